Background: an optimization exercise with open tools, aiming at small area, a short achievable clock period and few clock cycles per item. Do not read the settings as production practice. Where RTL was checked, it was by simulation tests only, not by an equivalence proof against the original. The runs stand in the order in which they began. Some may have run side by side, so a run need not build on the results above it, and the first need not be the original design. Some runs may be left out. An edit can pass the tests and still lose a function that they never use. No functional check of the RTL was part of runs 2, 3 and 5. Power is estimated from default activity; no workload was simulated.

`design/flow/run.sh`:
```
#!/bin/bash
# synth_recipe.tcl (not shown) runs the flow's synth.tcl, then flattens the netlist and writes it again
# the make line also repeats each setting of config.mk as NAME=value (left out here)
make -C /OpenROAD-flow-scripts/flow DESIGN_CONFIG=/design/flow/config.mk WORK_HOME=/design/flow/orfs CLKGATE_MAP_FILE= SYNTH_SCRIPT=/design/flow/synth_recipe.tcl finish
```
`design/flow/config.mk`:
```
export PLATFORM = sky130hd
export DESIGN_NAME = cct_two_channel_led_mixer_unit
export DESIGN_NICKNAME = cct_two_channel_led_mixer_unit
export VERILOG_FILES = /design/flow/design.v
export SDC_FILE = /design/flow/constraint.sdc
export NUM_CORES = 4
export LEC_CHECK = 0
export CAP_MARGIN = 20
export CORE_MARGIN = 2
export CORE_UTILIZATION = 40
export SLEW_MARGIN = 20
```
`design/flow/constraint.sdc`:
```
create_clock -name core_clock -period 8.0 [get_ports {i_clk}]
set_input_delay 1.6000 -clock core_clock [delete_from_list [all_inputs] [get_ports {i_clk}]]
set_output_delay 1.6000 -clock core_clock [all_outputs]
set_load 0.01 [all_outputs]
```
`design/flow/design.v`:
```
package cmx_pkg;
    localparam int KELVIN_W = 16;
    localparam int MARGIN_W = 10;
    localparam int DUTY_W   = 16;
    localparam int CFG_W    = 16;
    localparam int CFG_IDX_W = 2;
    localparam int DIV_W    = 32;
    localparam int STEP_W   = 5;
    localparam int GAMMA_DIVISOR = 20;
    localparam logic [CFG_IDX_W-1:0] CFG_WARM_KELVIN = 2'd0;
    localparam logic [CFG_IDX_W-1:0] CFG_COLD_KELVIN = 2'd1;
    localparam logic [CFG_IDX_W-1:0] CFG_SNAP_MARGIN = 2'd2;
    localparam logic [CFG_IDX_W-1:0] CFG_PWM_FULL    = 2'd3;
    localparam logic [KELVIN_W-1:0] RST_WARM_KELVIN = 16'd2700;
    localparam logic [KELVIN_W-1:0] RST_COLD_KELVIN = 16'd6500;
    localparam logic [MARGIN_W-1:0] RST_SNAP_MARGIN = 10'd75;
    localparam logic [DUTY_W-1:0]   RST_PWM_FULL    = 16'd1023;
    typedef struct packed {
        logic busy;
        logic done;
    } t_unit_sts;
    typedef struct packed {
        logic              start;
        logic [STEP_W-1:0] steps;
    } t_div_cmd;
endpackage
module cmx_mul #(
    parameter int MW = 17
) (
    input  logic                i_clk,
    input  logic                i_rst_n,
    input  logic                i_start,
    input  logic [MW-1:0]       i_a,
    input  logic [MW-1:0]       i_b,
    output cmx_pkg::t_unit_sts  o_sts,
    output logic [2*MW-1:0]     o_prod
);
    localparam int CW = $clog2(MW + 1);
    logic [2*MW-1:0] r_p;
    logic [MW-1:0]   r_a;
    logic [CW-1:0]   r_cnt;
    logic            r_done;
    logic [MW:0]     sum;
    assign sum = {1'b0, r_p[2*MW-1:MW]} + (r_p[0] ? {1'b0, r_a} : {(MW+1){1'b0}});
    always_ff @(posedge i_clk) begin
        if (!i_rst_n) begin
            r_cnt  <= '0;
            r_done <= 1'b0;
        end else begin
            r_done <= (r_cnt == CW'(1));
            if (i_start) begin
                r_cnt <= CW'(MW);
            end else if (r_cnt != '0) begin
                r_cnt <= r_cnt - CW'(1);
            end
        end
    end
    always_ff @(posedge i_clk) begin
        if (i_start) begin
            r_a <= i_a;
            r_p <= {{MW{1'b0}}, i_b};
        end else if (r_cnt != '0) begin
            r_p <= {sum, r_p[MW-1:1]};
        end
    end
    assign o_sts.busy = (r_cnt != '0);
    assign o_sts.done = r_done;
    assign o_prod     = r_p;
endmodule
module cmx_div #(
    parameter int LOW = 19
) (
    input  logic                            i_clk,
    input  logic                            i_rst_n,
    input  cmx_pkg::t_div_cmd               i_cmd,
    input  logic [cmx_pkg::DIV_W-1:0]       i_rem_init,
    input  logic [LOW-1:0]                  i_lo,
    input  logic [cmx_pkg::DIV_W-1:0]       i_divisor,
    output cmx_pkg::t_unit_sts              o_sts,
    output logic [LOW-1:0]                  o_quot
);
    localparam int DW = cmx_pkg::DIV_W;
    localparam int SW = cmx_pkg::STEP_W;
    logic [DW-1:0] r_rem;
    logic [DW-1:0] r_div;
    logic [LOW-1:0] r_lo;
    logic [LOW-1:0] r_quot;
    logic [SW-1:0] r_cnt;
    logic          r_done;
    logic [DW:0]   rem2;
    logic [DW:0]   diff;
    logic          ge;
    assign rem2 = {r_rem, r_lo[LOW-1]};
    assign diff = rem2 - {1'b0, r_div};
    assign ge   = (rem2 >= {1'b0, r_div});
    always_ff @(posedge i_clk) begin
        if (!i_rst_n) begin
            r_cnt  <= '0;
            r_done <= 1'b0;
        end else begin
            r_done <= (r_cnt == SW'(1));
            if (i_cmd.start) begin
                r_cnt <= i_cmd.steps;
            end else if (r_cnt != '0) begin
                r_cnt <= r_cnt - SW'(1);
            end
        end
    end
    always_ff @(posedge i_clk) begin
        if (i_cmd.start) begin
            r_rem  <= i_rem_init;
            r_div  <= i_divisor;
            r_lo   <= i_lo;
            r_quot <= '0;
        end else if (r_cnt != '0) begin
            r_rem  <= ge ? diff[DW-1:0] : rem2[DW-1:0];
            r_lo   <= {r_lo[LOW-2:0], 1'b0};
            r_quot <= {r_quot[LOW-2:0], ge};
        end
    end
    assign o_sts.busy = (r_cnt != '0);
    assign o_sts.done = r_done;
    assign o_quot     = r_quot;
endmodule
module cct_two_channel_led_mixer_unit #(
    parameter int FRAC_BITS = 16
) (
    input  logic                                i_clk,
    input  logic                                i_rst_n,
    input  logic                                i_cfg_we,
    input  logic [cmx_pkg::CFG_IDX_W-1:0]       i_cfg_idx,
    input  logic [cmx_pkg::CFG_W-1:0]           i_cfg_data,
    input  logic                                i_in_valid,
    output logic                                o_in_ready,
    input  logic                                i_in_light_on,
    input  logic [FRAC_BITS:0]                  i_in_level,
    input  logic [cmx_pkg::KELVIN_W-1:0]        i_in_color_temp,
    output logic                                o_out_valid,
    input  logic                                i_out_ready,
    output logic [cmx_pkg::DUTY_W-1:0]          o_out_warm_duty,
    output logic [cmx_pkg::DUTY_W-1:0]          o_out_cold_duty,
    output logic                                o_out_level_rejected
);
    localparam int LW  = FRAC_BITS + 1;
    localparam int MW  = (FRAC_BITS + 1 > 16) ? FRAC_BITS + 1 : 16;
    localparam int DLW = FRAC_BITS + 3;
    localparam int GW  = FRAC_BITS + 6;
    localparam int KW  = cmx_pkg::KELVIN_W;
    localparam int DW  = cmx_pkg::DIV_W;
    localparam int SW  = cmx_pkg::STEP_W;
    localparam int UW  = cmx_pkg::DUTY_W;
    localparam logic [LW-1:0] ONE       = {1'b1, {FRAC_BITS{1'b0}}};
    localparam logic [GW-1:0] THREE_ONE = GW'(3) << FRAC_BITS;
    localparam logic [3:0] ST_IDLE   = 4'd0;
    localparam logic [3:0] ST_GAM    = 4'd1;
    localparam logic [3:0] ST_GAM_MW = 4'd2;
    localparam logic [3:0] ST_GAM_DW = 4'd3;
    localparam logic [3:0] ST_SHARE  = 4'd4;
    localparam logic [3:0] ST_NUM_W  = 4'd5;
    localparam logic [3:0] ST_DEN    = 4'd6;
    localparam logic [3:0] ST_DEN_W  = 4'd7;
    localparam logic [3:0] ST_QUO    = 4'd8;
    localparam logic [3:0] ST_QUO_W  = 4'd9;
    localparam logic [3:0] ST_DA     = 4'd10;
    localparam logic [3:0] ST_DA_W   = 4'd11;
    localparam logic [3:0] ST_DB     = 4'd12;
    localparam logic [3:0] ST_DB_W   = 4'd13;
    localparam logic [3:0] ST_OUT    = 4'd14;
    logic [KW-1:0]                r_warm_k;
    logic [KW-1:0]                r_cold_k;
    logic [cmx_pkg::MARGIN_W-1:0] r_margin;
    logic [UW-1:0]                r_pwm_full;
    logic [3:0]      r_state;
    logic            r_on;
    logic [LW-1:0]   r_level;
    logic [KW-1:0]   r_ct;
    logic            r_rejected;
    logic [LW-1:0]   r_kept;
    logic [LW-1:0]   r_share;
    logic [2*KW-1:0] r_num;
    logic [2*KW-1:0] r_den;
    logic [LW-1:0]   r_scaled;
    logic            r_chan;
    logic [UW-1:0]   r_warm_duty;
    logic [UW-1:0]   r_cold_duty;
    logic            r_out_valid;
    logic [UW-1:0]   r_out_warm;
    logic [UW-1:0]   r_out_cold;
    logic            r_out_rej;
    logic               mul_start;
    logic [MW-1:0]      mul_a;
    logic [MW-1:0]      mul_b;
    cmx_pkg::t_unit_sts mul_sts;
    logic [2*MW-1:0]    mul_prod;
    cmx_pkg::t_div_cmd  div_cmd;
    logic [DW-1:0]      div_rem;
    logic [DLW-1:0]     div_lo;
    logic [DW-1:0]      div_den;
    cmx_pkg::t_unit_sts div_sts;
    logic [DLW-1:0]     div_quot;
    logic [GW-1:0]   level_x20;
    logic [DLW-1:0]  level_x3;
    logic            gamma_square;
    logic [KW:0]     warm_plus_m;
    logic [KW:0]     ct_plus_m;
    logic [LW-1:0]   chan_share;
    logic            out_free;
    assign level_x20    = (GW'(r_level) << 4) + (GW'(r_level) << 2);
    assign level_x3     = (DLW'(r_level) << 1) + DLW'(r_level);
    assign gamma_square = (level_x20 > THREE_ONE);
    assign warm_plus_m  = {1'b0, r_warm_k} + (KW+1)'(r_margin);
    assign ct_plus_m    = {1'b0, r_ct} + (KW+1)'(r_margin);
    assign chan_share   = r_chan ? r_share : (ONE - r_share);
    assign out_free     = !r_out_valid || i_out_ready;
    cmx_mul #(.MW(MW)) u_mul (
        .i_clk   (i_clk),
        .i_rst_n (i_rst_n),
        .i_start (mul_start),
        .i_a     (mul_a),
        .i_b     (mul_b),
        .o_sts   (mul_sts),
        .o_prod  (mul_prod)
    );
    cmx_div #(.LOW(DLW)) u_div (
        .i_clk      (i_clk),
        .i_rst_n    (i_rst_n),
        .i_cmd      (div_cmd),
        .i_rem_init (div_rem),
        .i_lo       (div_lo),
        .i_divisor  (div_den),
        .o_sts      (div_sts),
        .o_quot     (div_quot)
    );
    always_comb begin
        mul_start     = 1'b0;
        mul_a         = MW'(r_level);
        mul_b         = MW'(r_level);
        div_cmd.start = 1'b0;
        div_cmd.steps = SW'(DLW);
        div_rem       = '0;
        div_lo        = level_x3;
        div_den       = DW'(cmx_pkg::GAMMA_DIVISOR);
        case (r_state)
            ST_GAM: begin
                mul_start     = !r_rejected && gamma_square;
                div_cmd.start = !r_rejected && !gamma_square;
            end
            ST_SHARE: begin
                mul_start = r_on && (r_cold_k > r_warm_k)
                            && ({1'b0, r_ct} > warm_plus_m)
                            && (ct_plus_m < {1'b0, r_cold_k});
                mul_a     = MW'(r_cold_k);
                mul_b     = MW'(r_ct - r_warm_k);
            end
            ST_DEN: begin
                mul_start = 1'b1;
                mul_a     = MW'(r_ct);
                mul_b     = MW'(r_cold_k - r_warm_k);
            end
            ST_QUO: begin
                div_cmd.start = (r_num < r_den);
                div_cmd.steps = SW'(FRAC_BITS);
                div_rem       = DW'(r_num);
                div_lo        = '0;
                div_den       = DW'(r_den);
            end
            ST_DA: begin
                mul_start = 1'b1;
                mul_a     = MW'(chan_share);
                mul_b     = MW'(r_kept);
            end
            ST_DB: begin
                mul_start = 1'b1;
                mul_a     = MW'(r_scaled);
                mul_b     = MW'(r_pwm_full);
            end
            default: begin
            end
        endcase
    end
    always_ff @(posedge i_clk) begin
        if (!i_rst_n) begin
            r_warm_k   <= cmx_pkg::RST_WARM_KELVIN;
            r_cold_k   <= cmx_pkg::RST_COLD_KELVIN;
            r_margin   <= cmx_pkg::RST_SNAP_MARGIN;
            r_pwm_full <= cmx_pkg::RST_PWM_FULL;
        end else if (i_cfg_we) begin
            case (i_cfg_idx)
                cmx_pkg::CFG_WARM_KELVIN: r_warm_k   <= i_cfg_data;
                cmx_pkg::CFG_COLD_KELVIN: r_cold_k   <= i_cfg_data;
                cmx_pkg::CFG_SNAP_MARGIN: r_margin   <= i_cfg_data[cmx_pkg::MARGIN_W-1:0];
                cmx_pkg::CFG_PWM_FULL:    r_pwm_full <= i_cfg_data;
                default: begin
                end
            endcase
        end
    end
    always_ff @(posedge i_clk) begin
        if (!i_rst_n) begin
            r_state     <= ST_IDLE;
            r_kept      <= '0;
            r_out_valid <= 1'b0;
        end else begin
            if (r_state == ST_OUT && out_free) begin
                r_out_valid <= 1'b1;
            end else if (i_out_ready) begin
                r_out_valid <= 1'b0;
            end
            case (r_state)
                ST_IDLE: begin
                    if (i_in_valid) begin
                        r_state <= ST_GAM;
                    end
                end
                ST_GAM: begin
                    if (r_rejected) begin
                        r_state <= ST_SHARE;
                    end else if (gamma_square) begin
                        r_state <= ST_GAM_MW;
                    end else begin
                        r_state <= ST_GAM_DW;
                    end
                end
                ST_GAM_MW: begin
                    if (mul_sts.done) begin
                        r_kept  <= mul_prod[FRAC_BITS +: LW];
                        r_state <= ST_SHARE;
                    end
                end
                ST_GAM_DW: begin
                    if (div_sts.done) begin
                        r_kept  <= div_quot[LW-1:0];
                        r_state <= ST_SHARE;
                    end
                end
                ST_SHARE: begin
                    if (!r_on) begin
                        r_state <= ST_OUT;
                    end else if (mul_start) begin
                        r_state <= ST_NUM_W;
                    end else begin
                        r_state <= ST_DA;
                    end
                end
                ST_NUM_W: begin
                    if (mul_sts.done) begin
                        r_state <= ST_DEN;
                    end
                end
                ST_DEN: begin
                    r_state <= ST_DEN_W;
                end
                ST_DEN_W: begin
                    if (mul_sts.done) begin
                        r_state <= ST_QUO;
                    end
                end
                ST_QUO: begin
                    r_state <= div_cmd.start ? ST_QUO_W : ST_DA;
                end
                ST_QUO_W: begin
                    if (div_sts.done) begin
                        r_state <= ST_DA;
                    end
                end
                ST_DA: begin
                    r_state <= ST_DA_W;
                end
                ST_DA_W: begin
                    if (mul_sts.done) begin
                        r_state <= ST_DB;
                    end
                end
                ST_DB: begin
                    r_state <= ST_DB_W;
                end
                ST_DB_W: begin
                    if (mul_sts.done) begin
                        r_state <= r_chan ? ST_OUT : ST_DA;
                    end
                end
                ST_OUT: begin
                    if (out_free) begin
                        r_state <= ST_IDLE;
                    end
                end
                default: begin
                    r_state <= ST_IDLE;
                end
            endcase
        end
    end
    always_ff @(posedge i_clk) begin
        case (r_state)
            ST_IDLE: begin
                r_on        <= i_in_light_on;
                r_level     <= i_in_level;
                r_ct        <= i_in_color_temp;
                r_rejected  <= i_in_level[FRAC_BITS] && (|i_in_level[FRAC_BITS-1:0]);
                r_chan      <= 1'b0;
                r_warm_duty <= '0;
                r_cold_duty <= '0;
            end
            ST_SHARE: begin
                if (r_cold_k <= r_warm_k || {1'b0, r_ct} <= warm_plus_m) begin
                    r_share <= '0;
                end else begin
                    r_share <= ONE;
                end
            end
            ST_NUM_W: begin
                if (mul_sts.done) begin
                    r_num <= mul_prod[2*KW-1:0];
                end
            end
            ST_DEN_W: begin
                if (mul_sts.done) begin
                    r_den <= mul_prod[2*KW-1:0];
                end
            end
            ST_QUO: begin
                if (!div_cmd.start) begin
                    r_share <= ONE;
                end
            end
            ST_QUO_W: begin
                if (div_sts.done) begin
                    r_share <= {1'b0, div_quot[FRAC_BITS-1:0]};
                end
            end
            ST_DA_W: begin
                if (mul_sts.done) begin
                    r_scaled <= mul_prod[FRAC_BITS +: LW];
                end
            end
            ST_DB_W: begin
                if (mul_sts.done) begin
                    if (r_chan) begin
                        r_cold_duty <= mul_prod[FRAC_BITS +: UW];
                    end else begin
                        r_warm_duty <= mul_prod[FRAC_BITS +: UW];
                    end
                    r_chan <= 1'b1;
                end
            end
            ST_OUT: begin
                if (out_free) begin
                    r_out_warm <= r_warm_duty;
                    r_out_cold <= r_cold_duty;
                    r_out_rej  <= r_rejected;
                end
            end
            default: begin
            end
        endcase
    end
    assign o_in_ready           = (r_state == ST_IDLE);
    assign o_out_valid          = r_out_valid;
    assign o_out_warm_duty      = r_out_warm;
    assign o_out_cold_duty      = r_out_cold;
    assign o_out_level_rejected = r_out_rej;
endmodule
```
==> report_table.html, run 1 <==
<table>
<tr><th>Metric</th><th>Value</th></tr>
<tr><th colspan="2">Outcome</th></tr>
<tr><td>Result of the run</td><td>complete, no violations</td></tr>
<tr><th colspan="2">Floorplanning</th></tr>
<tr><td>Cell row count</td><td>92</td></tr>
<tr><td>Initial standard-cell utilization of the core</td><td>0.403</td></tr>
<tr><td>Placeable core area</td><td>62700 µm²</td></tr>
<tr><td>Die outline area</td><td>65200 µm²</td></tr>
<tr><td>Number of I/O pins</td><td>92</td></tr>
<tr><td>Die Width</td><td>255 µm</td></tr>
<tr><td>Die Y</td><td>255 µm</td></tr>
<tr><th colspan="2">GRT</th></tr>
<tr><td>Final global-route overflow total</td><td>0</td></tr>
<tr><td>Antenna violations before repair</td><td>2</td></tr>
<tr><td>Vias in the first global route</td><td>18900</td></tr>
<tr><td>Largest net degree at the start of global routing</td><td>63</td></tr>
<tr><td>Overall track demand over capacity in global routing</td><td>0.216</td></tr>
<tr><td>Wire length of the first global-routing pass</td><td>110 mm</td></tr>
<tr><th colspan="2">Worst setup path</th></tr>
<tr><td>Slowest stage cell, crit path</td><td>sky130_fd_sc_hd__a21bo_2</td></tr>
<tr><td>Critical Path Fanout Max</td><td>22</td></tr>
<tr><td>Element type at the critical path start</td><td>flip-flop</td></tr>
<tr><td>Required time at the worst-slack endpoint</td><td>8.21 ns</td></tr>
<tr><td>Worst-path cell chain</td><td>ha_1, a21o_1, a21oi_1, o21bai_1, a21oi_1, o21bai_1, a21o_1, a311oi_1, o21ai_0, nand2_1, xnor2_1, ha_1, nand3_1, nor3_1, a211oi_1, or4_1, a211oi_1, a21oi_1, a21bo_2, or2_1</td></tr>
<tr><td>Longest individual stage delay on the worst path</td><td>0.69 ns</td></tr>
<tr><td>Most used cell, CP</td><td>sky130_fd_sc_hd__a21oi_1</td></tr>
<tr><td>Category of the most critical setup path</td><td>flip-flop to flip-flop</td></tr>
<tr><td>Crit path capture type</td><td>flip-flop</td></tr>
<tr><td>WP data arrival</td><td>6.49 ns</td></tr>
<tr><th colspan="2">Timing</th></tr>
<tr><td>Highest clock rate</td><td>0.159 GHz</td></tr>
<tr><td>Setup repair after global routing missed its margin</td><td>no</td></tr>
<tr><td>Clock period minus worst slack</td><td>6.28 ns</td></tr>
<tr><td>Post-layout worst setup margin</td><td>1.72 ns</td></tr>
<tr><td>Fraction of the cycle the final worst path needs</td><td>0.785</td></tr>
<tr><td>Count of final hold-check violations</td><td>0</td></tr>
<tr><td>Slew headroom</td><td>0.272</td></tr>
<tr><td>Final Slew Violations</td><td>0</td></tr>
<tr><td>Setup TNS</td><td>0 ns</td></tr>
<tr><td>Setup clock skew after layout</td><td>0.0265 ns</td></tr>
<tr><td>Count of final setup violators</td><td>0</td></tr>
<tr><td>Least-Margin Pin Slew</td><td>1.09 ns</td></tr>
<tr><th colspan="2">Clocking</th></tr>
<tr><td>CTS Root Cell</td><td>sky130_fd_sc_hd__clkbuf_16</td></tr>
<tr><td>Clock sinks</td><td>442</td></tr>
<tr><td>CTS hold repair buffers</td><td>0</td></tr>
<tr><td>CTS tree</td><td>built</td></tr>
<tr><td>Insertion delay of the later-clocked pin in the worst-skew pair</td><td>0.60 ns</td></tr>
<tr><td>Post CTS Setup Buffer Count</td><td>0</td></tr>
<tr><td>TritonCTS Buffers</td><td>49</td></tr>
<tr><td>Longest Clk Path Bufs</td><td>3</td></tr>
<tr><td>Number of instances resized during post-cts repair</td><td>0</td></tr>
<tr><td>H-tree level count</td><td>2</td></tr>
<tr><td>CTS clk-pin slew, worst paths</td><td>0.06 ns</td></tr>
<tr><th colspan="2">Drt</th></tr>
<tr><td>Met1 WL</td><td>31.4 mm</td></tr>
<tr><td>Pre-Repair DR Iteration Count</td><td>10</td></tr>
<tr><td>Iteration-0 DRC count of the detailed router</td><td>1815</td></tr>
<tr><td>Highest routed metal layer</td><td>met5</td></tr>
<tr><td>DRC violations left</td><td>0</td></tr>
<tr><td>Total detailed-routing wirelength</td><td>71.9 mm</td></tr>
<tr><td>Vias per cell</td><td>5.61</td></tr>
<tr><td>Number of nets with antenna violations after detailed routing</td><td>0</td></tr>
<tr><td>Total number of vias</td><td>19400</td></tr>
<tr><td>Met3 Wirelength</td><td>3.71 mm</td></tr>
<tr><td>Routed wl met2</td><td>34.8 mm</td></tr>
<tr><td>Average wire length per cell after detail routing</td><td>20.8 µm</td></tr>
<tr><th colspan="2">Pwr</th></tr>
<tr><td>Internal power of the cells</td><td>6920 µW</td></tr>
<tr><td>Proportion of power drawn by combinational gates</td><td>0.447</td></tr>
<tr><td>Switching power share of the total</td><td>0.406</td></tr>
<tr><td>Pwr dens</td><td>405 nW/µm²</td></tr>
<tr><td>Clock share of power</td><td>0.202</td></tr>
<tr><td>Part of the power in registers</td><td>0.351</td></tr>
<tr><td>VDD IR-drop max</td><td>238 µV</td></tr>
<tr><td>Leak Pwr</td><td>0.0112 µW</td></tr>
<tr><td>PnR Total Power</td><td>11600 µW</td></tr>
<tr><td>Net switching power of the design</td><td>4730 µW</td></tr>
<tr><th colspan="2">Synthesis</th></tr>
<tr><td>Flops &amp; latches, synth</td><td>442</td></tr>
<tr><td>Post-synthesis net count</td><td>2774</td></tr>
<tr><td>EDFF count, synth</td><td>316</td></tr>
<tr><td>Fraction of the yosys area taken by sequential cells</td><td>0.475</td></tr>
<tr><td>Count of warnings emitted by yosys</td><td>3</td></tr>
<tr><td>Post-synthesis area per instance</td><td>10.1 µm²</td></tr>
<tr><td>Syn Inst Count</td><td>2505</td></tr>
<tr><td>Prevailing post-synth register cell</td><td>sky130_fd_sc_hd__edfxtp_1</td></tr>
<tr><td>Distinct cell type count of the synthesized netlist</td><td>81</td></tr>
<tr><td>Syn Std Cell Area</td><td>25300 µm²</td></tr>
<tr><td>Fraction of registers with async set/reset</td><td>0</td></tr>
<tr><th colspan="2">Placement</th></tr>
<tr><td>Final RePlAce weighted congestion</td><td>0.931</td></tr>
<tr><td>Half-perimeter wire length after placement</td><td>53.6 mm</td></tr>
<tr><td>Count of placed standard cells including taps</td><td>3368</td></tr>
<tr><td>Post-Place Worst Slack</td><td>1.76 ns</td></tr>
<tr><td>Number of port buffers</td><td>91</td></tr>
<tr><th colspan="2">Worst hold path</th></tr>
<tr><td>Worst hold path type</td><td>flip-flop to flip-flop</td></tr>
<tr><th colspan="2">Finish</th></tr>
<tr><td>Area overhead of the layout relative to synthesis</td><td>14.0%</td></tr>
<tr><td>Fillers</td><td>5805</td></tr>
<tr><td>Number of standard cells in the final layout excluding fillers</td><td>3459</td></tr>
<tr><td>Proportion of layout cells with a drive suffix above 1</td><td>0.0612</td></tr>
<tr><td>Most common cell after layout, fill and taps aside</td><td>sky130_fd_sc_hd__edfxtp_1</td></tr>
<tr><td>Commonest non-fill, non-tap cells in the layout</td><td>sky130_fd_sc_hd__edfxtp_1, sky130_fd_sc_hd__nand2_1, sky130_fd_sc_hd__ha_1, sky130_fd_sc_hd__a21oi_1, sky130_fd_sc_hd__nor2_1</td></tr>
<tr><td>Antenna Cells</td><td>0</td></tr>
<tr><td>Register Area</td><td>12000 µm²</td></tr>
<tr><td>Net count, final</td><td>2842</td></tr>
<tr><td>Multi-input gate area</td><td>12400 µm²</td></tr>
<tr><th colspan="2">Flow run</th></tr>
<tr><td>Maximum Capacitance Violations</td><td>0</td></tr>
</table>
[critical path: cells and delay by family, from the launching register on]
kind,cells,cell delay [ns]
adders and majority gates,2,0.59
and+or+nand+nor,5,1.75
DFF,1,0.46
AOI/OAI and AO/OA,12,2.99
xor gates and xnor gates,1,0.07
[registers in the layout (all words and copies together) (netlist names), 4 cells and up]
register,cells
r_state,4
r_out_cold,16
r_level,17
u_mul.r_cnt,5
r_warm_k,16
r_share,17
u_mul.r_p,34
u_div.r_rem,32
r_scaled,17
r_den,32
r_warm_duty,16
r_out_warm,16
u_mul.r_a,17
r_ct,16
r_cold_duty,16
u_div.r_quot,17
r_kept,17
u_div.r_div,32
r_margin,10
u_div.r_cnt,5
r_cold_k,16
r_num,32
r_pwm_full,16
u_div.r_lo,19
[layer usage]
| metal | vias to the layer above | global-route usage |
|---|---|---|
| met5 | - | 0 |
| met4 | 2 | 0.0691 |
| met3 | 110 | 0.0289 |
| met2 | 552 | 0.369 |
| met1 | 9409 | 0.282 |
| li1 | 9320 | - |
[power groups by stage]
stage | clock (µW) | combinational (µW) | sequential (µW)
detailed placement | 0 | 5150 | 4120
finish | 2350 | 5210 | 4090
floorplan | 0 | 4010 | 3730
CTS | 2400 | 5180 | 4080
global placement | 0 | 5040 | 4110
global route | 2490 | 5800 | 4150
[synth_stat cells, types with 9 or more instances]
cell type,instances,area [µm²]
sky130_fd_sc_hd__o2111ai_1,9,78.8
sky130_fd_sc_hd__xnor2_1,77,674
sky130_fd_sc_hd__buf_2,10,50.1
sky130_fd_sc_hd__a211oi_1,45,338
sky130_fd_sc_hd__ha_1,204,2550
sky130_fd_sc_hd__and3_1,22,138
sky130_fd_sc_hd__nor3b_1,9,67.6
sky130_fd_sc_hd__nor4_1,15,93.8
sky130_fd_sc_hd__nor2_1,190,713
sky130_fd_sc_hd__mux2i_1,31,310
sky130_fd_sc_hd__nand4_1,14,87.6
sky130_fd_sc_hd__a22oi_1,13,97.6
sky130_fd_sc_hd__a31oi_1,17,106
sky130_fd_sc_hd__xor2_1,43,377
sky130_fd_sc_hd__nor3_1,55,275
sky130_fd_sc_hd__mux2_4,14,210
sky130_fd_sc_hd__nand3_1,51,255
sky130_fd_sc_hd__and2_1,59,369
sky130_fd_sc_hd__o2bb2ai_1,15,131
sky130_fd_sc_hd__o21bai_1,16,120
sky130_fd_sc_hd__clkbuf_1,76,285
sky130_fd_sc_hd__o211ai_1,39,293
sky130_fd_sc_hd__a222oi_1,26,260
sky130_fd_sc_hd__a21oi_1,188,941
sky130_fd_sc_hd__dfxtp_1,126,2520
sky130_fd_sc_hd__nor2b_1,25,156
sky130_fd_sc_hd__o21ai_0,77,385
sky130_fd_sc_hd__nand2_1,284,1070
sky130_fd_sc_hd__nand2b_1,28,175
sky130_fd_sc_hd__edfxtp_1,316,9490
sky130_fd_sc_hd__inv_1,159,597
sky130_fd_sc_hd__o21ai_1,27,135
sky130_fd_sc_hd__o21a_1,20,150
sky130_fd_sc_hd__a21o_1,60,450
[final timing paths]
check	start	to	slack [ns]	cells after the start
worst max register to register	r_margin[1]	u_mul.r_p[14]	1.72	20
worst min register to register	r_cold_duty[12]	r_out_cold[12]	0.42	0
worst min-delay path	r_cold_duty[12]	r_out_cold[12]	0.42	0
worst max-delay path	r_margin[1]	u_mul.r_p[14]	1.72	20
[metrics by stage]
stage / cell area (µm²) / util / hold WS [ns]
floorplan: 25300 / - / 0.400
global placement: 27100 / 0.432 / 0.404
detailed placement: 27100 / 0.432 / 0.405
CTS: 28800 / 0.459 / 0.419
global route: 28800 / 0.459 / 0.423
finish: 28800 / 0.459 / 0.419
[cell families (layout without fill, tap and decap cells)]
kind of cell / after synthesis / count (layout) / synth area share
DFF: 442 / 442 / 0.475
xor gates and xnor gates: 120 / 120 / 0.0416
adders and majority gates: 212 / 212 / 0.107
and+or+nand+nor: 788 / 788 / 0.145
muxes: 53 / 53 / 0.0242
AOI/OAI and AO/OA: 632 / 632 / 0.166
buffers and inverters: 258 / 366 / 0.0397
[layout make-up]
class	instances	share of cell area
clock buffers	67	0.0489
flip-flops and latches	442	0.417
clock inverters	24	0.00978
repair buffers	114	0.0376
inverters	161	0.0210
multi-input cells	1805	0.429
well taps	846	0.0368
Testbench counts, summed over its fixed seeds: cycles 314,182, items 2,400.
==> run 2, diff against run 1 <==
==> design/flow/design.v (replaced) <==
package cmx_pkg;
    localparam int KELVIN_W = 16;
    localparam int MARGIN_W = 10;
    localparam int DUTY_W   = 16;
    localparam int CFG_W    = 16;
    localparam int CFG_IDX_W = 2;
    localparam logic [CFG_IDX_W-1:0] CFG_WARM_KELVIN = 2'd0;
    localparam logic [CFG_IDX_W-1:0] CFG_COLD_KELVIN = 2'd1;
    localparam logic [CFG_IDX_W-1:0] CFG_SNAP_MARGIN = 2'd2;
    localparam logic [CFG_IDX_W-1:0] CFG_PWM_FULL    = 2'd3;
    localparam logic [KELVIN_W-1:0] RST_WARM_KELVIN = 16'd2700;
    localparam logic [KELVIN_W-1:0] RST_COLD_KELVIN = 16'd6500;
    localparam logic [MARGIN_W-1:0] RST_SNAP_MARGIN = 10'd75;
    localparam logic [DUTY_W-1:0]   RST_PWM_FULL    = 16'd1023;
endpackage
module cmx_mul #(
    parameter int AW = 16,
    parameter int BW = 8
) (
    input  logic [AW-1:0]    i_a,
    input  logic [BW-1:0]    i_b,
    output logic [AW+BW-1:0] o_prod
);
    assign o_prod = (AW+BW)'(i_a) * (AW+BW)'(i_b);
endmodule
module cmx_div #(
    parameter int STEPS = 2
) (
    input  logic [33:0]      i_ws,
    input  logic [33:0]      i_wc,
    input  logic [30:0]      i_d,
    output logic [33:0]      o_ws,
    output logic [33:0]      o_wc,
    output logic [STEPS-1:0] o_qp,
    output logic [STEPS-1:0] o_qn
);
    logic [33:0] ws [STEPS+1];
    logic [33:0] wc [STEPS+1];
    logic [33:0] dv;
    assign dv = {3'b001, i_d};
    assign ws[0] = i_ws;
    assign wc[0] = i_wc;
    for (genvar s = 0; s < STEPS; s++) begin : g_step
        logic [3:0]  est;
        logic        qp, qn;
        logic [33:0] a, b, y;
        assign est = ws[s][33:30] + wc[s][33:30];
        assign qp  = !est[3];
        assign qn  = est[3] && (est != 4'hF);
        assign a   = {ws[s][32:0], 1'b0};
        assign b   = {wc[s][32:0], 1'b0};
        assign y   = qp ? ~dv : (qn ? dv : 34'd0);
        assign ws[s+1] = a ^ b ^ y;
        assign wc[s+1] = {(a[32:0] & b[32:0]) | (a[32:0] & y[32:0]) | (b[32:0] & y[32:0]), qp};
        assign o_qp[STEPS-1-s] = qp;
        assign o_qn[STEPS-1-s] = qn;
    end
    assign o_ws = ws[STEPS];
    assign o_wc = wc[STEPS];
endmodule
module cct_two_channel_led_mixer_unit #(
    parameter int FRAC_BITS = 16
) (
    input  logic                                i_clk,
    input  logic                                i_rst_n,
    input  logic                                i_cfg_we,
    input  logic [cmx_pkg::CFG_IDX_W-1:0]       i_cfg_idx,
    input  logic [cmx_pkg::CFG_W-1:0]           i_cfg_data,
    input  logic                                i_in_valid,
    output logic                                o_in_ready,
    input  logic                                i_in_light_on,
    input  logic [FRAC_BITS:0]                  i_in_level,
    input  logic [cmx_pkg::KELVIN_W-1:0]        i_in_color_temp,
    output logic                                o_out_valid,
    input  logic                                i_out_ready,
    output logic [cmx_pkg::DUTY_W-1:0]          o_out_warm_duty,
    output logic [cmx_pkg::DUTY_W-1:0]          o_out_cold_duty,
    output logic                                o_out_level_rejected
);
    localparam int DIV_SPS = 2;                  
    localparam int NDS     = 16 / DIV_SPS;       
    function automatic logic [3:0] lzc16(input logic [15:0] x);
        lzc16 = 4'd15;
        for (int i = 0; i < 16; i++) begin
            if (x[i]) lzc16 = 4'(15 - i);
        end
    endfunction
    logic [15:0] r_warm_k;
    logic [15:0] r_cold_k;
    logic [9:0]  r_margin;
    logic [15:0] r_pwm_full;
    always_ff @(posedge i_clk) begin
        if (!i_rst_n) begin
            r_warm_k   <= cmx_pkg::RST_WARM_KELVIN;
            r_cold_k   <= cmx_pkg::RST_COLD_KELVIN;
            r_margin   <= cmx_pkg::RST_SNAP_MARGIN;
            r_pwm_full <= cmx_pkg::RST_PWM_FULL;
        end else if (i_cfg_we) begin
            case (i_cfg_idx)
                cmx_pkg::CFG_WARM_KELVIN: r_warm_k   <= i_cfg_data;
                cmx_pkg::CFG_COLD_KELVIN: r_cold_k   <= i_cfg_data;
                cmx_pkg::CFG_SNAP_MARGIN: r_margin   <= i_cfg_data[9:0];
                cmx_pkg::CFG_PWM_FULL:    r_pwm_full <= i_cfg_data;
                default: begin
                end
            endcase
        end
    end
    logic        r_cw_le;         
    logic [16:0] r_wm;            
    logic [16:0] r_cm;            
    logic        r_cm_neg;        
    logic [15:0] r_cw;            
    logic [15:0] r_cwn;           
    logic [3:0]  r_cwz;           
    always_ff @(posedge i_clk) begin
        r_cw_le  <= (r_cold_k <= r_warm_k);
        r_wm     <= {1'b0, r_warm_k} + 17'(r_margin);
        r_cm     <= {1'b0, r_cold_k} - 17'(r_margin);
        r_cm_neg <= (17'(r_margin) > {1'b0, r_cold_k});
        r_cw     <= r_cold_k - r_warm_k;
        r_cwz    <= lzc16(r_cw);
        r_cwn    <= r_cw << lzc16(r_cw);
    end
    logic r_adv;
    logic r_q0_v, r_q1_v;
    logic push, pop;
    logic q0_v_n, q1_v_n;
    logic        r0_v, r0_on, r0_rej, r0_sq;
    logic [16:0] r0_lv;
    logic [15:0] r0_ct, r0_tw;
    always_ff @(posedge i_clk) begin
        if (!i_rst_n) r0_v <= 1'b0;
        else if (r_adv) r0_v <= i_in_valid;
    end
    always_ff @(posedge i_clk) begin
        if (r_adv) begin
            r0_on  <= i_in_light_on;
            r0_lv  <= i_in_level;
            r0_ct  <= i_in_color_temp;
            r0_tw  <= i_in_color_temp - r_warm_k;
            r0_rej <= i_in_level[16] && (|i_in_level[15:0]);
            r0_sq  <= (i_in_level > 17'd9830);
        end
    end
    logic [3:0]  tz;
    logic [15:0] phh, phl, pll;
    logic [28:0] plin;
    logic        snap0, snap1;
    logic        r1_v, r1_on, r1_rej, r1_sq, r1_l16, r1_mix, r1_one;
    logic [15:0] r1_tn, r1_an;
    logic [15:0] r1_phh, r1_phl, r1_pll;
    logic [10:0] r1_klin;
    assign tz = lzc16(r0_ct);
    cmx_mul #(.AW(8), .BW(8)) u_phh (.i_a(r0_lv[15:8]), .i_b(r0_lv[15:8]), .o_prod(phh));
    cmx_mul #(.AW(8), .BW(8)) u_phl (.i_a(r0_lv[15:8]), .i_b(r0_lv[7:0]),  .o_prod(phl));
    cmx_mul #(.AW(8), .BW(8)) u_pll (.i_a(r0_lv[7:0]),  .i_b(r0_lv[7:0]),  .o_prod(pll));
    assign plin  = r0_lv[13:0] * 15'd19661;
    assign snap0 = r_cw_le || ({1'b0, r0_ct} <= r_wm);
    assign snap1 = r_cm_neg || ({1'b0, r0_ct} >= r_cm);
    always_ff @(posedge i_clk) begin
        if (!i_rst_n) r1_v <= 1'b0;
        else if (r_adv) r1_v <= r0_v;
    end
    always_ff @(posedge i_clk) begin
        if (r_adv) begin
            r1_on   <= r0_on;
            r1_rej  <= r0_rej;
            r1_sq   <= r0_sq;
            r1_l16  <= r0_lv[16];
            r1_mix  <= !snap0 && !snap1;
            r1_one  <= !snap0 && snap1;
            r1_tn   <= r0_ct << tz;
            r1_an   <= r0_tw << tz;
            r1_phh  <= phh;
            r1_phl  <= phl;
            r1_pll  <= pll;
            r1_klin <= plin[27:17];
        end
    end
    logic [31:0] lsq;
    logic [16:0] k_new, k_eff, r_kept;
    logic [23:0] dlo, dhi, nlo, nhi;
    logic        r2_v, r2_rej, r2_mix, r2_one;
    logic [16:0] r2_kd;
    logic [23:0] r2_dlo, r2_dhi, r2_nlo, r2_nhi;
    assign lsq   = {r1_phh, 16'd0} + {7'd0, r1_phl, 9'd0} + {16'd0, r1_pll};
    assign k_new = !r1_sq ? {6'd0, r1_klin} : (r1_l16 ? 17'h10000 : {1'b0, lsq[31:16]});
    assign k_eff = r1_rej ? r_kept : k_new;
    cmx_mul #(.AW(16), .BW(8)) u_dlo (.i_a(r1_tn), .i_b(r_cwn[7:0]),     .o_prod(dlo));
    cmx_mul #(.AW(16), .BW(8)) u_dhi (.i_a(r1_tn), .i_b(r_cwn[15:8]),    .o_prod(dhi));
    cmx_mul #(.AW(16), .BW(8)) u_nlo (.i_a(r1_an), .i_b(r_cold_k[7:0]),  .o_prod(nlo));
    cmx_mul #(.AW(16), .BW(8)) u_nhi (.i_a(r1_an), .i_b(r_cold_k[15:8]), .o_prod(nhi));
    always_ff @(posedge i_clk) begin
        if (!i_rst_n) begin
            r2_v   <= 1'b0;
            r_kept <= '0;
        end else if (r_adv) begin
            r2_v <= r1_v;
            if (r1_v) r_kept <= k_eff;
        end
    end
    always_ff @(posedge i_clk) begin
        if (r_adv) begin
            r2_rej <= r1_rej;
            r2_mix <= r1_mix;
            r2_one <= r1_one;
            r2_kd  <= r1_on ? k_eff : 17'd0;
            r2_dlo <= dlo;
            r2_dhi <= dhi;
            r2_nlo <= nlo;
            r2_nhi <= nhi;
        end
    end
    logic [31:0] d1, n1, n2;
    logic        dsh;
    assign d1  = {8'd0, r2_dlo} + {r2_dhi, 8'd0};
    assign n1  = {8'd0, r2_nlo} + {r2_nhi, 8'd0};
    assign dsh = !d1[31];
    assign n2  = n1 << r_cwz;
    logic        rd_v   [NDS+1];
    logic        rd_rej [NDS+1];
    logic        rd_mix [NDS+1];
    logic        rd_one [NDS+1];
    logic [16:0] rd_kd  [NDS+1];
    logic [30:0] rd_d   [NDS+1];
    logic [33:0] rd_ws  [NDS+1];
    logic [33:0] rd_wc  [NDS+1];
    logic [15:0] rd_qp  [NDS+1];
    logic [15:0] rd_qn  [NDS+1];
    always_ff @(posedge i_clk) begin
        if (!i_rst_n) rd_v[0] <= 1'b0;
        else if (r_adv) rd_v[0] <= r2_v;
    end
    always_ff @(posedge i_clk) begin
        if (r_adv) begin
            rd_rej[0] <= r2_rej;
            rd_mix[0] <= r2_mix;
            rd_one[0] <= r2_one;
            rd_kd[0]  <= r2_kd;
            rd_d[0]   <= dsh ? {d1[29:0], 1'b0} : d1[30:0];
            rd_ws[0]  <= {2'b00, dsh ? {n2[30:0], 1'b0} : n2};
            rd_wc[0]  <= '0;
            rd_qp[0]  <= '0;
            rd_qn[0]  <= '0;
        end
    end
    for (genvar g = 0; g < NDS; g++) begin : g_div
        logic [33:0]        ws_n, wc_n;
        logic [DIV_SPS-1:0] qp, qn;
        cmx_div #(.STEPS(DIV_SPS)) u_div (
            .i_ws (rd_ws[g]),
            .i_wc (rd_wc[g]),
            .i_d  (rd_d[g]),
            .o_ws (ws_n),
            .o_wc (wc_n),
            .o_qp (qp),
            .o_qn (qn)
        );
        always_ff @(posedge i_clk) begin
            if (!i_rst_n) rd_v[g+1] <= 1'b0;
            else if (r_adv) rd_v[g+1] <= rd_v[g];
        end
        always_ff @(posedge i_clk) begin
            if (r_adv) begin
                rd_rej[g+1] <= rd_rej[g];
                rd_mix[g+1] <= rd_mix[g];
                rd_one[g+1] <= rd_one[g];
                rd_kd[g+1]  <= rd_kd[g];
                rd_d[g+1]   <= rd_d[g];
                rd_ws[g+1]  <= ws_n;
                rd_wc[g+1]  <= wc_n;
                rd_qp[g+1]  <= 16'({rd_qp[g], qp});
                rd_qn[g+1]  <= 16'({rd_qn[g], qn});
            end
        end
    end
    logic [33:0] wfin;
    logic [15:0] quo;
    logic        rc_v, rc_rej;
    logic [16:0] rc_kd, rc_s;
    assign wfin = rd_ws[NDS] + rd_wc[NDS];
    assign quo  = rd_qp[NDS] - rd_qn[NDS] - 16'(wfin[33]);
    always_ff @(posedge i_clk) begin
        if (!i_rst_n) rc_v <= 1'b0;
        else if (r_adv) rc_v <= rd_v[NDS];
    end
    always_ff @(posedge i_clk) begin
        if (r_adv) begin
            rc_rej <= rd_rej[NDS];
            rc_kd  <= rd_kd[NDS];
            rc_s   <= rd_one[NDS] ? 17'h10000 : (rd_mix[NDS] ? {1'b0, quo} : 17'd0);
        end
    end
    logic [24:0] mlo;
    logic [25:0] mhi;
    logic [33:0] sk;
    logic        rm_v, rm_rej;
    logic [16:0] rm_kd;
    logic [24:0] rm_lo;
    logic [25:0] rm_hi;
    cmx_mul #(.AW(17), .BW(8)) u_mlo (.i_a(rc_s), .i_b(rc_kd[7:0]),  .o_prod(mlo));
    cmx_mul #(.AW(17), .BW(9)) u_mhi (.i_a(rc_s), .i_b(rc_kd[16:8]), .o_prod(mhi));
    always_ff @(posedge i_clk) begin
        if (!i_rst_n) rm_v <= 1'b0;
        else if (r_adv) rm_v <= rc_v;
    end
    always_ff @(posedge i_clk) begin
        if (r_adv) begin
            rm_rej <= rc_rej;
            rm_kd  <= rc_kd;
            rm_lo  <= mlo;
            rm_hi  <= mhi;
        end
    end
    logic        rx_v, rx_rej;
    logic [16:0] rx_x, rx_y;
    assign sk = {9'd0, rm_lo} + {rm_hi, 8'd0};
    always_ff @(posedge i_clk) begin
        if (!i_rst_n) rx_v <= 1'b0;
        else if (r_adv) rx_v <= rm_v;
    end
    always_ff @(posedge i_clk) begin
        if (r_adv) begin
            rx_rej <= rm_rej;
            rx_y   <= sk[32:16];
            rx_x   <= rm_kd - sk[32:16] - 17'(|sk[15:0]);
        end
    end
    logic [24:0] xlo, xhi, ylo, yhi;
    logic        rp_v, rp_rej;
    logic [24:0] rp_xlo, rp_xhi, rp_ylo, rp_yhi;
    cmx_mul #(.AW(17), .BW(8)) u_xlo (.i_a(rx_x), .i_b(r_pwm_full[7:0]),  .o_prod(xlo));
    cmx_mul #(.AW(17), .BW(8)) u_xhi (.i_a(rx_x), .i_b(r_pwm_full[15:8]), .o_prod(xhi));
    cmx_mul #(.AW(17), .BW(8)) u_ylo (.i_a(rx_y), .i_b(r_pwm_full[7:0]),  .o_prod(ylo));
    cmx_mul #(.AW(17), .BW(8)) u_yhi (.i_a(rx_y), .i_b(r_pwm_full[15:8]), .o_prod(yhi));
    always_ff @(posedge i_clk) begin
        if (!i_rst_n) rp_v <= 1'b0;
        else if (r_adv) rp_v <= rx_v;
    end
    always_ff @(posedge i_clk) begin
        if (r_adv) begin
            rp_rej <= rx_rej;
            rp_xlo <= xlo;
            rp_xhi <= xhi;
            rp_ylo <= ylo;
            rp_yhi <= yhi;
        end
    end
    logic [32:0] xp, yp;
    logic [15:0] warm, cold;
    assign xp   = {8'd0, rp_xlo} + {rp_xhi, 8'd0};
    assign yp   = {8'd0, rp_ylo} + {rp_yhi, 8'd0};
    assign warm = xp[31:16];
    assign cold = yp[31:16];
    logic [15:0] r_q0_warm, r_q0_cold, r_q1_warm, r_q1_cold;
    logic        r_q0_rej, r_q1_rej;
    assign push   = r_adv && rp_v;
    assign pop    = r_q0_v && i_out_ready;
    assign q0_v_n = pop ? (r_q1_v || push) : (r_q0_v || push);
    assign q1_v_n = pop ? (r_q1_v && push) : (r_q1_v || (r_q0_v && push));
    always_ff @(posedge i_clk) begin
        if (!i_rst_n) begin
            r_q0_v <= 1'b0;
            r_q1_v <= 1'b0;
            r_adv  <= 1'b1;
        end else begin
            r_q0_v <= q0_v_n;
            r_q1_v <= q1_v_n;
            r_adv  <= !(q0_v_n && q1_v_n);
        end
    end
    always_ff @(posedge i_clk) begin
        if (pop ? r_q1_v : !r_q0_v) begin
            r_q0_warm <= r_q1_v ? r_q1_warm : warm;
            r_q0_cold <= r_q1_v ? r_q1_cold : cold;
            r_q0_rej  <= r_q1_v ? r_q1_rej  : rp_rej;
        end else if (pop) begin
            r_q0_warm <= warm;
            r_q0_cold <= cold;
            r_q0_rej  <= rp_rej;
        end
        if (push) begin
            r_q1_warm <= warm;
            r_q1_cold <= cold;
            r_q1_rej  <= rp_rej;
        end
    end
    assign o_in_ready           = r_adv;
    assign o_out_valid          = r_q0_v;
    assign o_out_warm_duty      = r_q0_warm;
    assign o_out_cold_duty      = r_q0_cold;
    assign o_out_level_rejected = r_q0_rej;
endmodule
--- a/design/flow/config.mk
+++ b/design/flow/config.mk
@@ -6,6 +6,8 @@
 export NUM_CORES = 4
 export LEC_CHECK = 0
+export ABC_CLOCK_PERIOD_IN_PS = 3500
 export CAP_MARGIN = 20
 export CORE_MARGIN = 2
 export CORE_UTILIZATION = 40
+export SETUP_SLACK_MARGIN = 4.5
 export SLEW_MARGIN = 20
==> run 2 against run 1 <==
Net effect:
- still clean on timing, DRC and antenna
- setup slack gained 0.42 ns
- final cell count grew to 5.1 times the previous value
- routed wire length grew to 4.7 times the previous value
- non-clock buffer count grew 1060
- critical path depth shrank 1
- hold slack lost 0.041 ns
- die area grew to 5.3 times the previous value
- utilization grew 4.5 points
- via count grew to 4.6 times the previous value
==> report_table.html, run 2 <==
<table>
<tr><th>Metric</th><th>Value</th></tr>
<tr><th colspan="2">Floorplanning</th></tr>
<tr><td>Cell row count</td><td>213 (+130%)</td></tr>
<tr><td>Placeable core area</td><td>337000 µm² (+440%)</td></tr>
<tr><td>Die Width</td><td>586 µm (+130%)</td></tr>
<tr><td>Number of I/O pins</td><td>92 (unchanged)</td></tr>
<tr><td>Die Y</td><td>586 µm (+130%)</td></tr>
<tr><td>Initial standard-cell utilization of the core</td><td>0.402 (-0.000597)</td></tr>
<tr><td>Die outline area</td><td>344000 µm² (+430%)</td></tr>
<tr><th colspan="2">Synthesis</th></tr>
<tr><td>Syn Inst Count</td><td>12100 (+380%)</td></tr>
<tr><td>Flops &amp; latches, synth</td><td>1824 (+310%)</td></tr>
<tr><td>Cell accounting for the most synthesized area</td><td>sky130_fd_sc_hd__edfxtp_1</td></tr>
<tr><td>Syn Std Cell Area</td><td>136000 µm² (+440%)</td></tr>
<tr><td>Count of warnings emitted by yosys</td><td>24 (+21)</td></tr>
<tr><td>Post-synthesis area per instance</td><td>11.2 µm² (+12%)</td></tr>
<tr><td>Cell with the most instances after synthesis</td><td>sky130_fd_sc_hd__inv_1</td></tr>
<tr><td>Fraction of registers with async set/reset</td><td>0 (unchanged)</td></tr>
<tr><td>Most instantiated cells after synthesis</td><td>sky130_fd_sc_hd__inv_1, sky130_fd_sc_hd__edfxtp_1, sky130_fd_sc_hd__fa_1</td></tr>
<tr><td>EDFF count, synth</td><td>1658 (+420%)</td></tr>
<tr><td>Post-synthesis net count</td><td>14600 (+430%)</td></tr>
<tr><td>Distinct cell type count of the synthesized netlist</td><td>101 (+25%)</td></tr>
<tr><td>Prevailing post-synth register cell</td><td>sky130_fd_sc_hd__edfxtp_1</td></tr>
<tr><td>Fraction of the yosys area taken by sequential cells</td><td>0.392 (-0.0836)</td></tr>
<tr><td>Leading cell types by total area after synthesis</td><td>sky130_fd_sc_hd__edfxtp_1, sky130_fd_sc_hd__fa_1, sky130_fd_sc_hd__ha_1, sky130_fd_sc_hd__inv_1, sky130_fd_sc_hd__and2_1</td></tr>
<tr><td>Area share of the largest cell type after synthesis</td><td>0.367 (-0.00833)</td></tr>
<tr><th colspan="2">Worst setup path</th></tr>
<tr><td>Most used cell, CP</td><td>sky130_fd_sc_hd__fa_1</td></tr>
<tr><td>Register-to-register setup slack</td><td>2.13 ns (+0.42 ns)</td></tr>
<tr><td>Required time at the worst-slack endpoint</td><td>8.69 ns (+0.48 ns)</td></tr>
<tr><td>Worst-path cell chain</td><td>ha_4, inv_2, fa_1, fa_1, fa_1, fa_1, inv_1, fa_1, ha_4, a21o_1, a21o_1, a21o_1, a221oi_4, a211oi_2, a41o_1, o41a_1, a21oi_2, o21bai_1, xnor2_1</td></tr>
<tr><td>Critical Path Fanout Max</td><td>4 (-82%)</td></tr>
<tr><td>RR Startpoint</td><td>r0_lv[11]</td></tr>
<tr><td>Category of the most critical setup path</td><td>flip-flop to flip-flop</td></tr>
<tr><td>Slowest stage cell, crit path</td><td>sky130_fd_sc_hd__fa_1</td></tr>
<tr><td>Element type at the critical path start</td><td>flip-flop</td></tr>
<tr><td>Reg-to-reg endpoint</td><td>r1_klin[10]</td></tr>
<tr><td>Longest individual stage delay on the worst path</td><td>0.53 ns (-0.16 ns)</td></tr>
<tr><td>Crit path capture type</td><td>flip-flop</td></tr>
<tr><td>Reg2Reg Depth</td><td>19 (-5.0%)</td></tr>
<tr><td>WP data arrival</td><td>6.56 ns (+0.07 ns)</td></tr>
<tr><th colspan="2">Placement</th></tr>
<tr><td>Final RePlAce weighted congestion</td><td>0.858 (-7.8%)</td></tr>
<tr><td>Number of port buffers</td><td>91 (unchanged)</td></tr>
<tr><td>Half-perimeter wire length after placement</td><td>222 mm (+310%)</td></tr>
<tr><td>Cell area after placement</td><td>142000 µm² (+420%)</td></tr>
<tr><th colspan="2">GRT</th></tr>
<tr><td>Overall track demand over capacity in global routing</td><td>0.197 (-0.0183)</td></tr>
<tr><td>Vias in the first global route</td><td>93700 (+400%)</td></tr>
<tr><td>Antenna violations before repair</td><td>15 (+13)</td></tr>
<tr><td>Final global-route overflow total</td><td>0 (unchanged)</td></tr>
<tr><td>Largest net degree at the start of global routing</td><td>187 (+200%)</td></tr>
<tr><td>Wire length of the first global-routing pass</td><td>533 mm (+380%)</td></tr>
<tr><th colspan="2">Flow run</th></tr>
<tr><td>Maximum Capacitance Violations</td><td>0 (unchanged)</td></tr>
<tr><th colspan="2">Clocking</th></tr>
<tr><td>Insertion delay of the later-clocked pin in the worst-skew pair</td><td>0.93 ns (+0.33 ns)</td></tr>
<tr><td>H-tree level count</td><td>4 (+2)</td></tr>
<tr><td>Longest Clk Path Bufs</td><td>4 (+1)</td></tr>
<tr><td>CTS tree</td><td>built</td></tr>
<tr><td>TritonCTS Buffers</td><td>205 (+320%)</td></tr>
<tr><td>Clock sinks</td><td>1824 (+310%)</td></tr>
<tr><td>CTS clk-pin slew, worst paths</td><td>0.07 ns (about the same)</td></tr>
<tr><td>CTS Root Cell</td><td>sky130_fd_sc_hd__clkbuf_16</td></tr>
<tr><th colspan="2">Drt</th></tr>
<tr><td>Met3 Wirelength</td><td>15.2 mm (+310%)</td></tr>
<tr><td>Met1 WL</td><td>146 mm (+360%)</td></tr>
<tr><td>Highest routed metal layer</td><td>met5</td></tr>
<tr><td>Total number of vias</td><td>89700 (+360%)</td></tr>
<tr><td>Routed wl met2</td><td>168 mm (+380%)</td></tr>
<tr><td>Total detailed-routing wirelength</td><td>340 mm (+370%)</td></tr>
<tr><td>Iteration-0 DRC count of the detailed router</td><td>5997 (+230%)</td></tr>
<tr><td>Pre-Repair DR Iteration Count</td><td>6 (-4)</td></tr>
<tr><td>DRC violations left</td><td>0 (unchanged)</td></tr>
<tr><td>Average wire length per cell after detail routing</td><td>19.2 µm (-7.7%)</td></tr>
<tr><td>Number of nets with antenna violations after detailed routing</td><td>0 (unchanged)</td></tr>
<tr><td>Vias per cell</td><td>5.06 (-9.7%)</td></tr>
<tr><th colspan="2">Timing</th></tr>
<tr><td>Count of final setup violators</td><td>0 (unchanged)</td></tr>
<tr><td>Count of final hold-check violations</td><td>0 (unchanged)</td></tr>
<tr><td>Clock period minus worst slack</td><td>5.87 ns (-0.416 ns)</td></tr>
<tr><td>Fraction of the cycle the final worst path needs</td><td>0.733 (-0.0520)</td></tr>
<tr><td>Final Slew Violations</td><td>0 (unchanged)</td></tr>
<tr><td>Setup clock skew after layout</td><td>0.0496 ns (+0.0231 ns)</td></tr>
<tr><td>Slew headroom</td><td>0.297 (+0.0258)</td></tr>
<tr><td>Setup repair after global routing missed its margin</td><td>yes</td></tr>
<tr><td>Highest clock rate</td><td>0.170 GHz (+7.1%)</td></tr>
<tr><td>Least-Margin Pin Slew</td><td>1.05 ns (-0.0391 ns)</td></tr>
<tr><th colspan="2">Worst hold path</th></tr>
<tr><td>Worst Hold End</td><td>rd_kd[4][12]</td></tr>
<tr><td>Worst hold path type</td><td>flip-flop to flip-flop</td></tr>
<tr><td>Hold Path Depth</td><td>0 (unchanged)</td></tr>
<tr><td>Startpoint of the lowest-slack hold path</td><td>rd_kd[3][12]</td></tr>
<tr><th colspan="2">Finish</th></tr>
<tr><td>Net count, final</td><td>15600 (+450%)</td></tr>
<tr><td>Max reg flops</td><td>272 (+700%)</td></tr>
<tr><td>Proportion of layout cells with a drive suffix above 1</td><td>0.251 (+0.190)</td></tr>
<tr><td>Most common cell after layout, fill and taps aside</td><td>sky130_fd_sc_hd__edfxtp_1</td></tr>
<tr><td>Area overhead of the layout relative to synthesis</td><td>25.4%</td></tr>
<tr><td>Fillers</td><td>28800 (+400%)</td></tr>
<tr><td>Largest reg by FF count</td><td>rd_ws</td></tr>
<tr><td>Registers with the highest flip-flop counts</td><td>rd_ws (272), rd_wc (257), rd_d (248)</td></tr>
<tr><td>Summed area of non-filler cells in the final layout</td><td>170000 µm² (+490%)</td></tr>
<tr><td>Commonest non-fill, non-tap cells in the layout</td><td>sky130_fd_sc_hd__edfxtp_1, sky130_fd_sc_hd__inv_1, sky130_fd_sc_hd__nand2_1, sky130_fd_sc_hd__fa_1, sky130_fd_sc_hd__ha_1</td></tr>
<tr><th colspan="2">Outcome</th></tr>
<tr><td>Result of the run</td><td>complete, no violations</td></tr>
</table>
-- run 2: changes by cell type after synthesis, sizes merged, moves of 365 or more --
cell / change
nand2: +992
inv: +1540
and2: +776
nor2: +458
ha: +797
a21oi: +365
edfxtp: +1342
fa: +1497
-- run 2: layout make-up --
class / instances / area (µm²) / share of cell area
Clock inverter: 141 / 1570 / 0.00925
Tap cell: 4515 / 5650 / 0.0332
Timing Repair Buffer: 1174 / 12700 / 0.0746
Sequential cell: 1824 / 53200 / 0.313
Inverter: 1702 / 6480 / 0.0381
Multi-Input combinational cell: 8121 / 85100 / 0.501
Antenna cell: 7 / 17.5 / 0.000103
Clock buffer: 239 / 5340 / 0.0314
-- run 2: critical path, delay by kind of cell (launching register included) --
family	cells	cell delay, ns
AO/OA/AOI/OAI	9	1.88
XOR/XNOR	1	0.12
adder cells (fa/ha/maj)	7	3.02
buffers and inverters	2	0.09
flip-flops	1	0.52
-- run 2: per-stage QoR --
step | utilization | hold WS (ns) | setup TNS [ns] | setup slack [ns] | std cells
5_1_grt | 0.504 | 0.381 | 0 | 1.91 | 17700
2_1_floorplan | - | 0.400 | -6161.02 | -4.42 | 12100
4_1_cts | 0.490 | 0.366 | 0 | 2.11 | 17500
3_5_place_dp | 0.420 | 0.405 | 0 | 1.21 | 16400
3_3_place_gp | 0.420 | 0.400 | 0 | 1.25 | 16400
6_report | 0.504 | 0.378 | 0 | 2.13 | 17700
-- run 2: per-layer routing --
layer  vias up  global-route usage
met5         -                   0
met3       561              0.0237
li1      42000                   -
met1     45300               0.259
met4         4              0.0619
met2      1838               0.340
-- run 2: cell families after synthesis --
group	after synthesis	share of synthesized area
AOI/OAI and AO/OA	1615	0.0731
xor gates and xnor gates	442	0.0286
DFF	1824	0.392
muxes	176	0.0140
buffers and inverters	2111	0.0591
adders and majority gates	2506	0.315
and+or+nand+nor	3380	0.119
-- run 2: worst max-delay path by stage --
stage / from / to / slack (ns) / cells past startpoint
final: r0_lv[11] / r1_klin[10] / 2.13 / 19
after global routing: r0_lv[11] / r1_klin[10] / 1.91 / 19
after detailed placement: r0_lv[8] / r1_klin[10] / 1.21 / 20
after floorplan: r_adv / r_q1_v / -4.42 / 6
after CTS: r0_lv[11] / r1_klin[10] / 2.11 / 19
after global placement: r0_lv[8] / r1_klin[10] / 1.25 / 20
-- run 2: repair_timing --
action,4_1_cts,5_1_grt
pin swaps,930,529
setup buffers,707,190
setup endpoints to repair,815,888
hold buffers,0,0
resized for setup,2370,748
cloned,57,3
Power of run 2 is left out: the tool's default activity adds up to more than one toggle a clock period on the data nets, which glitch-free logic cannot reach.
==> run 3, diff against run 2 <==
--- a/design/flow/config.mk
+++ b/design/flow/config.mk
@@ -6,8 +6,6 @@
 export NUM_CORES = 4
 export LEC_CHECK = 0
-export ABC_CLOCK_PERIOD_IN_PS = 3500
 export CAP_MARGIN = 20
 export CORE_MARGIN = 2
 export CORE_UTILIZATION = 40
-export SETUP_SLACK_MARGIN = 4.5
 export SLEW_MARGIN = 20
==> run 3 against run 2 <==
Net effect:
- area after synthesis stayed put
- still clean on timing, DRC and antenna
- sequential share of layout area is 4.5 points higher
- setup slack worse by 0.91 ns
- critical path depth is 1 higher
- via count is 7.3% lower
- clock-buffer cell count stayed put
- first-iteration DRC count is 7.0% lower
- global-route usage is 2.2 points lower
- maximum frequency is 13% lower
- utilization is 6.4 points lower
- non-clock buffer count is 955 lower
==> report_table.html, run 3 <==
<table>
<tr><th>Metric</th><th>Value</th></tr>
<tr><th colspan="2">Clocking</th></tr>
<tr><td>CTS Root Cell</td><td>sky130_fd_sc_hd__clkbuf_16</td></tr>
<tr><td>Clock sinks</td><td>1824 (unchanged)</td></tr>
<tr><td>TritonCTS Buffers</td><td>205 (unchanged)</td></tr>
<tr><td>Insertion delay of the later-clocked pin in the worst-skew pair</td><td>0.92 ns (about the same)</td></tr>
<tr><td>CTS clk-pin slew, worst paths</td><td>0.07 ns (about the same)</td></tr>
<tr><td>Post CTS Setup Buffer Count</td><td>0 (-100%)</td></tr>
<tr><td>Number of instances resized during post-cts repair</td><td>0 (-100%)</td></tr>
<tr><td>CTS hold repair buffers</td><td>0 (unchanged)</td></tr>
<tr><td>H-tree level count</td><td>4 (unchanged)</td></tr>
<tr><td>CTS tree</td><td>built</td></tr>
<tr><td>Longest Clk Path Bufs</td><td>4 (unchanged)</td></tr>
<tr><th colspan="2">Drt</th></tr>
<tr><td>Pre-Repair DR Iteration Count</td><td>5 (-1)</td></tr>
<tr><td>Average wire length per cell after detail routing</td><td>17.5 µm (-8.8%)</td></tr>
<tr><td>Highest routed metal layer</td><td>met4</td></tr>
<tr><td>Vias per cell</td><td>4.96 (-2.0%)</td></tr>
<tr><td>Iteration-0 DRC count of the detailed router</td><td>5580 (-7.0%)</td></tr>
<tr><td>Routed wl met2</td><td>138 mm (-18%)</td></tr>
<tr><td>Number of nets with antenna violations after detailed routing</td><td>0 (unchanged)</td></tr>
<tr><td>Total detailed-routing wirelength</td><td>293 mm (-14%)</td></tr>
<tr><td>Met3 Wirelength</td><td>12.5 mm (-18%)</td></tr>
<tr><td>Met1 WL</td><td>137 mm (-6.3%)</td></tr>
<tr><td>DRC violations left</td><td>0 (unchanged)</td></tr>
<tr><td>Total number of vias</td><td>83100 (-7.3%)</td></tr>
<tr><th colspan="2">Finish</th></tr>
<tr><td>Register Area</td><td>53100 µm² (-0.16%)</td></tr>
<tr><td>Max reg flops</td><td>272 (unchanged)</td></tr>
<tr><td>Largest reg by FF count</td><td>rd_ws</td></tr>
<tr><td>Proportion of layout cells with a drive suffix above 1</td><td>0.0492 (-0.202)</td></tr>
<tr><td>Summed area of non-filler cells in the final layout</td><td>149000 µm² (-13%)</td></tr>
<tr><td>Most common cell after layout, fill and taps aside</td><td>sky130_fd_sc_hd__inv_1</td></tr>
<tr><td>Registers with the highest flip-flop counts</td><td>rd_ws (272), rd_wc (257), rd_d (248)</td></tr>
<tr><td>Net count, final</td><td>14600 (-6.1%)</td></tr>
<tr><td>Area overhead of the layout relative to synthesis</td><td>9.60%</td></tr>
<tr><td>Multi-input gate area</td><td>74600 µm² (-12%)</td></tr>
<tr><td>Number of standard cells in the final layout excluding fillers</td><td>16800 (-5.4%)</td></tr>
<tr><td>Commonest non-fill, non-tap cells in the layout</td><td>sky130_fd_sc_hd__inv_1, sky130_fd_sc_hd__edfxtp_1, sky130_fd_sc_hd__fa_1, sky130_fd_sc_hd__nand2_1, sky130_fd_sc_hd__ha_1</td></tr>
<tr><td>Fillers</td><td>31400 (+9.0%)</td></tr>
<tr><th colspan="2">Placement</th></tr>
<tr><td>Final RePlAce weighted congestion</td><td>0.858 (unchanged)</td></tr>
<tr><td>Post-Place Worst Slack</td><td>1.21 ns (unchanged)</td></tr>
<tr><td>Cell area after placement</td><td>142000 µm² (unchanged)</td></tr>
<tr><td>Half-perimeter wire length after placement</td><td>222 mm (unchanged)</td></tr>
<tr><td>Count of placed standard cells including taps</td><td>16400 (unchanged)</td></tr>
<tr><td>Number of port buffers</td><td>91 (unchanged)</td></tr>
<tr><th colspan="2">GRT</th></tr>
<tr><td>Vias in the first global route</td><td>86200 (-8.0%)</td></tr>
<tr><td>Largest net degree at the start of global routing</td><td>187 (unchanged)</td></tr>
<tr><td>Final global-route overflow total</td><td>0 (unchanged)</td></tr>
<tr><td>Antenna violations before repair</td><td>10 (-5)</td></tr>
<tr><td>Wire length of the first global-routing pass</td><td>481 mm (-9.7%)</td></tr>
<tr><td>Overall track demand over capacity in global routing</td><td>0.175 (-0.0222)</td></tr>
<tr><th colspan="2">Outcome</th></tr>
<tr><td>Result of the run</td><td>complete, no violations</td></tr>
<tr><th colspan="2">Timing</th></tr>
<tr><td>Fraction of the cycle the final worst path needs</td><td>0.848 (+0.114)</td></tr>
<tr><td>Post-layout worst setup margin</td><td>1.22 ns (-0.913 ns)</td></tr>
<tr><td>Count of final hold-check violations</td><td>0 (unchanged)</td></tr>
<tr><td>Setup repair after global routing missed its margin</td><td>no</td></tr>
<tr><td>Count of final setup violators</td><td>0 (unchanged)</td></tr>
<tr><td>Setup clock skew after layout</td><td>0.0503 ns (+0.000688 ns)</td></tr>
<tr><td>Slew headroom</td><td>0.280 (-0.0171)</td></tr>
<tr><td>Final Slew Violations</td><td>0 (unchanged)</td></tr>
<tr><td>Least-Margin Pin Slew</td><td>1.08 ns (+0.0281 ns)</td></tr>
<tr><td>Highest clock rate</td><td>0.147 GHz (-13%)</td></tr>
<tr><td>Clock period minus worst slack</td><td>6.78 ns (+0.913 ns)</td></tr>
<tr><th colspan="2">Worst setup path</th></tr>
<tr><td>Element type at the critical path start</td><td>flip-flop</td></tr>
<tr><td>Category of the most critical setup path</td><td>flip-flop to flip-flop</td></tr>
<tr><td>WP data arrival</td><td>7.47 ns (+0.91 ns)</td></tr>
<tr><td>Critical Path Fanout Max</td><td>13 (+9)</td></tr>
<tr><td>Crit path capture type</td><td>flip-flop</td></tr>
<tr><td>Required time at the worst-slack endpoint</td><td>8.69 ns (about the same)</td></tr>
<tr><th colspan="2">Synthesis</th></tr>
<tr><td>Fraction of registers with async set/reset</td><td>0 (unchanged)</td></tr>
<tr><td>Leading cell types by total area after synthesis</td><td>sky130_fd_sc_hd__edfxtp_1, sky130_fd_sc_hd__fa_1, sky130_fd_sc_hd__ha_1, sky130_fd_sc_hd__inv_1, sky130_fd_sc_hd__and2_1</td></tr>
<tr><td>Cell with the most instances after synthesis</td><td>sky130_fd_sc_hd__inv_1</td></tr>
<tr><td>Fraction of the yosys area taken by sequential cells</td><td>0.392 (unchanged)</td></tr>
<tr><td>Syn Inst Count</td><td>12100 (unchanged)</td></tr>
<tr><td>Most instantiated cells after synthesis</td><td>sky130_fd_sc_hd__inv_1, sky130_fd_sc_hd__edfxtp_1, sky130_fd_sc_hd__fa_1</td></tr>
<tr><td>Post-synthesis net count</td><td>14600 (unchanged)</td></tr>
<tr><td>Post-synthesis area per instance</td><td>11.2 µm² (unchanged)</td></tr>
<tr><td>Cell accounting for the most synthesized area</td><td>sky130_fd_sc_hd__edfxtp_1</td></tr>
<tr><td>Prevailing post-synth register cell</td><td>sky130_fd_sc_hd__edfxtp_1</td></tr>
<tr><td>Flops &amp; latches, synth</td><td>1824 (unchanged)</td></tr>
<tr><td>Area share of the largest cell type after synthesis</td><td>0.367 (unchanged)</td></tr>
<tr><td>EDFF count, synth</td><td>1658 (unchanged)</td></tr>
<tr><td>Distinct cell type count of the synthesized netlist</td><td>101 (unchanged)</td></tr>
<tr><td>Syn Std Cell Area</td><td>136000 µm² (unchanged)</td></tr>
<tr><td>Count of warnings emitted by yosys</td><td>24 (unchanged)</td></tr>
<tr><th colspan="2">Flow run</th></tr>
<tr><td>Maximum Capacitance Violations</td><td>0 (unchanged)</td></tr>
<tr><th colspan="2">Floorplanning</th></tr>
<tr><td>Cell row count</td><td>213 (unchanged)</td></tr>
<tr><td>Die Width</td><td>586 µm (unchanged)</td></tr>
<tr><td>Initial standard-cell utilization of the core</td><td>0.402 (unchanged)</td></tr>
<tr><td>Die outline area</td><td>344000 µm² (unchanged)</td></tr>
<tr><td>Placeable core area</td><td>337000 µm² (unchanged)</td></tr>
<tr><td>Die Y</td><td>586 µm (unchanged)</td></tr>
<tr><td>Number of I/O pins</td><td>92 (unchanged)</td></tr>
<tr><th colspan="2">Worst hold path</th></tr>
<tr><td>Worst hold path type</td><td>flip-flop to flip-flop</td></tr>
</table>
[run 3: cell counts after synthesis]
No cell type changed its count.
[run 3: cell families after synthesis]
family	synth area share
xor gates and xnor gates	0.0286
adders and majority gates	0.315
and+or+nand+nor	0.119
DFF	0.392
AOI/OAI and AO/OA	0.0731
buffers and inverters	0.0591
muxes	0.0140
[run 3: path summary, 6_finish.rpt]
kind | from | end | slack (ns) | cells past startpoint
worst max register to register | r0_lv[8] | r1_klin[10] | 1.22 | 20
worst min register to register | rd_kd[3][12] | rd_kd[4][12] | 0.37 | 0
worst max-delay path | r0_lv[8] | r1_klin[10] | 1.22 | 20
worst min-delay path | rd_kd[3][12] | rd_kd[4][12] | 0.37 | 0
[run 3: metrics by stage]
step | utilization | TNS, ns | hold WS [ns]
final | 0.441 | 0 | 0.371
after global routing | 0.441 | 0 | 0.379
after CTS | 0.441 | 0 | 0.366
after detailed placement | 0.420 | 0 | 0.405
after global placement | 0.420 | 0 | 0.400
after floorplan | - | -6161.02 | 0.400
[run 3: area by class of cell]
cell class                      instances  area share
Antenna cell                            3   0.0000505
Tap cell                             4515      0.0380
Multi-Input combinational cell       8119       0.502
Sequential cell                      1824       0.357
Clock inverter                        141      0.0106
Clock buffer                          239      0.0359
Inverter                             1702      0.0430
Timing Repair Buffer                  219      0.0127
[run 3: per-layer routing]
metal | GRT usage | vias to the layer above
li1 | - | 40000
met1 | 0.245 | 41400
met2 | 0.290 | 1343
met3 | 0.0207 | 369
met4 | 0.0428 | 0
met5 | 0 | -
[run 3: critical path, cell delays in order, from the launching register on]
cell	delay, ns
sky130_fd_sc_hd__edfxtp_1	0.74
sky130_fd_sc_hd__clkinv_1	0.45
sky130_fd_sc_hd__ha_1	0.40
sky130_fd_sc_hd__inv_1	0.08
sky130_fd_sc_hd__fa_1	0.55
sky130_fd_sc_hd__inv_1	0.08
sky130_fd_sc_hd__fa_1	0.51
sky130_fd_sc_hd__fa_1	0.43
sky130_fd_sc_hd__fa_1	0.51
sky130_fd_sc_hd__inv_1	0.05
sky130_fd_sc_hd__ha_1	0.27
sky130_fd_sc_hd__ha_1	0.29
sky130_fd_sc_hd__o2111a_1	0.25
sky130_fd_sc_hd__and3_1	0.18
sky130_fd_sc_hd__a221oi_1	0.35
sky130_fd_sc_hd__a211oi_1	0.22
sky130_fd_sc_hd__a41o_1	0.31
sky130_fd_sc_hd__o41a_1	0.35
sky130_fd_sc_hd__a21oi_1	0.26
sky130_fd_sc_hd__o21bai_1	0.12
sky130_fd_sc_hd__xnor2_1	0.13
Power of run 3 is left out for the same reason.
==> run 4, diff against run 3 <==
--- a/design/flow/design.v
+++ b/design/flow/design.v
@@ -14,13 +14,79 @@
     localparam logic [DUTY_W-1:0]   RST_PWM_FULL    = 16'd1023;
 endpackage
-module cmx_mul #(
+module cmx_csa #(
+    parameter int NR = 16,
+    parameter int W  = 32
+) (
+    input  logic [NR-1:0][W-1:0] i_rows,
+    output logic [W-1:0]         o_s,
+    output logic [W-1:0]         o_c
+);
+    function automatic int rows_at(input int lv);
+        rows_at = NR;
+        for (int i = 0; i < lv; i++) begin
+            if (rows_at > 2) rows_at = (rows_at / 3) * 2 + (rows_at % 3);
+        end
+    endfunction
+    function automatic int levels();
+        levels = 0;
+        for (int i = 0; i < 12; i++) begin
+            if (rows_at(i) > 2) levels = i + 1;
+        end
+    endfunction
+    localparam int NL = levels();
+    logic [W-1:0] r [NL+1][NR];
+    for (genvar i = 0; i < NR; i++) begin : g_in
+        assign r[0][i] = i_rows[i];
+    end
+    for (genvar lv = 0; lv < NL; lv++) begin : g_lv
+        localparam int N  = rows_at(lv);
+        localparam int NG = N / 3;
+        for (genvar g = 0; g < NG; g++) begin : g_fa
+            assign r[lv+1][2*g]   = r[lv][3*g] ^ r[lv][3*g+1] ^ r[lv][3*g+2];
+            assign r[lv+1][2*g+1] = ((r[lv][3*g] & r[lv][3*g+1]) | (r[lv][3*g] & r[lv][3*g+2])
+                                     | (r[lv][3*g+1] & r[lv][3*g+2])) << 1;
+        end
+        for (genvar k = 3 * NG; k < N; k++) begin : g_pass
+            assign r[lv+1][2*NG+k-3*NG] = r[lv][k];
+        end
+        for (genvar k = 2 * NG + N - 3 * NG; k < NR; k++) begin : g_zero
+            assign r[lv+1][k] = '0;
+        end
+    end
+    assign o_s = r[NL][0];
+    assign o_c = (NR > 1) ? r[NL][1] : '0;
+endmodule
+module cmx_mulcs #(
     parameter int AW = 16,
-    parameter int BW = 8
+    parameter int BW = 16,
+    parameter int W  = AW + BW
 ) (
-    input  logic [AW-1:0]    i_a,
-    input  logic [BW-1:0]    i_b,
-    output logic [AW+BW-1:0] o_prod
+    input  logic [AW-1:0] i_a,
+    input  logic [BW-1:0] i_b,
+    output logic [W-1:0]  o_s,
+    output logic [W-1:0]  o_c
 );
-    assign o_prod = (AW+BW)'(i_a) * (AW+BW)'(i_b);
+    logic [BW-1:0][W-1:0] rows;
+    always_comb begin
+        for (int i = 0; i < BW; i++) rows[i] = W'(i_a & {AW{i_b[i]}}) << i;
+    end
+    cmx_csa #(.NR(BW), .W(W)) u_csa (.i_rows(rows), .o_s(o_s), .o_c(o_c));
+endmodule
+module cmx_sqcs #(
+    parameter int AW = 16
+) (
+    input  logic [AW-1:0]   i_a,
+    output logic [2*AW-1:0] o_s,
+    output logic [2*AW-1:0] o_c
+);
+    logic [AW-1:0][2*AW-1:0] rows;
+    always_comb begin
+        for (int i = 0; i < AW; i++) begin
+            rows[i] = (2*AW)'(i_a[i]) << (2 * i);
+            for (int j = i + 1; j < AW; j++)
+                rows[i][i+j+1] = i_a[i] & i_a[j];
+        end
+    end
+    cmx_csa #(.NR(AW), .W(2*AW)) u_csa (.i_rows(rows), .o_s(o_s), .o_c(o_c));
 endmodule
 module cmx_div #(
@@ -111,4 +177,5 @@
     logic [16:0] r_cm;            
     logic        r_cm_neg;        
+    logic        r_w0;            
     logic [15:0] r_cw;            
     logic [15:0] r_cwn;           
@@ -119,4 +186,5 @@
         r_cm     <= {1'b0, r_cold_k} - 17'(r_margin);
         r_cm_neg <= (17'(r_margin) > {1'b0, r_cold_k});
+        r_w0     <= (r_warm_k == 16'd0);
         r_cw     <= r_cold_k - r_warm_k;
         r_cwz    <= lzc16(r_cw);
@@ -144,17 +212,28 @@
         end
     end
+    localparam logic [14:0] LIN_M = 15'd19661;    
     logic [3:0]  tz;
-    logic [15:0] phh, phl, pll;
-    logic [28:0] plin;
+    logic [31:0] sq_s, sq_c;
+    logic [28:0] lin_s, lin_c;
+    logic [7:0][28:0] lin_rows;
     logic        snap0, snap1;
     logic        r1_v, r1_on, r1_rej, r1_sq, r1_l16, r1_mix, r1_one;
     logic [15:0] r1_tn, r1_an;
-    logic [15:0] r1_phh, r1_phl, r1_pll;
-    logic [10:0] r1_klin;
+    logic [31:0] r1_sq_s, r1_sq_c;
+    logic [28:0] r1_lin_s, r1_lin_c;
     assign tz = lzc16(r0_ct);
-    cmx_mul #(.AW(8), .BW(8)) u_phh (.i_a(r0_lv[15:8]), .i_b(r0_lv[15:8]), .o_prod(phh));
-    cmx_mul #(.AW(8), .BW(8)) u_phl (.i_a(r0_lv[15:8]), .i_b(r0_lv[7:0]),  .o_prod(phl));
-    cmx_mul #(.AW(8), .BW(8)) u_pll (.i_a(r0_lv[7:0]),  .i_b(r0_lv[7:0]),  .o_prod(pll));
-    assign plin  = r0_lv[13:0] * 15'd19661;
+    cmx_sqcs #(.AW(16)) u_sq (.i_a(r0_lv[15:0]), .o_s(sq_s), .o_c(sq_c));
+    always_comb begin
+        int n;
+        n = 0;
+        lin_rows = '0;
+        for (int i = 0; i < 15; i++) begin
+            if (LIN_M[i]) begin
+                lin_rows[n] = 29'(r0_lv[13:0]) << i;
+                n = n + 1;
+            end
+        end
+    end
+    cmx_csa #(.NR(8), .W(29)) u_lin (.i_rows(lin_rows), .o_s(lin_s), .o_c(lin_c));
     assign snap0 = r_cw_le || ({1'b0, r0_ct} <= r_wm);
     assign snap1 = r_cm_neg || ({1'b0, r0_ct} >= r_cm);
@@ -165,31 +244,31 @@
     always_ff @(posedge i_clk) begin
         if (r_adv) begin
-            r1_on   <= r0_on;
-            r1_rej  <= r0_rej;
-            r1_sq   <= r0_sq;
-            r1_l16  <= r0_lv[16];
-            r1_mix  <= !snap0 && !snap1;
-            r1_one  <= !snap0 && snap1;
-            r1_tn   <= r0_ct << tz;
-            r1_an   <= r0_tw << tz;
-            r1_phh  <= phh;
-            r1_phl  <= phl;
-            r1_pll  <= pll;
-            r1_klin <= plin[27:17];
+            r1_on    <= r0_on;
+            r1_rej   <= r0_rej;
+            r1_sq    <= r0_sq;
+            r1_l16   <= r0_lv[16];
+            r1_mix   <= !snap0 && !snap1 && !r_w0;
+            r1_one   <= !snap0 && (snap1 || r_w0);
+            r1_tn    <= r0_ct << tz;
+            r1_an    <= r0_tw << tz;
+            r1_sq_s  <= sq_s;
+            r1_sq_c  <= sq_c;
+            r1_lin_s <= lin_s;
+            r1_lin_c <= lin_c;
         end
     end
     logic [31:0] lsq;
+    logic [28:0] llin;
     logic [16:0] k_new, k_eff, r_kept;
-    logic [23:0] dlo, dhi, nlo, nhi;
+    logic [31:0] ds, dc, ns, nc;
     logic        r2_v, r2_rej, r2_mix, r2_one;
     logic [16:0] r2_kd;
-    logic [23:0] r2_dlo, r2_dhi, r2_nlo, r2_nhi;
-    assign lsq   = {r1_phh, 16'd0} + {7'd0, r1_phl, 9'd0} + {16'd0, r1_pll};
-    assign k_new = !r1_sq ? {6'd0, r1_klin} : (r1_l16 ? 17'h10000 : {1'b0, lsq[31:16]});
+    logic [31:0] r2_ds, r2_dc, r2_ns, r2_nc;
+    assign lsq   = r1_sq_s + r1_sq_c;
+    assign llin  = r1_lin_s + r1_lin_c;
+    assign k_new = !r1_sq ? {6'd0, llin[27:17]} : (r1_l16 ? 17'h10000 : {1'b0, lsq[31:16]});
     assign k_eff = r1_rej ? r_kept : k_new;
-    cmx_mul #(.AW(16), .BW(8)) u_dlo (.i_a(r1_tn), .i_b(r_cwn[7:0]),     .o_prod(dlo));
-    cmx_mul #(.AW(16), .BW(8)) u_dhi (.i_a(r1_tn), .i_b(r_cwn[15:8]),    .o_prod(dhi));
-    cmx_mul #(.AW(16), .BW(8)) u_nlo (.i_a(r1_an), .i_b(r_cold_k[7:0]),  .o_prod(nlo));
-    cmx_mul #(.AW(16), .BW(8)) u_nhi (.i_a(r1_an), .i_b(r_cold_k[15:8]), .o_prod(nhi));
+    cmx_mulcs #(.AW(16), .BW(16)) u_d (.i_a(r1_tn), .i_b(r_cwn),    .o_s(ds), .o_c(dc));
+    cmx_mulcs #(.AW(16), .BW(16)) u_n (.i_a(r1_an), .i_b(r_cold_k), .o_s(ns), .o_c(nc));
     always_ff @(posedge i_clk) begin
         if (!i_rst_n) begin
@@ -207,14 +286,14 @@
             r2_one <= r1_one;
             r2_kd  <= r1_on ? k_eff : 17'd0;
-            r2_dlo <= dlo;
-            r2_dhi <= dhi;
-            r2_nlo <= nlo;
-            r2_nhi <= nhi;
+            r2_ds  <= ds;
+            r2_dc  <= dc;
+            r2_ns  <= ns;
+            r2_nc  <= nc;
         end
     end
     logic [31:0] d1, n1, n2;
     logic        dsh;
-    assign d1  = {8'd0, r2_dlo} + {r2_dhi, 8'd0};
-    assign n1  = {8'd0, r2_nlo} + {r2_nhi, 8'd0};
+    assign d1  = r2_ds + r2_dc;
+    assign n1  = r2_ns + r2_nc;
     assign dsh = !d1[31];
     assign n2  = n1 << r_cwz;
@@ -277,9 +356,10 @@
     end
     logic [33:0] wfin;
-    logic [15:0] quo;
+    logic [15:0] quo0, quo1;
     logic        rc_v, rc_rej;
     logic [16:0] rc_kd, rc_s;
     assign wfin = rd_ws[NDS] + rd_wc[NDS];
-    assign quo  = rd_qp[NDS] - rd_qn[NDS] - 16'(wfin[33]);
+    assign quo1 = rd_qp[NDS] + ~rd_qn[NDS];           
+    assign quo0 = rd_qp[NDS] + ~rd_qn[NDS] + 16'd1;   
     always_ff @(posedge i_clk) begin
         if (!i_rst_n) rc_v <= 1'b0;
@@ -290,16 +370,13 @@
             rc_rej <= rd_rej[NDS];
             rc_kd  <= rd_kd[NDS];
-            rc_s   <= rd_one[NDS] ? 17'h10000 : (rd_mix[NDS] ? {1'b0, quo} : 17'd0);
+            rc_s   <= rd_one[NDS] ? 17'h10000
+                    : (rd_mix[NDS] ? {1'b0, wfin[33] ? quo1 : quo0} : 17'd0);
         end
     end
-    logic [24:0] mlo;
-    logic [25:0] mhi;
-    logic [33:0] sk;
+    logic [32:0] ms, mc;
     logic        rm_v, rm_rej;
     logic [16:0] rm_kd;
-    logic [24:0] rm_lo;
-    logic [25:0] rm_hi;
-    cmx_mul #(.AW(17), .BW(8)) u_mlo (.i_a(rc_s), .i_b(rc_kd[7:0]),  .o_prod(mlo));
-    cmx_mul #(.AW(17), .BW(9)) u_mhi (.i_a(rc_s), .i_b(rc_kd[16:8]), .o_prod(mhi));
+    logic [32:0] rm_s, rm_c;
+    cmx_mulcs #(.AW(17), .BW(17), .W(33)) u_m (.i_a(rc_s), .i_b(rc_kd), .o_s(ms), .o_c(mc));
     always_ff @(posedge i_clk) begin
         if (!i_rst_n) rm_v <= 1'b0;
@@ -310,11 +387,16 @@
             rm_rej <= rc_rej;
             rm_kd  <= rc_kd;
-            rm_lo  <= mlo;
-            rm_hi  <= mhi;
+            rm_s   <= ms;
+            rm_c   <= mc;
         end
     end
+    logic [32:0] sk, xa, xs, xc, xt;
     logic        rx_v, rx_rej;
     logic [16:0] rx_x, rx_y;
-    assign sk = {9'd0, rm_lo} + {rm_hi, 8'd0};
+    assign sk = rm_s + rm_c;
+    assign xa = {rm_kd[16:0], 16'h0001};
+    assign xs = xa ^ ~rm_s ^ ~rm_c;
+    assign xc = {((xa[31:0] & ~rm_s[31:0]) | (xa[31:0] & ~rm_c[31:0]) | (~rm_s[31:0] & ~rm_c[31:0])), 1'b1};
+    assign xt = xs + xc;
     always_ff @(posedge i_clk) begin
         if (!i_rst_n) rx_v <= 1'b0;
@@ -325,14 +407,12 @@
             rx_rej <= rm_rej;
             rx_y   <= sk[32:16];
-            rx_x   <= rm_kd - sk[32:16] - 17'(|sk[15:0]);
+            rx_x   <= xt[32:16];
         end
     end
-    logic [24:0] xlo, xhi, ylo, yhi;
+    logic [31:0] pxs, pxc, pys, pyc;
     logic        rp_v, rp_rej;
-    logic [24:0] rp_xlo, rp_xhi, rp_ylo, rp_yhi;
-    cmx_mul #(.AW(17), .BW(8)) u_xlo (.i_a(rx_x), .i_b(r_pwm_full[7:0]),  .o_prod(xlo));
-    cmx_mul #(.AW(17), .BW(8)) u_xhi (.i_a(rx_x), .i_b(r_pwm_full[15:8]), .o_prod(xhi));
-    cmx_mul #(.AW(17), .BW(8)) u_ylo (.i_a(rx_y), .i_b(r_pwm_full[7:0]),  .o_prod(ylo));
-    cmx_mul #(.AW(17), .BW(8)) u_yhi (.i_a(rx_y), .i_b(r_pwm_full[15:8]), .o_prod(yhi));
+    logic [31:0] rp_xs, rp_xc, rp_ys, rp_yc;
+    cmx_mulcs #(.AW(17), .BW(16), .W(32)) u_px (.i_a(rx_x), .i_b(r_pwm_full), .o_s(pxs), .o_c(pxc));
+    cmx_mulcs #(.AW(17), .BW(16), .W(32)) u_py (.i_a(rx_y), .i_b(r_pwm_full), .o_s(pys), .o_c(pyc));
     always_ff @(posedge i_clk) begin
         if (!i_rst_n) rp_v <= 1'b0;
@@ -342,14 +422,14 @@
         if (r_adv) begin
             rp_rej <= rx_rej;
-            rp_xlo <= xlo;
-            rp_xhi <= xhi;
-            rp_ylo <= ylo;
-            rp_yhi <= yhi;
+            rp_xs  <= pxs;
+            rp_xc  <= pxc;
+            rp_ys  <= pys;
+            rp_yc  <= pyc;
         end
     end
-    logic [32:0] xp, yp;
+    logic [31:0] xp, yp;
     logic [15:0] warm, cold;
-    assign xp   = {8'd0, rp_xlo} + {rp_xhi, 8'd0};
-    assign yp   = {8'd0, rp_ylo} + {rp_yhi, 8'd0};
+    assign xp   = rp_xs + rp_xc;
+    assign yp   = rp_ys + rp_yc;
     assign warm = xp[31:16];
     assign cold = yp[31:16];
--- a/design/flow/config.mk
+++ b/design/flow/config.mk
@@ -9,3 +9,4 @@
 export CORE_MARGIN = 2
 export CORE_UTILIZATION = 40
+export SETUP_SLACK_MARGIN = 3.0
 export SLEW_MARGIN = 20
==> run 4 against run 3 <==
Net effect:
- still clean on timing, DRC and antenna
- synthesized cell count decreased by 8.6%
- maximum frequency grew 38%
- final cell count down 6.6%
- via count decreased by 5.1%
- area after synthesis fell by 1.1%
- sequential share of layout area increased by 1.7 points
- clock-buffer cell count up 22
- die area decreased by 1.1%
- critical path type unchanged
- critical endpoint is now rd_ws[4][16]
- largest cell class unchanged
==> report_table.html, run 4 <==
<table>
<tr><th>Metric</th><th>Value</th></tr>
<tr><th colspan="2">GRT</th></tr>
<tr><td>Overall track demand over capacity in global routing</td><td>0.167 (-0.00816)</td></tr>
<tr><td>Largest net degree at the start of global routing</td><td>178 (-4.8%)</td></tr>
<tr><td>Final global-route overflow total</td><td>0 (unchanged)</td></tr>
<tr><td>Antenna violations before repair</td><td>4 (-6)</td></tr>
<tr><td>Wire length of the first global-routing pass</td><td>461 mm (-4.2%)</td></tr>
<tr><td>Vias in the first global route</td><td>84400 (-2.2%)</td></tr>
<tr><th colspan="2">Floorplanning</th></tr>
<tr><td>Cell row count</td><td>212 (-0.47%)</td></tr>
<tr><td>Initial standard-cell utilization of the core</td><td>0.402 (about the same)</td></tr>
<tr><td>Number of I/O pins</td><td>92 (unchanged)</td></tr>
<tr><td>Die Width</td><td>583 µm (-0.57%)</td></tr>
<tr><td>Die outline area</td><td>340000 µm² (-1.1%)</td></tr>
<tr><td>Placeable core area</td><td>333000 µm² (-1.1%)</td></tr>
<tr><td>Die Y</td><td>583 µm (-0.57%)</td></tr>
<tr><th colspan="2">Finish</th></tr>
<tr><td>Max reg flops</td><td>272 (unchanged)</td></tr>
<tr><td>Largest reg by FF count</td><td>rd_ws</td></tr>
<tr><td>Net count, final</td><td>13700 (-6.6%)</td></tr>
<tr><td>Proportion of layout cells with a drive suffix above 1</td><td>0.0664 (+0.0172)</td></tr>
<tr><td>Registers with the highest flip-flop counts</td><td>rd_ws (272), rd_wc (257), rd_d (248)</td></tr>
<tr><td>Number of standard cells in the final layout excluding fillers</td><td>15700 (-6.6%)</td></tr>
<tr><td>Area overhead of the layout relative to synthesis</td><td>10.8%</td></tr>
<tr><td>Most common cell after layout, fill and taps aside</td><td>sky130_fd_sc_hd__edfxtp_1</td></tr>
<tr><td>Commonest non-fill, non-tap cells in the layout</td><td>sky130_fd_sc_hd__edfxtp_1, sky130_fd_sc_hd__fa_1, sky130_fd_sc_hd__inv_1, sky130_fd_sc_hd__and2_1, sky130_fd_sc_hd__ha_1</td></tr>
<tr><td>Fillers</td><td>29800 (-5.0%)</td></tr>
<tr><td>Core occupancy in the finished layout</td><td>0.445 (+0.00471)</td></tr>
<tr><th colspan="2">Outcome</th></tr>
<tr><td>Result of the run</td><td>complete, no violations</td></tr>
<tr><th colspan="2">Drt</th></tr>
<tr><td>DRC violations left</td><td>0 (unchanged)</td></tr>
<tr><td>Routed wl met2</td><td>138 mm (about the same)</td></tr>
<tr><td>Highest routed metal layer</td><td>met4</td></tr>
<tr><td>Met1 WL</td><td>129 mm (-5.6%)</td></tr>
<tr><td>Iteration-0 DRC count of the detailed router</td><td>4920 (-12%)</td></tr>
<tr><td>Pre-Repair DR Iteration Count</td><td>5 (unchanged)</td></tr>
<tr><td>Vias per cell</td><td>5.04 (+1.6%)</td></tr>
<tr><td>Met3 Wirelength</td><td>11.8 mm (-5.5%)</td></tr>
<tr><td>Total number of vias</td><td>78900 (-5.1%)</td></tr>
<tr><td>Average wire length per cell after detail routing</td><td>18.3 µm (+4.3%)</td></tr>
<tr><td>Number of nets with antenna violations after detailed routing</td><td>0 (unchanged)</td></tr>
<tr><td>Total detailed-routing wirelength</td><td>286 mm (-2.6%)</td></tr>
<tr><th colspan="2">Timing</th></tr>
<tr><td>Setup clock skew after layout</td><td>0.0859 ns (+0.0356 ns)</td></tr>
<tr><td>Least-Margin Pin Slew</td><td>1.09 ns (+0.00875 ns)</td></tr>
<tr><td>Slew headroom</td><td>0.274 (-0.00584)</td></tr>
<tr><td>Clock period minus worst slack</td><td>4.90 ns (-1.88 ns)</td></tr>
<tr><td>Count of final setup violators</td><td>0 (unchanged)</td></tr>
<tr><td>Count of final hold-check violations</td><td>0 (unchanged)</td></tr>
<tr><td>Highest clock rate</td><td>0.204 GHz (+38%)</td></tr>
<tr><td>Post-layout worst setup margin</td><td>3.10 ns (+1.88 ns)</td></tr>
<tr><td>Fraction of the cycle the final worst path needs</td><td>0.612 (-0.235)</td></tr>
<tr><td>Setup repair after global routing missed its margin</td><td>yes</td></tr>
<tr><td>Final Slew Violations</td><td>0 (unchanged)</td></tr>
<tr><th colspan="2">Placement</th></tr>
<tr><td>Number of port buffers</td><td>91 (unchanged)</td></tr>
<tr><td>Post-Place Worst Slack</td><td>1.72 ns (+0.507 ns)</td></tr>
<tr><td>Count of placed standard cells including taps</td><td>15200 (-7.3%)</td></tr>
<tr><td>Half-perimeter wire length after placement</td><td>208 mm (-6.3%)</td></tr>
<tr><td>Final RePlAce weighted congestion</td><td>0.843 (-1.9%)</td></tr>
<tr><th colspan="2">Synthesis</th></tr>
<tr><td>Distinct cell type count of the synthesized netlist</td><td>94 (-6.9%)</td></tr>
<tr><td>Most instantiated cells after synthesis</td><td>sky130_fd_sc_hd__edfxtp_1, sky130_fd_sc_hd__fa_1, sky130_fd_sc_hd__inv_1</td></tr>
<tr><td>Syn Std Cell Area</td><td>134000 µm² (-1.1%)</td></tr>
<tr><td>Flops &amp; latches, synth</td><td>1909 (+4.7%)</td></tr>
<tr><td>Cell accounting for the most synthesized area</td><td>sky130_fd_sc_hd__edfxtp_1</td></tr>
<tr><td>Syn Inst Count</td><td>11000 (-8.6%)</td></tr>
<tr><td>EDFF count, synth</td><td>1742 (+5.1%)</td></tr>
<tr><td>Leading cell types by total area after synthesis</td><td>sky130_fd_sc_hd__edfxtp_1, sky130_fd_sc_hd__fa_1, sky130_fd_sc_hd__ha_1, sky130_fd_sc_hd__and2_1, sky130_fd_sc_hd__inv_1</td></tr>
<tr><td>Fraction of registers with async set/reset</td><td>0 (unchanged)</td></tr>
<tr><td>Cell with the most instances after synthesis</td><td>sky130_fd_sc_hd__edfxtp_1</td></tr>
<tr><td>Prevailing post-synth register cell</td><td>sky130_fd_sc_hd__edfxtp_1</td></tr>
<tr><td>Area share of the largest cell type after synthesis</td><td>0.390 (+0.0231)</td></tr>
<tr><td>Count of warnings emitted by yosys</td><td>34 (+42%)</td></tr>
<tr><td>Post-synthesis area per instance</td><td>12.2 µm² (+8.1%)</td></tr>
<tr><td>Post-synthesis net count</td><td>13600 (-7.0%)</td></tr>
<tr><td>Fraction of the yosys area taken by sequential cells</td><td>0.415 (+0.0235)</td></tr>
<tr><th colspan="2">Clocking</th></tr>
<tr><td>CTS hold repair buffers</td><td>0 (unchanged)</td></tr>
<tr><td>Clock sinks</td><td>1909 (+4.7%)</td></tr>
<tr><td>TritonCTS Buffers</td><td>210 (+2.4%)</td></tr>
<tr><td>H-tree level count</td><td>4 (unchanged)</td></tr>
<tr><td>CTS clk-pin slew, worst paths</td><td>0.06 ns (about the same)</td></tr>
<tr><td>Longest Clk Path Bufs</td><td>4 (unchanged)</td></tr>
<tr><td>CTS Root Cell</td><td>sky130_fd_sc_hd__clkbuf_16</td></tr>
<tr><td>CTS tree</td><td>built</td></tr>
<tr><td>Insertion delay of the later-clocked pin in the worst-skew pair</td><td>0.91 ns (about the same)</td></tr>
<tr><th colspan="2">Worst setup path</th></tr>
<tr><td>WP data arrival</td><td>5.52 ns (-1.95 ns)</td></tr>
<tr><td>Worst-path cell chain</td><td>ha_1, a21o_1, a21oi_4, xnor2_4, buf_12, and2_4, buf_12, a21oi_1, fa_2, inv_1, ha_1, a21o_1, a21oi_2, xnor2_2, xnor2_2, clkinvlp_4, buf_6, nand2_8, a21oi_2, fa_1</td></tr>
<tr><td>Critical Path Fanout Max</td><td>31 (+18)</td></tr>
<tr><td>Crit path capture type</td><td>flip-flop</td></tr>
<tr><td>Slowest stage cell, crit path</td><td>sky130_fd_sc_hd__fa_2</td></tr>
<tr><td>Longest individual stage delay on the worst path</td><td>0.57 ns (-0.17 ns)</td></tr>
<tr><td>Category of the most critical setup path</td><td>flip-flop to flip-flop</td></tr>
<tr><td>Element type at the critical path start</td><td>flip-flop</td></tr>
<tr><td>Required time at the worst-slack endpoint</td><td>8.62 ns (-0.07 ns)</td></tr>
<tr><th colspan="2">Worst hold path</th></tr>
<tr><td>Worst hold path type</td><td>flip-flop to flip-flop</td></tr>
<tr><th colspan="2">Flow run</th></tr>
<tr><td>Maximum Capacitance Violations</td><td>0 (unchanged)</td></tr>
</table>
run 4: cell types whose count changed after synthesis, moves of 97 or more:
| cell | change |
|---|---|
| sky130_fd_sc_hd__nor2_1 | -97 |
| sky130_fd_sc_hd__ha_1 | -167 |
| sky130_fd_sc_hd__fa_1 | +182 |
| sky130_fd_sc_hd__inv_1 | -111 |
| sky130_fd_sc_hd__nand2_1 | -465 |
| sky130_fd_sc_hd__xnor2_1 | -158 |
| sky130_fd_sc_hd__and2_1 | +286 |
run 4: layout make-up:
class	instances	area, µm²	share of cell area
clock buffers	261	5580	0.0376
flip-flops and latches	1909	55700	0.375
inverters	1597	6020	0.0405
multi-input cells	7142	71900	0.484
well taps	4387	5490	0.0370
clock inverters	124	1250	0.00841
repair buffers	236	2600	0.0175
diodes	2	5.00	0.0000337
run 4: kinds of logic after synthesis:
| group | Yosys count | share of synthesized area |
|---|---|---|
| muxes | 209 | 0.0173 |
| adders and majority gates | 2521 | 0.330 |
| buffers and inverters | 1983 | 0.0559 |
| xor gates and xnor gates | 243 | 0.0159 |
| and+or+nand+nor | 2867 | 0.108 |
| DFF | 1909 | 0.415 |
| AOI/OAI and AO/OA | 1286 | 0.0582 |
run 4: timing repair:
action,4_1_cts,5_1_grt
cloned,6,22
pin swaps,8,23
resized for setup,69,149
setup buffers,10,46
endpoints found under the setup margin,450,408
run 4: per-stage QoR:
stage	area [µm²]	hold slack (ns)	TNS [ns]
floorplan	134000	0.400	-7483.24
global placement	140000	0.401	0
detailed placement	140000	0.405	0
CTS	147000	0.372	0
global route	149000	0.385	0
finish	149000	0.363	0
run 4: path summary, 6_finish.rpt:
check	from	to	cells after the start	slack (ns)
hold reg to reg	rd_qn[2][2]	rd_qn[3][4]	0	0.36
hold / removal	rd_qn[2][2]	rd_qn[3][4]	0	0.36
setup reg to reg	rd_wc[3][31]	rd_ws[4][16]	20	3.10
setup / recovery	rd_wc[3][31]	rd_ws[4][16]	20	3.10
run 4: routing by layer:
metal | track usage | vias to the layer above
met5 | 0 | -
met1 | 0.234 | 40300
met2 | 0.275 | 1741
met4 | 0.0429 | 0
met3 | 0.0193 | 432
li1 | - | 36400
run 4: critical path: cells and delay by family, from the launching register on:
kind	cells	cell delay, ns
buffers and inverters	5	0.91
AOI/OAI and AO/OA	6	0.93
and+or+nand+nor	2	0.28
DFF	1	0.42
adders and majority gates	4	1.59
xor gates and xnor gates	3	0.50
Testbench counts for the RTL of run 4, summed over its fixed seeds: cycles 2,536, items 2,400.
Power of run 4 is left out for the same reason.
==> run 5, diff against run 4 <==
--- a/design/flow/design.v
+++ b/design/flow/design.v
@@ -13,4 +13,13 @@
     localparam logic [MARGIN_W-1:0] RST_SNAP_MARGIN = 10'd75;
     localparam logic [DUTY_W-1:0]   RST_PWM_FULL    = 16'd1023;
+    function automatic logic [26:0] booth16(input logic [15:0] b);
+        logic [18:0] x;
+        x = {2'b00, b, 1'b0};
+        for (int i = 0; i < 9; i++) begin
+            booth16[3*i+2] = x[2*i+1] ^ x[2*i];
+            booth16[3*i+1] = (x[2*i+2] & !x[2*i+1] & !x[2*i]) | (!x[2*i+2] & x[2*i+1] & x[2*i]);
+            booth16[3*i]   = x[2*i+2];
+        end
+    endfunction
 endpackage
 module cmx_csa #(
@@ -73,55 +82,383 @@
     cmx_csa #(.NR(BW), .W(W)) u_csa (.i_rows(rows), .o_s(o_s), .o_c(o_c));
 endmodule
-module cmx_sqcs #(
-    parameter int AW = 16
+module cmx_sqcs (
+    input  logic [15:0] i_a,
+    output logic [31:0] o_s,
+    output logic [31:0] o_c
+);
+    localparam int NR = 9;
+    logic [NR-1:0][31:0] rows;
+    assign rows[0][0] = i_a[0];
+    assign rows[0][1] = 1'b0;
+    assign rows[0][2] = i_a[1];
+    assign rows[0][3] = (i_a[0] & i_a[2]);
+    assign rows[0][4] = i_a[2];
+    assign rows[0][5] = (i_a[0] & i_a[4]);
+    assign rows[0][6] = i_a[3];
+    assign rows[0][7] = (i_a[0] & i_a[6]);
+    assign rows[0][8] = i_a[4];
+    assign rows[0][9] = (i_a[0] & i_a[8]);
+    assign rows[0][10] = i_a[5];
+    assign rows[0][11] = (i_a[0] & i_a[10]);
+    assign rows[0][12] = i_a[6];
+    assign rows[0][13] = (i_a[0] & i_a[12]);
+    assign rows[0][14] = i_a[7];
+    assign rows[0][15] = (i_a[0] & i_a[14]);
+    assign rows[0][16] = i_a[8];
+    assign rows[0][17] = (i_a[1] & i_a[15]);
+    assign rows[0][18] = i_a[9];
+    assign rows[0][19] = (i_a[3] & i_a[15]);
+    assign rows[0][20] = i_a[10];
+    assign rows[0][21] = (i_a[5] & i_a[15]);
+    assign rows[0][22] = i_a[11];
+    assign rows[0][23] = (i_a[7] & i_a[15]);
+    assign rows[0][24] = i_a[12];
+    assign rows[0][25] = (i_a[9] & i_a[15]);
+    assign rows[0][26] = i_a[13];
+    assign rows[0][27] = (i_a[11] & i_a[15]);
+    assign rows[0][28] = i_a[14];
+    assign rows[0][29] = (i_a[13] & i_a[15]);
+    assign rows[0][30] = i_a[15];
+    assign rows[0][31] = 1'b0;
+    assign rows[1][0] = 1'b0;
+    assign rows[1][1] = 1'b0;
+    assign rows[1][2] = (i_a[0] & i_a[1]);
+    assign rows[1][3] = 1'b0;
+    assign rows[1][4] = (i_a[0] & i_a[3]);
+    assign rows[1][5] = (i_a[1] & i_a[3]);
+    assign rows[1][6] = (i_a[0] & i_a[5]);
+    assign rows[1][7] = (i_a[1] & i_a[5]);
+    assign rows[1][8] = (i_a[0] & i_a[7]);
+    assign rows[1][9] = (i_a[1] & i_a[7]);
+    assign rows[1][10] = (i_a[0] & i_a[9]);
+    assign rows[1][11] = (i_a[1] & i_a[9]);
+    assign rows[1][12] = (i_a[0] & i_a[11]);
+    assign rows[1][13] = (i_a[1] & i_a[11]);
+    assign rows[1][14] = (i_a[0] & i_a[13]);
+    assign rows[1][15] = (i_a[1] & i_a[13]);
+    assign rows[1][16] = (i_a[0] & i_a[15]);
+    assign rows[1][17] = (i_a[2] & i_a[14]);
+    assign rows[1][18] = (i_a[2] & i_a[15]);
+    assign rows[1][19] = (i_a[4] & i_a[14]);
+    assign rows[1][20] = (i_a[4] & i_a[15]);
+    assign rows[1][21] = (i_a[6] & i_a[14]);
+    assign rows[1][22] = (i_a[6] & i_a[15]);
+    assign rows[1][23] = (i_a[8] & i_a[14]);
+    assign rows[1][24] = (i_a[8] & i_a[15]);
+    assign rows[1][25] = (i_a[10] & i_a[14]);
+    assign rows[1][26] = (i_a[10] & i_a[15]);
+    assign rows[1][27] = (i_a[12] & i_a[14]);
+    assign rows[1][28] = (i_a[12] & i_a[15]);
+    assign rows[1][29] = 1'b0;
+    assign rows[1][30] = (i_a[14] & i_a[15]);
+    assign rows[1][31] = 1'b0;
+    assign rows[2][0] = 1'b0;
+    assign rows[2][1] = 1'b0;
+    assign rows[2][2] = 1'b0;
+    assign rows[2][3] = 1'b0;
+    assign rows[2][4] = (i_a[1] & i_a[2]);
+    assign rows[2][5] = 1'b0;
+    assign rows[2][6] = (i_a[1] & i_a[4]);
+    assign rows[2][7] = (i_a[2] & i_a[4]);
+    assign rows[2][8] = (i_a[1] & i_a[6]);
+    assign rows[2][9] = (i_a[2] & i_a[6]);
+    assign rows[2][10] = (i_a[1] & i_a[8]);
+    assign rows[2][11] = (i_a[2] & i_a[8]);
+    assign rows[2][12] = (i_a[1] & i_a[10]);
+    assign rows[2][13] = (i_a[2] & i_a[10]);
+    assign rows[2][14] = (i_a[1] & i_a[12]);
+    assign rows[2][15] = (i_a[2] & i_a[12]);
+    assign rows[2][16] = (i_a[1] & i_a[14]);
+    assign rows[2][17] = (i_a[3] & i_a[13]);
+    assign rows[2][18] = (i_a[3] & i_a[14]);
+    assign rows[2][19] = (i_a[5] & i_a[13]);
+    assign rows[2][20] = (i_a[5] & i_a[14]);
+    assign rows[2][21] = (i_a[7] & i_a[13]);
+    assign rows[2][22] = (i_a[7] & i_a[14]);
+    assign rows[2][23] = (i_a[9] & i_a[13]);
+    assign rows[2][24] = (i_a[9] & i_a[14]);
+    assign rows[2][25] = (i_a[11] & i_a[13]);
+    assign rows[2][26] = (i_a[11] & i_a[14]);
+    assign rows[2][27] = 1'b0;
+    assign rows[2][28] = (i_a[13] & i_a[14]);
+    assign rows[2][29] = 1'b0;
+    assign rows[2][30] = 1'b0;
+    assign rows[2][31] = 1'b0;
+    assign rows[3][0] = 1'b0;
+    assign rows[3][1] = 1'b0;
+    assign rows[3][2] = 1'b0;
+    assign rows[3][3] = 1'b0;
+    assign rows[3][4] = 1'b0;
+    assign rows[3][5] = 1'b0;
+    assign rows[3][6] = (i_a[2] & i_a[3]);
+    assign rows[3][7] = 1'b0;
+    assign rows[3][8] = (i_a[2] & i_a[5]);
+    assign rows[3][9] = (i_a[3] & i_a[5]);
+    assign rows[3][10] = (i_a[2] & i_a[7]);
+    assign rows[3][11] = (i_a[3] & i_a[7]);
+    assign rows[3][12] = (i_a[2] & i_a[9]);
+    assign rows[3][13] = (i_a[3] & i_a[9]);
+    assign rows[3][14] = (i_a[2] & i_a[11]);
+    assign rows[3][15] = (i_a[3] & i_a[11]);
+    assign rows[3][16] = (i_a[2] & i_a[13]);
+    assign rows[3][17] = (i_a[4] & i_a[12]);
+    assign rows[3][18] = (i_a[4] & i_a[13]);
+    assign rows[3][19] = (i_a[6] & i_a[12]);
+    assign rows[3][20] = (i_a[6] & i_a[13]);
+    assign rows[3][21] = (i_a[8] & i_a[12]);
+    assign rows[3][22] = (i_a[8] & i_a[13]);
+    assign rows[3][23] = (i_a[10] & i_a[12]);
+    assign rows[3][24] = (i_a[10] & i_a[13]);
+    assign rows[3][25] = 1'b0;
+    assign rows[3][26] = (i_a[12] & i_a[13]);
+    assign rows[3][27] = 1'b0;
+    assign rows[3][28] = 1'b0;
+    assign rows[3][29] = 1'b0;
+    assign rows[3][30] = 1'b0;
+    assign rows[3][31] = 1'b0;
+    assign rows[4][0] = 1'b0;
+    assign rows[4][1] = 1'b0;
+    assign rows[4][2] = 1'b0;
+    assign rows[4][3] = 1'b0;
+    assign rows[4][4] = 1'b0;
+    assign rows[4][5] = 1'b0;
+    assign rows[4][6] = 1'b0;
+    assign rows[4][7] = 1'b0;
+    assign rows[4][8] = (i_a[3] & i_a[4]);
+    assign rows[4][9] = 1'b0;
+    assign rows[4][10] = (i_a[3] & i_a[6]);
+    assign rows[4][11] = (i_a[4] & i_a[6]);
+    assign rows[4][12] = (i_a[3] & i_a[8]);
+    assign rows[4][13] = (i_a[4] & i_a[8]);
+    assign rows[4][14] = (i_a[3] & i_a[10]);
+    assign rows[4][15] = (i_a[4] & i_a[10]);
+    assign rows[4][16] = (i_a[3] & i_a[12]);
+    assign rows[4][17] = (i_a[5] & i_a[11]);
+    assign rows[4][18] = (i_a[5] & i_a[12]);
+    assign rows[4][19] = (i_a[7] & i_a[11]);
+    assign rows[4][20] = (i_a[7] & i_a[12]);
+    assign rows[4][21] = (i_a[9] & i_a[11]);
+    assign rows[4][22] = (i_a[9] & i_a[12]);
+    assign rows[4][23] = 1'b0;
+    assign rows[4][24] = (i_a[11] & i_a[12]);
+    assign rows[4][25] = 1'b0;
+    assign rows[4][26] = 1'b0;
+    assign rows[4][27] = 1'b0;
+    assign rows[4][28] = 1'b0;
+    assign rows[4][29] = 1'b0;
+    assign rows[4][30] = 1'b0;
+    assign rows[4][31] = 1'b0;
+    assign rows[5][0] = 1'b0;
+    assign rows[5][1] = 1'b0;
+    assign rows[5][2] = 1'b0;
+    assign rows[5][3] = 1'b0;
+    assign rows[5][4] = 1'b0;
+    assign rows[5][5] = 1'b0;
+    assign rows[5][6] = 1'b0;
+    assign rows[5][7] = 1'b0;
+    assign rows[5][8] = 1'b0;
+    assign rows[5][9] = 1'b0;
+    assign rows[5][10] = (i_a[4] & i_a[5]);
+    assign rows[5][11] = 1'b0;
+    assign rows[5][12] = (i_a[4] & i_a[7]);
+    assign rows[5][13] = (i_a[5] & i_a[7]);
+    assign rows[5][14] = (i_a[4] & i_a[9]);
+    assign rows[5][15] = (i_a[5] & i_a[9]);
+    assign rows[5][16] = (i_a[4] & i_a[11]);
+    assign rows[5][17] = (i_a[6] & i_a[10]);
+    assign rows[5][18] = (i_a[6] & i_a[11]);
+    assign rows[5][19] = (i_a[8] & i_a[10]);
+    assign rows[5][20] = (i_a[8] & i_a[11]);
+    assign rows[5][21] = 1'b0;
+    assign rows[5][22] = (i_a[10] & i_a[11]);
+    assign rows[5][23] = 1'b0;
+    assign rows[5][24] = 1'b0;
+    assign rows[5][25] = 1'b0;
+    assign rows[5][26] = 1'b0;
+    assign rows[5][27] = 1'b0;
+    assign rows[5][28] = 1'b0;
+    assign rows[5][29] = 1'b0;
+    assign rows[5][30] = 1'b0;
+    assign rows[5][31] = 1'b0;
+    assign rows[6][0] = 1'b0;
+    assign rows[6][1] = 1'b0;
+    assign rows[6][2] = 1'b0;
+    assign rows[6][3] = 1'b0;
+    assign rows[6][4] = 1'b0;
+    assign rows[6][5] = 1'b0;
+    assign rows[6][6] = 1'b0;
+    assign rows[6][7] = 1'b0;
+    assign rows[6][8] = 1'b0;
+    assign rows[6][9] = 1'b0;
+    assign rows[6][10] = 1'b0;
+    assign rows[6][11] = 1'b0;
+    assign rows[6][12] = (i_a[5] & i_a[6]);
+    assign rows[6][13] = 1'b0;
+    assign rows[6][14] = (i_a[5] & i_a[8]);
+    assign rows[6][15] = (i_a[6] & i_a[8]);
+    assign rows[6][16] = (i_a[5] & i_a[10]);
+    assign rows[6][17] = (i_a[7] & i_a[9]);
+    assign rows[6][18] = (i_a[7] & i_a[10]);
+    assign rows[6][19] = 1'b0;
+    assign rows[6][20] = (i_a[9] & i_a[10]);
+    assign rows[6][21] = 1'b0;
+    assign rows[6][22] = 1'b0;
+    assign rows[6][23] = 1'b0;
+    assign rows[6][24] = 1'b0;
+    assign rows[6][25] = 1'b0;
+    assign rows[6][26] = 1'b0;
+    assign rows[6][27] = 1'b0;
+    assign rows[6][28] = 1'b0;
+    assign rows[6][29] = 1'b0;
+    assign rows[6][30] = 1'b0;
+    assign rows[6][31] = 1'b0;
+    assign rows[7][0] = 1'b0;
+    assign rows[7][1] = 1'b0;
+    assign rows[7][2] = 1'b0;
+    assign rows[7][3] = 1'b0;
+    assign rows[7][4] = 1'b0;
+    assign rows[7][5] = 1'b0;
+    assign rows[7][6] = 1'b0;
+    assign rows[7][7] = 1'b0;
+    assign rows[7][8] = 1'b0;
+    assign rows[7][9] = 1'b0;
+    assign rows[7][10] = 1'b0;
+    assign rows[7][11] = 1'b0;
+    assign rows[7][12] = 1'b0;
+    assign rows[7][13] = 1'b0;
+    assign rows[7][14] = (i_a[6] & i_a[7]);
+    assign rows[7][15] = 1'b0;
+    assign rows[7][16] = (i_a[6] & i_a[9]);
+    assign rows[7][17] = 1'b0;
+    assign rows[7][18] = (i_a[8] & i_a[9]);
+    assign rows[7][19] = 1'b0;
+    assign rows[7][20] = 1'b0;
+    assign rows[7][21] = 1'b0;
+    assign rows[7][22] = 1'b0;
+    assign rows[7][23] = 1'b0;
+    assign rows[7][24] = 1'b0;
+    assign rows[7][25] = 1'b0;
+    assign rows[7][26] = 1'b0;
+    assign rows[7][27] = 1'b0;
+    assign rows[7][28] = 1'b0;
+    assign rows[7][29] = 1'b0;
+    assign rows[7][30] = 1'b0;
+    assign rows[7][31] = 1'b0;
+    assign rows[8][0] = 1'b0;
+    assign rows[8][1] = 1'b0;
+    assign rows[8][2] = 1'b0;
+    assign rows[8][3] = 1'b0;
+    assign rows[8][4] = 1'b0;
+    assign rows[8][5] = 1'b0;
+    assign rows[8][6] = 1'b0;
+    assign rows[8][7] = 1'b0;
+    assign rows[8][8] = 1'b0;
+    assign rows[8][9] = 1'b0;
+    assign rows[8][10] = 1'b0;
+    assign rows[8][11] = 1'b0;
+    assign rows[8][12] = 1'b0;
+    assign rows[8][13] = 1'b0;
+    assign rows[8][14] = 1'b0;
+    assign rows[8][15] = 1'b0;
+    assign rows[8][16] = (i_a[7] & i_a[8]);
+    assign rows[8][17] = 1'b0;
+    assign rows[8][18] = 1'b0;
+    assign rows[8][19] = 1'b0;
+    assign rows[8][20] = 1'b0;
+    assign rows[8][21] = 1'b0;
+    assign rows[8][22] = 1'b0;
+    assign rows[8][23] = 1'b0;
+    assign rows[8][24] = 1'b0;
+    assign rows[8][25] = 1'b0;
+    assign rows[8][26] = 1'b0;
+    assign rows[8][27] = 1'b0;
+    assign rows[8][28] = 1'b0;
+    assign rows[8][29] = 1'b0;
+    assign rows[8][30] = 1'b0;
+    assign rows[8][31] = 1'b0;
+    cmx_csa #(.NR(NR), .W(32)) u_csa (.i_rows(rows), .o_s(o_s), .o_c(o_c));
+endmodule
+module cmx_mulbcs #(
+    parameter int AW = 16,
+    parameter int W  = 32
 ) (
-    input  logic [AW-1:0]   i_a,
-    output logic [2*AW-1:0] o_s,
-    output logic [2*AW-1:0] o_c
+    input  logic [AW-1:0] i_a,
+    input  logic [26:0]   i_b,
+    output logic [W-1:0]  o_s,
+    output logic [W-1:0]  o_c
 );
-    logic [AW-1:0][2*AW-1:0] rows;
-    always_comb begin
-        for (int i = 0; i < AW; i++) begin
-            rows[i] = (2*AW)'(i_a[i]) << (2 * i);
-            for (int j = i + 1; j < AW; j++)
-                rows[i][i+j+1] = i_a[i] & i_a[j];
+    logic [8:0][W-1:0] rows;
+    for (genvar i = 0; i < 9; i++) begin : g_row
+        logic          one, two, neg;
+        logic [AW:0]   m;
+        logic [W-1:0]  mz, v, nb;
+        assign one = i_b[3*i+2];
+        assign two = i_b[3*i+1];
+        assign neg = i_b[3*i];
+        assign m   = one ? {1'b0, i_a} : (two ? {i_a, 1'b0} : '0);
+        assign mz  = {{(W-AW-1){1'b0}}, m};
+        assign v   = neg ? ~mz : mz;
+        if (i == 0) begin : g_first
+            assign rows[i] = v;
+        end else begin : g_next
+            assign nb      = {{(W-1){1'b0}}, i_b[3*(i-1)]};
+            assign rows[i] = (v << (2 * i)) | (nb << (2 * (i - 1)));
         end
     end
-    cmx_csa #(.NR(AW), .W(2*AW)) u_csa (.i_rows(rows), .o_s(o_s), .o_c(o_c));
+    cmx_csa #(.NR(9), .W(W)) u_csa (.i_rows(rows), .o_s(o_s), .o_c(o_c));
 endmodule
-module cmx_div #(
-    parameter int STEPS = 2
-) (
-    input  logic [33:0]      i_ws,
-    input  logic [33:0]      i_wc,
-    input  logic [30:0]      i_d,
-    output logic [33:0]      o_ws,
-    output logic [33:0]      o_wc,
-    output logic [STEPS-1:0] o_qp,
-    output logic [STEPS-1:0] o_qn
+module cmx_div (
+    input  logic [33:0] i_ws,
+    input  logic [33:0] i_wc,
+    input  logic [30:0] i_d,
+    output logic [33:0] o_ws,
+    output logic [33:0] o_wc,
+    output logic [1:0]  o_qp,
+    output logic [1:0]  o_qn
 );
-    logic [33:0] ws [STEPS+1];
-    logic [33:0] wc [STEPS+1];
     logic [33:0] dv;
     assign dv = {3'b001, i_d};
-    assign ws[0] = i_ws;
-    assign wc[0] = i_wc;
-    for (genvar s = 0; s < STEPS; s++) begin : g_step
-        logic [3:0]  est;
-        logic        qp, qn;
-        logic [33:0] a, b, y;
-        assign est = ws[s][33:30] + wc[s][33:30];
-        assign qp  = !est[3];
-        assign qn  = est[3] && (est != 4'hF);
-        assign a   = {ws[s][32:0], 1'b0};
-        assign b   = {wc[s][32:0], 1'b0};
-        assign y   = qp ? ~dv : (qn ? dv : 34'd0);
-        assign ws[s+1] = a ^ b ^ y;
-        assign wc[s+1] = {(a[32:0] & b[32:0]) | (a[32:0] & y[32:0]) | (b[32:0] & y[32:0]), qp};
-        assign o_qp[STEPS-1-s] = qp;
-        assign o_qn[STEPS-1-s] = qn;
-    end
-    assign o_ws = ws[STEPS];
-    assign o_wc = wc[STEPS];
+    function automatic logic [33:0] addend(input logic qp, input logic qn, input logic [33:0] d);
+        addend = qp ? ~d : (qn ? d : 34'd0);
+    endfunction
+    function automatic logic [67:0] step(input logic [33:0] ws, input logic [33:0] wc,
+                                         input logic qp, input logic qn, input logic [33:0] d);
+        logic [33:0] a, b, y, s, c;
+        a = {ws[32:0], 1'b0};
+        b = {wc[32:0], 1'b0};
+        y = addend(qp, qn, d);
+        s = a ^ b ^ y;
+        c = {(a[32:0] & b[32:0]) | (a[32:0] & y[32:0]) | (b[32:0] & y[32:0]), qp};
+        step = {s, c};
+    endfunction
+    function automatic logic [1:0] digit(input logic [3:0] es, input logic [3:0] ec);
+        logic [3:0] e;
+        e = es + ec;
+        digit = {!e[3], e[3] && (e != 4'hF)};
+    endfunction
+    logic [1:0]  q0, q1;
+    logic [33:0] ws1, wc1, ws2, wc2;
+    assign q0 = digit(i_ws[33:30], i_wc[33:30]);
+    assign {ws1, wc1} = step(i_ws, i_wc, q0[1], q0[0], dv);
+    logic [5:0] t1s [3];
+    logic [5:0] t1c [3];
+    logic [1:0] e1  [3];
+    for (genvar k = 0; k < 3; k++) begin : g_t1
+        localparam logic KP = (k == 0);
+        localparam logic KN = (k == 2);
+        logic [33:0] y;
+        assign y = addend(KP, KN, dv);
+        for (genvar b = 28; b < 34; b++) begin : g_b
+            assign t1s[k][b-28] = i_ws[b-1] ^ i_wc[b-1] ^ y[b];
+            assign t1c[k][b-28] = (i_ws[b-2] & i_wc[b-2]) | (i_ws[b-2] & y[b-1]) | (i_wc[b-2] & y[b-1]);
+        end
+        assign e1[k] = digit(t1s[k][5:2], t1c[k][5:2]);
+    end
+    assign q1 = q0[1] ? e1[0] : (q0[0] ? e1[2] : e1[1]);
+    assign {ws2, wc2} = step(ws1, wc1, q1[1], q1[0], dv);
+    assign o_ws = ws2;
+    assign o_wc = wc2;
+    assign o_qp = {q0[1], q1[1]};
+    assign o_qn = {q0[0], q1[0]};
 endmodule
 module cct_two_channel_led_mixer_unit #(
@@ -179,5 +516,7 @@
     logic        r_w0;            
     logic [15:0] r_cw;            
-    logic [15:0] r_cwn;           
+    logic [26:0] r_cwb;           
+    logic [26:0] r_cb;            
+    logic [26:0] r_pb;            
     logic [3:0]  r_cwz;           
     always_ff @(posedge i_clk) begin
@@ -189,5 +528,7 @@
         r_cw     <= r_cold_k - r_warm_k;
         r_cwz    <= lzc16(r_cw);
-        r_cwn    <= r_cw << lzc16(r_cw);
+        r_cwb    <= cmx_pkg::booth16(r_cw << lzc16(r_cw));
+        r_cb     <= cmx_pkg::booth16(r_cold_k);
+        r_pb     <= cmx_pkg::booth16(r_pwm_full);
     end
     logic r_adv;
@@ -223,5 +564,5 @@
     logic [28:0] r1_lin_s, r1_lin_c;
     assign tz = lzc16(r0_ct);
-    cmx_sqcs #(.AW(16)) u_sq (.i_a(r0_lv[15:0]), .o_s(sq_s), .o_c(sq_c));
+    cmx_sqcs u_sq (.i_a(r0_lv[15:0]), .o_s(sq_s), .o_c(sq_c));
     always_comb begin
         int n;
@@ -269,6 +610,6 @@
     assign k_new = !r1_sq ? {6'd0, llin[27:17]} : (r1_l16 ? 17'h10000 : {1'b0, lsq[31:16]});
     assign k_eff = r1_rej ? r_kept : k_new;
-    cmx_mulcs #(.AW(16), .BW(16)) u_d (.i_a(r1_tn), .i_b(r_cwn),    .o_s(ds), .o_c(dc));
-    cmx_mulcs #(.AW(16), .BW(16)) u_n (.i_a(r1_an), .i_b(r_cold_k), .o_s(ns), .o_c(nc));
+    cmx_mulbcs #(.AW(16), .W(32)) u_d (.i_a(r1_tn), .i_b(r_cwb), .o_s(ds), .o_c(dc));
+    cmx_mulbcs #(.AW(16), .W(32)) u_n (.i_a(r1_an), .i_b(r_cb),  .o_s(ns), .o_c(nc));
     always_ff @(posedge i_clk) begin
         if (!i_rst_n) begin
@@ -328,5 +669,5 @@
         logic [33:0]        ws_n, wc_n;
         logic [DIV_SPS-1:0] qp, qn;
-        cmx_div #(.STEPS(DIV_SPS)) u_div (
+        cmx_div u_div (
             .i_ws (rd_ws[g]),
             .i_wc (rd_wc[g]),
@@ -413,6 +754,6 @@
     logic        rp_v, rp_rej;
     logic [31:0] rp_xs, rp_xc, rp_ys, rp_yc;
-    cmx_mulcs #(.AW(17), .BW(16), .W(32)) u_px (.i_a(rx_x), .i_b(r_pwm_full), .o_s(pxs), .o_c(pxc));
-    cmx_mulcs #(.AW(17), .BW(16), .W(32)) u_py (.i_a(rx_y), .i_b(r_pwm_full), .o_s(pys), .o_c(pyc));
+    cmx_mulbcs #(.AW(17), .W(32)) u_px (.i_a(rx_x), .i_b(r_pb), .o_s(pxs), .o_c(pxc));
+    cmx_mulbcs #(.AW(17), .W(32)) u_py (.i_a(rx_y), .i_b(r_pb), .o_s(pys), .o_c(pyc));
     always_ff @(posedge i_clk) begin
         if (!i_rst_n) rp_v <= 1'b0;
--- a/design/flow/config.mk
+++ b/design/flow/config.mk
@@ -9,4 +9,4 @@
 export CORE_MARGIN = 2
 export CORE_UTILIZATION = 40
-export SETUP_SLACK_MARGIN = 3.0
+export SETUP_SLACK_MARGIN = 3.5
 export SLEW_MARGIN = 20
==> run 5 against run 4 <==
Net effect:
- hold slack improved by 0.015 ns
- critical path type unchanged
- cell area increased by 0.25%
- still clean
- setup slack improved by 0.48 ns
- area after synthesis increased by 0.85%
- utilization decreased by 0.31 points
- routed wire length increased by 9.2%
- register-to-register slack improved by 0.48 ns
- die area increased by 0.85%
==> report_table.html, run 5 <==
<table>
<tr><th>Metric</th><th>Value</th></tr>
<tr><th colspan="2">Floorplanning</th></tr>
<tr><td>Initial standard-cell utilization of the core</td><td>0.402 (about the same)</td></tr>
<tr><td>Number of I/O pins</td><td>92 (unchanged)</td></tr>
<tr><td>Cell row count</td><td>213 (+0.47%)</td></tr>
<tr><td>Die Y</td><td>585 µm (+0.42%)</td></tr>
<tr><td>Placeable core area</td><td>337000 µm² (+0.95%)</td></tr>
<tr><td>Die Width</td><td>585 µm (+0.42%)</td></tr>
<tr><td>Die outline area</td><td>343000 µm² (+0.85%)</td></tr>
<tr><th colspan="2">Worst setup path</th></tr>
<tr><td>Reg-to-reg endpoint</td><td>rm_s[15]</td></tr>
<tr><td>WP data arrival</td><td>5.06 ns (-0.46 ns)</td></tr>
<tr><td>RR Startpoint</td><td>rc_kd[6]</td></tr>
<tr><td>Most used cell, CP</td><td>sky130_fd_sc_hd__fa_1</td></tr>
<tr><td>Longest individual stage delay on the worst path</td><td>0.96 ns (+0.39 ns)</td></tr>
<tr><td>Reg2Reg Depth</td><td>9 (-55%)</td></tr>
<tr><td>Worst-path cell chain</td><td>and2_1, fa_1, inv_1, fa_1, fa_1, fa_1, inv_1, fa_1, fa_1</td></tr>
<tr><td>Slowest stage cell, crit path</td><td>sky130_fd_sc_hd__edfxtp_1</td></tr>
<tr><td>Category of the most critical setup path</td><td>flip-flop to flip-flop</td></tr>
<tr><td>Register-to-register setup slack</td><td>3.58 ns (+0.48 ns)</td></tr>
<tr><td>Required time at the worst-slack endpoint</td><td>8.64 ns (+0.02 ns)</td></tr>
<tr><td>Critical Path Fanout Max</td><td>18 (-42%)</td></tr>
<tr><td>Count of buffering cells on the critical path with inverters included</td><td>2 (-3)</td></tr>
<tr><td>Element type at the critical path start</td><td>flip-flop</td></tr>
<tr><td>Cell type group with the largest total delay on the critical path</td><td>adder cells</td></tr>
<tr><td>Crit path capture type</td><td>flip-flop</td></tr>
<tr><th colspan="2">Drt</th></tr>
<tr><td>Average wire length per cell after detail routing</td><td>19.3 µm (+5.7%)</td></tr>
<tr><td>Iteration-0 DRC count of the detailed router</td><td>5997 (+22%)</td></tr>
<tr><td>DRC violations left</td><td>0 (unchanged)</td></tr>
<tr><td>Total detailed-routing wirelength</td><td>312 mm (+9.2%)</td></tr>
<tr><td>Number of nets with antenna violations after detailed routing</td><td>0 (unchanged)</td></tr>
<tr><td>Total number of vias</td><td>83100 (+5.3%)</td></tr>
<tr><td>Pre-Repair DR Iteration Count</td><td>7 (+2)</td></tr>
<tr><td>Vias per cell</td><td>5.14 (+2.0%)</td></tr>
<tr><th colspan="2">GRT</th></tr>
<tr><td>Vias in the first global route</td><td>88200 (+4.5%)</td></tr>
<tr><td>Largest net degree at the start of global routing</td><td>173 (-2.8%)</td></tr>
<tr><td>Wire length of the first global-routing pass</td><td>499 mm (+8.3%)</td></tr>
<tr><td>Overall track demand over capacity in global routing</td><td>0.183 (+0.0166)</td></tr>
<tr><td>Antenna violations before repair</td><td>7 (+3)</td></tr>
<tr><td>Final global-route overflow total</td><td>0 (unchanged)</td></tr>
<tr><th colspan="2">Synthesis</th></tr>
<tr><td>Fraction of the yosys area taken by sequential cells</td><td>0.424 (+0.00922)</td></tr>
<tr><td>Flops &amp; latches, synth</td><td>1985 (+4.0%)</td></tr>
<tr><td>Leading cell types by total area after synthesis</td><td>sky130_fd_sc_hd__edfxtp_1, sky130_fd_sc_hd__fa_1, sky130_fd_sc_hd__ha_1, sky130_fd_sc_hd__xnor2_1, sky130_fd_sc_hd__inv_1</td></tr>
<tr><td>Count of warnings emitted by yosys</td><td>32 (-5.9%)</td></tr>
<tr><td>Post-synthesis area per instance</td><td>11.7 µm² (-3.5%)</td></tr>
<tr><td>Fraction of registers with async set/reset</td><td>0 (unchanged)</td></tr>
<tr><td>Cell accounting for the most synthesized area</td><td>sky130_fd_sc_hd__edfxtp_1</td></tr>
<tr><td>Most instantiated cells after synthesis</td><td>sky130_fd_sc_hd__edfxtp_1, sky130_fd_sc_hd__fa_1, sky130_fd_sc_hd__inv_1</td></tr>
<tr><td>EDFF count, synth</td><td>1762 (+1.1%)</td></tr>
<tr><td>Syn Std Cell Area</td><td>135000 µm² (+0.85%)</td></tr>
<tr><td>Area share of the largest cell type after synthesis</td><td>0.391 (+0.00114)</td></tr>
<tr><td>Syn Inst Count</td><td>11500 (+4.6%)</td></tr>
<tr><td>Post-synthesis net count</td><td>13800 (+1.2%)</td></tr>
<tr><td>Distinct cell type count of the synthesized netlist</td><td>87 (-7.4%)</td></tr>
<tr><td>Prevailing post-synth register cell</td><td>sky130_fd_sc_hd__edfxtp_1</td></tr>
<tr><td>Cell with the most instances after synthesis</td><td>sky130_fd_sc_hd__edfxtp_1</td></tr>
<tr><th colspan="2">Timing</th></tr>
<tr><td>Count of final setup violators</td><td>0 (unchanged)</td></tr>
<tr><td>Clock period minus worst slack</td><td>4.42 ns (-0.478 ns)</td></tr>
<tr><td>Count of final hold-check violations</td><td>0 (unchanged)</td></tr>
<tr><td>Setup TNS</td><td>0 ns (unchanged)</td></tr>
<tr><td>Setup clock skew after layout</td><td>0.0934 ns (+0.00748 ns)</td></tr>
<tr><td>Final Slew Violations</td><td>0 (unchanged)</td></tr>
<tr><td>Slew headroom</td><td>0.239 (-0.0352)</td></tr>
<tr><td>Highest clock rate</td><td>0.226 GHz (+11%)</td></tr>
<tr><td>Fraction of the cycle the final worst path needs</td><td>0.553 (-0.0597)</td></tr>
<tr><td>Post-layout worst setup margin</td><td>3.58 ns (+0.478 ns)</td></tr>
<tr><td>Setup repair after global routing missed its margin</td><td>no</td></tr>
<tr><td>Least-Margin Pin Slew</td><td>1.14 ns (+0.0519 ns)</td></tr>
<tr><th colspan="2">Worst hold path</th></tr>
<tr><td>Worst hold path type</td><td>flip-flop to flip-flop</td></tr>
<tr><td>Startpoint of the lowest-slack hold path</td><td>rd_qn[6][9]</td></tr>
<tr><td>Hold Path Depth</td><td>0 (unchanged)</td></tr>
<tr><td>Worst Hold End</td><td>rd_qn[7][11]</td></tr>
<tr><th colspan="2">Finish</th></tr>
<tr><td>Registers with the highest flip-flop counts</td><td>rd_ws (272), rd_wc (257), rd_d (248)</td></tr>
<tr><td>Proportion of layout cells with a drive suffix above 1</td><td>0.0585 (-0.00791)</td></tr>
<tr><td>Max reg flops</td><td>272 (unchanged)</td></tr>
<tr><td>Fillers</td><td>30500 (+2.3%)</td></tr>
<tr><td>Number of standard cells in the final layout excluding fillers</td><td>16200 (+3.2%)</td></tr>
<tr><td>Net count, final</td><td>13700 (+0.20%)</td></tr>
<tr><td>Commonest non-fill, non-tap cells in the layout</td><td>sky130_fd_sc_hd__edfxtp_1, sky130_fd_sc_hd__fa_1, sky130_fd_sc_hd__inv_1, sky130_fd_sc_hd__nand2_1, sky130_fd_sc_hd__ha_1</td></tr>
<tr><td>Most common cell after layout, fill and taps aside</td><td>sky130_fd_sc_hd__edfxtp_1</td></tr>
<tr><td>Core occupancy in the finished layout</td><td>0.442 (-0.00307)</td></tr>
<tr><td>Largest reg by FF count</td><td>rd_ws</td></tr>
<tr><td>Area overhead of the layout relative to synthesis</td><td>10.2%</td></tr>
<tr><th colspan="2">Placement</th></tr>
<tr><td>Number of port buffers</td><td>91 (unchanged)</td></tr>
<tr><td>Final RePlAce weighted congestion</td><td>0.868 (+3.1%)</td></tr>
<tr><td>Count of placed standard cells including taps</td><td>15700 (+3.3%)</td></tr>
<tr><td>Post-Place Worst Slack</td><td>3.07 ns (+1.34 ns)</td></tr>
<tr><td>Half-perimeter wire length after placement</td><td>227 mm (+9.4%)</td></tr>
<tr><th colspan="2">Clocking</th></tr>
<tr><td>TritonCTS Buffers</td><td>226 (+7.6%)</td></tr>
<tr><td>CTS tree</td><td>built</td></tr>
<tr><td>Longest Clk Path Bufs</td><td>4 (unchanged)</td></tr>
<tr><td>Insertion delay of the later-clocked pin in the worst-skew pair</td><td>0.92 ns (about the same)</td></tr>
<tr><td>Clock sinks</td><td>1985 (+4.0%)</td></tr>
<tr><td>CTS clk-pin slew, worst paths</td><td>0.07 ns (about the same)</td></tr>
<tr><td>H-tree level count</td><td>4 (unchanged)</td></tr>
<tr><td>CTS Root Cell</td><td>sky130_fd_sc_hd__clkbuf_16</td></tr>
<tr><td>CTS hold repair buffers</td><td>0 (unchanged)</td></tr>
<tr><th colspan="2">Outcome</th></tr>
<tr><td>Result of the run</td><td>complete, no violations</td></tr>
<tr><th colspan="2">Flow run</th></tr>
<tr><td>Maximum Capacitance Violations</td><td>0 (unchanged)</td></tr>
</table>
[run 5: changes by cell type after synthesis, sizes merged, moves of 56 or more]
cell / previous run / this run
inv: 1589 / 1405
and2: 1120 / 249
o21ai: 370 / 614
dfxtp: 167 / 223
nand2: 811 / 1205
a22oi: 18 / 348
xor2: 80 / 214
ha: 834 / 765
xnor2: 163 / 674
clkbuf: 367 / 492
fa: 1687 / 1422
[run 5: what timing repair did]
action | in CTS | in global routing
resized for setup | 4 | 27
setup buffers | 30 | 34
setup endpoints to repair | 101 | 401
[run 5: how the worst max path moves through the flow]
stage          cells after the start  slack [ns]           end               start
6_report                           9        3.58      rm_s[15]            rc_kd[6]
5_1_grt                           14        3.48  rd_ws[6][11]        rd_wc[5][30]
4_1_cts                           10        3.51     r2_ns[21]            r_cb[17]
3_5_place_dp                      15        3.07     r0_tw[14]  i_in_color_temp[0]
3_3_place_gp                      15        2.99     r0_tw[14]  i_in_color_temp[0]
2_1_floorplan                      5       -6.76        r_q1_v               r_adv
[run 5: metrics by stage]
step / area (µm²) / hold slack, ns
floorplan: 135000 / 0.351
global placement: 141000 / 0.378
detailed placement: 141000 / 0.377
CTS: 148000 / 0.388
global route: 149000 / 0.402
finish: 149000 / 0.377
[run 5: worst register-to-register path: stages (launching register included)]
cell                       delay, ns
sky130_fd_sc_hd__edfxtp_1       0.96
sky130_fd_sc_hd__and2_1         0.26
sky130_fd_sc_hd__fa_1           0.43
sky130_fd_sc_hd__inv_1          0.09
sky130_fd_sc_hd__fa_1           0.44
sky130_fd_sc_hd__fa_1           0.51
sky130_fd_sc_hd__fa_1           0.50
sky130_fd_sc_hd__inv_1          0.05
sky130_fd_sc_hd__fa_1           0.51
sky130_fd_sc_hd__fa_1           0.43
[run 5: cell families after synthesis]
family,share of synthesized area
flops,0.424
simple gates,0.0788
compound gates,0.0857
mux,0.0171
fa+ha+maj,0.281
xor+xnor,0.0575
buf+inv,0.0550
[run 5: routing by layer]
layer	global-route usage	wire (µm)	vias to the layer above
met5	0	13	-
met4	0.0538	9480	2
met3	0.0232	15700	542
met2	0.314	153000	2195
met1	0.243	134000	41800
li1	-	-	38500
[run 5: area by class of cell]
| class | count | area [µm²] | share of cell area |
|---|---|---|---|
| antenna | 2 | 5.00 | 0.0000336 |
| inverter | 1416 | 5320 | 0.0357 |
| clock buffer | 283 | 6110 | 0.0410 |
| tap | 4515 | 5650 | 0.0379 |
| timing repair buffer | 267 | 2600 | 0.0175 |
| sequential | 1985 | 57400 | 0.385 |
| multi-input combinational | 7561 | 70600 | 0.474 |
| clock inverter | 135 | 1260 | 0.00848 |
Power of run 5 is left out for the same reason.
==> run 6, diff against run 5 <==
--- a/design/flow/design.v
+++ b/design/flow/design.v
@@ -13,7 +13,7 @@
     localparam logic [MARGIN_W-1:0] RST_SNAP_MARGIN = 10'd75;
     localparam logic [DUTY_W-1:0]   RST_PWM_FULL    = 16'd1023;
-    function automatic logic [26:0] booth16(input logic [15:0] b);
+    function automatic logic [26:0] booth16(input logic [16:0] b);
         logic [18:0] x;
-        x = {2'b00, b, 1'b0};
+        x = {1'b0, b, 1'b0};
         for (int i = 0; i < 9; i++) begin
             booth16[3*i+2] = x[2*i+1] ^ x[2*i];
@@ -528,9 +528,10 @@
         r_cw     <= r_cold_k - r_warm_k;
         r_cwz    <= lzc16(r_cw);
-        r_cwb    <= cmx_pkg::booth16(r_cw << lzc16(r_cw));
-        r_cb     <= cmx_pkg::booth16(r_cold_k);
-        r_pb     <= cmx_pkg::booth16(r_pwm_full);
+        r_cwb    <= cmx_pkg::booth16({1'b0, r_cw << lzc16(r_cw)});
+        r_cb     <= cmx_pkg::booth16({1'b0, r_cold_k});
+        r_pb     <= cmx_pkg::booth16({1'b0, r_pwm_full});
     end
     logic r_adv;
+    logic r_rdy;                  
     logic r_q0_v, r_q1_v;
     logic push, pop;
@@ -538,5 +539,5 @@
     logic        r0_v, r0_on, r0_rej, r0_sq;
     logic [16:0] r0_lv;
-    logic [15:0] r0_ct, r0_tw;
+    logic [15:0] r0_ct;
     always_ff @(posedge i_clk) begin
         if (!i_rst_n) r0_v <= 1'b0;
@@ -548,5 +549,4 @@
             r0_lv  <= i_in_level;
             r0_ct  <= i_in_color_temp;
-            r0_tw  <= i_in_color_temp - r_warm_k;
             r0_rej <= i_in_level[16] && (|i_in_level[15:0]);
             r0_sq  <= (i_in_level > 17'd9830);
@@ -555,4 +555,5 @@
     localparam logic [14:0] LIN_M = 15'd19661;    
     logic [3:0]  tz;
+    logic [15:0] tw;
     logic [31:0] sq_s, sq_c;
     logic [28:0] lin_s, lin_c;
@@ -564,4 +565,5 @@
     logic [28:0] r1_lin_s, r1_lin_c;
     assign tz = lzc16(r0_ct);
+    assign tw = r0_ct - r_warm_k;
     cmx_sqcs u_sq (.i_a(r0_lv[15:0]), .o_s(sq_s), .o_c(sq_c));
     always_comb begin
@@ -592,5 +594,5 @@
             r1_one   <= !snap0 && (snap1 || r_w0);
             r1_tn    <= r0_ct << tz;
-            r1_an    <= r0_tw << tz;
+            r1_an    <= tw << tz;
             r1_sq_s  <= sq_s;
             r1_sq_c  <= sq_c;
@@ -700,4 +702,5 @@
     logic        rc_v, rc_rej;
     logic [16:0] rc_kd, rc_s;
+    logic [26:0] rc_kb;
     assign wfin = rd_ws[NDS] + rd_wc[NDS];
     assign quo1 = rd_qp[NDS] + ~rd_qn[NDS];           
@@ -711,4 +714,5 @@
             rc_rej <= rd_rej[NDS];
             rc_kd  <= rd_kd[NDS];
+            rc_kb  <= cmx_pkg::booth16(rd_kd[NDS]);
             rc_s   <= rd_one[NDS] ? 17'h10000
                     : (rd_mix[NDS] ? {1'b0, wfin[33] ? quo1 : quo0} : 17'd0);
@@ -719,5 +723,5 @@
     logic [16:0] rm_kd;
     logic [32:0] rm_s, rm_c;
-    cmx_mulcs #(.AW(17), .BW(17), .W(33)) u_m (.i_a(rc_s), .i_b(rc_kd), .o_s(ms), .o_c(mc));
+    cmx_mulbcs #(.AW(17), .W(33)) u_m (.i_a(rc_s), .i_b(rc_kb), .o_s(ms), .o_c(mc));
     always_ff @(posedge i_clk) begin
         if (!i_rst_n) rm_v <= 1'b0;
@@ -786,8 +790,10 @@
             r_q1_v <= 1'b0;
             r_adv  <= 1'b1;
+            r_rdy  <= 1'b0;
         end else begin
             r_q0_v <= q0_v_n;
             r_q1_v <= q1_v_n;
             r_adv  <= !(q0_v_n && q1_v_n);
+            r_rdy  <= !(q0_v_n && q1_v_n);
         end
     end
@@ -808,5 +814,5 @@
         end
     end
-    assign o_in_ready           = r_adv;
+    assign o_in_ready           = r_rdy;
     assign o_out_valid          = r_q0_v;
     assign o_out_warm_duty      = r_q0_warm;
--- a/design/flow/config.mk
+++ b/design/flow/config.mk
@@ -9,4 +9,4 @@
 export CORE_MARGIN = 2
 export CORE_UTILIZATION = 40
-export SETUP_SLACK_MARGIN = 3.5
+export SETUP_SLACK_MARGIN = 4.0
 export SLEW_MARGIN = 20
==> run 6 against run 5 <==
Net effect:
- area after synthesis is 0.18% higher
- maximum frequency is 12% higher
- non-clock buffer count is 46 higher
- die area is 0.18% higher
- critical path type unchanged
- utilization is 0.36 points higher
- setup slack better by 0.49 ns
- via count is 1.5% higher
- global-route usage is 0.32 points higher
- clock-buffer cell count is 12 lower
- highest routed layer unchanged
- routed wire length is 3.3% higher
==> report_table.html, run 6 <==
<table>
<tr><th>Metric</th><th>Value</th></tr>
<tr><th colspan="2">Synthesis</th></tr>
<tr><td>Syn Inst Count</td><td>11600 (+0.70%)</td></tr>
<tr><td>Syn Std Cell Area</td><td>135000 µm² (+0.18%)</td></tr>
<tr><td>Distinct cell type count of the synthesized netlist</td><td>106 (+22%)</td></tr>
<tr><td>Count of warnings emitted by yosys</td><td>31 (-3.1%)</td></tr>
<tr><td>Leading cell types by total area after synthesis</td><td>sky130_fd_sc_hd__edfxtp_1, sky130_fd_sc_hd__fa_1, sky130_fd_sc_hd__ha_1, sky130_fd_sc_hd__xnor2_1, sky130_fd_sc_hd__inv_1</td></tr>
<tr><td>Most instantiated cells after synthesis</td><td>sky130_fd_sc_hd__edfxtp_1, sky130_fd_sc_hd__fa_1, sky130_fd_sc_hd__inv_1</td></tr>
<tr><td>EDFF count, synth</td><td>1765 (+0.17%)</td></tr>
<tr><td>Cell with the most instances after synthesis</td><td>sky130_fd_sc_hd__edfxtp_1</td></tr>
<tr><td>Fraction of registers with async set/reset</td><td>0 (unchanged)</td></tr>
<tr><td>Fraction of the yosys area taken by sequential cells</td><td>0.425 (about the same)</td></tr>
<tr><td>Area share of the largest cell type after synthesis</td><td>0.391 (about the same)</td></tr>
<tr><td>Cell accounting for the most synthesized area</td><td>sky130_fd_sc_hd__edfxtp_1</td></tr>
<tr><td>Post-synthesis net count</td><td>13700 (-0.25%)</td></tr>
<tr><td>Post-synthesis area per instance</td><td>11.7 µm² (-0.52%)</td></tr>
<tr><td>Flops &amp; latches, synth</td><td>1989 (+0.20%)</td></tr>
<tr><td>Prevailing post-synth register cell</td><td>sky130_fd_sc_hd__edfxtp_1</td></tr>
<tr><th colspan="2">Floorplanning</th></tr>
<tr><td>Cell row count</td><td>213 (unchanged)</td></tr>
<tr><td>Initial standard-cell utilization of the core</td><td>0.402 (+0.000403)</td></tr>
<tr><td>Number of I/O pins</td><td>92 (unchanged)</td></tr>
<tr><td>Die outline area</td><td>343000 µm² (+0.18%)</td></tr>
<tr><td>Die Y</td><td>586 µm (about the same)</td></tr>
<tr><td>Die Width</td><td>586 µm (about the same)</td></tr>
<tr><td>Placeable core area</td><td>337000 µm² (about the same)</td></tr>
<tr><th colspan="2">Clocking</th></tr>
<tr><td>CTS tree</td><td>built</td></tr>
<tr><td>CTS Root Cell</td><td>sky130_fd_sc_hd__clkbuf_16</td></tr>
<tr><td>Longest Clk Path Bufs</td><td>4 (unchanged)</td></tr>
<tr><td>Insertion delay of the later-clocked pin in the worst-skew pair</td><td>0.89 ns (-0.03 ns)</td></tr>
<tr><td>CTS hold repair buffers</td><td>0 (unchanged)</td></tr>
<tr><td>Clock sinks</td><td>1989 (+0.20%)</td></tr>
<tr><td>CTS clk-pin slew, worst paths</td><td>0.06 ns (about the same)</td></tr>
<tr><td>TritonCTS Buffers</td><td>220 (-2.7%)</td></tr>
<tr><td>H-tree level count</td><td>4 (unchanged)</td></tr>
<tr><th colspan="2">Finish</th></tr>
<tr><td>Largest reg by FF count</td><td>rd_ws</td></tr>
<tr><td>Most common cell after layout, fill and taps aside</td><td>sky130_fd_sc_hd__edfxtp_1</td></tr>
<tr><td>Max reg flops</td><td>272 (unchanged)</td></tr>
<tr><td>Net count, final</td><td>13700 (-0.17%)</td></tr>
<tr><td>Summed area of non-filler cells in the final layout</td><td>150000 µm² (+0.90%)</td></tr>
<tr><td>Area overhead of the layout relative to synthesis</td><td>11.0%</td></tr>
<tr><td>Multi-input gate area</td><td>71400 µm² (+1.1%)</td></tr>
<tr><td>Commonest non-fill, non-tap cells in the layout</td><td>sky130_fd_sc_hd__edfxtp_1, sky130_fd_sc_hd__fa_1, sky130_fd_sc_hd__inv_1, sky130_fd_sc_hd__nand2_1, sky130_fd_sc_hd__xnor2_1</td></tr>
<tr><td>Register Area</td><td>57500 µm² (+0.22%)</td></tr>
<tr><td>Registers with the highest flip-flop counts</td><td>rd_ws (272), rd_wc (257), rd_d (248)</td></tr>
<tr><td>Proportion of layout cells with a drive suffix above 1</td><td>0.0778 (+0.0194)</td></tr>
<tr><td>Fillers</td><td>30700 (+0.49%)</td></tr>
<tr><th colspan="2">Worst setup path</th></tr>
<tr><td>Element type at the critical path start</td><td>flip-flop</td></tr>
<tr><td>Critical Path Fanout Max</td><td>10 (-8)</td></tr>
<tr><td>Required time at the worst-slack endpoint</td><td>8.61 ns (-0.03 ns)</td></tr>
<tr><td>Crit path capture type</td><td>flip-flop</td></tr>
<tr><td>Reg2Reg Depth</td><td>10 (+1)</td></tr>
<tr><td>WP data arrival</td><td>4.54 ns (-0.52 ns)</td></tr>
<tr><td>Category of the most critical setup path</td><td>flip-flop to flip-flop</td></tr>
<tr><th colspan="2">Timing</th></tr>
<tr><td>Least-Margin Pin Slew</td><td>1.05 ns (-0.0850 ns)</td></tr>
<tr><td>Slew headroom</td><td>0.298 (+0.0582)</td></tr>
<tr><td>Setup clock skew after layout</td><td>0.0433 ns (-0.0501 ns)</td></tr>
<tr><td>Count of final hold-check violations</td><td>0 (unchanged)</td></tr>
<tr><td>Setup TNS</td><td>0 ns (unchanged)</td></tr>
<tr><td>Highest clock rate</td><td>0.254 GHz (+12%)</td></tr>
<tr><td>Count of final setup violators</td><td>0 (unchanged)</td></tr>
<tr><td>Setup repair after global routing missed its margin</td><td>no</td></tr>
<tr><td>Final Slew Violations</td><td>0 (unchanged)</td></tr>
<tr><td>Final hold slack</td><td>0.388 ns (+0.0101 ns)</td></tr>
<tr><td>Fraction of the cycle the final worst path needs</td><td>0.491 (-0.0611)</td></tr>
<tr><td>Clock period minus worst slack</td><td>3.93 ns (-0.489 ns)</td></tr>
<tr><th colspan="2">Drt</th></tr>
<tr><td>Average wire length per cell after detail routing</td><td>19.8 µm (+2.7%)</td></tr>
<tr><td>Total detailed-routing wirelength</td><td>322 mm (+3.3%)</td></tr>
<tr><td>DRC violations left</td><td>0 (unchanged)</td></tr>
<tr><td>Pre-Repair DR Iteration Count</td><td>6 (-1)</td></tr>
<tr><td>Iteration-0 DRC count of the detailed router</td><td>6356 (+6.0%)</td></tr>
<tr><td>Total number of vias</td><td>84300 (+1.5%)</td></tr>
<tr><td>Number of nets with antenna violations after detailed routing</td><td>0 (unchanged)</td></tr>
<tr><td>Vias per cell</td><td>5.19 (+0.97%)</td></tr>
<tr><th colspan="2">GRT</th></tr>
<tr><td>Wire length of the first global-routing pass</td><td>507 mm (+1.6%)</td></tr>
<tr><td>Antenna violations before repair</td><td>7 (unchanged)</td></tr>
<tr><td>Overall track demand over capacity in global routing</td><td>0.187 (+0.00324)</td></tr>
<tr><td>Vias in the first global route</td><td>88600 (+0.45%)</td></tr>
<tr><td>Final global-route overflow total</td><td>0 (unchanged)</td></tr>
<tr><td>Largest net degree at the start of global routing</td><td>174 (+0.58%)</td></tr>
<tr><th colspan="2">Placement</th></tr>
<tr><td>Cell area after placement</td><td>141000 µm² (about the same)</td></tr>
<tr><td>Final RePlAce weighted congestion</td><td>0.866 (-0.25%)</td></tr>
<tr><td>Number of port buffers</td><td>91 (unchanged)</td></tr>
<tr><td>Half-perimeter wire length after placement</td><td>231 mm (+1.7%)</td></tr>
<tr><th colspan="2">Flow run</th></tr>
<tr><td>Maximum Capacitance Violations</td><td>0 (unchanged)</td></tr>
<tr><th colspan="2">Worst hold path</th></tr>
<tr><td>Hold Path Depth</td><td>0 (unchanged)</td></tr>
<tr><td>Worst hold path type</td><td>flip-flop to flip-flop</td></tr>
<tr><th colspan="2">Outcome</th></tr>
<tr><td>Result of the run</td><td>complete, no violations</td></tr>
</table>
[run 6: path summary, 6_finish.rpt]
check | start | endpoint | slack [ns]
worst max-delay path | rc_kb[13] | rm_s[11] | 4.07
worst min-delay path | r_cold_k[0] | r_cb[2] | 0.39
worst max register to register | rc_kb[13] | rm_s[11] | 4.07
worst min register to register | r_cold_k[0] | r_cb[2] | 0.39
[run 6: critical path, stage by stage (launching register included)]
cell	delay [ns]
sky130_fd_sc_hd__edfxtp_1	0.57
sky130_fd_sc_hd__nor2b_2	0.59
sky130_fd_sc_hd__a22oi_1	0.19
sky130_fd_sc_hd__xnor2_1	0.21
sky130_fd_sc_hd__fa_1	0.52
sky130_fd_sc_hd__inv_1	0.06
sky130_fd_sc_hd__fa_1	0.53
sky130_fd_sc_hd__inv_1	0.05
sky130_fd_sc_hd__fa_1	0.48
sky130_fd_sc_hd__inv_1	0.05
sky130_fd_sc_hd__fa_1	0.42
[run 6: cell type report]
class,count,area share
tap,4515,0.0376
clock buffer,271,0.0393
antenna,2,0.0000333
clock inverter,130,0.00978
inverter,1345,0.0338
sequential,1989,0.383
timing repair inverter,2,0.0000999
multi-input combinational,7679,0.475
timing repair buffer,313,0.0215
[run 6: kinds of logic after synthesis]
kind of cell,after synthesis,synth area share
AO/OA/AOI/OAI,2059,0.0956
XOR/XNOR,1037,0.0671
adder cells (fa/ha/maj),2071,0.265
buffers and inverters,1940,0.0542
flip-flops,1989,0.425
multiplexers,243,0.0204
AND/OR/NAND/NOR,2263,0.0729
[run 6: per-layer routing]
layer	routed length, µm	share of wire	track usage
met1	138000	0.43	0.250
met2	158000	0.49	0.320
met3	16300	0.051	0.0221
met4	8990	0.028	0.0505
met5	13	0.000040	0
[run 6: per-stage QoR]
step                instances   util  setup WS, ns
floorplan               11600      -         -5.23
global placement        15700  0.418          3.21
detailed placement      15700  0.418          3.22
CTS                     16200  0.443          3.91
global route            16200  0.446          3.97
finish                  16200  0.446          4.07
[run 6: repair_timing]
item                                   CTS  global route
cloned                                   9             7
gates resized for setup                113           109
endpoints found under the hold margin    0             0
setup buffers                           33            61
setup endpoints to repair              704           567
pin swaps                               10            12
Testbench counts for the RTL of run 6, summed over its fixed seeds: cycles 2,536, items 2,400.
Power of run 6 is left out for the same reason.
==> run 7, diff against run 6 <==
--- a/design/flow/config.mk
+++ b/design/flow/config.mk
@@ -8,5 +8,6 @@
 export CAP_MARGIN = 20
 export CORE_MARGIN = 2
-export CORE_UTILIZATION = 40
+export CORE_UTILIZATION = 65
+export PLACE_DENSITY = 0.75
 export SETUP_SLACK_MARGIN = 4.0
 export SLEW_MARGIN = 20
==> run 7 against run 6 <==
Net effect:
- routed wire length shrank 1.6%
- critical path depth grew 5
- global-route usage grew 11 points
- sequential share of layout area grew 0.70 points
- area after synthesis is the same
- register-to-register slack lost 0.04 ns
- critical path type unchanged
- critical endpoint is now rd_ws[6][9]
- largest cell class unchanged
==> report_table.html, run 7 <==
<table>
<tr><th>Metric</th><th>Value</th></tr>
<tr><th colspan="2">Synthesis</th></tr>
<tr><td>Post-synthesis net count</td><td>13700 (unchanged)</td></tr>
<tr><td>EDFF count, synth</td><td>1765 (unchanged)</td></tr>
<tr><td>Count of warnings emitted by yosys</td><td>31 (unchanged)</td></tr>
<tr><td>Prevailing post-synth register cell</td><td>sky130_fd_sc_hd__edfxtp_1</td></tr>
<tr><td>Flops &amp; latches, synth</td><td>1989 (unchanged)</td></tr>
<tr><td>Cell with the most instances after synthesis</td><td>sky130_fd_sc_hd__edfxtp_1</td></tr>
<tr><td>Fraction of registers with async set/reset</td><td>0 (unchanged)</td></tr>
<tr><td>Syn Inst Count</td><td>11600 (unchanged)</td></tr>
<tr><td>Leading cell types by total area after synthesis</td><td>sky130_fd_sc_hd__edfxtp_1, sky130_fd_sc_hd__fa_1, sky130_fd_sc_hd__ha_1, sky130_fd_sc_hd__xnor2_1, sky130_fd_sc_hd__inv_1</td></tr>
<tr><td>Fraction of the yosys area taken by sequential cells</td><td>0.425 (unchanged)</td></tr>
<tr><td>Post-synthesis area per instance</td><td>11.7 µm² (unchanged)</td></tr>
<tr><td>Most instantiated cells after synthesis</td><td>sky130_fd_sc_hd__edfxtp_1, sky130_fd_sc_hd__fa_1, sky130_fd_sc_hd__inv_1</td></tr>
<tr><td>Area share of the largest cell type after synthesis</td><td>0.391 (unchanged)</td></tr>
<tr><td>Distinct cell type count of the synthesized netlist</td><td>106 (unchanged)</td></tr>
<tr><td>Cell accounting for the most synthesized area</td><td>sky130_fd_sc_hd__edfxtp_1</td></tr>
<tr><td>Syn Std Cell Area</td><td>135000 µm² (unchanged)</td></tr>
<tr><th colspan="2">Floorplanning</th></tr>
<tr><td>Number of I/O pins</td><td>92 (unchanged)</td></tr>
<tr><td>Die Y</td><td>460 µm (-21%)</td></tr>
<tr><td>Die outline area</td><td>212000 µm² (-38%)</td></tr>
<tr><td>Placeable core area</td><td>207000 µm² (-39%)</td></tr>
<tr><td>Cell row count</td><td>167 (-22%)</td></tr>
<tr><td>Die Width</td><td>460 µm (-21%)</td></tr>
<tr><td>Initial standard-cell utilization of the core</td><td>0.654 (+0.252)</td></tr>
<tr><th colspan="2">Clocking</th></tr>
<tr><td>Insertion delay of the later-clocked pin in the worst-skew pair</td><td>0.89 ns (about the same)</td></tr>
<tr><td>CTS hold repair buffers</td><td>0 (unchanged)</td></tr>
<tr><td>TritonCTS Buffers</td><td>204 (-7.3%)</td></tr>
<tr><td>CTS clk-pin slew, worst paths</td><td>0.06 ns (about the same)</td></tr>
<tr><td>CTS tree</td><td>built</td></tr>
<tr><td>Clock sinks</td><td>1989 (unchanged)</td></tr>
<tr><td>Longest Clk Path Bufs</td><td>3 (-1)</td></tr>
<tr><td>H-tree level count</td><td>4 (unchanged)</td></tr>
<tr><td>CTS Root Cell</td><td>sky130_fd_sc_hd__clkbuf_16</td></tr>
<tr><th colspan="2">Worst hold path</th></tr>
<tr><td>Worst hold path type</td><td>flip-flop to flip-flop</td></tr>
<tr><th colspan="2">Worst setup path</th></tr>
<tr><td>Critical Path Fanout Max</td><td>17 (+7)</td></tr>
<tr><td>Category of the most critical setup path</td><td>flip-flop to flip-flop</td></tr>
<tr><td>Required time at the worst-slack endpoint</td><td>8.60 ns (about the same)</td></tr>
<tr><td>Crit path capture type</td><td>flip-flop</td></tr>
<tr><td>WP data arrival</td><td>4.57 ns (+0.03 ns)</td></tr>
<tr><td>Element type at the critical path start</td><td>flip-flop</td></tr>
<tr><th colspan="2">Placement</th></tr>
<tr><td>Half-perimeter wire length after placement</td><td>225 mm (-2.8%)</td></tr>
<tr><td>Cell area after placement</td><td>139000 µm² (-1.5%)</td></tr>
<tr><td>Final RePlAce weighted congestion</td><td>0.920 (+6.2%)</td></tr>
<tr><td>Number of port buffers</td><td>91 (unchanged)</td></tr>
<tr><th colspan="2">Finish</th></tr>
<tr><td>Net count, final</td><td>13600 (-0.23%)</td></tr>
<tr><td>Area overhead of the layout relative to synthesis</td><td>8.98%</td></tr>
<tr><td>Fillers</td><td>14200 (-54%)</td></tr>
<tr><td>Largest reg by FF count</td><td>rd_ws</td></tr>
<tr><td>Summed area of non-filler cells in the final layout</td><td>148000 µm² (-1.8%)</td></tr>
<tr><td>Register Area</td><td>57500 µm² (about the same)</td></tr>
<tr><td>Max reg flops</td><td>272 (unchanged)</td></tr>
<tr><td>Most common cell after layout, fill and taps aside</td><td>sky130_fd_sc_hd__edfxtp_1</td></tr>
<tr><td>Proportion of layout cells with a drive suffix above 1</td><td>0.0752 (-0.00268)</td></tr>
<tr><td>Multi-input gate area</td><td>71500 µm² (+0.11%)</td></tr>
<tr><td>Registers with the highest flip-flop counts</td><td>rd_ws (272), rd_wc (257), rd_d (248)</td></tr>
<tr><td>Commonest non-fill, non-tap cells in the layout</td><td>sky130_fd_sc_hd__edfxtp_1, sky130_fd_sc_hd__fa_1, sky130_fd_sc_hd__inv_1, sky130_fd_sc_hd__nand2_1, sky130_fd_sc_hd__xnor2_1</td></tr>
<tr><th colspan="2">Timing</th></tr>
<tr><td>Count of final setup violators</td><td>0 (unchanged)</td></tr>
<tr><td>Least-Margin Pin Slew</td><td>1.08 ns (+0.0248 ns)</td></tr>
<tr><td>Setup repair after global routing missed its margin</td><td>yes</td></tr>
<tr><td>Highest clock rate</td><td>0.252 GHz (-0.90%)</td></tr>
<tr><td>Slew headroom</td><td>0.273 (-0.0241)</td></tr>
<tr><td>Fraction of the cycle the final worst path needs</td><td>0.496 (+0.00448)</td></tr>
<tr><td>Setup clock skew after layout</td><td>0.0526 ns (+0.00932 ns)</td></tr>
<tr><td>Clock period minus worst slack</td><td>3.97 ns (+0.0358 ns)</td></tr>
<tr><td>Final Slew Violations</td><td>0 (unchanged)</td></tr>
<tr><td>Setup TNS</td><td>0 ns (unchanged)</td></tr>
<tr><td>Count of final hold-check violations</td><td>0 (unchanged)</td></tr>
<tr><th colspan="2">Drt</th></tr>
<tr><td>Average wire length per cell after detail routing</td><td>21.9 µm (+10%)</td></tr>
<tr><td>Vias per cell</td><td>5.94 (+15%)</td></tr>
<tr><td>Iteration-0 DRC count of the detailed router</td><td>7199 (+13%)</td></tr>
<tr><td>Total number of vias</td><td>86100 (+2.1%)</td></tr>
<tr><td>Total detailed-routing wirelength</td><td>317 mm (-1.6%)</td></tr>
<tr><td>Pre-Repair DR Iteration Count</td><td>6 (unchanged)</td></tr>
<tr><td>DRC violations left</td><td>0 (unchanged)</td></tr>
<tr><td>Number of nets with antenna violations after detailed routing</td><td>0 (unchanged)</td></tr>
<tr><th colspan="2">GRT</th></tr>
<tr><td>Overall track demand over capacity in global routing</td><td>0.300 (+0.114)</td></tr>
<tr><td>Wire length of the first global-routing pass</td><td>495 mm (-2.3%)</td></tr>
<tr><td>Vias in the first global route</td><td>89600 (+1.2%)</td></tr>
<tr><td>Antenna violations before repair</td><td>4 (-3)</td></tr>
<tr><td>Final global-route overflow total</td><td>0 (unchanged)</td></tr>
<tr><td>Largest net degree at the start of global routing</td><td>218 (+25%)</td></tr>
<tr><th colspan="2">Outcome</th></tr>
<tr><td>Result of the run</td><td>complete, no violations</td></tr>
<tr><th colspan="2">Flow run</th></tr>
<tr><td>Maximum Capacitance Violations</td><td>0 (unchanged)</td></tr>
</table>
run 7: cell types whose count changed in the layout (fill, tap and decap cells not counted), sizes merged:
cell      delta
clkbuf      -13
bufbuf       -1
clkinvlp     +4
a21oi        -1
diode        +2
o211a        +7
bufinv       -5
xnor2        +1
clkinv       -3
inv          -1
buf         -22
run 7: worst paths after layout:
| path | startpoint | end | slack (ns) | depth (start not counted) |
|---|---|---|---|---|
| hold / removal | rd_kd[3][11] | rd_kd[4][11] | 0.41 | 0 |
| setup / recovery | rd_wc[5][30] | rd_ws[6][9] | 4.03 | 15 |
| setup reg to reg | rd_wc[5][30] | rd_ws[6][9] | 4.03 | 15 |
| hold reg to reg | rd_kd[3][11] | rd_kd[4][11] | 0.41 | 0 |
run 7: per-layer routing:
layer	global-route usage	wire length, µm
met5	0	9
met1	0.393	125000
met4	0.127	14100
met3	0.0442	21700
met2	0.504	156000
run 7: layout make-up:
type | count | area share
Timing Repair inverter | 3 | 0.000153
Timing Repair Buffer | 290 | 0.0202
Clock buffer | 258 | 0.0371
Inverter | 1345 | 0.0345
Sequential cell | 1989 | 0.390
Tap cell | 2788 | 0.0236
Antenna cell | 4 | 0.0000678
Clock inverter | 124 | 0.0103
Multi-Input combinational cell | 7686 | 0.484
run 7: cells by family after synthesis:
logic type      after synthesis  share of synthesized area
buf+inv                    1940                     0.0542
xor+xnor                   1037                     0.0671
compound gates             2059                     0.0956
flops                      1989                      0.425
mux                         243                     0.0204
simple gates               2263                     0.0729
fa+ha+maj                  2071                      0.265
run 7: stage by stage:
| stage | instances | hold slack [ns] | utilization | setup WS, ns |
|---|---|---|---|---|
| floorplan | 11600 | 0.351 | - | -5.23 |
| global placement | 14000 | 0.392 | 0.669 | 3.33 |
| detailed placement | 14000 | 0.401 | 0.670 | 3.34 |
| CTS | 14400 | 0.410 | 0.707 | 3.93 |
| global route | 14500 | 0.417 | 0.713 | 3.93 |
| finish | 14500 | 0.406 | 0.713 | 4.03 |
run 7: worst max-delay path: stages, from the launching register on:
cell,delay [ns]
sky130_fd_sc_hd__edfxtp_1,0.39
sky130_fd_sc_hd__ha_1,0.26
sky130_fd_sc_hd__inv_1,0.10
sky130_fd_sc_hd__fa_2,0.49
sky130_fd_sc_hd__or3_4,0.41
sky130_fd_sc_hd__nor3_1,0.21
sky130_fd_sc_hd__a21oi_1,0.08
sky130_fd_sc_hd__xnor2_1,0.14
sky130_fd_sc_hd__a21oi_2,0.23
sky130_fd_sc_hd__buf_12,0.13
sky130_fd_sc_hd__inv_1,0.05
sky130_fd_sc_hd__o211ai_1,0.11
sky130_fd_sc_hd__buf_4,0.21
sky130_fd_sc_hd__buf_8,0.23
sky130_fd_sc_hd__a21oi_2,0.12
sky130_fd_sc_hd__fa_1,0.51
run 7: what timing repair did:
action | CTS | global route
pin swaps | 10 | 21
endpoints found under the setup margin | 672 | 491
endpoints found under the hold margin | 0 | 0
resized for setup | 86 | 122
gates cloned | 15 | 7
setup buffers | 31 | 50
Power of run 7 is left out for the same reason.
==> run 8, diff against run 7 <==
--- a/design/flow/design.v
+++ b/design/flow/design.v
@@ -388,20 +388,32 @@
     output logic [W-1:0]  o_c
 );
+    localparam int T0 = AW + 1;
+    function automatic logic [W-1:0] cneg();
+        logic [W-1:0] c;
+        c = '0;
+        for (int i = 0; i < 9; i++) begin
+            if (2 * i + AW + 1 < W) c = c - (W'(1) << (2 * i + AW + 1));
+        end
+        cneg = c;
+    endfunction
+    localparam logic [W-1:0]    CN  = cneg();
+    localparam logic [W-T0-1:0] CH0 = CN[W-1:T0];
+    localparam logic [W-T0-1:0] CH1 = CN[W-1:T0] + 1'b1;
     logic [8:0][W-1:0] rows;
     for (genvar i = 0; i < 9; i++) begin : g_row
-        logic          one, two, neg;
-        logic [AW:0]   m;
-        logic [W-1:0]  mz, v, nb;
+        logic        one, two, neg;
+        logic [AW:0] m, v;
         assign one = i_b[3*i+2];
         assign two = i_b[3*i+1];
         assign neg = i_b[3*i];
         assign m   = one ? {1'b0, i_a} : (two ? {i_a, 1'b0} : '0);
-        assign mz  = {{(W-AW-1){1'b0}}, m};
-        assign v   = neg ? ~mz : mz;
+        assign v   = neg ? ~m : m;
         if (i == 0) begin : g_first
-            assign rows[i] = v;
+            assign rows[i] = {neg ? CH0 : CH1, v};
         end else begin : g_next
+            logic [W-1:0] rv, nb;
+            assign rv      = {{(W-AW-2){1'b0}}, !neg, v};
             assign nb      = {{(W-1){1'b0}}, i_b[3*(i-1)]};
-            assign rows[i] = (v << (2 * i)) | (nb << (2 * (i - 1)));
+            assign rows[i] = (rv << (2 * i)) | (nb << (2 * (i - 1)));
         end
     end
==> run 8 against run 7 <==
Net effect:
- register-to-register slack better by 0.02 ns
- clock skew up 0.021 ns
- final cell count down 0.29%
- global-route usage up 0.71 points
- via count up 0.37%
- flip-flop and latch count unchanged
- area after synthesis down 1.4%
- first-iteration DRC count up 12%
- setup slack better by 0.020 ns
- highest routed layer unchanged
==> report_table.html, run 8 <==
<table>
<tr><th>Metric</th><th>Value</th></tr>
<tr><th colspan="2">Outcome</th></tr>
<tr><td>Result of the run</td><td>complete, no violations</td></tr>
<tr><th colspan="2">Clocking</th></tr>
<tr><td>CTS hold repair buffers</td><td>0 (unchanged)</td></tr>
<tr><td>Clock sinks</td><td>1989 (unchanged)</td></tr>
<tr><td>CTS Root Cell</td><td>sky130_fd_sc_hd__clkbuf_16</td></tr>
<tr><td>H-tree level count</td><td>4 (unchanged)</td></tr>
<tr><td>Longest Clk Path Bufs</td><td>3 (unchanged)</td></tr>
<tr><td>Insertion delay of the later-clocked pin in the worst-skew pair</td><td>0.90 ns (about the same)</td></tr>
<tr><td>TritonCTS Buffers</td><td>209 (+2.5%)</td></tr>
<tr><td>CTS tree</td><td>built</td></tr>
<tr><td>CTS clk-pin slew, worst paths</td><td>0.06 ns (about the same)</td></tr>
<tr><th colspan="2">Worst setup path</th></tr>
<tr><td>Element type at the critical path start</td><td>flip-flop</td></tr>
<tr><td>Slowest stage cell, crit path</td><td>sky130_fd_sc_hd__dfxtp_1</td></tr>
<tr><td>WP data arrival</td><td>4.55 ns (-0.02 ns)</td></tr>
<tr><td>Longest individual stage delay on the worst path</td><td>0.69 ns (+0.18 ns)</td></tr>
<tr><td>Count of buffering cells on the critical path with inverters included</td><td>3 (-2)</td></tr>
<tr><td>Required time at the worst-slack endpoint</td><td>8.60 ns (about the same)</td></tr>
<tr><td>Crit path capture type</td><td>flip-flop</td></tr>
<tr><td>Cell type group with the largest total delay on the critical path</td><td>adder cells</td></tr>
<tr><td>Most used cell, CP</td><td>sky130_fd_sc_hd__fa_1</td></tr>
<tr><td>Critical Path Fanout Max</td><td>14 (-3)</td></tr>
<tr><td>Category of the most critical setup path</td><td>flip-flop to flip-flop</td></tr>
<tr><td>Worst-path cell chain</td><td>clkinv_2, xnor2_1, fa_1, inv_1, fa_1, inv_1, fa_1, fa_1</td></tr>
<tr><th colspan="2">GRT</th></tr>
<tr><td>Vias in the first global route</td><td>89900 (+0.29%)</td></tr>
<tr><td>Global routing met2 resource utilization</td><td>0.517 (+0.0127)</td></tr>
<tr><td>Final global-route overflow total</td><td>0 (unchanged)</td></tr>
<tr><td>Most crowded layer after global routing</td><td>met2</td></tr>
<tr><td>Overall track demand over capacity in global routing</td><td>0.308 (+0.00714)</td></tr>
<tr><td>GRT met3 Usage</td><td>0.0466 (+0.00241)</td></tr>
<tr><td>Antenna violations before repair</td><td>5 (+1)</td></tr>
<tr><td>Largest net degree at the start of global routing</td><td>180 (-17%)</td></tr>
<tr><td>Wire length of the first global-routing pass</td><td>504 mm (+1.7%)</td></tr>
<tr><td>GRT met1 Usage</td><td>0.396 (+0.00348)</td></tr>
<tr><th colspan="2">Finish</th></tr>
<tr><td>Net count, final</td><td>13600 (-0.073%)</td></tr>
<tr><td>Commonest non-fill, non-tap cells in the layout</td><td>sky130_fd_sc_hd__edfxtp_1, sky130_fd_sc_hd__nand2_1, sky130_fd_sc_hd__fa_1, sky130_fd_sc_hd__inv_1, sky130_fd_sc_hd__o21ai_0</td></tr>
<tr><td>Proportion of layout cells with a drive suffix above 1</td><td>0.0702 (-0.00496)</td></tr>
<tr><td>Most common cell after layout, fill and taps aside</td><td>sky130_fd_sc_hd__edfxtp_1</td></tr>
<tr><td>Largest reg by FF count</td><td>rd_ws</td></tr>
<tr><td>Area overhead of the layout relative to synthesis</td><td>8.95% (about the same)</td></tr>
<tr><td>Max reg flops</td><td>272 (unchanged)</td></tr>
<tr><td>Summed area of non-filler cells in the final layout</td><td>145000 µm² (-1.4%)</td></tr>
<tr><td>Registers with the highest flip-flop counts</td><td>rd_ws (272), rd_wc (257), rd_d (248)</td></tr>
<tr><th colspan="2">Synthesis</th></tr>
<tr><td>Count of warnings emitted by yosys</td><td>31 (unchanged)</td></tr>
<tr><td>Leading cell types by total area after synthesis</td><td>sky130_fd_sc_hd__edfxtp_1, sky130_fd_sc_hd__fa_1, sky130_fd_sc_hd__ha_1, sky130_fd_sc_hd__xnor2_1, sky130_fd_sc_hd__nand2_1</td></tr>
<tr><td>Compound-Gate Fraction of Synth Area</td><td>0.0987 (+0.00313)</td></tr>
<tr><td>Distinct cell type count of the synthesized netlist</td><td>85 (-20%)</td></tr>
<tr><td>Post-synthesis area per instance</td><td>11.4 µm² (-2.0%)</td></tr>
<tr><td>Cell accounting for the most synthesized area</td><td>sky130_fd_sc_hd__edfxtp_1</td></tr>
<tr><td>Area share of the largest cell type after synthesis</td><td>0.397 (+0.00559)</td></tr>
<tr><td>Cell with the most instances after synthesis</td><td>sky130_fd_sc_hd__edfxtp_1</td></tr>
<tr><td>XOR/XNOR Fraction of Synth Area</td><td>0.0674 (+0.000301)</td></tr>
<tr><td>Fraction of registers with async set/reset</td><td>0 (unchanged)</td></tr>
<tr><td>Prevailing post-synth register cell</td><td>sky130_fd_sc_hd__edfxtp_1</td></tr>
<tr><td>Combinational family with the most area after synthesis</td><td>adder cells</td></tr>
<tr><td>Adder-cell share of the synthesized area</td><td>0.256 (-0.00946)</td></tr>
<tr><td>Syn Inst Count</td><td>11700 (+0.64%)</td></tr>
<tr><td>Post-synthesis net count</td><td>13700 (+0.0073%)</td></tr>
<tr><td>Syn Std Cell Area</td><td>134000 µm² (-1.4%)</td></tr>
<tr><td>Most instantiated cells after synthesis</td><td>sky130_fd_sc_hd__edfxtp_1, sky130_fd_sc_hd__nand2_1, sky130_fd_sc_hd__fa_1</td></tr>
<tr><td>Fraction of synthesized area in multiplexers</td><td>0.0150 (-0.00536)</td></tr>
<tr><td>Post-synthesis share of cell area spent on and, or, nand and nor gates</td><td>0.0821 (+0.00921)</td></tr>
<tr><td>Flops &amp; latches, synth</td><td>1989 (unchanged)</td></tr>
<tr><td>EDFF count, synth</td><td>1765 (unchanged)</td></tr>
<tr><td>Fraction of the yosys area taken by sequential cells</td><td>0.431 (+0.00606)</td></tr>
<tr><th colspan="2">Worst hold path</th></tr>
<tr><td>Worst hold path type</td><td>flip-flop to flip-flop</td></tr>
<tr><th colspan="2">Timing</th></tr>
<tr><td>Clock period minus worst slack</td><td>3.95 ns (-0.0204 ns)</td></tr>
<tr><td>Slew headroom</td><td>0.295 (+0.0216)</td></tr>
<tr><td>Final Slew Violations</td><td>0 (unchanged)</td></tr>
<tr><td>Setup repair after global routing missed its margin</td><td>yes</td></tr>
<tr><td>Highest clock rate</td><td>0.253 GHz (+0.52%)</td></tr>
<tr><td>Count of final setup violators</td><td>0 (unchanged)</td></tr>
<tr><td>Setup clock skew after layout</td><td>0.0736 ns (+0.0210 ns)</td></tr>
<tr><td>Least-Margin Pin Slew</td><td>1.06 ns (-0.0221 ns)</td></tr>
<tr><td>Fraction of the cycle the final worst path needs</td><td>0.493 (-0.00255)</td></tr>
<tr><td>Count of final hold-check violations</td><td>0 (unchanged)</td></tr>
<tr><th colspan="2">Floorplanning</th></tr>
<tr><td>Die Y</td><td>457 µm (-0.70%)</td></tr>
<tr><td>Placeable core area</td><td>204000 µm² (-1.3%)</td></tr>
<tr><td>Die Width</td><td>457 µm (-0.70%)</td></tr>
<tr><td>Die outline area</td><td>209000 µm² (-1.4%)</td></tr>
<tr><td>Initial standard-cell utilization of the core</td><td>0.653 (-0.000704)</td></tr>
<tr><td>Number of I/O pins</td><td>92 (unchanged)</td></tr>
<tr><td>Cell row count</td><td>166 (-0.60%)</td></tr>
<tr><th colspan="2">Drt</th></tr>
<tr><td>Pre-Repair DR Iteration Count</td><td>15 (+9)</td></tr>
<tr><td>Total number of vias</td><td>86400 (+0.37%)</td></tr>
<tr><td>Number of nets with antenna violations after detailed routing</td><td>0 (unchanged)</td></tr>
<tr><td>Vias per cell</td><td>5.98 (+0.66%)</td></tr>
<tr><td>Average wire length per cell after detail routing</td><td>22.2 µm (+1.6%)</td></tr>
<tr><td>DRC violations left</td><td>0 (unchanged)</td></tr>
<tr><td>Iteration-0 DRC count of the detailed router</td><td>8051 (+12%)</td></tr>
<tr><td>Total detailed-routing wirelength</td><td>321 mm (+1.3%)</td></tr>
<tr><th colspan="2">Placement</th></tr>
<tr><td>Half-perimeter wire length after placement</td><td>228 mm (+1.3%)</td></tr>
<tr><td>Final RePlAce weighted congestion</td><td>0.958 (+4.2%)</td></tr>
<tr><td>Number of port buffers</td><td>91 (unchanged)</td></tr>
<tr><td>Cell area after placement</td><td>137000 µm² (-1.5%)</td></tr>
<tr><th colspan="2">Flow run</th></tr>
<tr><td>Maximum Capacitance Violations</td><td>0 (unchanged)</td></tr>
</table>
run 8: routing by layer:
metal	wire, µm	vias to the layer above
li1	-	39400
met2	157000	3615
met1	125000	42500
met5	125	-
met4	16900	6
met3	21800	887
run 8: timing repair:
action,4_1_cts,5_1_grt
resized for setup,91,129
cloned,15,7
setup buffers,29,53
setup endpoints to repair,623,533
pin swaps,14,14
run 8: through the flow:
step	util	hold WS, ns	instances	TNS [ns]	worst slack, ns
2_1_floorplan	-	0.351	11700	-7824.49	-5.20
3_3_place_gp	0.668	0.365	14000	0	3.04
3_5_place_dp	0.668	0.368	14000	0	3.05
4_1_cts	0.706	0.367	14400	0	3.98
5_1_grt	0.712	0.379	14400	0	3.94
6_report	0.712	0.360	14400	0	4.05
run 8: cells by family (layout without fill, tap and decap cells):
kind of cell             count (synthesis)  count (layout)
XOR/XNOR                              1027            1028
adder cells (fa/ha/maj)               1998            1998
other                                    0               5
AND/OR/NAND/NOR                       2535            2537
buffers and inverters                 1787            1853
flip-flops                            1989            1989
multiplexers                           186             186
AO/OA/AOI/OAI                         2154            2161
run 8: area by class of cell:
class	instances	area, µm²
clock inverter	123	1300
timing repair inverter	3	22.5
antenna	5	12.5
fill	14300	58900
multi-input combinational	7910	70300
tap	2688	3360
sequential	1989	57500
timing repair buffer	296	2960
clock buffer	258	5580
inverter	1173	4420
run 8: worst reg2reg max path, cell delays in order (launching register included):
cell                       delay [ns]
sky130_fd_sc_hd__dfxtp_1         0.69
sky130_fd_sc_hd__clkinv_2        0.53
sky130_fd_sc_hd__xnor2_1         0.32
sky130_fd_sc_hd__fa_1            0.56
sky130_fd_sc_hd__inv_1           0.06
sky130_fd_sc_hd__fa_1            0.48
sky130_fd_sc_hd__inv_1           0.05
sky130_fd_sc_hd__fa_1            0.49
sky130_fd_sc_hd__fa_1            0.47
run 8: final timing paths:
kind	start	end	slack (ns)	cells past startpoint
worst max register to register	r_cb[6]	r2_ns[15]	4.05	8
worst min register to register	rd_rej[3]	rd_rej[4]	0.36	0
worst min-delay path	rd_rej[3]	rd_rej[4]	0.36	0
worst max-delay path	r_cb[6]	r2_ns[15]	4.05	8
Testbench counts for the RTL of run 8, summed over its fixed seeds: cycles 2,536, items 2,400.
Power of run 8 is left out for the same reason.
==> run 9, diff against run 8 <==
--- a/design/flow/config.mk
+++ b/design/flow/config.mk
@@ -9,4 +9,5 @@
 export CORE_MARGIN = 2
 export CORE_UTILIZATION = 65
+export CTS_BUF_LIST = sky130_fd_sc_hd__clkbuf_8
 export PLACE_DENSITY = 0.75
 export SETUP_SLACK_MARGIN = 4.0
==> run 9 against run 8 <==
Net effect:
- global-route usage decreased by 0.064 points
- flip-flop and latch count unchanged
- sequential share of layout area increased by 0.12 points
- register-to-register slack got worse by 0.02 ns
- clock-buffer cell count increased by 112
- clock skew increased by 0.073 ns
- first-iteration DRC count decreased by 2.2%
- highest routed layer unchanged
- largest cell class unchanged
==> report_table.html, run 9 <==
<table>
<tr><th>Metric</th><th>Value</th></tr>
<tr><th colspan="2">Clocking</th></tr>
<tr><td>TritonCTS Buffers</td><td>346 (+66%)</td></tr>
<tr><td>H-tree level count</td><td>5 (+1)</td></tr>
<tr><td>CTS Root Cell</td><td>sky130_fd_sc_hd__clkbuf_8</td></tr>
<tr><td>CTS hold repair buffers</td><td>0 (unchanged)</td></tr>
<tr><td>CTS tree</td><td>built</td></tr>
<tr><td>Insertion delay of the later-clocked pin in the worst-skew pair</td><td>1.11 ns (+0.21 ns)</td></tr>
<tr><td>CTS clk-pin slew, worst paths</td><td>0.06 ns (about the same)</td></tr>
<tr><td>Clock sinks</td><td>1989 (unchanged)</td></tr>
<tr><td>Longest Clk Path Bufs</td><td>4 (+1)</td></tr>
<tr><th colspan="2">Timing</th></tr>
<tr><td>Count of final setup violators</td><td>0 (unchanged)</td></tr>
<tr><td>Final Slew Violations</td><td>0 (unchanged)</td></tr>
<tr><td>Highest clock rate</td><td>0.252 GHz (-0.38%)</td></tr>
<tr><td>Count of final hold-check violations</td><td>0 (unchanged)</td></tr>
<tr><td>Setup clock skew after layout</td><td>0.146 ns (+0.0727 ns)</td></tr>
<tr><td>Clock period minus worst slack</td><td>3.96 ns (+0.0151 ns)</td></tr>
<tr><td>Setup repair after global routing missed its margin</td><td>yes</td></tr>
<tr><td>Least-Margin Pin Slew</td><td>1.06 ns (+0.00560 ns)</td></tr>
<tr><td>Post-layout worst setup margin</td><td>4.04 ns (-0.0151 ns)</td></tr>
<tr><td>Fraction of the cycle the final worst path needs</td><td>0.495 (+0.00189)</td></tr>
<tr><td>Slew headroom</td><td>0.292 (-0.00296)</td></tr>
<tr><th colspan="2">GRT</th></tr>
<tr><td>Final global-route overflow total</td><td>0 (unchanged)</td></tr>
<tr><td>Antenna violations before repair</td><td>7 (+2)</td></tr>
<tr><td>Wire length of the first global-routing pass</td><td>503 mm (about the same)</td></tr>
<tr><td>Largest net degree at the start of global routing</td><td>180 (unchanged)</td></tr>
<tr><td>Vias in the first global route</td><td>91000 (+1.3%)</td></tr>
<tr><td>Overall track demand over capacity in global routing</td><td>0.307 (-0.000637)</td></tr>
<tr><th colspan="2">Synthesis</th></tr>
<tr><td>Most instantiated cells after synthesis</td><td>sky130_fd_sc_hd__edfxtp_1, sky130_fd_sc_hd__nand2_1, sky130_fd_sc_hd__fa_1</td></tr>
<tr><td>Cell accounting for the most synthesized area</td><td>sky130_fd_sc_hd__edfxtp_1</td></tr>
<tr><td>Fraction of registers with async set/reset</td><td>0 (unchanged)</td></tr>
<tr><td>Area share of the largest cell type after synthesis</td><td>0.397 (unchanged)</td></tr>
<tr><td>Flops &amp; latches, synth</td><td>1989 (unchanged)</td></tr>
<tr><td>Post-synthesis net count</td><td>13700 (unchanged)</td></tr>
<tr><td>Leading cell types by total area after synthesis</td><td>sky130_fd_sc_hd__edfxtp_1, sky130_fd_sc_hd__fa_1, sky130_fd_sc_hd__ha_1, sky130_fd_sc_hd__xnor2_1, sky130_fd_sc_hd__nand2_1</td></tr>
<tr><td>Syn Std Cell Area</td><td>134000 µm² (unchanged)</td></tr>
<tr><td>Prevailing post-synth register cell</td><td>sky130_fd_sc_hd__edfxtp_1</td></tr>
<tr><td>Syn Inst Count</td><td>11700 (unchanged)</td></tr>
<tr><td>Cell with the most instances after synthesis</td><td>sky130_fd_sc_hd__edfxtp_1</td></tr>
<tr><td>Distinct cell type count of the synthesized netlist</td><td>85 (unchanged)</td></tr>
<tr><td>Post-synthesis area per instance</td><td>11.4 µm² (unchanged)</td></tr>
<tr><td>Count of warnings emitted by yosys</td><td>31 (unchanged)</td></tr>
<tr><td>EDFF count, synth</td><td>1765 (unchanged)</td></tr>
<tr><td>Fraction of the yosys area taken by sequential cells</td><td>0.431 (unchanged)</td></tr>
<tr><th colspan="2">Finish</th></tr>
<tr><td>Most common cell after layout, fill and taps aside</td><td>sky130_fd_sc_hd__edfxtp_1</td></tr>
<tr><td>Max reg flops</td><td>272 (unchanged)</td></tr>
<tr><td>Registers with the highest flip-flop counts</td><td>rd_ws (272), rd_wc (257), rd_d (248)</td></tr>
<tr><td>Area overhead of the layout relative to synthesis</td><td>8.61%</td></tr>
<tr><td>Net count, final</td><td>13800 (+0.95%)</td></tr>
<tr><td>Proportion of layout cells with a drive suffix above 1</td><td>0.0795 (+0.00928)</td></tr>
<tr><td>Commonest non-fill, non-tap cells in the layout</td><td>sky130_fd_sc_hd__edfxtp_1, sky130_fd_sc_hd__nand2_1, sky130_fd_sc_hd__inv_1, sky130_fd_sc_hd__fa_1, sky130_fd_sc_hd__o21ai_0</td></tr>
<tr><td>Largest reg by FF count</td><td>rd_ws</td></tr>
<tr><td>Number of standard cells in the final layout excluding fillers</td><td>14700 (+1.6%)</td></tr>
<tr><th colspan="2">Floorplanning</th></tr>
<tr><td>Cell row count</td><td>166 (unchanged)</td></tr>
<tr><td>Initial standard-cell utilization of the core</td><td>0.653 (unchanged)</td></tr>
<tr><td>Number of I/O pins</td><td>92 (unchanged)</td></tr>
<tr><td>Die Width</td><td>457 µm (unchanged)</td></tr>
<tr><td>Placeable core area</td><td>204000 µm² (unchanged)</td></tr>
<tr><td>Die outline area</td><td>209000 µm² (unchanged)</td></tr>
<tr><td>Die Y</td><td>457 µm (unchanged)</td></tr>
<tr><th colspan="2">Placement</th></tr>
<tr><td>Post-Place Worst Slack</td><td>3.05 ns (unchanged)</td></tr>
<tr><td>Half-perimeter wire length after placement</td><td>228 mm (unchanged)</td></tr>
<tr><td>Count of placed standard cells including taps</td><td>14000 (unchanged)</td></tr>
<tr><td>Final RePlAce weighted congestion</td><td>0.958 (unchanged)</td></tr>
<tr><td>Number of port buffers</td><td>91 (unchanged)</td></tr>
<tr><th colspan="2">Drt</th></tr>
<tr><td>Total detailed-routing wirelength</td><td>319 mm (-0.47%)</td></tr>
<tr><td>Pre-Repair DR Iteration Count</td><td>7 (-8)</td></tr>
<tr><td>Vias per cell</td><td>5.93 (-0.80%)</td></tr>
<tr><td>DRC violations left</td><td>0 (unchanged)</td></tr>
<tr><td>Iteration-0 DRC count of the detailed router</td><td>7877 (-2.2%)</td></tr>
<tr><td>Total number of vias</td><td>87000 (+0.74%)</td></tr>
<tr><td>Number of nets with antenna violations after detailed routing</td><td>0 (unchanged)</td></tr>
<tr><td>Average wire length per cell after detail routing</td><td>21.8 µm (-2.0%)</td></tr>
<tr><th colspan="2">Worst setup path</th></tr>
<tr><td>Reg-to-reg endpoint</td><td>rd_ws[5][28]</td></tr>
<tr><td>Cell type group with the largest total delay on the critical path</td><td>adder cells</td></tr>
<tr><td>Element type at the critical path start</td><td>flip-flop</td></tr>
<tr><td>Longest individual stage delay on the worst path</td><td>0.49 ns (-0.20 ns)</td></tr>
<tr><td>Worst setup path start</td><td>rd_ws[4][30]</td></tr>
<tr><td>Critical Path Fanout Max</td><td>9 (-5)</td></tr>
<tr><td>Category of the most critical setup path</td><td>flip-flop to flip-flop</td></tr>
<tr><td>Register-to-register setup slack</td><td>4.04 ns (-0.02 ns)</td></tr>
<tr><td>Reg2Reg Depth</td><td>15 (+7)</td></tr>
<tr><td>Count of buffering cells on the critical path with inverters included</td><td>5 (+2)</td></tr>
<tr><td>WP data arrival</td><td>4.75 ns (+0.20 ns)</td></tr>
<tr><td>Slowest stage cell, crit path</td><td>sky130_fd_sc_hd__fa_2</td></tr>
<tr><td>RR Startpoint</td><td>rd_ws[4][30]</td></tr>
<tr><td>Worst-path cell chain</td><td>ha_4, inv_1, fa_2, or3_4, nor3_2, a21oi_1, xnor2_1, a21oi_2, buf_12, inv_1, o211ai_1, buf_4, buf_6, a21oi_1, fa_1</td></tr>
<tr><td>Crit path capture type</td><td>flip-flop</td></tr>
<tr><td>Required time at the worst-slack endpoint</td><td>8.79 ns (+0.19 ns)</td></tr>
<tr><th colspan="2">Outcome</th></tr>
<tr><td>Result of the run</td><td>complete, no violations</td></tr>
<tr><th colspan="2">Worst hold path</th></tr>
<tr><td>Worst hold path type</td><td>flip-flop to flip-flop</td></tr>
<tr><td>Hold Path Depth</td><td>0 (unchanged)</td></tr>
<tr><td>Startpoint of the lowest-slack hold path</td><td>r_pwm_full[3]</td></tr>
<tr><td>Worst Hold End</td><td>r_pb[3]</td></tr>
<tr><th colspan="2">Flow run</th></tr>
<tr><td>Maximum Capacitance Violations</td><td>0 (unchanged)</td></tr>
</table>
## run 9: repair_timing
| action | in CTS | in global routing |
|---|---|---|
| resized for setup | 83 | 135 |
| endpoints found under the setup margin | 622 | 553 |
| setup buffers | 28 | 50 |
| pin swaps | 15 | 14 |
| gates cloned | 15 | 4 |
## run 9: area by class of cell
cell class | count | area [µm²]
Antenna cell | 4 | 10.0
Sequential cell | 1989 | 57500
Tap cell | 2688 | 3360
Clock inverter | 243 | 1480
Timing Repair inverter | 3 | 22.5
Timing Repair Buffer | 290 | 2850
Clock buffer | 370 | 5090
Fill cell | 14400 | 59400
Inverter | 1173 | 4430
Multi-Input combinational cell | 7909 | 70200
## run 9: worst max path at each step
stage | depth (start not counted) | endpoint | slack [ns]
floorplan | 6 | r_adv | -5.20
global placement | 11 | rd_ws[6][31] | 3.04
detailed placement | 11 | rd_ws[6][14] | 3.05
CTS | 11 | rd_ws[6][14] | 3.99
global route | 15 | rd_ws[5][28] | 3.93
finish | 15 | rd_ws[5][28] | 4.04
## run 9: cell families after synthesis
kind of cell	count (synthesis)	synth area share
AND/OR/NAND/NOR	2535	0.0821
AO/OA/AOI/OAI	2154	0.0987
adder cells (fa/ha/maj)	1998	0.256
flip-flops	1989	0.431
buffers and inverters	1787	0.0504
XOR/XNOR	1027	0.0674
multiplexers	186	0.0150
## run 9: stage by stage
step | hold slack (ns) | instance area, µm² | utilization | TNS (ns)
after floorplan | 0.351 | 134000 | - | -7824.49
after global placement | 0.365 | 137000 | 0.668 | 0
after detailed placement | 0.368 | 137000 | 0.668 | 0
after CTS | 0.347 | 144000 | 0.704 | 0
after global routing | 0.368 | 145000 | 0.710 | 0
final | 0.340 | 145000 | 0.710 | 0
## run 9: layer usage
metal,GRT usage,vias to the layer above,wire length [µm]
met3,0.0515,847,22200
met5,0,-,152
met2,0.514,3546,157000
met4,0.144,10,15600
met1,0.392,42900,125000
li1,-,39700,-
Power of run 9 is left out for the same reason.
==> run 10, diff against run 9 <==
--- a/design/flow/config.mk
+++ b/design/flow/config.mk
@@ -10,4 +10,6 @@
 export CORE_UTILIZATION = 65
 export CTS_BUF_LIST = sky130_fd_sc_hd__clkbuf_8
+export CTS_CLUSTER_DIAMETER = 40
+export CTS_CLUSTER_SIZE = 20
 export PLACE_DENSITY = 0.75
 export SETUP_SLACK_MARGIN = 4.0
==> run 10 against run 9 <==
Net effect:
- non-clock buffer count is 24 higher
- cell area is 0.41% higher
- hold slack better by 0.029 ns
- global-route usage hardly changed
- final cell count is 0.22% lower
- die area stayed put
- highest routed layer unchanged
==> report_table.html, run 10 <==
<table>
<tr><th>Metric</th><th>Value</th></tr>
<tr><th colspan="2">Floorplanning</th></tr>
<tr><td>Die Width</td><td>457 µm (unchanged)</td></tr>
<tr><td>Die Y</td><td>457 µm (unchanged)</td></tr>
<tr><td>Placeable core area</td><td>204000 µm² (unchanged)</td></tr>
<tr><td>Number of I/O pins</td><td>92 (unchanged)</td></tr>
<tr><td>Cell row count</td><td>166 (unchanged)</td></tr>
<tr><td>Initial standard-cell utilization of the core</td><td>0.653 (unchanged)</td></tr>
<tr><td>Die outline area</td><td>209000 µm² (unchanged)</td></tr>
<tr><th colspan="2">Flow run</th></tr>
<tr><td>Maximum Capacitance Violations</td><td>0 (unchanged)</td></tr>
<tr><th colspan="2">Synthesis</th></tr>
<tr><td>Fraction of registers with async set/reset</td><td>0 (unchanged)</td></tr>
<tr><td>Cell accounting for the most synthesized area</td><td>sky130_fd_sc_hd__edfxtp_1</td></tr>
<tr><td>Count of warnings emitted by yosys</td><td>31 (unchanged)</td></tr>
<tr><td>Adder-cell share of the synthesized area</td><td>0.256 (unchanged)</td></tr>
<tr><td>XOR/XNOR Fraction of Synth Area</td><td>0.0674 (unchanged)</td></tr>
<tr><td>Fraction of the yosys area taken by sequential cells</td><td>0.431 (unchanged)</td></tr>
<tr><td>Syn Inst Count</td><td>11700 (unchanged)</td></tr>
<tr><td>Post-synthesis share of cell area spent on and, or, nand and nor gates</td><td>0.0821 (unchanged)</td></tr>
<tr><td>Post-synthesis area per instance</td><td>11.4 µm² (unchanged)</td></tr>
<tr><td>Prevailing post-synth register cell</td><td>sky130_fd_sc_hd__edfxtp_1</td></tr>
<tr><td>Area share of the largest cell type after synthesis</td><td>0.397 (unchanged)</td></tr>
<tr><td>Syn Std Cell Area</td><td>134000 µm² (unchanged)</td></tr>
<tr><td>Flops &amp; latches, synth</td><td>1989 (unchanged)</td></tr>
<tr><td>Post-synthesis net count</td><td>13700 (unchanged)</td></tr>
<tr><td>Leading cell types by total area after synthesis</td><td>sky130_fd_sc_hd__edfxtp_1, sky130_fd_sc_hd__fa_1, sky130_fd_sc_hd__ha_1, sky130_fd_sc_hd__xnor2_1, sky130_fd_sc_hd__nand2_1</td></tr>
<tr><td>Cell with the most instances after synthesis</td><td>sky130_fd_sc_hd__edfxtp_1</td></tr>
<tr><td>Combinational family with the most area after synthesis</td><td>adder cells</td></tr>
<tr><td>Compound-Gate Fraction of Synth Area</td><td>0.0987 (unchanged)</td></tr>
<tr><td>EDFF count, synth</td><td>1765 (unchanged)</td></tr>
<tr><td>Fraction of synthesized area in multiplexers</td><td>0.0150 (unchanged)</td></tr>
<tr><td>Most instantiated cells after synthesis</td><td>sky130_fd_sc_hd__edfxtp_1, sky130_fd_sc_hd__nand2_1, sky130_fd_sc_hd__fa_1</td></tr>
<tr><td>Distinct cell type count of the synthesized netlist</td><td>85 (unchanged)</td></tr>
<tr><th colspan="2">Clocking</th></tr>
<tr><td>CTS clk-pin slew, worst paths</td><td>0.07 ns (about the same)</td></tr>
<tr><td>CTS Root Cell</td><td>sky130_fd_sc_hd__clkbuf_8</td></tr>
<tr><td>H-tree level count</td><td>5 (unchanged)</td></tr>
<tr><td>Clock sinks</td><td>1989 (unchanged)</td></tr>
<tr><td>CTS tree</td><td>built</td></tr>
<tr><td>Insertion delay of the later-clocked pin in the worst-skew pair</td><td>1.12 ns (about the same)</td></tr>
<tr><td>TritonCTS Buffers</td><td>315 (-9.0%)</td></tr>
<tr><td>CTS hold repair buffers</td><td>0 (unchanged)</td></tr>
<tr><td>Longest Clk Path Bufs</td><td>4 (unchanged)</td></tr>
<tr><th colspan="2">Finish</th></tr>
<tr><td>Multi-input gate area</td><td>70100 µm² (-0.14%)</td></tr>
<tr><td>Number of standard cells in the final layout excluding fillers</td><td>14600 (-0.22%)</td></tr>
<tr><td>Max reg flops</td><td>272 (unchanged)</td></tr>
<tr><td>Area overhead of the layout relative to synthesis</td><td>9.06%</td></tr>
<tr><td>Register Area</td><td>57500 µm² (about the same)</td></tr>
<tr><td>Registers with the highest flip-flop counts</td><td>rd_ws (272), rd_wc (257), rd_d (248)</td></tr>
<tr><td>Net count, final</td><td>13800 (-0.051%)</td></tr>
<tr><td>Proportion of layout cells with a drive suffix above 1</td><td>0.0863 (+0.00683)</td></tr>
<tr><td>Fillers</td><td>14300 (-0.31%)</td></tr>
<tr><td>Largest reg by FF count</td><td>rd_ws</td></tr>
<tr><td>Commonest non-fill, non-tap cells in the layout</td><td>sky130_fd_sc_hd__edfxtp_1, sky130_fd_sc_hd__nand2_1, sky130_fd_sc_hd__fa_1, sky130_fd_sc_hd__inv_1, sky130_fd_sc_hd__o21ai_0</td></tr>
<tr><td>Most common cell after layout, fill and taps aside</td><td>sky130_fd_sc_hd__edfxtp_1</td></tr>
<tr><td>Core occupancy in the finished layout</td><td>0.712 (+0.00290)</td></tr>
<tr><th colspan="2">Placement</th></tr>
<tr><td>Post-Place Worst Slack</td><td>3.05 ns (unchanged)</td></tr>
<tr><td>Count of placed standard cells including taps</td><td>14000 (unchanged)</td></tr>
<tr><td>Number of port buffers</td><td>91 (unchanged)</td></tr>
<tr><td>Final RePlAce weighted congestion</td><td>0.958 (unchanged)</td></tr>
<tr><td>Half-perimeter wire length after placement</td><td>228 mm (unchanged)</td></tr>
<tr><th colspan="2">Worst setup path</th></tr>
<tr><td>Category of the most critical setup path</td><td>flip-flop to flip-flop</td></tr>
<tr><td>Reg2Reg Depth</td><td>16 (+1)</td></tr>
<tr><td>Longest individual stage delay on the worst path</td><td>0.49 ns (about the same)</td></tr>
<tr><td>Worst-path cell chain</td><td>ha_4, inv_1, fa_2, or3_4, nor3_1, a21oi_1, xnor2_1, a21oi_4, buf_12, inv_1, o211ai_1, buf_4, buf_4, buf_8, a21oi_4, fa_1</td></tr>
<tr><td>Cell type group with the largest total delay on the critical path</td><td>adder cells</td></tr>
<tr><td>Count of buffering cells on the critical path with inverters included</td><td>6 (+1)</td></tr>
<tr><td>Register-to-register setup slack</td><td>4.08 ns (+0.04 ns)</td></tr>
<tr><td>RR Startpoint</td><td>rd_ws[1][30]</td></tr>
<tr><td>Slowest stage cell, crit path</td><td>sky130_fd_sc_hd__fa_2</td></tr>
<tr><td>Reg-to-reg endpoint</td><td>rd_ws[2][21]</td></tr>
<tr><td>Crit path capture type</td><td>flip-flop</td></tr>
<tr><td>Required time at the worst-slack endpoint</td><td>8.81 ns (+0.02 ns)</td></tr>
<tr><td>WP data arrival</td><td>4.73 ns (-0.02 ns)</td></tr>
<tr><td>Critical Path Fanout Max</td><td>9 (unchanged)</td></tr>
<tr><td>Element type at the critical path start</td><td>flip-flop</td></tr>
<tr><th colspan="2">GRT</th></tr>
<tr><td>Wire length of the first global-routing pass</td><td>503 mm (about the same)</td></tr>
<tr><td>Largest net degree at the start of global routing</td><td>180 (unchanged)</td></tr>
<tr><td>Overall track demand over capacity in global routing</td><td>0.307 (+0.000312)</td></tr>
<tr><td>Antenna violations before repair</td><td>6 (-1)</td></tr>
<tr><td>Vias in the first global route</td><td>90600 (-0.44%)</td></tr>
<tr><td>Final global-route overflow total</td><td>0 (unchanged)</td></tr>
<tr><th colspan="2">Timing</th></tr>
<tr><td>Count of final hold-check violations</td><td>0 (unchanged)</td></tr>
<tr><td>Count of final setup violators</td><td>0 (unchanged)</td></tr>
<tr><td>Fraction of the cycle the final worst path needs</td><td>0.490 (-0.00557)</td></tr>
<tr><td>Slew headroom</td><td>0.295 (+0.00327)</td></tr>
<tr><td>Post-layout worst setup margin</td><td>4.08 ns (+0.0445 ns)</td></tr>
<tr><td>Least-Margin Pin Slew</td><td>1.06 ns (-0.00607 ns)</td></tr>
<tr><td>Setup TNS</td><td>0 ns (unchanged)</td></tr>
<tr><td>Highest clock rate</td><td>0.255 GHz (+1.1%)</td></tr>
<tr><td>Final Slew Violations</td><td>0 (unchanged)</td></tr>
<tr><td>Setup repair after global routing missed its margin</td><td>no</td></tr>
<tr><td>Clock period minus worst slack</td><td>3.92 ns (-0.0445 ns)</td></tr>
<tr><td>Setup clock skew after layout</td><td>0.112 ns (-0.0344 ns)</td></tr>
<tr><th colspan="2">Drt</th></tr>
<tr><td>Pre-Repair DR Iteration Count</td><td>6 (-1)</td></tr>
<tr><td>Number of nets with antenna violations after detailed routing</td><td>0 (unchanged)</td></tr>
<tr><td>Total detailed-routing wirelength</td><td>319 mm (-0.23%)</td></tr>
<tr><td>Iteration-0 DRC count of the detailed router</td><td>7726 (-1.9%)</td></tr>
<tr><td>Vias per cell</td><td>5.93 (about the same)</td></tr>
<tr><td>Total number of vias</td><td>86800 (-0.27%)</td></tr>
<tr><td>DRC violations left</td><td>0 (unchanged)</td></tr>
<tr><td>Average wire length per cell after detail routing</td><td>21.8 µm (about the same)</td></tr>
<tr><th colspan="2">Worst hold path</th></tr>
<tr><td>Worst hold path type</td><td>flip-flop to flip-flop</td></tr>
<tr><td>Startpoint of the lowest-slack hold path</td><td>rd_kd[2][10]</td></tr>
<tr><td>Hold Path Depth</td><td>0 (unchanged)</td></tr>
<tr><td>Worst Hold End</td><td>rd_kd[3][10]</td></tr>
<tr><th colspan="2">Outcome</th></tr>
<tr><td>Result of the run</td><td>complete, no violations</td></tr>
</table>
-- run 10: cell counts after synthesis --
No cell type changed its count.
-- run 10: stage by stage --
step / hold WS [ns] / cell area (µm²)
4_1_cts: 0.359 / 144000
3_5_place_dp: 0.368 / 137000
3_3_place_gp: 0.365 / 137000
5_1_grt: 0.366 / 146000
2_1_floorplan: 0.351 / 134000
6_report: 0.370 / 146000
-- run 10: cell type report --
type / instances / share of cell area
flip-flops and latches: 1989 / 0.395
repair inverters: 3 / 0.000155
well taps: 2688 / 0.0231
clock buffers: 321 / 0.0303
inverters: 1173 / 0.0304
clock inverters: 236 / 0.0178
repair buffers: 314 / 0.0214
multi-input cells: 7909 / 0.482
diodes: 4 / 0.0000687
-- run 10: how the worst max path moves through the flow --
stage / depth (start not counted) / end / from / slack (ns)
after detailed placement: 11 / rd_ws[6][14] / rd_wc[5][30] / 3.05
after global placement: 11 / rd_ws[6][31] / rd_wc[5][30] / 3.04
after CTS: 11 / rd_ws[7][31] / rd_wc[6][31] / 4.00
final: 16 / rd_ws[2][21] / rd_ws[1][30] / 4.08
after floorplan: 6 / r_adv / r_adv / -5.20
after global routing: 11 / rd_ws[6][14] / rd_wc[5][30] / 3.98
-- run 10: logic make-up (layout without fill, tap and decap cells) --
family | after synthesis | after routing
and+or+nand+nor | 2535 | 2537
AOI/OAI and AO/OA | 2154 | 2160
adders and majority gates | 1998 | 1998
DFF | 1989 | 1989
buffers and inverters | 1787 | 2047
xor gates and xnor gates | 1027 | 1028
muxes | 186 | 186
other | 0 | 4
-- run 10: layer usage --
layer | vias up | GRT usage | share of wire
met5 | - | 0 | 0.000066
met4 | 4 | 0.146 | 0.050
met3 | 885 | 0.0537 | 0.071
met2 | 3462 | 0.515 | 0.49
met1 | 42800 | 0.390 | 0.39
li1 | 39700 | - | -
-- run 10: what timing repair did --
| action | in CTS | in global routing |
|---|---|---|
| cloned | 17 | 2 |
| endpoints found under the setup margin | 615 | 539 |
| pin swaps | 14 | 17 |
| setup buffers | 32 | 70 |
| gates resized for setup | 95 | 98 |
Power of run 10 is left out for the same reason.

==> afterwards: timing with drivers on the ports <==
How much do the figures lean on ideal ports? The routed layouts below were timed once more, with nothing changed but the port constraints. Step 1 sets driving cells, clkbuf_16 on the clock port and buf_2 on the other inputs (assumed; they add their load-dependent delay and slew). Step 2 also shifts input and output timing later by t, the mid clock arrival at the registers, as if the neighbouring blocks saw the same clock. Three values: ideal ports, drivers, drivers and shift; two values: the first two.
run | t (ns) | setup slack, ns | worst hold slack (ns) | latest minus earliest clock arrival (ns) | worst register clock-pin slew, ns
run 1 | 0.644 | 1.717 / 1.717 / 1.717 | 0.419 / 0.419 / 0.419 | 0.027 / 0.028 | 0.07 / 0.07
run 2 | 1.008 | 2.133 / 2.133 / 2.133 | 0.378 / 0.378 / 0.378 | 0.067 / 0.067 | 0.07 / 0.07
run 3 | 0.994 | 1.220 / 1.220 / 1.220 | 0.371 / 0.371 / 0.371 | 0.072 / 0.073 | 0.07 / 0.07
run 4 | 0.950 | 3.102 / 3.102 / 2.732 | 0.363 / 0.363 / 0.363 | 0.102 / 0.102 | 0.07 / 0.07
run 5 | 0.990 | 3.580 / 3.580 / 3.026 | 0.377 / 0.377 / 0.377 | 0.114 / 0.114 | 0.07 / 0.07
run 6 | 0.970 | 4.068 / 4.068 / 4.068 | 0.388 / 0.388 / 0.388 | 0.054 / 0.053 | 0.07 / 0.07
run 7 | 0.949 | 4.033 / 4.033 / 3.521 | 0.406 / 0.406 / 0.406 | 0.061 / 0.060 | 0.07 / 0.07
run 8 | 0.962 | 4.053 / 4.053 / 4.017 | 0.360 / 0.360 / 0.360 | 0.080 / 0.080 | 0.07 / 0.07
run 9 | 1.127 | 4.038 / 4.038 / 4.005 | 0.340 / 0.340 / 0.340 | 0.146 / 0.147 | 0.07 / 0.07
run 10 | 1.165 | 4.083 / 4.083 / 3.975 | 0.370 / 0.370 / 0.370 | 0.128 / 0.128 | 0.10 / 0.10
After both steps every run listed still meets setup and hold. The setup slack of run 5, which loses most, moves by 0.000 ns with the drivers and by -0.554 ns with both steps.
